Source: an optimization exercise on an open RTL-to-GDS flow (aim: small area). Production flows keep margins and buffers that such runs may drop. Where RTL was checked, it was by simulation tests only, not by an equivalence proof against the original. Order is by start time. A run may have started before the one above it ended, and the first run may already hold edits. Not every run is shown, and edits may drop behaviour that the tests do not exercise. The RTL of runs 3 to 5 was laid out without a check of its function. Power and IR drop assume default switching activity.

==> design.v <==
`timescale 1ns/10ps
package sme_pkg;
    localparam int STR_LEN = 32;
    localparam int PTN_LEN = 8;
    typedef logic [7:0] char_t;
    localparam char_t CHR_START = 8'h5E;    
    localparam char_t CHR_END   = 8'h24;    
    localparam char_t CHR_ANY   = 8'h2E;    
    localparam char_t CHR_SPACE = 8'h20;
    typedef logic [5:0] str_len_t;
    typedef logic [3:0] ptn_len_t;
    typedef logic [5:0] pos_t;
    typedef struct packed {
        char_t [STR_LEN-1:0] chars;
        str_len_t            len;
    } string_image_t;
    typedef struct packed {
        char_t [PTN_LEN-1:0] chars;
        ptn_len_t            len;
    } pattern_image_t;
    typedef struct packed {
        logic found;
        pos_t offset;
    } scan_result_t;
endpackage
`timescale 1ns/10ps
module sme_string_buffer (
    input  logic                   clk,
    input  logic                   rst_n,
    input  logic                   isstring,
    input  sme_pkg::char_t         chardata,
    output sme_pkg::string_image_t str_image
);
    logic                isstring_d;
    sme_pkg::str_len_t            len_q;
    sme_pkg::char_t [sme_pkg::STR_LEN-1:0] chars_q;
    always_ff @(posedge clk or negedge rst_n) begin
        if (!rst_n) begin
            isstring_d <= 1'b0;
        end else begin
            isstring_d <= isstring;
        end
    end
    always_ff @(posedge clk or negedge rst_n) begin
        if (!rst_n) begin
            len_q <= '0;
        end else if (isstring) begin
            if (!isstring_d) begin
                len_q <= 6'd1;
            end else begin
                len_q <= len_q + 6'd1;
            end
        end
    end
    always_ff @(posedge clk) begin
        if (isstring) begin
            if (!isstring_d) begin
                chars_q    <= '0;
                chars_q[0] <= chardata;
            end else begin
                chars_q[len_q[4:0]] <= chardata;
            end
        end
    end
    assign str_image = {chars_q, len_q};
endmodule
`timescale 1ns/10ps
module sme_pattern_buffer (
    input  logic                    clk,
    input  logic                    rst_n,
    input  logic                    ispattern,
    input  logic                    isstring,
    input  sme_pkg::char_t          chardata,
    output sme_pkg::pattern_image_t ptn_image,
    output logic                    pattern_done
);
    logic                ispattern_d;
    sme_pkg::ptn_len_t            len_q;
    sme_pkg::char_t [sme_pkg::PTN_LEN-1:0] chars_q;
    always_ff @(posedge clk or negedge rst_n) begin
        if (!rst_n) begin
            ispattern_d  <= 1'b0;
            pattern_done <= 1'b0;
            len_q        <= '0;
        end else begin
            ispattern_d  <= ispattern;
            pattern_done <= ispattern_d & ~ispattern;
            if (ispattern) begin
                len_q <= ispattern_d ? len_q + 4'd1 : 4'd1;
            end
        end
    end
    always_ff @(posedge clk) begin
        if (ispattern) begin
            if (!ispattern_d) begin
                chars_q    <= '0;
                chars_q[0] <= chardata;
            end else begin
                chars_q[len_q[2:0]] <= chardata;
            end
        end
    end
    assign ptn_image = {chars_q, len_q};
endmodule
`timescale 1ns/10ps
module sme_window_compare (
    input  sme_pkg::string_image_t  str_image,
    input  sme_pkg::pattern_image_t ptn_image,
    input  sme_pkg::pos_t           scan_offset,
    output logic                    window_hit
);
    always_comb begin
        sme_pkg::pos_t  pos;
        sme_pkg::char_t elem;
        sme_pkg::char_t ch;
        logic  is_start;
        logic  is_real;
        logic  is_end;
        logic  elem_ok;
        window_hit = 1'b1;
        for (int k = 0; k < sme_pkg::PTN_LEN; k++) begin
            pos  = scan_offset + sme_pkg::pos_t'(k);
            elem = ptn_image.chars[k];
            ch   = str_image.chars[5'(pos - 6'd1)];
            is_start = (pos == 6'd0);
            is_real  = !is_start && (pos <= str_image.len);
            is_end   = (pos == str_image.len + 6'd1);
            case (elem)
                sme_pkg::CHR_ANY:   elem_ok = is_real;
                sme_pkg::CHR_START: elem_ok = is_start || (is_real && ch == sme_pkg::CHR_SPACE);
                sme_pkg::CHR_END:   elem_ok = is_end || (is_real && ch == sme_pkg::CHR_SPACE);
                default:   elem_ok = is_real && (ch == elem);
            endcase
            if (sme_pkg::ptn_len_t'(k) < ptn_image.len) begin
                window_hit = window_hit & elem_ok;
            end
        end
    end
endmodule
`timescale 1ns/10ps
module sme_scan_control (
    input  logic                   clk,
    input  logic                   rst_n,
    input  logic                   pattern_done,
    input  sme_pkg::string_image_t str_image,
    input  logic                   window_hit,
    output sme_pkg::pos_t          scan_offset,
    output sme_pkg::scan_result_t  scan_result,
    output logic                   result_strobe
);
    localparam logic [1:0] ST_IDLE   = 2'd0;
    localparam logic [1:0] ST_SCAN   = 2'd1;
    localparam logic [1:0] ST_REPORT = 2'd2;
    logic [1:0] state;
    sme_pkg::pos_t       last_offset;
    logic       scan_stop;
    assign last_offset = str_image.len + 6'd1;
    assign scan_stop   = window_hit || (scan_offset == last_offset);
    always_ff @(posedge clk or negedge rst_n) begin
        if (!rst_n) begin
            state       <= ST_IDLE;
            scan_offset <= '0;
        end else begin
            case (state)
                ST_IDLE: begin
                    if (pattern_done) begin
                        state       <= ST_SCAN;
                        scan_offset <= '0;
                    end
                end
                ST_SCAN: begin
                    if (scan_stop) begin
                        state <= ST_REPORT;
                    end else begin
                        scan_offset <= scan_offset + 6'd1;
                    end
                end
                ST_REPORT: begin
                    state <= ST_IDLE;
                end
                default: begin
                    state <= ST_IDLE;
                end
            endcase
        end
    end
    always_ff @(posedge clk) begin
        if (state == ST_SCAN && scan_stop) begin
            scan_result.found  <= window_hit;
            scan_result.offset <= window_hit ? scan_offset : '0;
        end
    end
    assign result_strobe = (state == ST_REPORT);
endmodule
`timescale 1ns/10ps
module sme_result_out (
    input  logic                    clk,
    input  logic                    rst_n,
    input  logic                    result_strobe,
    input  sme_pkg::scan_result_t   scan_result,
    input  sme_pkg::pattern_image_t ptn_image,
    output logic                    out_valid,
    output logic                    match,
    output logic [4:0]              match_index
);
    logic anchored;
    sme_pkg::pos_t base_index;
    assign anchored   = (ptn_image.chars[0] == sme_pkg::CHR_START);
    assign base_index = anchored ? scan_result.offset : scan_result.offset - 6'd1;
    always_ff @(posedge clk or negedge rst_n) begin
        if (!rst_n) begin
            out_valid   <= 1'b0;
            match       <= 1'b0;
            match_index <= '0;
        end else if (result_strobe) begin
            out_valid   <= 1'b1;
            match       <= scan_result.found;
            match_index <= scan_result.found ? base_index[4:0] : 5'd0;
        end else begin
            out_valid <= 1'b0;
            if (out_valid) begin
                match       <= 1'b0;
                match_index <= '0;
            end
        end
    end
endmodule
`timescale 1ns/10ps
module sme_top (
    input  logic           clk,
    input  logic           rst_n,
    input  sme_pkg::char_t chardata,
    input  logic           isstring,
    input  logic           ispattern,
    output logic           out_valid,
    output logic           match,
    output logic [4:0]     match_index
);
    sme_pkg::string_image_t  str_image;
    sme_pkg::pattern_image_t ptn_image;
    logic           pattern_done;
    sme_pkg::pos_t           scan_offset;
    logic           window_hit;
    sme_pkg::scan_result_t   scan_result;
    logic           result_strobe;
    sme_string_buffer i_string_buffer (
        .clk       (clk),
        .rst_n     (rst_n),
        .isstring  (isstring),
        .chardata  (chardata),
        .str_image (str_image)
    );
    sme_pattern_buffer i_pattern_buffer (
        .clk          (clk),
        .rst_n        (rst_n),
        .ispattern    (ispattern),
        .isstring     (isstring),
        .chardata     (chardata),
        .ptn_image    (ptn_image),
        .pattern_done (pattern_done)
    );
    sme_scan_control i_scan_control (
        .clk           (clk),
        .rst_n         (rst_n),
        .pattern_done  (pattern_done),
        .str_image     (str_image),
        .window_hit    (window_hit),
        .scan_offset   (scan_offset),
        .scan_result   (scan_result),
        .result_strobe (result_strobe)
    );
    sme_window_compare i_window_compare (
        .str_image   (str_image),
        .ptn_image   (ptn_image),
        .scan_offset (scan_offset),
        .window_hit  (window_hit)
    );
    sme_result_out i_result_out (
        .clk           (clk),
        .rst_n         (rst_n),
        .result_strobe (result_strobe),
        .scan_result   (scan_result),
        .ptn_image     (ptn_image),
        .out_valid     (out_valid),
        .match         (match),
        .match_index   (match_index)
    );
endmodule
==> run.sh <==
#!/bin/bash
# synth_recipe.tcl (not shown) runs the flow's synth.tcl, then flattens the netlist and writes it again
# the make line also repeats each setting of config.mk as NAME=value (left out here)
make -C /OpenROAD-flow-scripts/flow DESIGN_CONFIG=/design/flow/config.mk WORK_HOME=/design/flow/orfs CLKGATE_MAP_FILE= SYNTH_SCRIPT=/design/flow/synth_recipe.tcl finish
==> config.mk <==
export PLATFORM = sky130hd
export DESIGN_NAME = sme_top
export DESIGN_NICKNAME = sme_top
export VERILOG_FILES = /design/flow/design.v
export SDC_FILE = /design/flow/constraint.sdc
export NUM_CORES = 4
export LEC_CHECK = 0
export CAP_MARGIN = 20
export CORE_MARGIN = 2
export CORE_UTILIZATION = 40
export SLEW_MARGIN = 20
==> constraint.sdc <==
create_clock -name core_clock -period 8.0 [get_ports {clk}]
set_input_delay 1.6000 -clock core_clock [delete_from_list [all_inputs] [get_ports {clk}]]
set_output_delay 1.6000 -clock core_clock [all_outputs]
set_load 0.01 [all_outputs]
==> summary.md, run 1 <==
| Metric | Value |
|---|---|
| Share of post-route cells with drive strength above 1 | 15.59% |
| Worst skew pair latency | 600 ps |
| Routability Congestion | 1.087 |
| Dominant cell type by area after synthesis | edfxtp_1 |
| # rows | 104 |
| Grt total ovfl | 0 |
| Startpoint types | register |
| Post-synth EDFFs | 326 |
| Final antenna-violating net count | 0 |
| Final Critical Period | 7213 ps |
| Layout fillers | 7770 |
| Outcome | timing/DRC/antenna clean |
| Drt wl/cell | 31.92 µm |
| Clock sink count | 354 |
| Area after DPL | 0.03336 mm² |
| Synth top area cells | edfxtp_1 30%, mux2i_1 16%, mux4_2 13%, nor2_1 5.1%, mux2_2 3.6% |
| Die width | 287.8 µm |
| Die Height | 287.8 µm |
| Seq/Total Area, Yosys | 32.57% |
| Synth top cells by count | 506 x mux2i_1, 434 x nor2_1, 326 x edfxtp_1, 244 x nand2_1, 182 x mux4_2 |
| Post-CTS setup buffers | 0 |
| NumNets Final | 3101 |
| Cell area after layout | 0.03469 mm² |
| Critical Path AT | 7430 ps |
| Initial antenna violation count | 5 |
| Ys async rst share | 7.910% |
| RSZ-0062 raised after global routing | no |
| Yosys warnings | 5 |
| Final worst-path cycle share | 90.16% |
| Count leader, synth | mux2i_1 |
| Drt drc | 0 |
| Slew Viols, Final | 0 |
| Final HPWL DP | 100100 µm |
| Reg2Reg Launch Point | i_scan_control.scan_offset[1] |
| FF-to-FF setup slack | 790 ps |
| Die area | 0.08282 mm² |
| Max Freq | 138.6 MHz |
| Cts bufs inserted | 42 |
| Diode count | 0 |
| FF-to-FF End | i_scan_control.scan_result[6] |
| Clock tree buffer depth | 3 |
| Synth unique cells | 96 |
| First-pass GRT wire length | 186100 µm |
| GRT Total Usage | 31.17% |
| Core ar. | 0.08016 mm² |
| Worst hold endpoint | i_result_out.match_index[4] |
| Hold_sp | i_result_out.match_index[4] |
| Final Util | 43.28% |
| Final count of hold timing violations | 0 |
| CP max FO | 43 |
| I/O Pins | 19 |
| CTS tree | built |
| Initial Util | 40.19% |
| CP Data Required Time | 8210 ps |
| Post-synthesis instance total | 3121 |
| Resized cells post-CTS | 0 |
| Vias in the first global route | 24.77k |
| Setup violations, final | 0 |
| Iter 0 DRT Violations | 3543 |
| Root buffer cell | clkbuf_16 |
| Critical path capture point type | register |
| Mapped Area | 0.03221 mm² |
| Synth Register Bits | 354 |
| IO Port Bufs | 18 |
| Via count | 26.88k |
| Setup TNS | 0 ps |
| Synth-to-layout area growth | 7.691% |
| Crit path kind | register to register |
| Clock-pin slew on the worst setup and hold paths | 60 ps |
| Synth top area share | 30.39% |
| Cts hold-fix bufs | 0 |
| Largest net degree at the start of global routing | 115 |
| Average size of a mapped cell | 10.32 µm² |
| H-tree depth | 2 |
| Fin Clk Skew | 23.52 ps |
| Post-Route WL | 131300 µm |
| Worst-margin pin slew | 1258 ps |
| Worst hold path depth | 2 |
| Min-Delay Path Class | register to register |
| Max_slew headroom | 15.59% |
| Max cap viols | 0 |
| Top_reg_cell synth | edfxtp_1 |
| Worst R2R Path Depth | 14 |
| Mapped Nets | 3201 |
| TritonRoute pass-1 iters | 5 |
| Vias per inst | 6.533 |
[worst max-delay path, stage by stage, from the launching register on]
cell     delay (ps)
dfrtp_1         700
inv_1           410
ha_4            870
buf_4           700
mux2i_1         200
mux2i_1         480
mux2_2          250
nor3_1           50
nor4_1         1000
xnor2_1         200
nand4_1         120
o211a_1         250
o31a_1          390
o31a_1          490
nor3_1          590
[per-layer routing]
layer	global-route usage, %	part of all wire (%)	up-vias
met2	46.87	44	1518
met1	42.35	41	13410
met4	17.12	6.5	4
li1	-	-	11640
met3	5.832	9.1	301
met5	0	0.023	-
[state kept, by name, summed over array words and instances, names as in the netlist]
name and flops:
i_scan_control.scan_result 6, i_pattern_buffer.chars_q 64, i_result_out.match_index 5, i_string_buffer.isstring_d 1
i_result_out.out_valid 1, i_pattern_buffer.pattern_done 1, i_scan_control.state 2, i_string_buffer.len_q 6
i_result_out.match 1, i_scan_control.scan_offset 6, i_pattern_buffer.ispattern_d 1, i_string_buffer.chars_q 256
i_pattern_buffer.len_q 4
[through the flow]
step                      hold slack [ps]  worst slack, ps  instances
after CTS                           485.4            983.6       4114
after global routing                505.4            506.8       4114
after detailed placement            472.6             1011       4037
after global placement              462.2             1082       4037
after floorplan                     449.5             1240       3121
final                               474.1            787.5       4114
[final cells by class]
type / count / area (µm²) / share of cell area (%)
clock inverters: 22 / 210.2 / 0.6060
multi-input cells: 2477 / 20530 / 59.19
well taps: 1060 / 1326 / 3.823
clock buffers: 55 / 1121 / 3.232
flip-flops and latches: 354 / 10490 / 30.25
repair buffers: 93 / 790.8 / 2.280
inverters: 53 / 214.0 / 0.6168
[worst max-delay path by stage]
stage                                             start                            end  cells past startpoint
after global placement    i_scan_control.scan_offset[1]  i_scan_control.scan_result[2]                     14
final                     i_scan_control.scan_offset[1]  i_scan_control.scan_result[6]                     14
after floorplan           i_scan_control.scan_offset[0]  i_scan_control.scan_result[0]                     23
after global routing      i_scan_control.scan_offset[1]  i_scan_control.scan_result[4]                     14
after CTS                 i_scan_control.scan_offset[1]  i_scan_control.scan_result[4]                     14
after detailed placement  i_scan_control.scan_offset[1]  i_scan_control.scan_result[1]                     14
[cell families (layout without fill, tap and decap cells)]
kind of cell / Yosys count / in the layout / synth area share (%)
AND/OR/NAND/NOR: 1026 / 1026 / 14.56
XOR/XNOR: 157 / 157 / 4.712
buffers and inverters: 290 / 223 / 4.067
flip-flops: 354 / 354 / 32.57
multiplexers: 792 / 792 / 32.08
adder cells (fa/ha/maj): 68 / 68 / 2.641
AO/OA/AOI/OAI: 434 / 434 / 9.369
[cell usage in the layout (no fill, tap or decap), drive strengths merged, types with 43 or more instances in the layout]
cell type and n:
mux2 104, a21oi 80, nor2 435, nor3 56, inv 55, mux4 182, xor2 43, clkbuf 55
nand3 68, nand2 245, xnor2 114, mux2i 506, o21ai 83, edfxtp 326, ha 68, buf 80
a22oi 57
Power of run 1 is not shown: the default activity estimate is doubtful for this run.
==> run 2, diff against run 1 <==
==> design.v (replaced) <==
`timescale 1ns/10ps
module sme_top (
    input  logic       clk,
    input  logic       rst_n,
    input  logic [7:0] chardata,
    input  logic       isstring,
    input  logic       ispattern,
    output logic       out_valid,
    output logic       match,
    output logic [4:0] match_index
);
    localparam logic [7:0] CHR_START = 8'h5E;    
    localparam logic [7:0] CHR_END   = 8'h24;    
    localparam logic [7:0] CHR_ANY   = 8'h2E;    
    localparam logic [7:0] CHR_SPACE = 8'h20;
    localparam logic [1:0] ST_IDLE = 2'd0;
    localparam logic [1:0] ST_WAIT = 2'd1;
    localparam logic [1:0] ST_SCAN = 2'd2;
    localparam logic [1:0] ST_END  = 2'd3;
    logic isstring_d;
    logic ispattern_d;
    logic sstart;
    logic pstart;
    logic pend;
    always_ff @(posedge clk) begin
        isstring_d <= isstring;
    end
    always_ff @(posedge clk or negedge rst_n) begin
        if (!rst_n) ispattern_d <= 1'b0;
        else        ispattern_d <= ispattern;
    end
    assign sstart = isstring & ~isstring_d;
    assign pstart = ispattern & ~ispattern_d;
    assign pend   = ispattern_d & ~ispattern;
    logic [255:0] sring;     
    logic [4:0]   ph;        
    logic [4:0]   lm1;       
    logic [7:0]   ch;
    always_ff @(posedge clk) begin
        sring <= {(isstring ? chardata : sring[7:0]), sring[255:8]};
        ph    <= sstart ? 5'd1 : ph + 5'd1;
        if (isstring) lm1 <= isstring_d ? ph : 5'd0;
    end
    assign ch = sring[7:0];
    logic [63:0] pring;      
    logic [7:0]  first;
    logic [7:0]  last;
    logic        anch;       
    logic        caret_only; 
    logic [4:0]  dcnt;       
    logic        in_caret;
    assign in_caret = (chardata == CHR_START);
    always_ff @(posedge clk) begin
        pring <= {(ispattern ? chardata : pring[7:0]), pring[63:8]};
        first <= {(ispattern ? pstart : first[0]), first[7:1] & {7{~pstart}}};
        last  <= {(ispattern | last[0]), last[7:1] & {7{~ispattern}}};
        if (pstart)    anch       <= in_caret;
        if (ispattern) caret_only <= pstart & in_caret;
        if (pstart)          dcnt <= ph + 5'd1;
        else if (!ispattern) dcnt <= dcnt + 5'd1;
    end
    logic       sp;
    logic       ph0;
    logic [7:0] rst_q;       
    logic [7:0] r_next;
    logic [7:0] dol;
    logic       full;
    logic       end_hit;
    assign sp  = (ch == CHR_SPACE);
    assign ph0 = (ph == 5'd0);
    always_comb begin
        for (int i = 0; i < 8; i++) begin
            logic [7:0] e;
            logic       m;
            logic       chain;
            e = pring[8*i +: 8];
            if (e == CHR_ANY)                        m = 1'b1;
            else if (e == CHR_START || e == CHR_END) m = sp;
            else                                     m = (e == ch);
            dol[i]    = (e == CHR_END);
            chain     = ph0 ? (first[(i + 7) % 8] & anch) : rst_q[i];
            r_next[i] = (first[i] | chain) & m;
        end
    end
    always_ff @(posedge clk) begin
        rst_q <= r_next;
    end
    assign full    = |(last & r_next);
    assign end_hit = |(last & (first | rst_q) & dol);
    logic [1:0] state;
    logic       go;
    logic       scanning;
    logic       hit;
    logic       lastc;
    logic       result_now;
    logic       result_hit;
    logic [4:0] idx;
    assign go       = (state == ST_WAIT) || (state == ST_IDLE && pend);
    assign scanning = (state == ST_SCAN) || (go && ph0);
    assign hit      = full | caret_only;
    assign lastc    = (ph == lm1);
    assign result_now = (scanning && hit) || (state == ST_END);
    assign result_hit = scanning ? hit : end_hit;
    assign idx        = dcnt + {4'd0, anch & ~caret_only};
    always_ff @(posedge clk or negedge rst_n) begin
        if (!rst_n) begin
            state <= ST_IDLE;
        end else if (scanning) begin
            state <= hit ? ST_IDLE : (lastc ? ST_END : ST_SCAN);
        end else if (go) begin
            state <= ST_WAIT;
        end else begin
            state <= ST_IDLE;
        end
    end
    always_ff @(posedge clk or negedge rst_n) begin
        if (!rst_n) begin
            out_valid   <= 1'b0;
            match       <= 1'b0;
            match_index <= '0;
        end else begin
            out_valid   <= result_now;
            match       <= result_now & result_hit;
            match_index <= (result_now & result_hit) ? idx : 5'd0;
        end
    end
endmodule
==> summary.md, run 2 <==
| Metric | Value |
|---|---|
| Pint | 0.003084 W |
| CP max FO | 10 |
| Setup TNS | 0 ps |
| Synth Register Bits | 372 |
| Clock-pin slew on the worst setup and hold paths | 60 ps |
| Hold_sp | sring[178] |
| NumNets Final | 777 |
| Grt total ovfl | 0 |
| Die width | 163.4 µm |
| # rows | 58 |
| Top Registers | sring x256, pring x64 |
| Drt drc | 0 |
| Final Util | 47.33% |
| Crit path kind | register to register |
| CP cell instances | nor4b_1 > nand2_1 > or3_1 > a311oi_1 > a2111o_1 > o31ai_4 > inv_2 > and2_1 |
| Synth top area share | 68.97% |
| Max cap viols | 0 |
| FF-to-FF setup slack | 4920 ps |
| Min-Delay Path Class | register to register |
| Outcome | timing/DRC/antenna clean |
| Post-Route WL | 17030 µm |
| Worst R2R Path Depth | 8 |
| Cts bufs inserted | 36 |
| Power share of the clock group | 40.7% |
| Top_reg_cell synth | dfxtp_1 |
| Share of post-route cells with drive strength above 1 | 11.20% |
| Most frequent cells in the layout | 350 x dfxtp_1, 71 x xor2_1, 36 x clkbuf_16 |
| Worst setup margin | 4925 ps |
| CTS tree | built |
| FF-to-FF End | match_index[1] |
| Dominant cell type by area after synthesis | dfxtp_1 |
| Count leader, synth | dfxtp_1 |
| Vias in the first global route | 5155 |
| GRT Total Usage | 13.46% |
| Worst hold endpoint | sring[170] |
| Via count | 5256 |
| Drt wl/cell | 15.26 µm |
| Iter 0 DRT Violations | 329 |
| Post-synth EDFFs | 12 |
| Max reg flops | 256 |
| I/O Pins | 19 |
| Synth-to-layout area growth | 16.64% |
| Combinational group share of total power | 5.3% |
| Clock tree buffer depth | 3 |
| Post-Place Worst Slack | 4612 ps |
| Final Critical Period | 3075 ps |
| Leakage power | 4.781 nW |
| Worst skew pair latency | 520 ps |
| Cts hold-fix bufs | 0 |
| Worst hold path depth | 0 |
| Hold Slack | 322.0 ps |
| Slowest library cell on the worst path | dfxtp_1 |
| Die area | 0.02669 mm² |
| Biggest register | sring |
| Reg2Reg Launch Point | sring[5] |
| Post-CTS setup buffers | 0 |
| Die Height | 163.4 µm |
| Synth top area cells | dfxtp_1 69%, xor2_1 6.1%, edfxtp_1 3.5%, dfrtp_1 2.5%, mux2_2 2.0% |
| TritonRoute pass-1 iters | 5 |
| Critical Path AT | 3520 ps |
| Final HPWL DP | 10760 µm |
| Final count of hold timing violations | 0 |
| Max Freq | 325.2 MHz |
| Area after DPL | 0.01068 mm² |
| Flop pwr share | 54.1% |
| Layout fillers | 2254 |
| VDD IR max | 0.0002326 V |
| Commonest non-fill, non-tap cell in the layout | dfxtp_1 |
| CP Data Required Time | 8450 ps |
| IO Port Bufs | 18 |
| Root buffer cell | clkbuf_16 |
| Post-synthesis instance total | 719 |
| Critical path capture point type | register |
| Final worst-path cycle share | 38.44% |
| H-tree depth | 2 |
| CP max stage delay | 820 ps |
| Cell area after layout | 0.01185 mm² |
| Core ar. | 0.02504 mm² |
| Max_slew headroom | 31.97% |
| Diode count | 0 |
| Psw | 0.0008928 W |
| Slew Viols, Final | 0 |
| Vias per inst | 4.710 |
| Average size of a mapped cell | 14.13 µm² |
| Fin Clk Skew | 10.19 ps |
| Sw Ratio | 22.45% |
| Initial antenna violation count | 0 |
| First-pass GRT wire length | 27810 µm |
| Area occupied by multi-input gates | 0.002417 mm² |
| Final antenna-violating net count | 0 |
| Resized cells post-CTS | 0 |
| Mapped Nets | 736 |
| Routability Congestion | 0.8097 |
| RSZ-0062 raised after global routing | no |
| Synth unique cells | 56 |
| Startpoint types | register |
| Reg area | 0.007617 mm² |
| Yosys warnings | 1 |
| Synth top cells by count | 350 x dfxtp_1, 71 x xor2_1, 23 x nor2_1, 19 x nor3b_1 |
| Setup violations, final | 0 |
| Mapped Area | 0.01016 mm² |
| Ys async rst share | 2.688% |
| Worst-margin pin slew | 1018 ps |
| Clock sink count | 372 |
| Seq/Total Area, Yosys | 74.98% |
| Power Dens Cells | 335.6 mW/mm² |
| Largest net degree at the start of global routing | 23 |
| Initial Util | 40.57% |
==> run 2: cell count changes after synthesis, moves of 63 or more <==
cell,before,now
xnor2_1,103,7
mux4_2,182,0
edfxtp_1,326,12
ha_1,68,5
mux2_2,102,18
nor2_1,434,23
o21ai_0,76,9
mux2i_1,506,0
dfxtp_1,0,350
a21oi_1,78,2
clkbuf_1,127,6
nand2_1,244,13
==> run 2: cells by family after synthesis <==
family          synth area share (%)
flops                          74.98
buf+inv                        1.281
mux                            1.995
xor+xnor                       6.725
fa+ha+maj                     0.6158
compound gates                 4.964
simple gates                   9.435
==> run 2: metrics by stage <==
stage / instances / total power, W
finish: 1116 / 0.003977
global route: 1116 / 0.004157
CTS: 1116 / 0.004034
detailed placement: 1052 / 0.002399
global placement: 1052 / 0.002396
floorplan: 719 / 0.002313
==> run 2: layer usage <==
metal / routed length [µm] / vias up / global-route usage (%) / part of all wire (%)
met5: 0 / - / 0 / 0
met1: 8707 / 2541 / 20.01 / 51
met3: 794 / 37 / 2.692 / 4.7
li1: - / 2563 / - / -
met4: 431 / 0 / 5.390 / 2.5
met2: 7096 / 115 / 19.10 / 42
==> run 2: final cells by class <==
cell class / instances / share of cell area [%]
inverters: 12 / 0.3801
multi-input cells: 319 / 20.40
repair buffers: 19 / 1.584
well taps: 330 / 3.485
clock inverters: 12 / 1.077
clock buffers: 52 / 8.786
flip-flops and latches: 372 / 64.29
==> run 2: power by group through the flow <==
stage / Sequential (W) / Combinational, W / Clock, W
3_3_place_gp: 0.00219 / 0.000209 / 0
6_report: 0.00215 / 0.000209 / 0.00162
2_1_floorplan: 0.00213 / 0.000183 / 0
3_5_place_dp: 0.00219 / 0.000210 / 0
4_1_cts: 0.00215 / 0.000211 / 0.00167
5_1_grt: 0.00217 / 0.000236 / 0.00175
==> run 2: critical path: cells and delay by family, from the launching register on <==
| kind | cells | cell delay (ps) |
|---|---|---|
| buf+inv | 1 | 80 |
| compound gates | 3 | 750 |
| flops | 1 | 820 |
| simple gates | 4 | 1370 |
==> run 2: how the worst max path moves through the flow <==
stage	end	start	slack (ps)
global route	match_index[0]	sring[5]	4770
finish	match_index[1]	sring[5]	4920
global placement	dcnt[1]	ispattern	4660
floorplan	dcnt[2]	ispattern	5260
CTS	match_index[1]	sring[5]	4900
detailed placement	match_index[1]	ispattern	4610
==> run 3, diff against run 2 <==
--- a/design.v
+++ b/design.v
@@ -43,41 +43,49 @@
     end
     assign ch = sring[7:0];
     logic [63:0] pring;      
+    logic [2:0]  rotl;       
+    logic [2:0]  rotf;       
     logic [7:0]  first;
     logic [7:0]  last;
-    logic        anch;       
+    logic        anch;
+    logic        lastdol;
     logic        caret_only; 
     logic [4:0]  dcnt;       
     logic        in_caret;
+    logic        in_dol;
+    logic [7:0]  in_elem;
     assign in_caret = (chardata == CHR_START);
+    assign in_dol   = (chardata == CHR_END);
+    assign in_elem  = (in_caret | in_dol) ? CHR_SPACE : chardata;
     always_ff @(posedge clk) begin
-        pring <= {(ispattern ? chardata : pring[7:0]), pring[63:8]};
-        first <= {(ispattern ? pstart : first[0]), first[7:1] & {7{~pstart}}};
-        last  <= {(ispattern | last[0]), last[7:1] & {7{~ispattern}}};
+        pring <= {(ispattern ? in_elem : pring[7:0]), pring[63:8]};
+        rotl  <= ispattern ? 3'd0 : rotl + 3'd1;
+        rotf  <= pstart    ? 3'd0 : rotf + 3'd1;
         if (pstart)    anch       <= in_caret;
+        if (ispattern) lastdol    <= in_dol;
         if (ispattern) caret_only <= pstart & in_caret;
         if (pstart)          dcnt <= ph + 5'd1;
         else if (!ispattern) dcnt <= dcnt + 5'd1;
     end
-    logic       sp;
+    always_comb begin
+        for (int i = 0; i < 8; i++) begin
+            first[i] = (rotf == 3'(7 - i));
+            last[i]  = (rotl == 3'(7 - i));
+        end
+    end
     logic       ph0;
     logic [7:0] rst_q;       
     logic [7:0] r_next;
-    logic [7:0] dol;
     logic       full;
     logic       end_hit;
-    assign sp  = (ch == CHR_SPACE);
     assign ph0 = (ph == 5'd0);
     always_comb begin
         for (int i = 0; i < 8; i++) begin
             logic [7:0] e;
             logic       m;
             logic       chain;
-            e = pring[8*i +: 8];
-            if (e == CHR_ANY)                        m = 1'b1;
-            else if (e == CHR_START || e == CHR_END) m = sp;
-            else                                     m = (e == ch);
-            dol[i]    = (e == CHR_END);
+            e         = pring[8*i +: 8];
+            m         = (e == CHR_ANY) || (e == ch);
             chain     = ph0 ? (first[(i + 7) % 8] & anch) : rst_q[i];
             r_next[i] = (first[i] | chain) & m;
         end
@@ -86,7 +94,7 @@
         rst_q <= r_next;
     end
     assign full    = |(last & r_next);
-    assign end_hit = |(last & (first | rst_q) & dol);
+    assign end_hit = lastdol & (|(last & (first | rst_q)));
     logic [1:0] state;
     logic       go;
     logic       scanning;
--- a/config.mk
+++ b/config.mk
@@ -5,7 +5,11 @@
 export SDC_FILE = /design/flow/constraint.sdc
 export NUM_CORES = 4
 export LEC_CHECK = 0
+export ABC_AREA = 1
 export CAP_MARGIN = 20
 export CORE_MARGIN = 2
-export CORE_UTILIZATION = 40
+export CORE_UTILIZATION = 70
+export CTS_BUF_LIST = sky130_fd_sc_hd__clkbuf_8
+export CTS_CLUSTER_DIAMETER = 50
+export CTS_CLUSTER_SIZE = 20
 export SLEW_MARGIN = 20
==> summary.md, run 3 <==
| Metric | Value |
|---|---|
| Adder-cell share of the synthesized area | 2.133% |
| Critical path capture point type | register |
| I/O Pins | 19 |
| Pwr Total | 0.003262 W |
| Ys async rst share | 2.755% |
| Max Freq | 303.3 MHz |
| VDD IR max | 0.0002058 V |
| Largest net degree at the start of global routing | 24 |
| Root buffer cell | clkbuf_8 |
| Post-Route WL | 15770 µm |
| Share of post-route cells with drive strength above 1 | 5.393% |
| Top_reg_cell synth | dfxtp_1 |
| Cts bufs inserted | 24 |
| Synth top cells by count | 340 x dfxtp_1, 159 x nand2_1, 83 x inv_1, 49 x xnor2_1, 45 x nor2_1 |
| XOR/XNOR Fraction of Synth Area | 4.918% |
| Iter 0 DRT Violations | 367 |
| Final HPWL DP | 10770 µm |
| Max_slew headroom | 49.04% |
| Crit path kind | input port to register |
| Leakage power | 4.799 nW |
| Drt drc | 0 |
| Clock-pin slew on the worst setup and hold paths | 110 ps |
| Die Height | 123.4 µm |
| Core ar. | 0.01388 mm² |
| Final count of hold timing violations | 0 |
| Clock sink count | 363 |
| Synth Register Bits | 363 |
| TritonRoute pass-1 iters | 5 |
| Hold Slack | 327.6 ps |
| Synth-to-layout area growth | 7.703% |
| CP max stage delay | 860 ps |
| Critical Path AT | 3590 ps |
| Min-Delay Path Class | register to register |
| FF-to-FF setup slack | 5810 ps |
| Cts hold-fix bufs | 0 |
| Average size of a mapped cell | 11.76 µm² |
| Reg2Reg Launch Point | ph[0] |
| Slew Viols, Final | 0 |
| Startpoint types | input port |
| CP cell instances | clkdlybuf4s50_1 > inv_2 > nor2_1 > inv_1 > nand2_1 > o21ai_0 |
| Synth unique cells | 32 |
| H-tree depth | 1 |
| Die area | 0.01522 mm² |
| Mapped Nets | 877 |
| Hold_sp | sring[231] |
| Dominant cell type by area after synthesis | dfxtp_1 |
| Worst skew pair latency | 560 ps |
| Initial Util | 71.85% |
| FF-to-FF End | match |
| Yosys warnings | 1 |
| Post-synth EDFFs | 13 |
| Max cap viols | 0 |
| Vias per inst | 5.018 |
| Commonest non-fill, non-tap cell in the layout | dfxtp_1 |
| Mux cell area share after synthesis | 0% |
| CTS tree | built |
| CP max FO | 17 |
| Routability Congestion | 0.8786 |
| Final Util | 77.38% |
| Simple-gate share of the synthesized area | 11.53% |
| Mapped Area | 0.009973 mm² |
| GRT Total Usage | 21.81% |
| Outcome | timing/DRC/antenna clean |
| Cell area after layout | 0.01074 mm² |
| Compound-Gate Fraction of Synth Area | 2.722% |
| Count leader, synth | dfxtp_1 |
| Synth top area share | 68.25% |
| CP Data Required Time | 8290 ps |
| First-pass GRT wire length | 25740 µm |
| Combinational family with the most area after synthesis | simple AND/OR/NAND/NOR gates |
| Post-CTS setup buffers | 0 |
| Fin Clk Skew | 18.35 ps |
| # rows | 43 |
| Final antenna-violating net count | 0 |
| Top Registers | sring x256, pring x64, rst_q x8 |
| Vias in the first global route | 5452 |
| Setup TNS | 0 ps |
| IO Port Bufs | 18 |
| Seq/Total Area, Yosys | 74.67% |
| RSZ-0062 raised after global routing | no |
| Area after DPL | 0.01029 mm² |
| Biggest register | sring |
| Clock tree buffer depth | 3 |
| Grt total ovfl | 0 |
| NumNets Final | 909 |
| Max reg flops | 256 |
| Synth top area cells | dfxtp_1 68%, nand2_1 6.0%, xnor2_1 4.3%, edfxtp_1 3.9%, inv_1 3.1% |
| Power Dens Cells | 303.7 mW/mm² |
| Worst-margin pin slew | 762.0 ps |
| Post-synthesis instance total | 848 |
| Final worst-path cycle share | 41.21% |
| Setup violations, final | 0 |
| Final Critical Period | 3297 ps |
| Most frequent cells in the layout | 340 x dfxtp_1, 159 x nand2_1, 84 x inv_1 |
| Resized cells post-CTS | 0 |
| Die width | 123.4 µm |
| Slowest library cell on the worst path | clkdlybuf4s50_1 |
| Worst hold path depth | 0 |
| Diode count | 0 |
| Drt wl/cell | 14.74 µm |
| Worst hold endpoint | sring[223] |
| Initial antenna violation count | 1 |
| Worst R2R Path Depth | 12 |
| Via count | 5369 |
[run 3: cell count changes in the layout (fill, tap and decap cells not counted), sizes merged, moves of 10 or more]
cell / previous run / this run
o21ai: 9 / 26
dfxtp: 350 / 340
nor2: 23 / 49
nor3b: 19 / 1
nand3: 6 / 26
nand2: 13 / 160
inv: 16 / 89
xor2: 71 / 7
xnor2: 7 / 49
ha: 5 / 17
clkbuf: 52 / 27
mux2: 18 / 0
[run 3: per-stage QoR]
step	worst slack, ps	instances
floorplan	5466	848
global placement	4287	1034
detailed placement	4179	1034
CTS	4751	1070
global route	4502	1070
finish	4703	1070
[run 3: logic make-up after synthesis]
| family | count (synthesis) |
|---|---|
| AOI/OAI and AO/OA | 47 |
| DFF | 363 |
| xor gates and xnor gates | 56 |
| adders and majority gates | 17 |
| buffers and inverters | 96 |
| and+or+nand+nor | 269 |
[run 3: power breakdown]
part           switching (W)  total (W)  internal [W]
registers           0.000105    0.00210       0.00200
clock network       0.000536   0.000859      0.000322
logic               0.000170   0.000300      0.000131
total               0.000810    0.00326       0.00245
[run 3: worst max-delay path by stage]
stage                    to  slack (ps)  cells after the start      start
floorplan           dcnt[2]        5470                      5  ispattern
global placement    dcnt[3]        4290                      6  ispattern
detailed placement  dcnt[2]        4180                      6  ispattern
CTS                 dcnt[2]        4750                      6  ispattern
global route        dcnt[2]        4500                      6  ispattern
finish              dcnt[1]        4700                      6  ispattern
[run 3: layout make-up]
type	count	area [µm²]
timing repair buffer	18	180.2
tap	180	225.2
sequential	363	7447
clock buffer	27	371.6
inverter	84	315.3
multi-input combinational	389	2125
fill	870	3139
clock inverter	9	77.57
[run 3: critical path, delay by kind of cell]
kind	cells	cell delay [ps]
buf+inv	3	1290
compound gates	1	80
simple gates	2	620
[run 3: layer usage]
| layer | wire length (µm) | share of wire, % | global-route usage, % |
|---|---|---|---|
| met3 | 661 | 4.2 | 4.013 |
| met2 | 7415 | 47 | 36.61 |
| met1 | 7282 | 46 | 28.61 |
| met5 | 9 | 0.057 | 0 |
| met4 | 403 | 2.6 | 7.315 |
==> run 4, diff against run 3 <==
--- a/config.mk
+++ b/config.mk
@@ -9,7 +9,7 @@
 export CAP_MARGIN = 20
 export CORE_MARGIN = 2
 export CORE_UTILIZATION = 70
-export CTS_BUF_LIST = sky130_fd_sc_hd__clkbuf_8
-export CTS_CLUSTER_DIAMETER = 50
-export CTS_CLUSTER_SIZE = 20
+export CTS_BUF_LIST = sky130_fd_sc_hd__clkbuf_16
+export CTS_CLUSTER_DIAMETER = 60
+export CTS_CLUSTER_SIZE = 30
 export SLEW_MARGIN = 20
==> summary.md, run 4 <==
| Metric | Value |
|---|---|
| Final count of hold timing violations | 0 |
| Post-CTS setup buffers | 0 |
| Hold Slack | 320.0 ps |
| CP max FO | 17 |
| # placed instances | 1034 |
| RSZ-0062 raised after global routing | no |
| Iter 0 DRT Violations | 416 |
| Grt total ovfl | 0 |
| Final HPWL DP | 10770 µm |
| Slew Viols, Final | 0 |
| Routability Congestion | 0.8786 |
| Top Registers | sring x256, pring x64, rst_q x8 |
| TritonRoute pass-1 iters | 5 |
| Most frequent cells in the layout | 340 x dfxtp_1, 159 x nand2_1, 84 x inv_1 |
| Setup violations, final | 0 |
| # rows | 43 |
| Leakage power | 4.812 nW |
| Root buffer cell | clkbuf_16 |
| Vias per inst | 5.036 |
| Die area | 0.01522 mm² |
| NumNets Final | 902 |
| Share of post-route cells with drive strength above 1 | 3.991% |
| Post-synthesis instance total | 848 |
| Diode count | 0 |
| Largest net degree at the start of global routing | 32 |
| Critical Path AT | 3620 ps |
| Clock sink count | 363 |
| Die Height | 123.4 µm |
| Average size of a mapped cell | 11.76 µm² |
| Fin Clk Skew | 21.79 ps |
| Cts bufs inserted | 17 |
| Ys async rst share | 2.755% |
| Yosys warnings | 1 |
| CTS tree | built |
| Post-synth EDFFs | 13 |
| Setup TNS | 0 ps |
| GRT Total Usage | 22.18% |
| Min-Delay Path Class | register to register |
| Dominant cell type by area after synthesis | dfxtp_1 |
| Final worst-path cycle share | 42.22% |
| Core ar. | 0.01388 mm² |
| Final antenna-violating net count | 0 |
| Fin cells | 1057 |
| Synth top area share | 68.25% |
| I/O Pins | 19 |
| Drt wl/cell | 15.07 µm |
| Sw Ratio | 24.29% |
| Startpoint types | input port |
| Synth top cells by count | 340 x dfxtp_1, 159 x nand2_1, 83 x inv_1, 49 x xnor2_1, 45 x nor2_1 |
| Crit path kind | input port to register |
| Combinational group share of total power | 8.9% |
| Synth-to-layout area growth | 8.218% |
| Drt drc | 0 |
| Commonest non-fill, non-tap cell in the layout | dfxtp_1 |
| Pint | 0.002535 W |
| Flop pwr share | 62.8% |
| Initial Util | 71.85% |
| Resized cells post-CTS | 0 |
| Clock-pin slew on the worst setup and hold paths | 110 ps |
| Final Util | 77.75% |
| Vias in the first global route | 5445 |
| Initial antenna violation count | 1 |
| Mapped Nets | 877 |
| Power share of the clock group | 28.2% |
| Critical path capture point type | register |
| IO Port Bufs | 18 |
| Worst-margin pin slew | 751.3 ps |
| Die width | 123.4 µm |
| Max cap viols | 0 |
| Mapped Area | 0.009973 mm² |
| Max_slew headroom | 49.75% |
| Area after DPL | 0.01029 mm² |
| Worst skew pair latency | 500 ps |
| Max reg flops | 256 |
| H-tree depth | 1 |
| Power Dens Cells | 310.2 mW/mm² |
| Psw | 0.0008133 W |
| Seq/Total Area, Yosys | 74.67% |
| Cell area after layout | 0.01079 mm² |
| Post-Route WL | 15930 µm |
| Cts hold-fix bufs | 0 |
| Count leader, synth | dfxtp_1 |
| VDD IR max | 0.0002766 V |
| Via count | 5323 |
| Synth top area cells | dfxtp_1 68%, nand2_1 6.0%, xnor2_1 4.3%, edfxtp_1 3.9%, inv_1 3.1% |
| Top_reg_cell synth | dfxtp_1 |
| Final Critical Period | 3377 ps |
| Max Freq | 296.1 MHz |
| Outcome | timing/DRC/antenna clean |
| Synth unique cells | 32 |
| Biggest register | sring |
| Clock tree buffer depth | 3 |
| CP Data Required Time | 8240 ps |
| Layout fillers | 841 |
| First-pass GRT wire length | 26010 µm |
| Synth Register Bits | 363 |
==> run 4: path summary, 6_finish.rpt <==
kind	end	slack [ps]	startpoint	cells past startpoint
worst max-delay path	dcnt[3]	4620	ispattern	6
worst min-delay path	sring[233]	320	sring[241]	0
worst max register to register	match	5810	ph[0]	12
worst min register to register	sring[233]	320	sring[241]	0
max in group asynchronous	state[1]	6290	rst_n	1
min in group asynchronous	ispattern_d	1410	rst_n	1
==> run 4: cell families (layout without fill, tap and decap cells) <==
logic type      count (synthesis)  in the layout  share of synthesized area, %
xor+xnor                       56             56                         4.918
compound gates                 47             47                         2.722
flops                         363            363                         74.67
fa+ha+maj                      17             17                         2.133
buf+inv                        96            125                         4.027
simple gates                  269            269                         11.53
==> run 4: stage by stage <==
stage | power [W] | worst slack (ps)
floorplan | 0.002332 | 5466
global placement | 0.002416 | 4287
detailed placement | 0.002438 | 4179
CTS | 0.003371 | 4679
global route | 0.003493 | 4434
finish | 0.003348 | 4623
==> run 4: routing by layer <==
layer | GRT usage (%) | up-vias | routed length [µm]
li1 | - | 2672 | -
met1 | 29.03 | 2492 | 7009
met2 | 37.40 | 120 | 7599
met3 | 3.967 | 39 | 894
met4 | 7.457 | 0 | 428
met5 | 0 | - | 0
==> run 4: power by group through the flow <==
stage,Clock (W),Sequential [W],Combinational (W)
after floorplan,0,0.00210,0.000229
after global placement,0,0.00213,0.000282
after detailed placement,0,0.00214,0.000296
after CTS,0.000964,0.00211,0.000300
after global routing,0.00103,0.00212,0.000343
final,0.000945,0.00210,0.000299
==> run 4: layout make-up <==
class | instances | area, µm² | area share [%]
Clock buffer | 17 | 425.4 | 3.942
Clock inverter | 6 | 75.07 | 0.6956
Inverter | 84 | 315.3 | 2.921
Tap cell | 180 | 225.2 | 2.087
Sequential cell | 363 | 7447 | 69.00
Multi-Input combinational cell | 389 | 2125 | 19.68
Timing Repair Buffer | 18 | 180.2 | 1.669
==> run 4: critical path: stages <==
cell	delay, ps
clkdlybuf4s50_1	880
inv_2	200
nor2_1	500
inv_1	230
nand2_1	120
o21ai_0	90
==> run 5, diff against run 4 <==
==> config.mk (replaced) <==
export PLATFORM = sky130hd
export DESIGN_NAME = sme_top
export DESIGN_NICKNAME = sme_top
export VERILOG_FILES = /design/flow/design.v
export SDC_FILE = /design/flow/constraint.sdc
export NUM_CORES = 4
export LEC_CHECK = 0
export ABC_AREA = 0
export CAP_MARGIN = 20
export CORE_MARGIN = 2
export CORE_UTILIZATION = 70
export CTS_BUF_LIST = sky130_fd_sc_hd__clkbuf_8
export CTS_CLUSTER_DIAMETER = 50
export CTS_CLUSTER_SIZE = 20
export SLEW_MARGIN = 20
==> summary.md, run 5 <==
| Metric | Value |
|---|---|
| TritonRoute pass-1 iters | 4 |
| Critical path capture point type | register |
| Vias per inst | 5.201 |
| Worst R2R Path Depth | 8 |
| Fin Clk Skew | 22.39 ps |
| Max reg flops | 256 |
| Routed length on met3 | 665 µm |
| Most frequent cells in the layout | 340 x dfxtp_1, 40 x xor2_1, 38 x xnor2_1 |
| Top_reg_cell synth | dfxtp_1 |
| CP top delay family | buffers and inverters |
| First-pass GRT wire length | 24130 µm |
| Slowest library cell on the worst path | clkdlybuf4s50_1 |
| Final count of hold timing violations | 0 |
| Top Registers | sring x256, pring x64, rst_q x8 |
| Met1 WL | 7041 µm |
| RSZ-0062 raised after global routing | no |
| Layout fillers | 848 |
| # rows | 43 |
| GRT Total Usage | 21.04% |
| Final antenna-violating net count | 0 |
| Clock sink count | 363 |
| Final HPWL DP | 10070 µm |
| Area after DPL | 0.01003 mm² |
| Routability Congestion | 0.8729 |
| Met2 routed WL | 7018 µm |
| CP Data Required Time | 8410 ps |
| Crit path depth | 6 |
| Worst-margin pin slew | 857.5 ps |
| Post-CTS setup buffers | 0 |
| H-tree depth | 1 |
| DR top layer | met4 |
| Synth top area share | 70.04% |
| Die Height | 121.8 µm |
| Worst setup margin | 4797 ps |
| Synth-to-layout area growth | 8.202% |
| Biggest register | sring |
| Post-synthesis instance total | 683 |
| Via count | 4681 |
| Critical Path AT | 3610 ps |
| Core ar. | 0.01372 mm² |
| Max_slew headroom | 42.65% |
| Min-Delay Path Class | register to register |
| Max cap viols | 0 |
| I/O Pins | 19 |
| CP cell instances | clkdlybuf4s50_1 > nor2b_1 > o21ai_0 > mux2i_1 > o21ai_1 > a21boi_0 |
| Area occupied by multi-input gates | 0.002111 mm² |
| Ys async rst share | 2.755% |
| Final worst-path cycle share | 40.03% |
| Initial antenna violation count | 0 |
| VDD IR max | 0.0002658 V |
| Crit path kind | input port to register |
| CP max stage delay | 1030 ps |
| Leakage power | 4.249 nW |
| Final Critical Period | 3203 ps |
| Clock-pin slew on the worst setup and hold paths | 120 ps |
| Diode count | 0 |
| IO Port Bufs | 18 |
| Initial Util | 70.83% |
| Post-Route WL | 15070 µm |
| Largest net degree at the start of global routing | 24 |
| Power Dens Cells | 308.6 mW/mm² |
| Reg area | 0.007447 mm² |
| Resized cells post-CTS | 0 |
| Grt total ovfl | 0 |
| Cell area after layout | 0.01052 mm² |
| Root buffer cell | clkbuf_8 |
| Share of post-route cells with drive strength above 1 | 7.778% |
| Drt wl/cell | 16.74 µm |
| Mapped Nets | 712 |
| Cts hold-fix bufs | 0 |
| Setup TNS | 0 ps |
| Cts bufs inserted | 24 |
| Setup violations, final | 0 |
| Hold Slack | 326.3 ps |
| Startpoint types | input port |
| Pwr Total | 0.003245 W |
| Outcome | timing/DRC/antenna clean |
| Die area | 0.01484 mm² |
| Yosys warnings | 1 |
| Synth top area cells | dfxtp_1 70%, edfxtp_1 4.0%, xor2_1 3.6%, xnor2_1 3.4%, dfrtp_1 2.6% |
| NumNets Final | 738 |
| Post-synth EDFFs | 13 |
| Iter 0 DRT Violations | 269 |
| Count leader, synth | dfxtp_1 |
| Slew Viols, Final | 0 |
| Vias in the first global route | 4831 |
| Synth top cells by count | 340 x dfxtp_1, 40 x xor2_1, 38 x xnor2_1, 24 x nand2_1 |
| Worst hold path depth | 0 |
| Commonest non-fill, non-tap cell in the layout | dfxtp_1 |
| Synth unique cells | 48 |
| Mapped Area | 0.009718 mm² |
| Die width | 121.8 µm |
| WP buf/inv | 1 |
| Dominant cell type by area after synthesis | dfxtp_1 |
| CTS tree | built |
| Worst skew pair latency | 550 ps |
| Synth Register Bits | 363 |
| Clock tree buffer depth | 3 |
| CP max FO | 23 |
| Post-Place Worst Slack | 4265 ps |
| Drt drc | 0 |
| Seq/Total Area, Yosys | 76.63% |
| Max Freq | 312.2 MHz |
| Average size of a mapped cell | 14.23 µm² |
==> run 5: changes by cell type after synthesis, moves of 9 or more <==
cell / delta
nand3_1: -15
nor2_1: -27
o21ai_0: -15
xnor2_1: -11
mux2_2: +10
inv_1: -65
xor2_1: +33
nand2_1: -135
buf_4: -9
==> run 5: cells by family after synthesis <==
| family | count (synthesis) | share of synthesized area [%] |
|---|---|---|
| buffers and inverters | 36 | 1.648 |
| xor gates and xnor gates | 78 | 7.030 |
| adders and majority gates | 17 | 2.189 |
| AOI/OAI and AO/OA | 50 | 3.347 |
| DFF | 363 | 76.63 |
| and+or+nand+nor | 128 | 7.892 |
| muxes | 11 | 1.262 |
==> run 5: worst paths after layout <==
kind | from | end | slack (ps)
hold / removal | sring[23] | sring[15] | 330
max in group asynchronous | rst_n | out_valid | 6350
hold reg to reg | sring[23] | sring[15] | 330
setup / recovery | ispattern | match_index[1] | 4800
setup reg to reg | ph[0] | match_index[1] | 5070
min in group asynchronous | rst_n | state[0] | 1350
==> run 5: layer usage <==
metal  global-route usage (%)  vias to the layer above
met4                    7.256                        0
met1                    29.33                     2249
met5                        0                        -
met2                    33.52                       93
met3                    3.886                       27
li1                         -                     2312
==> run 5: metrics by stage <==
stage	util, %	std cells
6_report	76.64	900
5_1_grt	76.64	900
4_1_cts	76.64	900
3_5_place_dp	73.11	863
3_3_place_gp	73.11	863
2_1_floorplan	-	683
==> run 5: where the power goes <==
part,internal (W),total (W),switching [W]
sequential,0.00198,0.00210,0.000117
clock,0.000368,0.000907,0.000539
combinational,0.000122,0.000241,0.000118
==> run 5: area by class of cell <==
class / instances / area share [%]
clock buffers: 25 / 3.272
clock inverters: 12 / 1.333
flip-flops and latches: 363 / 70.82
repair buffers: 18 / 1.713
multi-input cells: 284 / 20.07
inverters: 18 / 0.6426
well taps: 180 / 2.142
==> run 6, diff against run 5 <==
--- a/design.v
+++ b/design.v
@@ -34,12 +34,12 @@
     assign pend   = ispattern_d & ~ispattern;
     logic [255:0] sring;     
     logic [4:0]   ph;        
-    logic [4:0]   lm1;       
+    logic [4:0]   rem;       
     logic [7:0]   ch;
     always_ff @(posedge clk) begin
         sring <= {(isstring ? chardata : sring[7:0]), sring[255:8]};
         ph    <= sstart ? 5'd1 : ph + 5'd1;
-        if (isstring) lm1 <= isstring_d ? ph : 5'd0;
+        rem   <= isstring ? 5'd31 : rem - 5'd1;
     end
     assign ch = sring[7:0];
     logic [63:0] pring;      
@@ -51,6 +51,8 @@
     logic        lastdol;
     logic        caret_only; 
     logic [4:0]  dcnt;       
+    logic        dinc;
+    logic        result_now;
     logic        in_caret;
     logic        in_dol;
     logic [7:0]  in_elem;
@@ -63,10 +65,10 @@
         rotf  <= pstart    ? 3'd0 : rotf + 3'd1;
         if (pstart)    anch       <= in_caret;
         if (ispattern) lastdol    <= in_dol;
-        if (ispattern) caret_only <= pstart & in_caret;
-        if (pstart)          dcnt <= ph + 5'd1;
-        else if (!ispattern) dcnt <= dcnt + 5'd1;
+        dcnt  <= pstart ? ph + 5'd1 : dcnt + {4'd0, dinc};
     end
+    assign dinc = ispattern ? (rotf == 3'd0) & anch : ~result_now;
+    assign caret_only = anch & (rotf == rotl);
     always_comb begin
         for (int i = 0; i < 8; i++) begin
             first[i] = (rotf == 3'(7 - i));
@@ -100,16 +102,13 @@
     logic       scanning;
     logic       hit;
     logic       lastc;
-    logic       result_now;
     logic       result_hit;
-    logic [4:0] idx;
     assign go       = (state == ST_WAIT) || (state == ST_IDLE && pend);
     assign scanning = (state == ST_SCAN) || (go && ph0);
     assign hit      = full | caret_only;
-    assign lastc    = (ph == lm1);
+    assign lastc    = (rem == 5'd0);
     assign result_now = (scanning && hit) || (state == ST_END);
     assign result_hit = scanning ? hit : end_hit;
-    assign idx        = dcnt + {4'd0, anch & ~caret_only};
     always_ff @(posedge clk or negedge rst_n) begin
         if (!rst_n) begin
             state <= ST_IDLE;
@@ -123,13 +122,12 @@
     end
     always_ff @(posedge clk or negedge rst_n) begin
         if (!rst_n) begin
-            out_valid   <= 1'b0;
-            match       <= 1'b0;
-            match_index <= '0;
+            out_valid <= 1'b0;
+            match     <= 1'b0;
         end else begin
-            out_valid   <= result_now;
-            match       <= result_now & result_hit;
-            match_index <= (result_now & result_hit) ? idx : 5'd0;
+            out_valid <= result_now;
+            match     <= result_now & result_hit;
         end
     end
+    assign match_index = dcnt & {5{match}};
 endmodule
==> summary.md, run 6 <==
| Metric | Value |
|---|---|
| Outcome | timing/DRC/antenna clean |
| Initial antenna violation count | 0 |
| Share of post-route cells with drive strength above 1 | 7.407% |
| VDD IR max | 0.0002335 V |
| Clock-pin slew on the worst setup and hold paths | 110 ps |
| Grt total ovfl | 0 |
| Layout fillers | 781 |
| Via count | 4620 |
| H-tree depth | 1 |
| Post-synthesis instance total | 669 |
| RSZ-0062 raised after global routing | no |
| Cts hold-fix bufs | 0 |
| Vias in the first global route | 4746 |
| Fin Clk Skew | 16.20 ps |
| Top_reg_cell synth | dfxtp_1 |
| Yosys warnings | 1 |
| Worst hold endpoint | sring[174] |
| Final worst-path cycle share | 47.31% |
| Die Height | 120.0 µm |
| Mapped Nets | 698 |
| Crit path kind | input port to register |
| Post-Route WL | 14870 µm |
| Worst R2R Path Depth | 13 |
| Clock sink count | 357 |
| Max cap viols | 0 |
| Synth top cells by count | 350 x dfxtp_1, 55 x xnor2_1, 24 x nand2_1, 19 x xor2_1, 17 x ha_1 |
| Slew Viols, Final | 0 |
| Cts bufs inserted | 23 |
| IO Port Bufs | 18 |
| First-pass GRT wire length | 24180 µm |
| Leakage power | 4.046 nW |
| CP max FO | 20 |
| Max_slew headroom | 31.39% |
| Slowest library cell on the worst path | clkdlybuf4s50_1 |
| # placed instances | 847 |
| Final count of hold timing violations | 0 |
| Top Registers | sring x256, pring x64, rst_q x8 |
| Startpoint types | input port |
| Critical Path AT | 4200 ps |
| Worst skew pair latency | 540 ps |
| Min-Delay Path Class | register to register |
| Die area | 0.01441 mm² |
| Resized cells post-CTS | 0 |
| Worst hold path depth | 0 |
| Final HPWL DP | 9853 µm |
| Drt wl/cell | 16.93 µm |
| Initial Util | 71.46% |
| Worst-margin pin slew | 1003 ps |
| FF-to-FF setup slack | 4660 ps |
| Post-synth EDFFs | 2 |
| # rows | 42 |
| Most frequent cells in the layout | 350 x dfxtp_1, 55 x xnor2_1, 24 x nand2_1, 24 x clkbuf_8, 19 x xor2_1 |
| Diode count | 0 |
| Synth top area share | 74.34% |
| Biggest register | sring |
| CTS tree | built |
| Final antenna-violating net count | 0 |
| Commonest non-fill, non-tap cell in the layout | dfxtp_1 |
| Hold_sp | sring[182] |
| Iter 0 DRT Violations | 231 |
| Mapped Area | 0.009425 mm² |
| Seq/Total Area, Yosys | 76.30% |
| Count leader, synth | dfxtp_1 |
| Max Freq | 264.2 MHz |
| Final Critical Period | 3785 ps |
| Max reg flops | 256 |
| CP max stage delay | 890 ps |
| Fin cells | 878 |
| TritonRoute pass-1 iters | 4 |
| Die width | 120.0 µm |
| Synth top area cells | dfxtp_1 74%, xnor2_1 5.1%, ha_1 2.3%, xor2_1 1.8%, dfrtp_1 1.3% |
| Root buffer cell | clkbuf_8 |
| Setup TNS | 0 ps |
| Routability Congestion | 0.9052 |
| Synth unique cells | 51 |
| Average size of a mapped cell | 14.09 µm² |
| Synth Register Bits | 357 |
| NumNets Final | 725 |
| Largest net degree at the start of global routing | 21 |
| Drt drc | 0 |
| Post-CTS setup buffers | 0 |
| FF-to-FF End | dcnt[4] |
| Clock tree buffer depth | 3 |
| Core ar. | 0.01319 mm² |
| I/O Pins | 19 |
| Reg2Reg Launch Point | rotf[2] |
| Setup violations, final | 0 |
| Vias per inst | 5.262 |
| Synth-to-layout area growth | 7.899% |
| CP cell instances | clkdlybuf4s50_1 > inv_1 > a21oi_1 > o21bai_1 > nor2_1 > a21oi_1 > o31ai_1 > ha_1 > ha_1 > nand3_1 > xnor2_1 > nand2_1 > o21ai_0 |
| Ys async rst share | 1.401% |
| Power Dens Cells | 306.8 mW/mm² |
| CP Data Required Time | 8420 ps |
| GRT Total Usage | 21.57% |
| Critical path capture point type | register |
| Dominant cell type by area after synthesis | dfxtp_1 |
## run 6: worst max path at each step
stage	from	to	slack, ps	cells past startpoint
5_1_grt	ispattern	dcnt[4]	4010	13
4_1_cts	ispattern	dcnt[4]	4230	13
2_1_floorplan	ispattern	dcnt[4]	4710	13
6_report	ispattern	dcnt[4]	4220	13
3_3_place_gp	ispattern	dcnt[4]	3830	13
3_5_place_dp	ispattern	dcnt[4]	3640	13
## run 6: power by group
group | internal, W | leakage [nW] | switching, W | total (W)
combinational | 0.000124 | 0.816 | 0.000122 | 0.000246
sequential | 0.00193 | 3.02 | 0.000107 | 0.00204
clock | 0.000319 | 0.214 | 0.000513 | 0.000833
## run 6: critical path, delay by kind of cell
| kind | cells | cell delay [ps] |
|---|---|---|
| buf+inv | 2 | 1120 |
| xor+xnor | 1 | 140 |
| simple gates | 3 | 280 |
| fa+ha+maj | 2 | 400 |
| compound gates | 5 | 650 |
## run 6: routing by layer
layer | up-vias | global-route usage (%) | share of wire, %
met1 | 2216 | 29.15 | 46
li1 | 2263 | - | -
met4 | 0 | 7.500 | 2.4
met2 | 114 | 34.59 | 47
met3 | 27 | 4.848 | 5.0
met5 | - | 0 | 0
## run 6: final cells by class
cell class	count	area [µm²]	area share [%]
Clock inverter	7	86.33	0.8489
Tap cell	176	220.2	2.165
Sequential cell	357	7192	70.72
Inverter	16	60.06	0.5905
Timing Repair Buffer	18	180.2	1.772
Clock buffer	24	330.3	3.248
Multi-Input combinational cell	280	2101	20.66
## run 6: logic make-up (layout without fill, tap and decap cells)
logic type                 Yosys count  count (layout)  synth area share [%]
DFF                                357             357                 76.30
buffers and inverters               32              65                 1.473
xor gates and xnor gates            74              74                 6.876
adders and majority gates           17              17                 2.257
muxes                               10              10                 1.195
AOI/OAI and AO/OA                   55              55                 4.182
and+or+nand+nor                    124             124                 7.713
## run 6: metrics by stage
| stage | cell area (µm²) | util (%) | total power [W] | hold slack (ps) | worst slack (ps) |
|---|---|---|---|---|---|
| floorplan | 9425 | - | 0.002231 | 309.6 | 4708 |
| global placement | 9747 | 73.89 | 0.002301 | 310.5 | 3827 |
| detailed placement | 9753 | 73.94 | 0.002324 | 312.1 | 3641 |
| CTS | 10170 | 77.10 | 0.003142 | 332.4 | 4234 |
| finish | 10170 | 77.10 | 0.003120 | 331.7 | 4215 |
| global route | 10170 | 77.10 | 0.003252 | 337.7 | 4008 |
==> run 7, diff against run 6 <==
==> flow/run.sh (new file) <==
#!/bin/bash
# The standard layout with two changed knobs: smaller port buffers and a
# clock tree without dummy loads. Each tool's output goes to its own log.
set -euo pipefail
export BUFFER_PORTS_ARGS="-buffer_cell sky130_fd_sc_hd__buf_1"
export CTS_ARGS="-sink_clustering_enable -repair_clock_nets -sink_clustering_size 20 -sink_clustering_max_diameter 50 -buf_list sky130_fd_sc_hd__clkbuf_8 -dont_use_dummy_load"
bash standard.sh > standard_make.log 2>&1
==> standard.sh (new file) <==
#!/bin/bash
# synth_recipe.tcl (not shown) runs the flow's synth.tcl, then flattens the netlist and writes it again
# the make line also repeats each setting of config.mk as NAME=value (left out here)
make -C /OpenROAD-flow-scripts/flow DESIGN_CONFIG=/design/flow/config.mk WORK_HOME=/design/flow/orfs CLKGATE_MAP_FILE= SYNTH_SCRIPT=/design/flow/synth_recipe.tcl "${@:-finish}"
removed: run.sh
==> summary.md, run 7 <==
| Metric | Value |
|---|---|
| Outcome | timing/DRC/antenna clean |
| Initial Util | 71.46% |
| Crit path kind | input port to register |
| Diode count | 0 |
| Max Freq | 279.7 MHz |
| CP Data Required Time | 8380 ps |
| FF-to-FF setup slack | 4570 ps |
| Synth-to-layout area growth | 5.788% |
| Synth top area share | 74.34% |
| Top Registers | sring x256, pring x64, rst_q x8 |
| RSZ-0062 raised after global routing | no |
| CP max FO | 20 |
| Post-CTS setup buffers | 0 |
| Final HPWL DP | 9861 µm |
| Critical path capture point type | register |
| Cts bufs inserted | 24 |
| Count leader, synth | dfxtp_1 |
| Ys async rst share | 1.401% |
| FF-to-FF End | dcnt[4] |
| I/O Pins | 19 |
| Synth top cells by count | 350 x dfxtp_1, 55 x xnor2_1, 24 x nand2_1, 19 x xor2_1, 17 x ha_1 |
| TritonRoute pass-1 iters | 4 |
| Final count of hold timing violations | 0 |
| Worst skew pair latency | 530 ps |
| Cts hold-fix bufs | 0 |
| Final Critical Period | 3575 ps |
| Worst R2R Path Depth | 13 |
| Worst-margin pin slew | 896.3 ps |
| Synth unique cells | 51 |
| NumNets Final | 726 |
| VDD IR max | 0.0002286 V |
| Reg2Reg Launch Point | ph[0] |
| Post-synthesis instance total | 669 |
| Final antenna-violating net count | 0 |
| Initial antenna violation count | 0 |
| Clock-pin slew on the worst setup and hold paths | 110 ps |
| Drt wl/cell | 17.03 µm |
| Worst hold path depth | 0 |
| Worst hold endpoint | sring[236] |
| Die area | 0.01441 mm² |
| Final worst-path cycle share | 44.69% |
| Layout fillers | 809 |
| Max_slew headroom | 38.70% |
| Dominant cell type by area after synthesis | dfxtp_1 |
| Max reg flops | 256 |
| Synth Register Bits | 357 |
| Drt drc | 0 |
| Largest net degree at the start of global routing | 21 |
| H-tree depth | 1 |
| Resized cells post-CTS | 0 |
| Share of post-route cells with drive strength above 1 | 6.619% |
| Slew Viols, Final | 0 |
| Seq/Total Area, Yosys | 76.30% |
| GRT Total Usage | 21.44% |
| Clock sink count | 357 |
| Vias per inst | 5.281 |
| Post-synth EDFFs | 2 |
| Core ar. | 0.01319 mm² |
| Via count | 4600 |
| Vias in the first global route | 4653 |
| Clock tree buffer depth | 3 |
| Root buffer cell | clkbuf_8 |
| Average size of a mapped cell | 14.09 µm² |
| Post-Route WL | 14840 µm |
| Commonest non-fill, non-tap cell in the layout | dfxtp_1 |
| Fin Clk Skew | 55.75 ps |
| CTS tree | built |
| Critical Path AT | 3950 ps |
| Die width | 120.0 µm |
| Max cap viols | 0 |
| Synth top area cells | dfxtp_1 74%, xnor2_1 5.1%, ha_1 2.3%, xor2_1 1.8%, dfrtp_1 1.3% |
| Setup TNS | 0 ps |
| Routability Congestion | 0.8982 |
| # rows | 42 |
| Pwr Total | 0.003026 W |
| Mapped Area | 0.009425 mm² |
| Cell area after layout | 0.009971 mm² |
| Setup violations, final | 0 |
| Min-Delay Path Class | register to register |
| Most frequent cells in the layout | 350 x dfxtp_1, 55 x xnor2_1, 24 x nand2_1, 24 x clkbuf_8, 19 x xor2_1 |
| First-pass GRT wire length | 24070 µm |
| Iter 0 DRT Violations | 211 |
| Top_reg_cell synth | dfxtp_1 |
| Hold_sp | sring[244] |
| Startpoint types | input port |
| Grt total ovfl | 0 |
| IO Port Bufs | 18 |
| Yosys warnings | 1 |
| Area after DPL | 0.009641 mm² |
| Power Dens Cells | 303.5 mW/mm² |
| Mapped Nets | 698 |
| Leakage power | 3.959 nW |
| Die Height | 120.0 µm |
| Biggest register | sring |
==> run 7: cell counts after synthesis <==
Identical to the previous run, type by type.
==> run 7: cell families (layout without fill, tap and decap cells) <==
family,Yosys count,after routing,synth area share (%)
DFF,357,357,76.30
xor gates and xnor gates,74,74,6.876
AOI/OAI and AO/OA,55,55,4.182
and+or+nand+nor,124,124,7.713
buffers and inverters,32,58,1.473
muxes,10,10,1.195
adders and majority gates,17,17,2.257
==> run 7: stage by stage <==
| stage | hold WS, ps | util [%] | worst slack (ps) | instances |
|---|---|---|---|---|
| 2_1_floorplan | 309.6 | - | 4708 | 669 |
| 3_3_place_gp | 310.3 | 73.04 | 4120 | 847 |
| 3_5_place_dp | 312.1 | 73.09 | 3992 | 847 |
| 4_1_cts | 271.1 | 75.59 | 4484 | 871 |
| 5_1_grt | 271.4 | 75.59 | 4200 | 871 |
| 6_report | 266.6 | 75.59 | 4425 | 871 |
==> run 7: layer usage <==
metal / vias to the layer above / GRT usage (%) / routed length [µm]
li1: 2256 / - / -
met1: 2224 / 29.89 / 6961
met2: 99 / 34.73 / 6968
met3: 21 / 4.135 / 635
met4: 0 / 5.662 / 270
met5: - / 0 / 0
==> run 7: worst max-delay path, cell delays in order <==
cell and delay, ps:
buf_1 580, inv_1 240, a21oi_1 270, o21bai_1 140, nor2_1 110, a21oi_1 50
o31ai_1 110, ha_1 230, ha_1 210, nand3_1 100, xnor2_1 140, nand2_1 60
o21ai_0 100
==> run 7: how the worst max path moves through the flow <==
stage | start | endpoint | slack (ps) | cells past startpoint
after floorplan | ispattern | dcnt[4] | 4710 | 13
after global placement | ispattern | dcnt[4] | 4120 | 13
after detailed placement | ispattern | dcnt[4] | 3990 | 13
after CTS | ispattern | dcnt[4] | 4480 | 13
after global routing | ispattern | dcnt[4] | 4200 | 13
final | ispattern | dcnt[4] | 4430 | 13
==> run 7: cell type report <==
type,count,area (µm²),area share [%]
Inverter,16,60.06,0.6023
Clock buffer,24,330.3,3.313
Sequential cell,357,7192,72.13
Tap cell,176,220.2,2.209
Timing Repair Buffer,18,67.56,0.6776
Multi-Input combinational cell,280,2101,21.07
==> run 7: power breakdown <==
part,switching (W),internal [W]
Combinational,0.000125,0.000115
Clock,0.000474,0.000270
Sequential,0.000107,0.00193
Total,0.000706,0.00232
==> run 8, diff against run 7 <==
==> flow/run.sh (replaced) <==
#!/bin/bash
# The standard layout with two changed knobs: smaller port buffers and a
# clock tree without dummy loads. Each tool's output goes to its own log.
set -euo pipefail
export BUFFER_PORTS_ARGS="-buffer_cell sky130_fd_sc_hd__buf_1"
export CTS_ARGS="-sink_clustering_enable -repair_clock_nets -sink_clustering_size 12 -sink_clustering_max_diameter 40 -buf_list sky130_fd_sc_hd__clkbuf_4 -dont_use_dummy_load"
bash standard.sh > standard_make.log 2>&1
==> summary.md, run 8 <==
| Metric | Value |
|---|---|
| Fin cells | 884 |
| Share of post-route cells with drive strength above 1 | 8.333% |
| Layout fillers | 825 |
| Drt drc | 0 |
| Most frequent cells in the layout | 350 x dfxtp_1, 55 x xnor2_1, 37 x clkbuf_4 |
| H-tree depth | 2 |
| Critical path capture point type | register |
| CP Data Required Time | 8500 ps |
| Cts hold-fix bufs | 0 |
| IO Port Bufs | 18 |
| CP cell instances | buf_1 > inv_1 > a21oi_1 > o21bai_1 > nor2_1 > a21oi_1 > o31ai_1 > ha_1 > ha_1 > nand3_1 > xnor2_1 > nand2_1 > o21ai_0 |
| Final Critical Period | 3404 ps |
| Final count of hold timing violations | 0 |
| Fin Clk Skew | 62.52 ps |
| FF-to-FF setup slack | 4660 ps |
| Cell area after layout | 0.009918 mm² |
| Initial antenna violation count | 0 |
| Reg2Reg Launch Point | rotf[2] |
| Resized cells post-CTS | 0 |
| Yosys warnings | 1 |
| Worst R2R Path Depth | 13 |
| Startpoint types | input port |
| CP max FO | 20 |
| GR Util met1 | 29.92% |
| Cts bufs inserted | 37 |
| Max Freq | 293.7 MHz |
| GR Util met3 | 4.325% |
| Slew Viols, Final | 0 |
| Setup TNS | 0 ps |
| Vias in the first global route | 4727 |
| Synth top area share | 74.34% |
| Synth Register Bits | 357 |
| Synth unique cells | 51 |
| Crit path kind | input port to register |
| Pwr Total | 0.002973 W |
| Commonest non-fill, non-tap cell in the layout | dfxtp_1 |
| Setup violations, final | 0 |
| Synth top cells by count | 350 x dfxtp_1, 55 x xnor2_1, 24 x nand2_1, 19 x xor2_1, 17 x ha_1 |
| Post-synth EDFFs | 2 |
| Max cap viols | 0 |
| Final worst-path cycle share | 42.55% |
| Worst setup path end | dcnt[4] |
| Clock-pin slew on the worst setup and hold paths | 120 ps |
| Clock sink count | 357 |
| NumNets Final | 739 |
| Leakage power | 3.957 nW |
| FF-to-FF End | dcnt[4] |
| Outcome | timing/DRC/antenna clean |
| Mapped Nets | 698 |
| Drt wl/cell | 16.71 µm |
| Vias per inst | 5.251 |
| Mapped Area | 0.009425 mm² |
| Most used routing layer | met2 |
| TritonRoute pass-1 iters | 4 |
| Area after DPL | 0.009641 mm² |
| First-pass GRT wire length | 24150 µm |
| Biggest register | sring |
| Post-Place Worst Slack | 3992 ps |
| M2 GR Usage | 34.16% |
| Die Height | 120.0 µm |
| Worst-margin pin slew | 886.2 ps |
| Grt total ovfl | 0 |
| Routability Congestion | 0.8982 |
| Max_slew headroom | 39.39% |
| # placed instances | 847 |
| Die area | 0.01441 mm² |
| RSZ-0062 raised after global routing | no |
| Core ar. | 0.01319 mm² |
| Clock tree buffer depth | 3 |
| Largest net degree at the start of global routing | 21 |
| Diode count | 0 |
| Max reg flops | 256 |
| Top_reg_cell synth | dfxtp_1 |
| # rows | 42 |
| CP max stage delay | 580 ps |
| Critical Path AT | 3910 ps |
| Die width | 120.0 µm |
| Seq/Total Area, Yosys | 76.30% |
| Synth top area cells | dfxtp_1 74%, xnor2_1 5.1%, ha_1 2.3%, xor2_1 1.8%, dfrtp_1 1.3% |
| Slowest library cell on the worst path | buf_1 |
| Root buffer cell | clkbuf_4 |
| Worst setup margin | 4596 ps |
| I/O Pins | 19 |
| Initial Util | 71.46% |
| CTS tree | built |
| Count leader, synth | dfxtp_1 |
| Top Registers | sring x256, pring x64, rst_q x8 |
| Iter 0 DRT Violations | 200 |
| Post-synthesis instance total | 669 |
| Average size of a mapped cell | 14.09 µm² |
| Post-CTS setup buffers | 0 |
| Via count | 4642 |
| Dominant cell type by area after synthesis | dfxtp_1 |
| Synth-to-layout area growth | 5.230% |
| Worst skew pair latency | 630 ps |
| Crit path from | ispattern |
| GRT Total Usage | 21.74% |
| VDD IR max | 0.0001973 V |
| Power Dens Cells | 299.7 mW/mm² |
| Final antenna-violating net count | 0 |
| Post-Route WL | 14770 µm |
| Ys async rst share | 1.401% |
| Worst hold path depth | 0 |
| Final HPWL DP | 9861 µm |
| Min-Delay Path Class | register to register |
run 8: cell counts after synthesis:
Identical to the previous run, type by type.
run 8: power breakdown:
group          switching (W)  leakage, nW  total [W]  internal (W)
clock               0.000481        0.170   0.000696      0.000215
sequential          0.000105         3.02    0.00204       0.00193
combinational       0.000122        0.771   0.000237      0.000115
total               0.000708         3.96    0.00297       0.00226
run 8: metal layers:
metal  wire (µm)  share of wire (%)  vias to the layer above
li1            -                  -                     2290
met1        7028                 48                     2223
met2        6842                 46                       99
met3         590                4.0                       30
met4         311                2.1                        0
met5           0                  0                        -
run 8: critical path: cells and delay by family:
family	cells	cell delay [ps]
compound gates	5	650
fa+ha+maj	2	420
simple gates	3	270
xor+xnor	1	130
buf+inv	2	830
run 8: cell type report:
| cell class | instances | area (µm²) | share of cell area [%] |
|---|---|---|---|
| Inverter | 16 | 60.06 | 0.6055 |
| Multi-Input combinational cell | 280 | 2101 | 21.18 |
| Sequential cell | 357 | 7192 | 72.51 |
| Timing Repair Buffer | 18 | 67.56 | 0.6812 |
| Clock buffer | 37 | 277.8 | 2.801 |
| Tap cell | 176 | 220.2 | 2.220 |
run 8: worst min path at each step:
stage | end | slack (ps) | startpoint
2_1_floorplan | sring[0] | 310 | sring[8]
3_3_place_gp | sring[159] | 310 | sring[167]
3_5_place_dp | sring[17] | 310 | sring[25]
4_1_cts | sring[236] | 280 | sring[244]
5_1_grt | sring[236] | 280 | sring[244]
6_report | sring[236] | 280 | sring[244]
run 8: cell families (layout without fill, tap and decap cells):
group / after synthesis / after routing / synth area share [%]
and+or+nand+nor: 124 / 124 / 7.713
adders and majority gates: 17 / 17 / 2.257
AOI/OAI and AO/OA: 55 / 55 / 4.182
muxes: 10 / 10 / 1.195
DFF: 357 / 357 / 76.30
xor gates and xnor gates: 74 / 74 / 6.876
buffers and inverters: 32 / 71 / 1.473
run 8: per-stage QoR:
step	hold slack, ps	utilization (%)
after floorplan	309.6	-
after global placement	310.3	73.04
after detailed placement	312.1	73.09
after CTS	281.9	75.19
after global routing	280.6	75.19
final	283.4	75.19
==> run 9, diff against run 8 <==
--- a/design.v
+++ b/design.v
@@ -39,7 +39,7 @@
     always_ff @(posedge clk) begin
         sring <= {(isstring ? chardata : sring[7:0]), sring[255:8]};
         ph    <= sstart ? 5'd1 : ph + 5'd1;
-        rem   <= isstring ? 5'd31 : rem - 5'd1;
+        rem   <= isstring ? 5'd1 : {rem[3:0], rem[4] ^ rem[2] ^ (rem[3:0] == 4'd0)};
     end
     assign ch = sring[7:0];
     logic [63:0] pring;      
@@ -61,18 +61,22 @@
     assign in_elem  = (in_caret | in_dol) ? CHR_SPACE : chardata;
     always_ff @(posedge clk) begin
         pring <= {(ispattern ? in_elem : pring[7:0]), pring[63:8]};
-        rotl  <= ispattern ? 3'd0 : rotl + 3'd1;
-        rotf  <= pstart    ? 3'd0 : rotf + 3'd1;
+        rotl  <= ispattern ? 3'd0 : rot_step(rotl);
+        rotf  <= pstart    ? 3'd0 : rot_step(rotf);
         if (pstart)    anch       <= in_caret;
         if (ispattern) lastdol    <= in_dol;
         dcnt  <= pstart ? ph + 5'd1 : dcnt + {4'd0, dinc};
     end
     assign dinc = ispattern ? (rotf == 3'd0) & anch : ~result_now;
     assign caret_only = anch & (rotf == rotl);
+    function automatic logic [2:0] rot_step(input logic [2:0] r);
+        rot_step = {r[1:0], r[2] ^ r[0] ^ (r[1:0] == 2'd0)};
+    endfunction
+    localparam logic [23:0] ROT_SEQ = {3'd4, 3'd2, 3'd5, 3'd6, 3'd7, 3'd3, 3'd1, 3'd0};
     always_comb begin
         for (int i = 0; i < 8; i++) begin
-            first[i] = (rotf == 3'(7 - i));
-            last[i]  = (rotl == 3'(7 - i));
+            first[i] = (rotf == ROT_SEQ[3*(7 - i) +: 3]);
+            last[i]  = (rotl == ROT_SEQ[3*(7 - i) +: 3]);
         end
     end
     logic       ph0;
==> flow/run.sh (replaced) <==
#!/bin/bash
# The standard layout (standard.sh) with three changed knobs:
#  - abc maps the logic with an area-oriented script (flow/area.abc); the
#    rest of the standard synthesis, and so every register, is unchanged
#  - the port buffers are buf_1
#  - the clock tree uses clkbuf_4 and no dummy loads
# Each tool's full output stays in its log under orfs/logs; make's output
# goes to standard_make.log.
set -euo pipefail
HERE=$(pwd)

orig_synth=$(grep -o 'SYNTH_SCRIPT=[^ ]*' standard.sh | head -1 | cut -d= -f2-)
orig_synth=${orig_synth//\'/}
cat > "$HERE/flow_synth.tcl" <<EOT
proc abc {args} {
  set i [lsearch -exact \$args -script]
  if {\$i >= 0} { set args [lreplace \$args \$i [expr {\$i + 1}]] }
  yosys abc -script $HERE/flow/area.abc {*}\$args
}
source $orig_synth
EOT
sed "s#SYNTH_SCRIPT=[^ ]*#SYNTH_SCRIPT=$HERE/flow_synth.tcl#" standard.sh > standard_area.sh

export BUFFER_PORTS_ARGS="-buffer_cell sky130_fd_sc_hd__buf_1"
export CTS_ARGS="-sink_clustering_enable -repair_clock_nets -sink_clustering_size 12 -sink_clustering_max_diameter 40 -buf_list sky130_fd_sc_hd__clkbuf_4 -dont_use_dummy_load"
bash standard_area.sh > standard_make.log 2>&1
==> flow/area.abc (new file) <==
&get -n
&st
&dch
&nf -R 1000
&put
--- a/config.mk
+++ b/config.mk
@@ -9,7 +9,4 @@
 export CAP_MARGIN = 20
 export CORE_MARGIN = 2
 export CORE_UTILIZATION = 70
-export CTS_BUF_LIST = sky130_fd_sc_hd__clkbuf_8
-export CTS_CLUSTER_DIAMETER = 50
-export CTS_CLUSTER_SIZE = 20
 export SLEW_MARGIN = 20
==> summary.md, run 9 <==
| Metric | Value |
|---|---|
| Post-synth EDFFs | 2 |
| Power share of the clock group | 23.8% |
| Max cap viols | 0 |
| Synth unique cells | 33 |
| Setup violations, final | 0 |
| Flop pwr share | 70.0% |
| Worst-margin pin slew | 713.4 ps |
| Psw | 0.0006684 W |
| Top Registers | sring x256, pring x64, rst_q x8 |
| Die area | 0.01387 mm² |
| GRT Total Usage | 21.08% |
| VDD IR max | 0.0002319 V |
| CP max FO | 16 |
| Grt total ovfl | 0 |
| Biggest register | sring |
| Synth Register Bits | 357 |
| Sw Ratio | 22.98% |
| Count leader, synth | dfxtp_1 |
| NumNets Final | 707 |
| XOR/XNOR Fraction of Synth Area | 7.056% |
| Resized cells post-CTS | 0 |
| Clock sink count | 357 |
| Dominant cell type by area after synthesis | dfxtp_1 |
| Synth top cells by count | 350 x dfxtp_1, 67 x xor2_1, 33 x nor2_1, 19 x nor4_1, 16 x a21oi_1 |
| Mux cell area share after synthesis | 1.367% |
| Seq/Total Area, Yosys | 79.37% |
| Routability Congestion | 0.8902 |
| Commonest non-fill, non-tap cell in the layout | dfxtp_1 |
| Vias in the first global route | 4656 |
| Crit path kind | input port to register |
| # rows | 41 |
| Synth top area cells | dfxtp_1 77%, xor2_1 6.5%, dfrtp_1 1.4%, nor2_1 1.4%, mux2_1 1.4% |
| Max Freq | 264.6 MHz |
| Top_reg_cell synth | dfxtp_1 |
| I/O Pins | 19 |
| Leakage power | 3.945 nW |
| CTS tree | built |
| Largest net degree at the start of global routing | 17 |
| Final worst-path cycle share | 47.24% |
| Final Critical Period | 3779 ps |
| Slew Viols, Final | 0 |
| Initial Util | 71.80% |
| Critical Path AT | 4270 ps |
| Pint | 0.002240 W |
| Via count | 4441 |
| Diode count | 0 |
| Startpoint types | input port |
| Adder-cell share of the synthesized area | 0.5523% |
| RSZ-0062 raised after global routing | no |
| Most frequent cells in the layout | 350 x dfxtp_1, 67 x xor2_1, 38 x clkbuf_4 |
| Clock tree buffer depth | 3 |
| H-tree depth | 2 |
| Setup TNS | 0 ps |
| Critical path capture point type | register |
| Final Util | 76.30% |
| Final antenna-violating net count | 0 |
| Mapped Nets | 649 |
| Outcome | timing/DRC/antenna clean |
| Post-Route WL | 13380 µm |
| Max reg flops | 256 |
| Final count of hold timing violations | 0 |
| Drt drc | 0 |
| Average size of a mapped cell | 14.31 µm² |
| IO Port Bufs | 18 |
| Root buffer cell | clkbuf_4 |
| Fin Clk Skew | 40.93 ps |
| Die width | 117.8 µm |
| CP Data Required Time | 8490 ps |
| Cts hold-fix bufs | 0 |
| Max_slew headroom | 52.44% |
| Min-Delay Path Class | register to register |
| Vias per inst | 5.158 |
| Synth-to-layout area growth | 6.269% |
| Combinational family with the most area after synthesis | simple AND/OR/NAND/NOR gates |
| Final HPWL DP | 8795 µm |
| Drt wl/cell | 15.54 µm |
| Worst skew pair latency | 610 ps |
| Core ar. | 0.01262 mm² |
| TritonRoute pass-1 iters | 4 |
| Die Height | 117.8 µm |
| Pwr Total | 0.002908 W |
| Share of post-route cells with drive strength above 1 | 5.515% |
| Ys async rst share | 1.401% |
| First-pass GRT wire length | 23190 µm |
| Initial antenna violation count | 0 |
| Power Dens Cells | 302.0 mW/mm² |
| Compound-Gate Fraction of Synth Area | 3.328% |
| Clock-pin slew on the worst setup and hold paths | 110 ps |
| Worst setup margin | 4221 ps |
| Post-synthesis instance total | 633 |
| Cts bufs inserted | 38 |
| Combinational group share of total power | 6.1% |
| Synth top area share | 77.33% |
| Hold Slack | 296.0 ps |
| Yosys warnings | 1 |
| Layout fillers | 822 |
| Simple-gate share of the synthesized area | 7.954% |
| Post-CTS setup buffers | 0 |
| Mapped Area | 0.009061 mm² |
| Post-Place Worst Slack | 3623 ps |
| Iter 0 DRT Violations | 371 |
[run 9: cell count changes in the layout (fill, tap and decap cells not counted), moves of 10 or more]
| cell | change |
|---|---|
| xnor2_1 | -49 |
| mux2_2 | -10 |
| nor4_1 | +13 |
| mux2_1 | +11 |
| nor2_1 | +17 |
| ha_1 | -13 |
| inv_1 | -16 |
| xor2_1 | +48 |
| and2_1 | -13 |
[run 9: power groups by stage]
stage                     clock network (W)  registers (W)  logic [W]
after floorplan                           0        0.00204   0.000134
after CTS                          0.000725        0.00204   0.000179
final                              0.000693        0.00204   0.000178
after global routing               0.000797        0.00206   0.000206
after global placement                    0        0.00207   0.000167
after detailed placement                  0        0.00208   0.000178
[run 9: path summary, 6_finish.rpt]
check / cells after the start / slack [ps] / endpoint / from
setup / recovery: 15 / 4220 / dcnt[4] / ispattern
setup reg to reg: 19 / 4290 / dcnt[4] / ph[0]
hold / removal: 0 / 300 / sring[205] / sring[213]
hold reg to reg: 0 / 300 / sring[205] / sring[213]
min in group asynchronous: 1 / 820 / out_valid / rst_n
max in group asynchronous: 1 / 6960 / state[1] / rst_n
[run 9: routing by layer]
| layer | GRT usage, % | routed length [µm] | up-vias |
|---|---|---|---|
| met2 | 32.30 | 6063 | 107 |
| met3 | 5.136 | 785 | 27 |
| met4 | 8.660 | 286 | 0 |
| met1 | 29.06 | 6247 | 2075 |
| li1 | - | - | 2232 |
| met5 | 0 | 0 | - |
[run 9: cells by family (layout without fill, tap and decap cells)]
family                     after synthesis  count (layout)
muxes                                   11              11
DFF                                    357             357
and+or+nand+nor                        131             131
xor gates and xnor gates                73              73
buffers and inverters                    9              65
AOI/OAI and AO/OA                       48              48
adders and majority gates                4               4
[run 9: critical path, cell delays in order]
cell and delay [ps]:
buf_1 500, clkinv_1 390, a21oi_1 270, nor2_1 80, nor2_1 150, nor2_1 70, a21oi_1 180, clkinv_1 110
o21ai_0 170, ha_1 210, ha_1 180, nand3_1 100, xnor2_1 130, nand2_1 60, o21ai_0 80
[run 9: per-stage QoR]
| step | cell area [µm²] | cells |
|---|---|---|
| after floorplan | 9061 | 633 |
| after global placement | 9344 | 823 |
| after detailed placement | 9344 | 823 |
| after CTS | 9629 | 861 |
| after global routing | 9629 | 861 |
| final | 9629 | 861 |
[run 9: final cells by class]
type / instances / area [µm²] / share of cell area (%)
flip-flops and latches: 357 / 7192 / 74.69
repair buffers: 18 / 67.56 / 0.7017
multi-input cells: 267 / 1836 / 19.06
inverters: 9 / 33.78 / 0.3508
clock buffers: 38 / 285.3 / 2.963
well taps: 172 / 215.2 / 2.235
==> run 10, diff against run 9 <==
--- a/flow/run.sh
+++ b/flow/run.sh
@@ -22,5 +22,5 @@
 sed "s#SYNTH_SCRIPT=[^ ]*#SYNTH_SCRIPT=$HERE/flow_synth.tcl#" standard.sh > standard_area.sh
 
 export BUFFER_PORTS_ARGS="-buffer_cell sky130_fd_sc_hd__buf_1"
-export CTS_ARGS="-sink_clustering_enable -repair_clock_nets -sink_clustering_size 12 -sink_clustering_max_diameter 40 -buf_list sky130_fd_sc_hd__clkbuf_4 -dont_use_dummy_load"
+export CTS_ARGS="-sink_clustering_enable -repair_clock_nets -sink_clustering_size 10 -sink_clustering_max_diameter 60 -buf_list sky130_fd_sc_hd__clkbuf_4 -dont_use_dummy_load"
 bash standard_area.sh > standard_make.log 2>&1
==> summary.md, run 10 <==
| Metric | Value |
|---|---|
| Outcome | timing/DRC/antenna clean |
| CP max stage delay | 510 ps |
| CP Data Required Time | 8470 ps |
| Reg area | 0.007192 mm² |
| Worst hold path depth | 0 |
| FF-to-FF setup slack | 4280 ps |
| Mapped Area | 0.009061 mm² |
| Synth unique cells | 33 |
| Clock sink count | 357 |
| Initial Util | 71.80% |
| Final antenna-violating net count | 0 |
| Clock tree buffer depth | 3 |
| Yosys warnings | 1 |
| # placed instances | 823 |
| Die width | 117.8 µm |
| Routed length on met3 | 704 µm |
| Met1 WL | 6211 µm |
| Synth-to-layout area growth | 6.518% |
| Synth top cells by count | 350 x dfxtp_1, 67 x xor2_1, 33 x nor2_1, 19 x nor4_1, 16 x a21oi_1 |
| Vias per inst | 5.185 |
| NumNets Final | 710 |
| Final HPWL DP | 8795 µm |
| Diode count | 0 |
| TritonRoute pass-1 iters | 5 |
| Final count of hold timing violations | 0 |
| Critical path capture point type | register |
| Final worst-path cycle share | 47.77% |
| CP top delay family | buffers and inverters |
| Final Critical Period | 3821 ps |
| Clock-pin slew on the worst setup and hold paths | 110 ps |
| Post-synthesis instance total | 633 |
| Biggest register | sring |
| CP most frequent cell | nor2_1 |
| Drt drc | 0 |
| Area after DPL | 0.009344 mm² |
| Worst hold endpoint | sring[116] |
| Min-Delay Path Class | register to register |
| Mapped Nets | 649 |
| WP buf/inv | 3 |
| Root buffer cell | clkbuf_4 |
| Synth top area cells | dfxtp_1 77%, xor2_1 6.5%, dfrtp_1 1.4%, nor2_1 1.4%, mux2_1 1.4% |
| I/O Pins | 19 |
| Cts hold-fix bufs | 0 |
| Seq/Total Area, Yosys | 79.37% |
| Reg2Reg Launch Point | ph[0] |
| Resized cells post-CTS | 0 |
| Slowest library cell on the worst path | buf_1 |
| Power Dens Cells | 303.0 mW/mm² |
| Top Registers | sring x256, pring x64, rst_q x8 |
| Max reg flops | 256 |
| Worst R2R Path Depth | 19 |
| Average size of a mapped cell | 14.31 µm² |
| CTS tree | built |
| Share of post-route cells with drive strength above 1 | 5.925% |
| First-pass GRT wire length | 22960 µm |
| Leakage power | 3.959 nW |
| Largest net degree at the start of global routing | 17 |
| Max_slew headroom | 52.91% |
| Layout fillers | 820 |
| Grt total ovfl | 0 |
| Hold_sp | sring[124] |
| Count leader, synth | dfxtp_1 |
| Fin Clk Skew | 51.34 ps |
| Slew Viols, Final | 0 |
| Worst-margin pin slew | 705.4 ps |
| Die Height | 117.8 µm |
| Met2 routed WL | 6124 µm |
| Setup violations, final | 0 |
| Critical Path AT | 4290 ps |
| CP max FO | 16 |
| Initial antenna violation count | 0 |
| Ys async rst share | 1.401% |
| Most frequent cells in the layout | 350 x dfxtp_1, 67 x xor2_1, 41 x clkbuf_4 |
| Startpoint types | input port |
| Cell area after layout | 0.009652 mm² |
| H-tree depth | 2 |
| Synth top area share | 77.33% |
| Iter 0 DRT Violations | 351 |
| Worst setup margin | 4179 ps |
| Via count | 4480 |
| Cts bufs inserted | 41 |
| Die area | 0.01387 mm² |
| FF-to-FF End | dcnt[4] |
| Post-Route WL | 13300 µm |
| GRT Total Usage | 20.84% |
| Top_reg_cell synth | dfxtp_1 |
| CP cell instances | buf_1 > clkinv_1 > a21oi_1 > nor2_1 > nor2_1 > nor2_1 > a21oi_1 > clkinv_1 > o21ai_0 > ha_1 > ha_1 > nand3_1 > xnor2_1 > nand2_1 > o21ai_0 |
| Synth Register Bits | 357 |
| Worst skew pair latency | 630 ps |
| Max cap viols | 0 |
| DR top layer | met4 |
| Vias in the first global route | 4684 |
| Commonest non-fill, non-tap cell in the layout | dfxtp_1 |
| Post-CTS setup buffers | 0 |
| # rows | 41 |
| Setup TNS | 0 ps |
| VDD IR max | 0.0002230 V |
| Fin cells | 864 |
| Max Freq | 261.7 MHz |
| Post-Place Worst Slack | 3623 ps |
| Drt wl/cell | 15.39 µm |
| RSZ-0062 raised after global routing | no |
| Routability Congestion | 0.8902 |
| IO Port Bufs | 18 |
| Core ar. | 0.01262 mm² |
| Post-synth EDFFs | 2 |
| Area occupied by multi-input gates | 0.001836 mm² |
| Dominant cell type by area after synthesis | dfxtp_1 |
| Crit path kind | input port to register |
[run 10: cell counts after synthesis]
No cell type changed its count.
[run 10: worst max path at each step]
stage | from | slack (ps) | end | depth (start not counted)
after floorplan | ispattern | 4640 | dcnt[4] | 14
after global placement | ispattern | 3740 | dcnt[4] | 15
after detailed placement | ispattern | 3620 | dcnt[4] | 15
after CTS | ispattern | 4250 | dcnt[4] | 15
after global routing | ph[0] | 3780 | dcnt[4] | 19
final | ispattern | 4180 | dcnt[4] | 15
[run 10: layout make-up]
type,instances,area share (%)
sequential,357,74.51
multi-input combinational,267,19.02
clock buffer,41,3.189
tap,172,2.230
timing repair buffer,18,0.7000
inverter,9,0.3500
[run 10: kinds of logic (layout without fill, tap and decap cells)]
group / Yosys count / after routing / synth area share (%)
buffers and inverters: 9 / 68 / 0.3728
adders and majority gates: 4 / 4 / 0.5524
AOI/OAI and AO/OA: 48 / 48 / 3.328
muxes: 11 / 11 / 1.367
and+or+nand+nor: 131 / 131 / 7.954
xor gates and xnor gates: 73 / 73 / 7.056
DFF: 357 / 357 / 79.37
[run 10: per-stage QoR]
step	power (W)	hold WS, ps	util, %
after CTS	0.002957	303.2	76.48
after floorplan	0.002177	309.6	-
final	0.002925	312.1	76.48
after global routing	0.003077	318.1	76.48
after detailed placement	0.002254	312.1	74.04
after global placement	0.002234	310.8	74.04
[run 10: layer usage]
layer / track usage [%] / vias up
li1: - / 2241
met2: 32.01 / 117
met4: 8.283 / 0
met3: 4.797 / 20
met1: 28.97 / 2102
met5: 0 / -
[run 10: report_power, final]
group / internal (W) / switching (W) / total, W
Clock: 0.000238 / 0.000472 / 0.000710
Sequential: 0.00193 / 0.000102 / 0.00204
Combinational: 0.0000840 / 0.0000945 / 0.000178
==> run 11, diff against run 10 <==
--- a/flow/run.sh
+++ b/flow/run.sh
@@ -22,5 +22,5 @@
 sed "s#SYNTH_SCRIPT=[^ ]*#SYNTH_SCRIPT=$HERE/flow_synth.tcl#" standard.sh > standard_area.sh
 
 export BUFFER_PORTS_ARGS="-buffer_cell sky130_fd_sc_hd__buf_1"
-export CTS_ARGS="-sink_clustering_enable -repair_clock_nets -sink_clustering_size 10 -sink_clustering_max_diameter 60 -buf_list sky130_fd_sc_hd__clkbuf_4 -dont_use_dummy_load"
+export CTS_ARGS="-sink_clustering_enable -repair_clock_nets -sink_clustering_size 16 -sink_clustering_max_diameter 40 -buf_list {sky130_fd_sc_hd__clkbuf_4 sky130_fd_sc_hd__clkbuf_8} -dont_use_dummy_load"
 bash standard_area.sh > standard_make.log 2>&1
==> summary.md, run 11 <==
| Metric | Value |
|---|---|
| Worst setup path end | dcnt[4] |
| Largest net degree at the start of global routing | 17 |
| Worst-margin pin slew | 711.0 ps |
| Simple-gate share of the synthesized area | 7.954% |
| Via count | 4470 |
| Worst skew pair latency | 510 ps |
| Critical path capture point type | register |
| IO Port Bufs | 18 |
| Final Critical Period | 3905 ps |
| Fin Clk Skew | 51.57 ps |
| Synth top area share | 77.33% |
| Compound-Gate Fraction of Synth Area | 3.328% |
| # rows | 41 |
| Resized cells post-CTS | 0 |
| Commonest non-fill, non-tap cell in the layout | dfxtp_1 |
| Synth top area cells | dfxtp_1 77%, xor2_1 6.5%, dfrtp_1 1.4%, nor2_1 1.4%, mux2_1 1.4% |
| CP max FO | 16 |
| Max_slew headroom | 52.60% |
| Outcome | timing/DRC/antenna clean |
| Mux cell area share after synthesis | 1.367% |
| Drt wl/cell | 15.59 µm |
| Power Dens Cells | 314.8 mW/mm² |
| Routability Congestion | 0.8902 |
| Crit path from | ispattern |
| Vias per inst | 5.216 |
| Leakage power | 4.015 nW |
| Post-synth EDFFs | 2 |
| Synth-to-layout area growth | 8.285% |
| Clock sink count | 357 |
| Critical Path AT | 4270 ps |
| I/O Pins | 19 |
| Min-Delay Path Class | register to register |
| Post-synthesis instance total | 633 |
| Adder-cell share of the synthesized area | 0.5523% |
| Max Freq | 256.1 MHz |
| Initial Util | 71.80% |
| Dominant cell type by area after synthesis | dfxtp_1 |
| Final antenna-violating net count | 0 |
| Biggest register | sring |
| Die area | 0.01387 mm² |
| Pwr Total | 0.003089 W |
| CP Data Required Time | 8360 ps |
| Ys async rst share | 1.401% |
| Die width | 117.8 µm |
| Yosys warnings | 1 |
| Iter 0 DRT Violations | 410 |
| Startpoint types | input port |
| Cts bufs inserted | 34 |
| Combinational family with the most area after synthesis | simple AND/OR/NAND/NOR gates |
| GRT Total Usage | 20.80% |
| VDD IR max | 0.0002311 V |
| Post-CTS setup buffers | 0 |
| Mapped Nets | 649 |
| Vias in the first global route | 4609 |
| Share of post-route cells with drive strength above 1 | 4.964% |
| Final count of hold timing violations | 0 |
| Diode count | 0 |
| Die Height | 117.8 µm |
| FF-to-FF setup slack | 4280 ps |
| Count leader, synth | dfxtp_1 |
| Crit path kind | input port to register |
| Synth top cells by count | 350 x dfxtp_1, 67 x xor2_1, 33 x nor2_1, 19 x nor4_1, 16 x a21oi_1 |
| Mapped Area | 0.009061 mm² |
| NumNets Final | 703 |
| Final HPWL DP | 8795 µm |
| Cts hold-fix bufs | 0 |
| Seq/Total Area, Yosys | 79.37% |
| Setup TNS | 0 ps |
| Post-Route WL | 13360 µm |
| Root buffer cell | clkbuf_8 |
| Average size of a mapped cell | 14.31 µm² |
| Drt drc | 0 |
| CTS tree | built |
| Core ar. | 0.01262 mm² |
| Synth unique cells | 33 |
| Synth Register Bits | 357 |
| Max reg flops | 256 |
| Top_reg_cell synth | dfxtp_1 |
| Top Registers | sring x256, pring x64, rst_q x8 |
| TritonRoute pass-1 iters | 5 |
| H-tree depth | 2 |
| Max cap viols | 0 |
| Reg2Reg Launch Point | ph[0] |
| Worst R2R Path Depth | 19 |
| FF-to-FF End | dcnt[4] |
| Most frequent cells in the layout | 350 x dfxtp_1, 67 x xor2_1, 34 x clkbuf_8 |
| Setup violations, final | 0 |
| Initial antenna violation count | 0 |
| Grt total ovfl | 0 |
| Slew Viols, Final | 0 |
| First-pass GRT wire length | 22920 µm |
| XOR/XNOR Fraction of Synth Area | 7.056% |
| Final worst-path cycle share | 48.81% |
| Clock-pin slew on the worst setup and hold paths | 80 ps |
| RSZ-0062 raised after global routing | no |
| Clock tree buffer depth | 3 |
| Final Util | 77.75% |
run 11: cell counts after synthesis:
No cell type changed its count.
run 11: final cells by class:
cell class                 count  area (µm²)
sequential                   357        7192
timing repair buffer          18       67.56
multi-input combinational    267        1836
inverter                       9       33.78
fill                         776        2808
clock buffer                  34       467.9
tap                          172       215.2
run 11: layer usage:
metal	up-vias	track usage, %	wire length, µm	part of all wire, %
met5	-	0	0	0
met1	2082	28.90	6052	45
met2	140	32.27	6027	45
met4	0	7.982	331	2.5
li1	2215	-	-	-
met3	33	4.603	948	7.1
run 11: report_power, final:
group | switching, W | leakage [nW] | internal [W] | total [W]
Sequential | 0.000101 | 3.02 | 0.00194 | 0.00204
Combinational | 0.0000944 | 0.755 | 0.0000840 | 0.000178
Clock | 0.000493 | 0.244 | 0.000380 | 0.000874
run 11: cell families after synthesis:
family                     after synthesis
buffers and inverters                    9
AOI/OAI and AO/OA                       48
muxes                                   11
xor gates and xnor gates                73
and+or+nand+nor                        131
adders and majority gates                4
DFF                                    357
run 11: metrics by stage:
stage / cells / hold WS [ps] / area (µm²) / worst slack, ps
after detailed placement: 823 / 312.1 / 9344 / 3623
after global placement: 823 / 310.8 / 9344 / 3740
after floorplan: 633 / 309.6 / 9061 / 4642
after CTS: 857 / 281.5 / 9812 / 4126
final: 857 / 280.6 / 9812 / 4095
after global routing: 857 / 289.7 / 9812 / 3717
run 11: worst min path at each step:
stage          slack, ps          to  startpoint  depth (start not counted)
5_1_grt              290  sring[180]  sring[188]                          0
4_1_cts              280  sring[205]  sring[213]                          0
6_report             280  sring[205]  sring[213]                          0
3_3_place_gp         310  sring[118]  sring[126]                          0
2_1_floorplan        310    sring[0]    sring[8]                          0
3_5_place_dp         310  sring[186]  sring[194]                          0
run 11: worst max-delay path: stages:
cell      delay, ps
buf_1           490
clkinv_1        380
a21oi_1         260
nor2_1           80
nor2_1          150
nor2_1           60
a21oi_1         180
clkinv_1        110
o21ai_0         180
ha_1            210
ha_1            180
nand3_1         100
xnor2_1         130
nand2_1          60
o21ai_0          80
==> run 12, diff against run 11 <==
--- a/design.v
+++ b/design.v
@@ -50,8 +50,8 @@
     logic        anch;
     logic        lastdol;
     logic        caret_only; 
-    logic [4:0]  dcnt;       
-    logic        dinc;
+    logic [2:0]  lenm1;      
+    logic [4:0]  idx;
     logic        result_now;
     logic        in_caret;
     logic        in_dol;
@@ -61,22 +61,17 @@
     assign in_elem  = (in_caret | in_dol) ? CHR_SPACE : chardata;
     always_ff @(posedge clk) begin
         pring <= {(ispattern ? in_elem : pring[7:0]), pring[63:8]};
-        rotl  <= ispattern ? 3'd0 : rot_step(rotl);
-        rotf  <= pstart    ? 3'd0 : rot_step(rotf);
+        rotl  <= ispattern ? 3'd0 : rotl + 3'd1;
+        rotf  <= pstart    ? 3'd0 : rotf + 3'd1;
         if (pstart)    anch       <= in_caret;
         if (ispattern) lastdol    <= in_dol;
-        dcnt  <= pstart ? ph + 5'd1 : dcnt + {4'd0, dinc};
     end
-    assign dinc = ispattern ? (rotf == 3'd0) & anch : ~result_now;
-    assign caret_only = anch & (rotf == rotl);
-    function automatic logic [2:0] rot_step(input logic [2:0] r);
-        rot_step = {r[1:0], r[2] ^ r[0] ^ (r[1:0] == 2'd0)};
-    endfunction
-    localparam logic [23:0] ROT_SEQ = {3'd4, 3'd2, 3'd5, 3'd6, 3'd7, 3'd3, 3'd1, 3'd0};
+    assign lenm1      = rotf - rotl;
+    assign caret_only = anch & (lenm1 == 3'd0);
     always_comb begin
         for (int i = 0; i < 8; i++) begin
-            first[i] = (rotf == ROT_SEQ[3*(7 - i) +: 3]);
-            last[i]  = (rotl == ROT_SEQ[3*(7 - i) +: 3]);
+            first[i] = (rotf == 3'(7 - i));
+            last[i]  = (rotl == 3'(7 - i));
         end
     end
     logic       ph0;
@@ -133,5 +128,6 @@
             match     <= result_now & result_hit;
         end
     end
-    assign match_index = dcnt & {5{match}};
+    assign idx         = ph - {2'd0, lenm1} - 5'd1 + {4'd0, anch & (lenm1 != 3'd0)};
+    assign match_index = idx & {5{match}};
 endmodule
==> flow/run.sh (replaced) <==
#!/bin/bash
# The standard layout (standard.sh) with three changed knobs:
#  - adders are left to abc rather than mapped to adder cells, and abc
#    maps the logic with an area-oriented script (flow/area.abc); the rest
#    of the standard synthesis, and so every register, is unchanged
#  - the port buffers are buf_1
#  - the clock tree uses clkbuf_4 and no dummy loads
# Each tool's full output stays in its log under orfs/logs; make's output
# goes to standard_make.log.
set -euo pipefail
HERE=$(pwd)

orig_synth=$(grep -o 'SYNTH_SCRIPT=[^ ]*' standard.sh | head -1 | cut -d= -f2-)
orig_synth=${orig_synth//\'/}
cat > "$HERE/flow_synth.tcl" <<EOT
proc extract_fa {args} { puts "extract_fa skipped: adders go to abc" }
proc abc {args} {
  set i [lsearch -exact \$args -script]
  if {\$i >= 0} { set args [lreplace \$args \$i [expr {\$i + 1}]] }
  yosys abc -script $HERE/flow/area.abc {*}\$args
}
source $orig_synth
EOT
sed "s#SYNTH_SCRIPT=[^ ]*#SYNTH_SCRIPT=$HERE/flow_synth.tcl#" standard.sh > standard_area.sh

export BUFFER_PORTS_ARGS="-buffer_cell sky130_fd_sc_hd__buf_1"
export CTS_ARGS="-sink_clustering_enable -repair_clock_nets -sink_clustering_size 12 -sink_clustering_max_diameter 40 -buf_list sky130_fd_sc_hd__clkbuf_4 -dont_use_dummy_load"
bash standard_area.sh > standard_make.log 2>&1
==> flow/area.abc (replaced) <==
strash
&get -n
&fraig -x
&put
scorr
dc2
strash
&get -n
&deepsyn -T 10
&dch -f
&nf -R 1000 -p
&put
==> summary.md, run 12 <==
| Metric | Value |
|---|---|
| Outcome | timing/DRC/antenna clean |
| Final HPWL DP | 8959 µm |
| Routability Congestion | 0.8226 |
| Post-synth EDFFs | 2 |
| Sw Ratio | 23.68% |
| Biggest register | sring |
| Vias in the first global route | 4478 |
| Grt total ovfl | 0 |
| Drt wl/cell | 15.96 µm |
| Top Registers | sring x256, pring x64, rst_q x8 |
| I/O Pins | 19 |
| WP buf/inv | 1 |
| Most used routing layer | met1 |
| Cts bufs inserted | 36 |
| Crit path kind | register to output pin |
| Leakage power | 3.720 nW |
| GR Util met3 | 5.138% |
| Flop pwr share | 69.2% |
| Dominant cell type by area after synthesis | dfxtp_1 |
| Final count of hold timing violations | 0 |
| CP max FO | 10 |
| Synth Register Bits | 352 |
| CP top delay family | simple AND/OR/NAND/NOR gates |
| Clock sink count | 352 |
| Die area | 0.01360 mm² |
| Startpoint types | register |
| Average size of a mapped cell | 13.92 µm² |
| Final Critical Period | 5044 ps |
| Power Dens Cells | 307.6 mW/mm² |
| Slew Viols, Final | 0 |
| Compound-Gate Fraction of Synth Area | 5.607% |
| Worst skew pair latency | 600 ps |
| CP cell instances | xnor2_1 > a21oi_1 > xnor2_1 > nand3_1 > nand3_1 > a21boi_0 > nor2_1 > a21oi_1 > or2_0 > nand2_1 > nor2_1 > nor2_1 > nor2_1 > buf_1 |
| Via count | 4534 |
| M2 GR Usage | 31.63% |
| CP max stage delay | 420 ps |
| Drt drc | 0 |
| Resized cells post-CTS | 0 |
| CP Data Required Time | 6400 ps |
| Mapped Area | 0.008881 mm² |
| Top_reg_cell synth | dfxtp_1 |
| Iter 0 DRT Violations | 356 |
| Die width | 116.6 µm |
| Psw | 0.0006875 W |
| Max cap viols | 0 |
| GRT Total Usage | 21.44% |
| Layout fillers | 838 |
| Most frequent cells in the layout | 345 x dfxtp_1, 36 x clkbuf_4, 30 x xor2_1 |
| XOR/XNOR Fraction of Synth Area | 5.523% |
| Critical path capture point type | output pin |
| Synth-to-layout area growth | 6.255% |
| Root buffer cell | clkbuf_4 |
| Pint | 0.002215 W |
| Clock tree buffer depth | 3 |
| Ys async rst share | 1.420% |
| CP most frequent cell | nor2_1 |
| Count leader, synth | dfxtp_1 |
| H-tree depth | 2 |
| Largest net degree at the start of global routing | 25 |
| NumNets Final | 706 |
| Setup TNS | 0 ps |
| Clock-pin slew on the worst setup and hold paths | 120 ps |
| Adder-cell share of the synthesized area | 0% |
| VDD IR max | 0.0001960 V |
| Seq/Total Area, Yosys | 79.85% |
| Slowest library cell on the worst path | dfxtp_1 |
| Power share of the clock group | 23.4% |
| Initial antenna violation count | 1 |
| Synth top area share | 77.77% |
| Mapped Nets | 650 |
| Mux cell area share after synthesis | 0.3804% |
| Setup violations, final | 0 |
| Post-Route WL | 13800 µm |
| Synth top cells by count | 345 x dfxtp_1, 30 x xor2_1, 28 x nor2_1, 27 x nand2_1, 26 x xnor2_1 |
| Pwr Total | 0.002903 W |
| Max Freq | 198.3 MHz |
| # rows | 41 |
| Synth unique cells | 39 |
| Worst-margin pin slew | 1011 ps |
| Max reg flops | 256 |
| Yosys warnings | 1 |
| Cts hold-fix bufs | 0 |
| Vias per inst | 5.242 |
| Max_slew headroom | 32.62% |
| Final antenna-violating net count | 0 |
| Min-Delay Path Class | register to register |
| Initial Util | 70.95% |
| Post-CTS setup buffers | 0 |
| Combinational group share of total power | 7.4% |
| TritonRoute pass-1 iters | 5 |
| Post-synthesis instance total | 638 |
| Critical Path AT | 3440 ps |
| CTS tree | built |
| Commonest non-fill, non-tap cell in the layout | dfxtp_1 |
| First-pass GRT wire length | 22390 µm |
| Simple-gate share of the synthesized area | 7.749% |
| Core ar. | 0.01252 mm² |
| Die Height | 116.6 µm |
| IO Port Bufs | 18 |
| GR Util met1 | 31.77% |
| Combinational family with the most area after synthesis | simple AND/OR/NAND/NOR gates |
| Final worst-path cycle share | 63.04% |
| Synth top area cells | dfxtp_1 78%, xor2_1 3.0%, xnor2_1 2.6%, dfrtp_1 1.4%, nor2_1 1.2% |
| Share of post-route cells with drive strength above 1 | 5.347% |
| RSZ-0062 raised after global routing | no |
| Fin Clk Skew | 59.93 ps |
## run 12: final timing paths
path | start | slack (ps) | cells past startpoint | end
setup / recovery | rotl[1] | 2960 | 14 | match_index[4]
hold / removal | sring[81] | 310 | 0 | sring[73]
setup reg to reg | ph[0] | 4900 | 13 | match
hold reg to reg | sring[81] | 310 | 0 | sring[73]
max in group asynchronous | rst_n | 6890 | 1 | match
min in group asynchronous | rst_n | 860 | 1 | state[0]
## run 12: worst register-to-register path, cell delays in order, from the launching register on
cell and delay, ps:
dfxtp_1 400, or2_0 240, or4_1 610, nand2b_1 270, nor2b_1 170, nor2b_1 160, nor2b_1 140, a21oi_1 60
a21oi_1 270, nand2b_1 150, nand4b_1 90, o211ai_1 160, nand2_1 130, a31oi_1 140
## run 12: metrics by stage
stage                     instances  hold slack [ps]  cell area [µm²]  setup WS (ps)  util, %
final                           865            311.4             9437           2956    75.39
after global routing            865            305.0             9437           2517    75.39
after CTS                       864            321.6             9434           2967    75.37
after detailed placement        828            312.1             9164           3604    73.21
after global placement          828            310.2             9164           3832    73.21
after floorplan                 638            309.6             8881           4039        -
## run 12: power groups by stage
| stage | Combinational [W] | Sequential [W] | Clock (W) |
|---|---|---|---|
| global route | 0.000242 | 0.00203 | 0.000769 |
| detailed placement | 0.000213 | 0.00205 | 0 |
| global placement | 0.000205 | 0.00204 | 0 |
| floorplan | 0.000167 | 0.00201 | 0 |
| CTS | 0.000215 | 0.00201 | 0.000703 |
| finish | 0.000215 | 0.00201 | 0.000678 |
## run 12: layout make-up
cell class	count	area [µm²]	share of cell area, %
Multi-Input combinational cell	265	1710	18.13
Antenna cell	1	2.502	0.02652
Timing Repair Buffer	18	67.56	0.7160
Tap cell	172	215.2	2.281
Sequential cell	352	7092	75.15
Inverter	21	78.83	0.8353
Clock buffer	36	270.3	2.864
## run 12: per-layer routing
| metal | up-vias | wire (µm) |
|---|---|---|
| met1 | 2133 | 6827 |
| li1 | 2249 | - |
| met2 | 131 | 5983 |
| met4 | 0 | 188 |
| met5 | - | 0 |
| met3 | 21 | 802 |
## run 12: kinds of logic after synthesis
group / count (synthesis)
AO/OA/AOI/OAI: 75
flip-flops: 352
AND/OR/NAND/NOR: 132
buffers and inverters: 21
XOR/XNOR: 56
multiplexers: 2
==> run 13, diff against run 12 <==
--- a/flow/run.sh
+++ b/flow/run.sh
@@ -24,5 +24,5 @@
 sed "s#SYNTH_SCRIPT=[^ ]*#SYNTH_SCRIPT=$HERE/flow_synth.tcl#" standard.sh > standard_area.sh
 
 export BUFFER_PORTS_ARGS="-buffer_cell sky130_fd_sc_hd__buf_1"
-export CTS_ARGS="-sink_clustering_enable -repair_clock_nets -sink_clustering_size 12 -sink_clustering_max_diameter 40 -buf_list sky130_fd_sc_hd__clkbuf_4 -dont_use_dummy_load"
+export CTS_ARGS="-sink_clustering_enable -repair_clock_nets -sink_clustering_size 13 -sink_clustering_max_diameter 40 -buf_list sky130_fd_sc_hd__clkbuf_4 -dont_use_dummy_load"
 bash standard_area.sh > standard_make.log 2>&1
==> flow/area.abc (replaced) <==
strash
&get -n
&fraig -x
&put
scorr
dc2
strash
&get -n
&deepsyn -T 10
&dch -f
&nf -R 1000 -p -F 10 -A 10 -C 32
&put
==> summary.md, run 13 <==
| Metric | Value |
|---|---|
| Outcome | timing/DRC/antenna clean |
| Slowest library cell on the worst path | dfxtp_1 |
| Reg area | 0.007092 mm² |
| Dominant cell type by area after synthesis | dfxtp_1 |
| Crit path kind | register to output pin |
| Cts hold-fix bufs | 0 |
| Max cap viols | 0 |
| CTS tree | built |
| Max reg flops | 256 |
| Setup violations, final | 0 |
| Count leader, synth | dfxtp_1 |
| Cts bufs inserted | 34 |
| Fin Clk Skew | 57.58 ps |
| Synth top area cells | dfxtp_1 78%, xor2_1 3.4%, xnor2_1 1.7%, dfrtp_1 1.4%, nor2_1 1.3% |
| Worst skew pair latency | 620 ps |
| CP max FO | 10 |
| Die Height | 116.5 µm |
| FF-to-FF setup slack | 4990 ps |
| Via count | 4655 |
| Mapped Area | 0.008858 mm² |
| Synth top area share | 77.97% |
| Initial antenna violation count | 0 |
| Ys async rst share | 1.420% |
| CP Data Required Time | 6400 ps |
| Clock tree buffer depth | 3 |
| Final Util | 75.47% |
| Adder-cell share of the synthesized area | 0% |
| CP max stage delay | 530 ps |
| Grt total ovfl | 0 |
| Worst-margin pin slew | 702.7 ps |
| Post-synth EDFFs | 2 |
| Core ar. | 0.01247 mm² |
| Average size of a mapped cell | 13.88 µm² |
| Power Dens Cells | 306.8 mW/mm² |
| Final count of hold timing violations | 0 |
| Leakage power | 3.736 nW |
| Synth top cells by count | 345 x dfxtp_1, 34 x xor2_1, 30 x nor2_1, 28 x nand2_1, 25 x clkinv_1 |
| Largest net degree at the start of global routing | 25 |
| Final Critical Period | 4987 ps |
| Layout fillers | 747 |
| Commonest non-fill, non-tap cell in the layout | dfxtp_1 |
| Simple-gate share of the synthesized area | 7.147% |
| Cell area after layout | 0.009408 mm² |
| CP most frequent cell | nor2_1 |
| Area occupied by multi-input gates | 0.001673 mm² |
| WP buf/inv | 1 |
| RSZ-0062 raised after global routing | no |
| Seq/Total Area, Yosys | 80.06% |
| VDD IR max | 0.0002134 V |
| Combinational family with the most area after synthesis | simple AND/OR/NAND/NOR gates |
| CP top delay family | simple AND/OR/NAND/NOR gates |
| Biggest register | sring |
| Iter 0 DRT Violations | 327 |
| NumNets Final | 705 |
| Final antenna-violating net count | 0 |
| Clock-pin slew on the worst setup and hold paths | 120 ps |
| Min-Delay Path Class | register to register |
| GRT Total Usage | 21.46% |
| # rows | 41 |
| Worst hold endpoint | sring[245] |
| Routability Congestion | 0.9289 |
| Area after DPL | 0.009141 mm² |
| Synth Register Bits | 352 |
| Synth unique cells | 37 |
| Die area | 0.01357 mm² |
| Yosys warnings | 1 |
| Most frequent cells in the layout | 345 x dfxtp_1, 34 x xor2_1, 34 x clkbuf_4 |
| Post-Route WL | 13850 µm |
| Initial Util | 71.06% |
| CP cell instances | nor2b_1 > nand2_1 > o21ai_0 > xnor2_1 > nand3_1 > nand3_1 > a21boi_0 > nor2_1 > a21oi_1 > or2_0 > nand2_1 > nor2_1 > nor2_1 > nor2_1 > buf_1 |
| H-tree depth | 2 |
| Root buffer cell | clkbuf_4 |
| Drt drc | 0 |
| Die width | 116.5 µm |
| Clock sink count | 352 |
| Max Freq | 200.5 MHz |
| Vias in the first global route | 4525 |
| Mux cell area share after synthesis | 0.3814% |
| Post-synthesis instance total | 638 |
| Post-CTS setup buffers | 0 |
| Max_slew headroom | 53.09% |
| First-pass GRT wire length | 22200 µm |
| Reg2Reg Launch Point | sring[4] |
| TritonRoute pass-1 iters | 5 |
| Synth-to-layout area growth | 6.201% |
| IO Port Bufs | 18 |
| Worst R2R Path Depth | 9 |
| Final HPWL DP | 9223 µm |
| Resized cells post-CTS | 0 |
| Worst hold path depth | 0 |
| Startpoint types | register |
| I/O Pins | 19 |
| Compound-Gate Fraction of Synth Area | 6.314% |
| XOR/XNOR Fraction of Synth Area | 5.042% |
| Drt wl/cell | 16.04 µm |
| Share of post-route cells with drive strength above 1 | 5.210% |
| Diode count | 0 |
| Top Registers | sring x256, pring x64, rst_q x8 |
| Setup TNS | 0 ps |
| Vias per inst | 5.394 |
| Top_reg_cell synth | dfxtp_1 |
| Critical Path AT | 3390 ps |
| FF-to-FF End | match |
| Critical path capture point type | output pin |
| Final worst-path cycle share | 62.34% |
| Slew Viols, Final | 0 |
| Hold_sp | sring[253] |
| Mapped Nets | 650 |
## run 13: worst max-delay path by stage
stage            start              to  slack (ps)  depth (start not counted)
6_report       rotl[0]  match_index[4]        3010                         15
5_1_grt        rotl[0]  match_index[4]        2680                         15
4_1_cts        rotl[0]  match_index[4]        3010                         15
3_5_place_dp   rotl[0]  match_index[4]        3660                         15
3_3_place_gp   rotl[0]  match_index[4]        3800                         15
2_1_floorplan  rotl[0]  match_index[4]        4040                         14
## run 13: cell type report
class / instances / area share, %
Tap cell: 172 / 2.288
Timing Repair Buffer: 19 / 0.8379
Sequential cell: 352 / 75.38
Inverter: 25 / 0.9975
Clock buffer: 34 / 2.713
Multi-Input combinational cell: 261 / 17.78
## run 13: through the flow
step / std cells / power (W) / hold slack (ps) / setup WS (ps)
after detailed placement: 828 / 0.002263 / 312.1 / 3662
after global placement: 828 / 0.002251 / 310.3 / 3805
after floorplan: 638 / 0.002180 / 309.6 / 4043
after CTS: 862 / 0.002910 / 265.6 / 3013
final: 863 / 0.002887 / 277.1 / 3013
after global routing: 863 / 0.003021 / 258.3 / 2679
## run 13: routing by layer
metal / part of all wire (%) / global-route usage [%] / vias up / wire length (µm)
met3: 7.4 / 5.086 / 39 / 1018
met4: 2.5 / 9.286 / 0 / 340
met1: 45 / 29.59 / 2178 / 6296
li1: - / - / 2262 / -
met5: 0 / 0 / - / 0
met2: 45 / 32.83 / 176 / 6188
## run 13: worst register-to-register path: cells and delay by family, from the launching register on
family	cells	cell delay, ps
AOI/OAI and AO/OA	5	1310
buffers and inverters	1	440
DFF	1	580
and+or+nand+nor	3	620
## run 13: power breakdown
group / total (W) / internal, W / leakage, nW / switching (W)
logic: 0.000221 / 0.0000957 / 0.594 / 0.000125
clock network: 0.000659 / 0.000199 / 0.156 / 0.000460
registers: 0.00201 / 0.00191 / 2.99 / 0.0000971
total: 0.00289 / 0.00220 / 3.74 / 0.000683
## run 13: cells by family (layout without fill, tap and decap cells)
| group | after synthesis | count (layout) |
|---|---|---|
| buffers and inverters | 25 | 78 |
| muxes | 2 | 2 |
| DFF | 352 | 352 |
| xor gates and xnor gates | 51 | 51 |
| and+or+nand+nor | 125 | 125 |
| AOI/OAI and AO/OA | 83 | 83 |
==> run 14, diff against run 13 <==
--- a/flow/run.sh
+++ b/flow/run.sh
@@ -24,5 +24,5 @@
 sed "s#SYNTH_SCRIPT=[^ ]*#SYNTH_SCRIPT=$HERE/flow_synth.tcl#" standard.sh > standard_area.sh
 
 export BUFFER_PORTS_ARGS="-buffer_cell sky130_fd_sc_hd__buf_1"
-export CTS_ARGS="-sink_clustering_enable -repair_clock_nets -sink_clustering_size 13 -sink_clustering_max_diameter 40 -buf_list sky130_fd_sc_hd__clkbuf_4 -dont_use_dummy_load"
+export CTS_ARGS="-sink_clustering_enable -repair_clock_nets -sink_clustering_size 14 -sink_clustering_max_diameter 30 -buf_list sky130_fd_sc_hd__clkbuf_4 -dont_use_dummy_load"
 bash standard_area.sh > standard_make.log 2>&1
==> summary.md, run 14 <==
| Metric | Value |
|---|---|
| RSZ-0062 raised after global routing | no |
| Final antenna-violating net count | 0 |
| Final HPWL DP | 9223 µm |
| Adder-cell share of the synthesized area | 0% |
| Drt wl/cell | 15.87 µm |
| Pwr Total | 0.002948 W |
| Synth Register Bits | 352 |
| Die area | 0.01357 mm² |
| Compound-Gate Fraction of Synth Area | 6.314% |
| Synth unique cells | 37 |
| Share of post-route cells with drive strength above 1 | 6.295% |
| GRT Total Usage | 21.59% |
| Ys async rst share | 1.420% |
| Max cap viols | 0 |
| CP max stage delay | 510 ps |
| Clock sink count | 352 |
| Critical Path AT | 3370 ps |
| Final worst-path cycle share | 62.07% |
| Synth top area cells | dfxtp_1 78%, xor2_1 3.4%, xnor2_1 1.7%, dfrtp_1 1.4%, nor2_1 1.3% |
| Worst skew pair latency | 640 ps |
| Top Registers | sring x256, pring x64, rst_q x8 |
| I/O Pins | 19 |
| Cts bufs inserted | 43 |
| Post-Route WL | 13830 µm |
| Root buffer cell | clkbuf_4 |
| XOR/XNOR Fraction of Synth Area | 5.042% |
| H-tree depth | 2 |
| Synth-to-layout area growth | 6.836% |
| Top_reg_cell synth | dfxtp_1 |
| IO Port Bufs | 18 |
| Setup TNS | 0 ps |
| Cell area after layout | 0.009464 mm² |
| CP top delay family | simple AND/OR/NAND/NOR gates |
| Post-CTS setup buffers | 0 |
| Max Freq | 201.4 MHz |
| Via count | 4632 |
| CP most frequent cell | nor2_1 |
| Dominant cell type by area after synthesis | dfxtp_1 |
| Biggest register | sring |
| Core ar. | 0.01247 mm² |
| Cts hold-fix bufs | 0 |
| Vias in the first global route | 4613 |
| Final count of hold timing violations | 0 |
| NumNets Final | 713 |
| Critical path capture point type | output pin |
| # rows | 41 |
| CP Data Required Time | 6400 ps |
| Seq/Total Area, Yosys | 80.06% |
| Largest net degree at the start of global routing | 25 |
| Initial Util | 71.06% |
| Mux cell area share after synthesis | 0.3814% |
| Slowest library cell on the worst path | dfxtp_1 |
| Initial antenna violation count | 0 |
| Area after DPL | 0.009141 mm² |
| Average size of a mapped cell | 13.88 µm² |
| Fin Clk Skew | 66.29 ps |
| Vias per inst | 5.318 |
| CP cell instances | nor2b_1 > nand2_1 > o21ai_0 > xnor2_1 > nand3_1 > nand3_1 > a21boi_0 > nor2_1 > a21oi_1 > or2_0 > nand2_1 > nor2_1 > nor2_1 > nor2_1 > buf_1 |
| Outcome | timing/DRC/antenna clean |
| Post-Place Worst Slack | 3662 ps |
| Synth top cells by count | 345 x dfxtp_1, 34 x xor2_1, 30 x nor2_1, 28 x nand2_1, 25 x clkinv_1 |
| Post-synth EDFFs | 2 |
| Synth top area share | 77.97% |
| Most frequent cells in the layout | 345 x dfxtp_1, 43 x clkbuf_4, 34 x xor2_1 |
| Final Critical Period | 4966 ps |
| Worst setup margin | 3034 ps |
| Final Util | 75.92% |
| Grt total ovfl | 0 |
| Resized cells post-CTS | 0 |
| CP max FO | 10 |
| WP buf/inv | 1 |
| Die Height | 116.5 µm |
| Commonest non-fill, non-tap cell in the layout | dfxtp_1 |
| Die width | 116.5 µm |
| Startpoint types | register |
| Crit path kind | register to output pin |
| Mapped Nets | 650 |
| Iter 0 DRT Violations | 320 |
| Setup violations, final | 0 |
| Count leader, synth | dfxtp_1 |
| TritonRoute pass-1 iters | 5 |
| Post-synthesis instance total | 638 |
| Clock tree buffer depth | 3 |
| VDD IR max | 0.0002057 V |
| Leakage power | 3.772 nW |
| Max_slew headroom | 31.36% |
| Power Dens Cells | 311.5 mW/mm² |
| Max reg flops | 256 |
| Worst-margin pin slew | 1030 ps |
| Clock-pin slew on the worst setup and hold paths | 130 ps |
| Combinational family with the most area after synthesis | simple AND/OR/NAND/NOR gates |
| Min-Delay Path Class | register to register |
| Mapped Area | 0.008858 mm² |
| First-pass GRT wire length | 22230 µm |
| Simple-gate share of the synthesized area | 7.147% |
| CTS tree | built |
| Yosys warnings | 1 |
| Diode count | 0 |
| Drt drc | 0 |
| Slew Viols, Final | 0 |
| Routability Congestion | 0.9289 |
-- run 14: changes by cell type in the layout (fill, tap and decap cells not counted) --
| cell | change |
|---|---|
| clkbuf_4 | +9 |
| buf_6 | -1 |
-- run 14: stage by stage --
| stage | instances | hold slack (ps) |
|---|---|---|
| CTS | 871 | 269.4 |
| floorplan | 638 | 309.6 |
| global placement | 828 | 310.3 |
| global route | 871 | 269.7 |
| detailed placement | 828 | 312.1 |
| finish | 871 | 285.7 |
-- run 14: layout make-up --
| cell class | instances | area, µm² |
|---|---|---|
| Tap cell | 172 | 215.2 |
| Clock buffer | 43 | 322.8 |
| Multi-Input combinational cell | 261 | 1673 |
| Fill cell | 756 | 3002 |
| Inverter | 25 | 93.84 |
| Timing Repair Buffer | 18 | 67.56 |
| Sequential cell | 352 | 7092 |
-- run 14: final timing paths --
check                                 from             end  slack, ps  cells past startpoint
worst max register to register    sring[4]           match       4980                      9
worst min register to register  sring[123]      sring[115]        290                      0
max in group asynchronous            rst_n           match       6940                      1
min in group asynchronous            rst_n        state[0]        840                      1
worst max-delay path               rotl[0]  match_index[4]       3030                     15
worst min-delay path            sring[123]      sring[115]        290                      0
-- run 14: power by group --
group          switching (W)  internal, W  leakage (nW)
registers          0.0000971      0.00191          2.99
logic               0.000125    0.0000952         0.588
clock network       0.000472     0.000249         0.198
total               0.000694      0.00225          3.77
-- run 14: cells by family after synthesis --
group                  after synthesis
AO/OA/AOI/OAI                       83
XOR/XNOR                            51
buffers and inverters               25
flip-flops                         352
multiplexers                         2
AND/OR/NAND/NOR                    125
-- run 14: metal layers --
metal  up-vias  GRT usage, %  part of all wire (%)
met4         0         9.524                   2.4
met1      2156         28.60                    46
met5         -             0                     0
met3        36         6.227                   7.4
li1       2277             -                     -
met2       163         33.41                    45
==> run 15, diff against run 14 <==
--- a/design.v
+++ b/design.v
@@ -52,7 +52,6 @@
     logic        caret_only; 
     logic [2:0]  lenm1;      
     logic [4:0]  idx;
-    logic        result_now;
     logic        in_caret;
     logic        in_dol;
     logic [7:0]  in_elem;
@@ -101,6 +100,7 @@
     logic       scanning;
     logic       hit;
     logic       lastc;
+    logic       result_now;
     logic       result_hit;
     assign go       = (state == ST_WAIT) || (state == ST_IDLE && pend);
     assign scanning = (state == ST_SCAN) || (go && ph0);
--- a/flow/run.sh
+++ b/flow/run.sh
@@ -24,5 +24,5 @@
 sed "s#SYNTH_SCRIPT=[^ ]*#SYNTH_SCRIPT=$HERE/flow_synth.tcl#" standard.sh > standard_area.sh
 
 export BUFFER_PORTS_ARGS="-buffer_cell sky130_fd_sc_hd__buf_1"
-export CTS_ARGS="-sink_clustering_enable -repair_clock_nets -sink_clustering_size 14 -sink_clustering_max_diameter 30 -buf_list sky130_fd_sc_hd__clkbuf_4 -dont_use_dummy_load"
+export CTS_ARGS="-sink_clustering_enable -repair_clock_nets -sink_clustering_size 12 -sink_clustering_max_diameter 40 -buf_list sky130_fd_sc_hd__clkbuf_4 -dont_use_dummy_load"
 bash standard_area.sh > standard_make.log 2>&1
==> summary.md, run 15 <==
| Metric | Value |
|---|---|
| Outcome | timing/DRC/antenna clean |
| Iter 0 DRT Violations | 369 |
| Yosys warnings | 1 |
| Synth-to-layout area growth | 6.455% |
| Synth unique cells | 37 |
| Area occupied by multi-input gates | 0.001673 mm² |
| Crit path kind | register to output pin |
| Drt drc | 0 |
| Final Critical Period | 4960 ps |
| Cts hold-fix bufs | 0 |
| Count leader, synth | dfxtp_1 |
| Die area | 0.01357 mm² |
| Sw Ratio | 23.65% |
| Routability Congestion | 0.9289 |
| Final count of hold timing violations | 0 |
| Final worst-path cycle share | 62.01% |
| Clock sink count | 352 |
| Min-Delay Path Class | register to register |
| Combinational group share of total power | 7.6% |
| Dominant cell type by area after synthesis | dfxtp_1 |
| Max reg flops | 256 |
| Top Registers | sring x256, pring x64, rst_q x8 |
| Synth Register Bits | 352 |
| Critical path capture point type | output pin |
| Ys async rst share | 1.420% |
| Initial antenna violation count | 0 |
| Most frequent cells in the layout | 345 x dfxtp_1, 37 x clkbuf_4, 34 x xor2_1 |
| Biggest register | sring |
| Die width | 116.5 µm |
| Fin Clk Skew | 63.70 ps |
| Worst setup margin | 3040 ps |
| Power Dens Cells | 308.4 mW/mm² |
| Post-synthesis instance total | 638 |
| Cts bufs inserted | 37 |
| Clock-pin slew on the worst setup and hold paths | 110 ps |
| Clock tree buffer depth | 3 |
| CP Data Required Time | 6400 ps |
| Top_reg_cell synth | dfxtp_1 |
| VDD IR max | 0.0001899 V |
| Root buffer cell | clkbuf_4 |
| Slew Viols, Final | 0 |
| Seq/Total Area, Yosys | 80.06% |
| Vias in the first global route | 4573 |
| IO Port Bufs | 18 |
| Post-synth EDFFs | 2 |
| Reg area | 0.007092 mm² |
| Final antenna-violating net count | 0 |
| Pint | 0.002221 W |
| # rows | 41 |
| Vias per inst | 5.374 |
| GRT Total Usage | 21.35% |
| Critical Path AT | 3360 ps |
| Synth top area cells | dfxtp_1 78%, xor2_1 3.4%, xnor2_1 1.7%, dfrtp_1 1.4%, nor2_1 1.3% |
| Layout fillers | 755 |
| Startpoint types | register |
| Average size of a mapped cell | 13.88 µm² |
| Post-Place Worst Slack | 3662 ps |
| Post-CTS setup buffers | 0 |
| Flop pwr share | 69.0% |
| Post-Route WL | 13780 µm |
| Worst-margin pin slew | 704.0 ps |
| Synth top cells by count | 345 x dfxtp_1, 34 x xor2_1, 30 x nor2_1, 28 x nand2_1, 25 x clkinv_1 |
| Setup TNS | 0 ps |
| Pwr Total | 0.002908 W |
| Mapped Nets | 650 |
| Power share of the clock group | 23.4% |
| Commonest non-fill, non-tap cell in the layout | dfxtp_1 |
| Leakage power | 3.750 nW |
| Die Height | 116.5 µm |
| Grt total ovfl | 0 |
| Diode count | 0 |
| Max cap viols | 0 |
| Share of post-route cells with drive strength above 1 | 5.620% |
| CP max FO | 10 |
| I/O Pins | 19 |
| Drt wl/cell | 15.91 µm |
| Final HPWL DP | 9223 µm |
| Worst skew pair latency | 620 ps |
| Mapped Area | 0.008858 mm² |
| Core ar. | 0.01247 mm² |
| Resized cells post-CTS | 0 |
| Max Freq | 201.6 MHz |
| First-pass GRT wire length | 22160 µm |
| Largest net degree at the start of global routing | 25 |
| Setup violations, final | 0 |
| Max_slew headroom | 53.00% |
| H-tree depth | 2 |
| Synth top area share | 77.97% |
| Initial Util | 71.06% |
| CTS tree | built |
| Psw | 0.0006878 W |
| RSZ-0062 raised after global routing | no |
| NumNets Final | 708 |
| TritonRoute pass-1 iters | 8 |
| Hold Slack | 291.0 ps |
| Via count | 4654 |
| Final Util | 75.65% |
## run 15: cell count changes in the layout (fill, tap and decap cells not counted), sizes merged
cell,before,now
buf,18,19
clkbuf,43,37
## run 15: power by group through the flow
stage                     Combinational [W]  Clock, W  Sequential, W
after floorplan                    0.000168         0        0.00201
after global placement             0.000213         0        0.00204
after detailed placement           0.000218         0        0.00204
after CTS                          0.000220  0.000708        0.00201
after global routing               0.000249  0.000771        0.00202
final                              0.000221  0.000681        0.00201
## run 15: worst paths after layout
check,endpoint,slack [ps],startpoint,cells after the start
setup reg to reg,match,4990,sring[4],9
max in group asynchronous,match,6940,rst_n,1
hold reg to reg,sring[245],290,sring[253],0
min in group asynchronous,ispattern_d,820,rst_n,1
setup / recovery,match_index[4],3040,rotl[0],15
hold / removal,sring[245],290,sring[253],0
## run 15: cell families (layout without fill, tap and decap cells)
group                     after synthesis  in the layout  synth area share, %
xor gates and xnor gates               51             51                5.042
AOI/OAI and AO/OA                      83             83                6.314
buffers and inverters                  25             81                1.059
and+or+nand+nor                       125            125                7.147
muxes                                   2              2               0.3813
DFF                                   352            352                80.06
## run 15: layout make-up
cell class                 instances  share of cell area (%)
inverter                          25                  0.9951
tap                              172                   2.282
sequential                       352                   75.20
clock buffer                      37                   2.945
multi-input combinational        261                   17.74
timing repair buffer              19                  0.8359
## run 15: layer usage
layer  GRT usage (%)  wire length, µm  vias to the layer above
li1                -                -                     2261
met1           29.33             6272                     2170
met2           32.87             6121                      183
met3           5.345             1045                       40
met4           8.651              342                        0
met5               0                0                        -
## run 15: stage by stage
step,area [µm²],cells
after floorplan,8859,638
after global placement,9141,828
after detailed placement,9141,828
after CTS,9419,865
after global routing,9430,866
final,9430,866
## run 15: critical path, stage by stage (launching register included)
cell	delay, ps
dfxtp_1	520
nor2b_1	260
nand2_1	80
o21ai_0	100
xnor2_1	230
nand3_1	210
nand3_1	150
a21boi_0	280
nor2_1	90
a21oi_1	160
or2_0	170
nand2_1	80
nor2_1	150
nor2_1	60
nor2_1	100
buf_1	150
==> run 16, diff against run 15 <==
--- a/config.mk
+++ b/config.mk
@@ -8,5 +8,5 @@
 export ABC_AREA = 0
 export CAP_MARGIN = 20
 export CORE_MARGIN = 2
-export CORE_UTILIZATION = 70
+export CORE_UTILIZATION = 50
 export SLEW_MARGIN = 20
==> summary.md, run 16 <==
| Metric | Value |
|---|---|
| CP Data Required Time | 6400 ps |
| First-pass GRT wire length | 22690 µm |
| CTS tree | built |
| RSZ-0062 raised after global routing | no |
| Yosys warnings | 1 |
| Post-Route WL | 14150 µm |
| Clock-pin slew on the worst setup and hold paths | 110 ps |
| Power Dens Cells | 308.0 mW/mm² |
| TritonRoute pass-1 iters | 4 |
| Critical Path AT | 3570 ps |
| Reg2Reg Launch Point | sring[4] |
| Final Util | 54.96% |
| Die area | 0.01880 mm² |
| Min-Delay Path Class | register to register |
| Max cap viols | 0 |
| Clock sink count | 352 |
| I/O Pins | 19 |
| Drt wl/cell | 15.36 µm |
| Seq/Total Area, Yosys | 80.06% |
| Biggest register | sring |
| GRT Total Usage | 15.74% |
| Vias per inst | 5.023 |
| Initial antenna violation count | 1 |
| Drt drc | 0 |
| Core ar. | 0.01730 mm² |
| CP most frequent cell | nor2_1 |
| Outcome | timing/DRC/antenna clean |
| Die width | 137.1 µm |
| Final worst-path cycle share | 64.66% |
| Layout fillers | 1473 |
| Startpoint types | register |
| Largest net degree at the start of global routing | 25 |
| Critical path capture point type | output pin |
| Leakage power | 3.755 nW |
| Max Freq | 193.3 MHz |
| Most frequent cells in the layout | 345 x dfxtp_1, 38 x clkbuf_4, 34 x xor2_1 |
| Worst hold endpoint | sring[241] |
| # rows | 48 |
| Fin Clk Skew | 56.58 ps |
| Post-CTS setup buffers | 0 |
| Max_slew headroom | 50.53% |
| Hold Slack | 307.2 ps |
| VDD IR max | 0.0001680 V |
| Routability Congestion | 0.8348 |
| Commonest non-fill, non-tap cell in the layout | dfxtp_1 |
| Crit path kind | register to output pin |
| Vias in the first global route | 4583 |
| Average size of a mapped cell | 13.88 µm² |
| Final antenna-violating net count | 0 |
| Setup TNS | 0 ps |
| # placed instances | 881 |
| Fin cells | 921 |
| Iter 0 DRT Violations | 255 |
| Synth top cells by count | 345 x dfxtp_1, 34 x xor2_1, 30 x nor2_1, 28 x nand2_1, 25 x clkinv_1 |
| Worst hold path depth | 0 |
| Post-synthesis instance total | 638 |
| Via count | 4626 |
| Grt total ovfl | 0 |
| Worst skew pair latency | 630 ps |
| NumNets Final | 709 |
| Ys async rst share | 1.420% |
| Top Registers | sring x256, pring x64, rst_q x8 |
| Cts bufs inserted | 38 |
| Top_reg_cell synth | dfxtp_1 |
| Synth-to-layout area growth | 7.316% |
| CP cell instances | xnor2_1 > nand2_1 > o21ai_0 > xnor2_1 > nand3_1 > nand3_1 > a21boi_0 > nor2_1 > a21oi_1 > or2_0 > nand2_1 > nor2_1 > nor2_1 > nor2_1 > buf_1 |
| Slowest library cell on the worst path | dfxtp_1 |
| Dominant cell type by area after synthesis | dfxtp_1 |
| Post-synth EDFFs | 2 |
| FF-to-FF setup slack | 4820 ps |
| H-tree depth | 2 |
| Hold_sp | sring[249] |
| CP max stage delay | 520 ps |
| Worst R2R Path Depth | 9 |
| Cell area after layout | 0.009507 mm² |
| Mapped Area | 0.008858 mm² |
| Worst-margin pin slew | 741.1 ps |
| Area after DPL | 0.009208 mm² |
| Share of post-route cells with drive strength above 1 | 5.755% |
| FF-to-FF End | match |
| Count leader, synth | dfxtp_1 |
| Final HPWL DP | 9214 µm |
| Synth top area share | 77.97% |
| CP max FO | 8 |
| Resized cells post-CTS | 0 |
| Max reg flops | 256 |
| Slew Viols, Final | 0 |
| Root buffer cell | clkbuf_4 |
| Synth Register Bits | 352 |
| Clock tree buffer depth | 3 |
| IO Port Bufs | 18 |
| Initial Util | 51.22% |
| Cts hold-fix bufs | 0 |
| Synth top area cells | dfxtp_1 78%, xor2_1 3.4%, xnor2_1 1.7%, dfrtp_1 1.4%, nor2_1 1.3% |
| Die Height | 137.1 µm |
| Synth unique cells | 37 |
| Mapped Nets | 650 |
| Final count of hold timing violations | 0 |
| Final Critical Period | 5173 ps |
| Setup violations, final | 0 |
## run 16: changes by cell type in the layout (fill, tap and decap cells not counted), sizes merged
cell,change
clkbuf,+1
diode,+1
## run 16: metal layers
metal  GRT usage, %  routed length (µm)  vias to the layer above  part of all wire, %
li1               -                   -                     2272                    -
met2          23.16                6006                      115                   42
met1          22.18                6971                     2199                   49
met4          7.045                 445                        0                  3.1
met3          3.593                 727                       40                  5.1
met5              0                   0                        -                    0
## run 16: layout make-up
type,count,area [µm²],area share [%]
diodes,1,2.502,0.02632
clock buffers,38,285.3,3.001
inverters,25,93.84,0.9871
multi-input cells,261,1673,17.60
flip-flops and latches,352,7092,74.60
well taps,225,281.5,2.961
repair buffers,19,78.83,0.8292
## run 16: power breakdown
part	internal, W	leakage, nW	switching, W
registers	0.00191	2.99	0.0000965
logic	0.0000956	0.594	0.000127
clock network	0.000221	0.175	0.000479
## run 16: metrics by stage
| stage | setup slack (ps) | total power [W] |
|---|---|---|
| 2_1_floorplan | 4043 | 0.002180 |
| 3_3_place_gp | 3787 | 0.002255 |
| 3_5_place_dp | 3511 | 0.002266 |
| 4_1_cts | 2801 | 0.002965 |
| 5_1_grt | 2497 | 0.003076 |
| 6_report | 2827 | 0.002928 |
## run 16: logic make-up (layout without fill, tap and decap cells)
| kind of cell | count (synthesis) | in the layout | synth area share [%] |
|---|---|---|---|
| other | 0 | 1 | 0 |
| AO/OA/AOI/OAI | 83 | 83 | 6.314 |
| XOR/XNOR | 51 | 51 | 5.042 |
| AND/OR/NAND/NOR | 125 | 125 | 7.147 |
| multiplexers | 2 | 2 | 0.3813 |
| buffers and inverters | 25 | 82 | 1.059 |
| flip-flops | 352 | 352 | 80.06 |
## run 16: worst max-delay path by stage
stage | end | startpoint | cells after the start
final | match_index[4] | rotl[1] | 15
after global placement | match_index[4] | rotl[0] | 15
after CTS | match_index[4] | rotl[0] | 15
after floorplan | match_index[4] | rotl[0] | 14
after detailed placement | match_index[4] | rotl[0] | 15
after global routing | match_index[4] | rotl[0] | 15
## run 16: worst max-delay path, delay by kind of cell, from the launching register on
kind / cells / cell delay, ps
DFF: 1 / 520
xor gates and xnor gates: 2 / 520
and+or+nand+nor: 9 / 1140
buffers and inverters: 1 / 160
AOI/OAI and AO/OA: 3 / 620
==> run 17, diff against run 16 <==
--- a/design.v
+++ b/design.v
@@ -41,7 +41,8 @@
         ph    <= sstart ? 5'd1 : ph + 5'd1;
         rem   <= isstring ? 5'd1 : {rem[3:0], rem[4] ^ rem[2] ^ (rem[3:0] == 4'd0)};
     end
-    assign ch = sring[7:0];
+    logic in_end;
+    assign ch = in_end ? CHR_SPACE : sring[7:0];
     logic [63:0] pring;      
     logic [2:0]  rotl;       
     logic [2:0]  rotf;       
@@ -86,7 +87,7 @@
             logic       chain;
             e         = pring[8*i +: 8];
             m         = (e == CHR_ANY) || (e == ch);
-            chain     = ph0 ? (first[(i + 7) % 8] & anch) : rst_q[i];
+            chain     = (ph0 & ~in_end) ? (first[(i + 7) % 8] & anch) : rst_q[i];
             r_next[i] = (first[i] | chain) & m;
         end
     end
@@ -94,7 +95,7 @@
         rst_q <= r_next;
     end
     assign full    = |(last & r_next);
-    assign end_hit = lastdol & (|(last & (first | rst_q)));
+    assign end_hit = lastdol & full;
     logic [1:0] state;
     logic       go;
     logic       scanning;
@@ -103,6 +104,7 @@
     logic       result_now;
     logic       result_hit;
     assign go       = (state == ST_WAIT) || (state == ST_IDLE && pend);
+    assign in_end   = (state == ST_END);
     assign scanning = (state == ST_SCAN) || (go && ph0);
     assign hit      = full | caret_only;
     assign lastc    = (rem == 5'd0);
--- a/config.mk
+++ b/config.mk
@@ -8,5 +8,5 @@
 export ABC_AREA = 0
 export CAP_MARGIN = 20
 export CORE_MARGIN = 2
-export CORE_UTILIZATION = 50
+export CORE_UTILIZATION = 70
 export SLEW_MARGIN = 20
==> summary.md, run 17 <==
| Metric | Value |
|---|---|
| Core ar. | 0.01247 mm² |
| Setup TNS | 0 ps |
| Diode count | 0 |
| I/O Pins | 19 |
| Final HPWL DP | 8736 µm |
| H-tree depth | 2 |
| Post-Place Worst Slack | 3822 ps |
| Synth-to-layout area growth | 6.349% |
| Seq/Total Area, Yosys | 80.33% |
| Mapped Area | 0.008828 mm² |
| WP buf/inv | 1 |
| XOR/XNOR Fraction of Synth Area | 3.869% |
| Vias per inst | 5.377 |
| Synth top area cells | dfxtp_1 78%, xnor2_1 2.4%, xor2_1 1.5%, dfrtp_1 1.4%, nand2_1 1.4% |
| Initial antenna violation count | 0 |
| Root buffer cell | clkbuf_4 |
| CTS tree | built |
| VDD IR max | 0.0002297 V |
| Final count of hold timing violations | 0 |
| Synth top cells by count | 345 x dfxtp_1, 33 x nand2_1, 24 x nor2_1, 24 x xnor2_1, 20 x a21oi_1 |
| Max reg flops | 256 |
| Clock-pin slew on the worst setup and hold paths | 110 ps |
| RSZ-0062 raised after global routing | no |
| Post-synth EDFFs | 2 |
| Outcome | timing/DRC/antenna clean |
| Yosys warnings | 1 |
| Critical Path AT | 3160 ps |
| Commonest non-fill, non-tap cell in the layout | dfxtp_1 |
| Adder-cell share of the synthesized area | 0.3401% |
| Max_slew headroom | 44.29% |
| CP max FO | 8 |
| Routability Congestion | 0.8285 |
| Die area | 0.01353 mm² |
| Final antenna-violating net count | 0 |
| Vias in the first global route | 4419 |
| Largest net degree at the start of global routing | 18 |
| Die Height | 116.3 µm |
| Leakage power | 3.690 nW |
| Resized cells post-CTS | 0 |
| Most frequent cells in the layout | 345 x dfxtp_1, 36 x clkbuf_4, 33 x nand2_1 |
| Drt drc | 0 |
| Cts bufs inserted | 36 |
| Post-CTS setup buffers | 0 |
| Fin cells | 853 |
| Ys async rst share | 1.420% |
| # rows | 41 |
| Crit path kind | register to output pin |
| CP Data Required Time | 6400 ps |
| Hold Slack | 315.6 ps |
| Synth Register Bits | 352 |
| Combinational family with the most area after synthesis | simple AND/OR/NAND/NOR gates |
| Initial Util | 70.82% |
| Min-Delay Path Class | register to register |
| Worst skew pair latency | 580 ps |
| CP cell instances | xor2_1 > nand2b_1 > nand3_1 > o21ai_0 > o22a_1 > maj3_1 > maj3_1 > nor2_1 > o21ai_0 > a21oi_1 > buf_1 |
| Startpoint types | register |
| Worst-margin pin slew | 835.6 ps |
| Drt wl/cell | 15.83 µm |
| Compound-Gate Fraction of Synth Area | 6.533% |
| GRT Total Usage | 21.16% |
| # placed instances | 817 |
| Max Freq | 210.1 MHz |
| CP max stage delay | 520 ps |
| Post-Route WL | 13500 µm |
| Synth top area share | 78.23% |
| Post-synthesis instance total | 626 |
| TritonRoute pass-1 iters | 5 |
| Average size of a mapped cell | 14.10 µm² |
| Iter 0 DRT Violations | 329 |
| Share of post-route cells with drive strength above 1 | 5.433% |
| Simple-gate share of the synthesized area | 7.355% |
| Synth unique cells | 40 |
| Max cap viols | 0 |
| Fin Clk Skew | 50.89 ps |
| Mapped Nets | 638 |
| Count leader, synth | dfxtp_1 |
| Die width | 116.3 µm |
| Dominant cell type by area after synthesis | dfxtp_1 |
| Critical path capture point type | output pin |
| IO Port Bufs | 18 |
| First-pass GRT wire length | 21910 µm |
| Setup violations, final | 0 |
| Biggest register | sring |
| Grt total ovfl | 0 |
| Cell area after layout | 0.009389 mm² |
| Via count | 4587 |
| Clock sink count | 352 |
| Top Registers | sring x256, pring x64, rst_q x8 |
| Slew Viols, Final | 0 |
| Final worst-path cycle share | 59.49% |
| Clock tree buffer depth | 3 |
| CP top delay family | adder cells |
| Worst setup margin | 3241 ps |
| Slowest library cell on the worst path | dfxtp_1 |
| Mux cell area share after synthesis | 1.148% |
| NumNets Final | 695 |
| Top_reg_cell synth | dfxtp_1 |
| Area after DPL | 0.009119 mm² |
| Power Dens Cells | 308.7 mW/mm² |
| Cts hold-fix bufs | 0 |
| Final Critical Period | 4759 ps |
==> run 17: cell count changes in the layout (fill, tap and decap cells not counted), sizes merged, moves of 4 or more <==
cell / delta
nand2: +5
clkinv: -15
mux2: +8
nor2: -6
xor2: -19
xnor2: +7
a22o: -6
nor4: -4
==> run 17: final timing paths <==
check / from / endpoint / slack (ps) / cells after the start
setup / recovery: rotf[1] / match_index[4] / 3240 / 11
hold / removal: sring[214] / sring[206] / 320 / 0
setup reg to reg: state[1] / out_valid / 4520 / 12
hold reg to reg: sring[214] / sring[206] / 320 / 0
max in group asynchronous: rst_n / state[1] / 6930 / 1
min in group asynchronous: rst_n / ispattern_d / 860 / 1
==> run 17: cell type report <==
type                       count  area [µm²]
sequential                   352        7092
fill                         794        3077
multi-input combinational    264        1699
clock buffer                  36       270.3
tap                          172       215.2
timing repair buffer          19       75.07
inverter                      10       37.54
==> run 17: cell families (layout without fill, tap and decap cells) <==
logic type / count (synthesis) / in the layout
AND/OR/NAND/NOR: 127 / 127
multiplexers: 9 / 9
flip-flops: 352 / 352
AO/OA/AOI/OAI: 86 / 86
adder cells (fa/ha/maj): 3 / 3
XOR/XNOR: 39 / 39
buffers and inverters: 10 / 65
==> run 17: report_power, final <==
group          switching [W]  total, W  internal (W)
Sequential         0.0000892   0.00199       0.00190
Clock               0.000460  0.000670      0.000210
Combinational       0.000138  0.000240      0.000102
==> run 17: routing by layer <==
metal / global-route usage (%) / up-vias / part of all wire (%)
met5: 0 / - / 0
met4: 9.524 / 0 / 3.1
met3: 6.383 / 37 / 6.3
met2: 31.63 / 129 / 45
met1: 28.81 / 2159 / 45
li1: - / 2262 / -
==> run 17: through the flow <==
step                total power [W]  utilization, %
finish                     0.002898           75.32
global route               0.003044           75.32
CTS                        0.002926           75.32
detailed placement         0.002262           73.15
global placement           0.002247           73.15
floorplan                  0.002178               -
==> run 17: worst register-to-register path: stages, from the launching register on <==
cell	delay [ps]
dfrtp_1	440
nand2_1	400
nand2_1	500
a21oi_1	280
o221ai_1	130
a2111oi_0	460
a41oi_1	180
nor2_1	140
o22ai_1	80
o32a_1	330
o21a_1	160
nor2b_1	160
nor3_1	150
==> run 18, diff against run 17 <==
==> run.sh (new file) <==
#!/bin/bash
# synth_recipe.tcl (not shown) runs the flow's synth.tcl, then flattens the netlist and writes it again
# the make line also repeats each setting of config.mk as NAME=value (left out here)
make -C /OpenROAD-flow-scripts/flow DESIGN_CONFIG=/design/flow/config.mk WORK_HOME=/design/flow/orfs CLKGATE_MAP_FILE= SYNTH_SCRIPT=/design/flow/synth_recipe.tcl finish
--- a/config.mk
+++ b/config.mk
@@ -9,4 +9,7 @@
 export CAP_MARGIN = 20
 export CORE_MARGIN = 2
 export CORE_UTILIZATION = 70
+export CTS_BUF_LIST = sky130_fd_sc_hd__clkbuf_4
+export CTS_CLUSTER_DIAMETER = 40
+export CTS_CLUSTER_SIZE = 12
 export SLEW_MARGIN = 20
removed: flow/run.sh
removed: flow/area.abc
removed: standard.sh
==> summary.md, run 18 <==
| Metric | Value |
|---|---|
| Outcome | timing/DRC/antenna clean |
| RSZ-0062 raised after global routing | no |
| WP buf/inv | 3 |
| Hold Slack | 291.6 ps |
| Synth top cells by count | 345 x dfxtp_1, 41 x nor2b_1, 34 x xnor2_1, 33 x nor2_1, 30 x a32oi_1 |
| Worst skew pair latency | 650 ps |
| Final worst-path cycle share | 72.26% |
| Setup violations, final | 0 |
| CP top delay family | adder cells |
| Max reg flops | 256 |
| First-pass GRT wire length | 26410 µm |
| CP max stage delay | 530 ps |
| # rows | 42 |
| Slew Viols, Final | 0 |
| Initial antenna violation count | 1 |
| CTS tree | built |
| Max Freq | 173.0 MHz |
| Grt total ovfl | 0 |
| Mapped Nets | 750 |
| Count leader, synth | dfxtp_1 |
| Reg2Reg Launch Point | sring[1] |
| CP Data Required Time | 6400 ps |
| Die Height | 121.4 µm |
| Combinational group share of total power | 10.4% |
| Largest net degree at the start of global routing | 39 |
| Final antenna-violating net count | 0 |
| Final HPWL DP | 10900 µm |
| Synth top area share | 71.57% |
| Max_slew headroom | 49.30% |
| Sw Ratio | 25.76% |
| Leakage power | 4.100 nW |
| Final Critical Period | 5781 ps |
| Fin Clk Skew | 53.04 ps |
| Clock-pin slew on the worst setup and hold paths | 110 ps |
| Final count of hold timing violations | 0 |
| Biggest register | sring |
| Via count | 5359 |
| Routability Congestion | 0.9136 |
| Top Registers | sring x256, pring x64, rst_q x8 |
| Min-Delay Path Class | register to register |
| FF-to-FF End | state[0] |
| Initial Util | 72.30% |
| Drt drc | 0 |
| Drt wl/cell | 17.12 µm |
| Worst hold endpoint | sring[244] |
| Synth top area cells | dfxtp_1 72%, xnor2_1 3.1%, a32oi_1 2.7%, nor2b_1 2.7%, o32ai_1 2.5% |
| Flop pwr share | 63.3% |
| Cts bufs inserted | 39 |
| Post-synth EDFFs | 2 |
| Critical path capture point type | output pin |
| Crit path kind | register to output pin |
| Top_reg_cell synth | dfxtp_1 |
| Slowest library cell on the worst path | clkdlybuf4s50_1 |
| Synth unique cells | 50 |
| Post-synthesis instance total | 718 |
| Max cap viols | 0 |
| CP most frequent cell | fa_1 |
| Psw | 0.0008151 W |
| Vias in the first global route | 5280 |
| Startpoint types | register |
| Clock tree buffer depth | 3 |
| Final Util | 77.88% |
| Dominant cell type by area after synthesis | dfxtp_1 |
| Most frequent cells in the layout | 345 x dfxtp_1, 43 x clkbuf_4, 41 x nor2b_1 |
| Setup TNS | 0 ps |
| Ys async rst share | 1.420% |
| Critical Path AT | 4180 ps |
| Post-CTS setup buffers | 0 |
| Share of post-route cells with drive strength above 1 | 8.560% |
| NumNets Final | 788 |
| H-tree depth | 2 |
| CP cell instances | inv_1 > ha_1 > fa_1 > xnor2_1 > xnor2_1 > and3_1 > nor2b_1 > fa_1 > inv_1 > fa_1 > nor2b_1 > nor3_1 > xor2_1 > and2_1 > clkdlybuf4s50_1 |
| Post-Route WL | 16240 µm |
| Power share of the clock group | 26.3% |
| TritonRoute pass-1 iters | 5 |
| CP max FO | 4 |
| Worst R2R Path Depth | 9 |
| Mapped Area | 0.009651 mm² |
| Pint | 0.002349 W |
| FF-to-FF setup slack | 4850 ps |
| Synth-to-layout area growth | 7.715% |
| Die area | 0.01474 mm² |
| Average size of a mapped cell | 13.44 µm² |
| Root buffer cell | clkbuf_4 |
| Seq/Total Area, Yosys | 73.49% |
| Synth Register Bits | 352 |
| Worst-margin pin slew | 750.6 ps |
| Core ar. | 0.01335 mm² |
| Commonest non-fill, non-tap cell in the layout | dfxtp_1 |
| Power Dens Cells | 304.4 mW/mm² |
| Iter 0 DRT Violations | 405 |
| Cts hold-fix bufs | 0 |
| Vias per inst | 5.647 |
| Die width | 121.4 µm |
| Worst hold path depth | 0 |
| I/O Pins | 19 |
| Layout fillers | 804 |
| VDD IR max | 0.0002231 V |
| Hold_sp | sring[252] |
| Clock sink count | 352 |
| Resized cells post-CTS | 0 |
| Yosys warnings | 1 |
| Pwr Total | 0.003164 W |
| GRT Total Usage | 23.15% |
| IO Port Bufs | 18 |
[run 18: changes by cell type after synthesis, sizes merged, moves of 10 or more]
cell	change
nand2	-13
a32oi	+27
ha	+17
o21ai	-10
buf	+11
o32ai	+27
clkinv	-10
clkbuf	+11
inv	+16
nor2b	+30
xnor2	+10
[run 18: power groups by stage]
stage	logic, W	clock network [W]	registers (W)
6_report	0.000331	0.000831	0.00200
4_1_cts	0.000328	0.000851	0.00200
3_5_place_dp	0.000324	0	0.00204
3_3_place_gp	0.000301	0	0.00203
2_1_floorplan	0.000252	0	0.00200
5_1_grt	0.000366	0.000919	0.00202
[run 18: kinds of logic after synthesis]
group                      Yosys count  share of synthesized area, %
adders and majority gates           20                         2.826
buffers and inverters               38                         1.647
DFF                                352                         73.49
AOI/OAI and AO/OA                  108                         8.816
and+or+nand+nor                    151                         8.544
muxes                                9                         1.050
xor gates and xnor gates            40                         3.630
[run 18: layout make-up]
cell class / count / area (µm²) / share of cell area [%]
Sequential cell: 352 / 7092 / 68.22
Multi-Input combinational cell: 328 / 2400 / 23.09
Clock buffer: 43 / 322.8 / 3.105
Tap cell: 176 / 220.2 / 2.118
Timing Repair Buffer: 19 / 187.7 / 1.805
Clock inverter: 13 / 107.6 / 1.035
Inverter: 16 / 60.06 / 0.5778
Antenna cell: 2 / 5.005 / 0.04815
[run 18: through the flow]
step	cell area [µm²]	setup slack, ps	cells
finish	10400	2219	949
global placement	9960	3123	891
global route	10400	1956	949
floorplan	9651	3685	718
CTS	10390	2231	947
detailed placement	9960	2904	891
[run 18: worst max-delay path by stage]
stage / start / end / cells past startpoint
global route: rotf[0] / match_index[4] / 15
floorplan: rotf[0] / match_index[4] / 14
detailed placement: rotf[0] / match_index[4] / 15
global placement: rotf[0] / match_index[4] / 15
finish: rotf[0] / match_index[4] / 15
CTS: rotf[0] / match_index[4] / 15
[run 18: metal layers]
layer / wire, µm / vias up / global-route usage, %
li1: - / 2576 / -
met1: 7334 / 2544 / 31.61
met2: 7428 / 193 / 35.92
met3: 928 / 46 / 4.511
met4: 551 / 0 / 10.78
met5: 0 / - / 0
[run 18: worst reg2reg max path: cells and delay by family (launching register included)]
family          cells  cell delay [ps]
compound gates      7             1440
simple gates        2              820
flops               1              740

[what the ideal ports hide]
No port has a modelled driver above. Below, the same layouts with a new extraction and two added sets of constraints.
Step 1 sets driving cells, clkbuf_16 on the clock port and buf_2 on the other inputs (assumed; they add their load-dependent delay and slew).
Step 2 also shifts input and output timing later by t, the mid clock arrival at the registers, as if the neighbouring blocks saw the same clock.
Slacks: ideal ports / drivers / drivers and shift; pairs: ideal ports / drivers.
run	t, ns	setup slack, ns	slew at the worst register clock pin (ns)	pins driven straight from the clock port
run 1	0.652	0.787 / 0.787 / 0.787	0.07 / 0.07	1
run 2	0.559	4.925 / 4.925 / 4.614	0.06 / 0.06	1
run 3	0.582	4.703 / 4.720 / 4.138	0.11 / 0.11	1
run 4	0.530	4.623 / 4.643 / 4.114	0.11 / 0.11	1
run 5	0.581	4.797 / 4.810 / 4.230	0.12 / 0.12	1
run 6	0.569	4.215 / 4.221 / 3.652	0.11 / 0.11	1
run 7	0.543	4.425 / 4.426 / 3.883	0.11 / 0.11	1
run 8	0.639	4.596 / 4.596 / 3.957	0.12 / 0.12	1
run 9	0.634	4.221 / 4.221 / 3.587	0.12 / 0.12	1
run 10	0.635	4.179 / 4.180 / 3.544	0.11 / 0.11	1
run 11	0.524	4.095 / 4.098 / 3.575	0.09 / 0.09	1
run 12	0.609	2.956 / 2.919 / 3.527	0.12 / 0.12	1
run 13	0.626	3.013 / 2.975 / 3.601	0.12 / 0.12	1
run 14	0.644	3.034 / 3.000 / 3.644	0.13 / 0.13	1
run 15	0.626	3.040 / 3.002 / 3.628	0.12 / 0.12	1
run 16	0.645	2.827 / 2.785 / 3.430	0.12 / 0.12	1
run 17	0.593	3.241 / 3.207 / 3.800	0.12 / 0.12	1
run 18	0.662	2.219 / 2.182 / 2.844	0.12 / 0.12	1
After both steps every run listed still meets setup and hold. The setup slack of run 8, which loses most, moves by 0.000 ns with the drivers and by -0.639 ns with both steps.
